Source: an optimization exercise on an open RTL-to-GDS flow (aim: small area, a short achievable clock period and few clock cycles per item). Production flows keep margins and buffers that such runs may drop. Where RTL was checked, it was by simulation tests only, not by an equivalence proof against the original. Order is by start time. A run may have started before the one above it ended, and the first run may already hold edits. The series may have gaps, and a smaller design here may also do less where the tests do not look. Function not checked in runs 6, 8, 10 to 12 and 16: the RTL went through the layout flow alone.

**flow/run.sh**
```bash
#!/bin/bash
# synth_recipe.tcl (not shown) runs the flow's synth.tcl, then flattens the netlist and writes it again
# the make line also repeats each setting of config.mk as NAME=value (left out here)
make -C /OpenROAD-flow-scripts/flow DESIGN_CONFIG=/design/flow/config.mk WORK_HOME=/design/flow/orfs CLKGATE_MAP_FILE= SYNTH_SCRIPT=/design/flow/synth_recipe.tcl finish
```
**flow/config.mk**
```make
export PLATFORM = sky130hd
export DESIGN_NAME = mac_array
export DESIGN_NICKNAME = mac_array
export VERILOG_FILES = /design/flow/design.v
export SDC_FILE = /design/flow/constraint.sdc
export NUM_CORES = 4
export LEC_CHECK = 0
export CAP_MARGIN = 20
export CORE_MARGIN = 2
export CORE_UTILIZATION = 40
export SLEW_MARGIN = 20
```
**flow/constraint.sdc**
```tcl
create_clock -name core_clock -period 6.0 [get_ports {clk}]
set_input_delay 1.2000 -clock core_clock [delete_from_list [all_inputs] [get_ports {clk}]]
set_output_delay 1.2000 -clock core_clock [all_outputs]
set_load 0.01 [all_outputs]
```
**flow/design.v**
```verilog
package mac_pkg;
  typedef enum logic [1:0] {ACCUM, FLUSH, DONE} state_t;
  localparam int MAX_W = 64;
  function automatic logic [MAX_W:0] sat_add(input logic [MAX_W-1:0] acc, input logic [MAX_W-1:0] prod,
                                             input int w, input logic signed_mode, input logic sat_en);
    logic [MAX_W:0] sum;
    logic [MAX_W-1:0] mask, smax, top, res;
    logic ov;
    mask = {MAX_W{1'b1}} >> (MAX_W - w);
    smax = mask >> 1;
    top = smax ^ mask;
    sum = {1'b0, acc} + {1'b0, prod};
    ov = signed_mode ? !(|((acc ^ prod) & top)) && |((sum[MAX_W-1:0] ^ acc) & top) : |(sum >> w);
    res = !(ov && sat_en) ? sum[MAX_W-1:0] & mask : !signed_mode ? mask : |(acc & top) ? top : smax;
    sat_add = {ov, res};
  endfunction
endpackage
module mac_lane #(
  parameter int DATA_WIDTH = 8,
  parameter int ACC_WIDTH  = 24,
  parameter int SIGNED     = 0
) (
  input  logic                  clk,
  input  logic                  rst_n,
  input  logic                  clr,
  input  logic                  accept,
  input  logic                  clear_acc,
  input  logic [DATA_WIDTH-1:0] a,
  input  logic [DATA_WIDTH-1:0] b,
  input  logic                  sat_en,
  output logic [ACC_WIDTH-1:0]  acc,
  output logic                  overflow
);
  localparam int MAX_W = mac_pkg::MAX_W;
  localparam int PW = 2 * DATA_WIDTH;
  logic [PW-1:0] prod, prod_u;
  logic signed [PW-1:0] prod_s;
  logic signed [ACC_WIDTH-1:0] prod_sx;
  logic [ACC_WIDTH-1:0] prod_x;
  logic pv, psat;
  logic [MAX_W:0] sum;
  logic unused_hi;
  assign prod_u = a * b;
  assign prod_s = $signed(a) * $signed(b);
  assign prod_sx = $signed(prod);
  assign prod_x = (SIGNED != 0) ? prod_sx : ACC_WIDTH'(prod);
  assign sum = mac_pkg::sat_add(MAX_W'(acc), MAX_W'(prod_x), ACC_WIDTH, SIGNED != 0, psat);
  assign unused_hi = ^sum[MAX_W-1:ACC_WIDTH];
  always_ff @(posedge clk or negedge rst_n) begin
    if (!rst_n) begin
      prod <= '0;
      pv <= 1'b0;
      psat <= 1'b0;
      acc <= '0;
      overflow <= 1'b0;
    end else if (clr) begin
      pv <= 1'b0;
      acc <= '0;
      overflow <= 1'b0;
    end else begin
      pv <= accept;
      if (accept) begin
        prod <= (SIGNED != 0) ? prod_s : prod_u;
        psat <= sat_en;
      end
      if (clear_acc) begin
        acc <= '0;
        overflow <= 1'b0;
      end else if (pv) begin
        acc <= sum[ACC_WIDTH-1:0];
        overflow <= overflow | sum[MAX_W];
      end
    end
  end
endmodule
module mac_array #(
  parameter int DATA_WIDTH = 8,
  parameter int ACC_WIDTH  = 16,
  parameter int NUM_LANES  = 8,
  parameter int VEC_LEN    = 8,
  parameter int SIGNED     = 1
) (
  input  logic                           clk,
  input  logic                           rst_n,
  input  logic                           clr,
  input  logic                           in_valid,
  output logic                           in_ready,
  input  logic [NUM_LANES*DATA_WIDTH-1:0] a_in,
  input  logic [DATA_WIDTH-1:0]          b_in,
  input  logic                           sat_en,
  output logic                           out_valid,
  input  logic                           out_ready,
  output logic [NUM_LANES*ACC_WIDTH-1:0] acc_out,
  output logic [NUM_LANES-1:0]           overflow,
  output logic                           busy
);
  localparam int CW = $clog2(VEC_LEN + 1);
  mac_pkg::state_t state;
  logic [CW-1:0] cnt;
  logic accept, take;
  assign in_ready = (state == mac_pkg::ACCUM) && !clr;
  assign accept = in_valid && in_ready;
  assign take = out_valid && out_ready;
  always_ff @(posedge clk or negedge rst_n) begin
    if (!rst_n) begin
      state <= mac_pkg::ACCUM;
      cnt <= '0;
      busy <= 1'b0;
      out_valid <= 1'b0;
    end else if (clr || take) begin
      state <= mac_pkg::ACCUM;
      cnt <= '0;
      busy <= 1'b0;
      out_valid <= 1'b0;
    end else begin
      if (accept) begin
        cnt <= cnt + 1'b1;
        busy <= 1'b1;
        if (cnt == CW'(VEC_LEN - 1)) state <= mac_pkg::FLUSH;
      end
      if (state == mac_pkg::FLUSH) begin
        state <= mac_pkg::DONE;
        out_valid <= 1'b1;
      end
    end
  end
  for (genvar i = 0; i < NUM_LANES; i++) begin : g_lane
    mac_lane #(.DATA_WIDTH(DATA_WIDTH), .ACC_WIDTH(ACC_WIDTH), .SIGNED(SIGNED)) u_lane (
      .clk(clk),
      .rst_n(rst_n),
      .clr(clr),
      .accept(accept),
      .clear_acc(take),
      .a(a_in[i*DATA_WIDTH +: DATA_WIDTH]),
      .b(b_in),
      .sat_en(sat_en),
      .acc(acc_out[i*ACC_WIDTH +: ACC_WIDTH]),
      .overflow(overflow[i])
    );
  end
endmodule
```
==> flow_metrics.tcl, run 1 <==
set metrics [dict create \
    port_buffers 216 \
    synthArstFlopShare 1.000 \
    coreArea_um2 89740 \
    dp_hpwl_um 78990 \
    die_y_um 304.5 \
    finalSetupTns_ns 0 \
    multi_input_area_um2 26190 \
    yosysWarnings 2 \
    die-area_um2 92720 \
    fmax_mhz 185.8 \
    reg2reg_depth 8 \
    crit_end "g_lane[3].u_lane.prod[15]$_DFFE_PN0P_" \
    stdcell_count 5461 \
    crit_path_start_kind "input pin" \
    cts_setup_buffers 0 \
    end_kind "register" \
    fill_cells 8691 \
    syn_to_final_growth_pct 14.16 \
    clk-insertion-delay-late_ns 0.57 \
    drt_first_pass_iters 5 \
    syn_avg_cell_area_um2 8.927 \
    synth-seq-cells 274 \
    drt_iter0_markers 1871 \
    place_congestion 0.8988 \
    drv_slew 0 \
    timing.hold.ws_ns 0.4816 \
    htree_levels 2 \
    worst_pin_slew_ns 1.100 \
    antenna_found_initial 4 \
    rsz0062_at_grt "no" \
    grt.overflow.total 0 \
    io_pins 217 \
    synth.distinct_cells 78 \
    drc 0 \
    final_nets 5137 \
    fin_crit_ns 5.383 \
    hold_viol 0 \
    worstReg2RegStart "g_lane[0].u_lane.acc[12]$_DFFE_PN0P_" \
    cts-buffers-inserted 34 \
    grt_max_degree 127 \
    viasPerCell 5.155 \
    syn_area_um2 36120 \
    grt_usage 0.2156 \
    avgRoutedWirePerCell_um 18.10 \
    final_antenna_net_count 0 \
    hp-start "g_lane[6].u_lane.prod[0]$_DFFE_PN0P_" \
    max_cap_viol_count 0 \
    hold_path.class "reg2reg" \
    cts.sinks 274 \
    wl_um 98820 \
    grt_pass1_wl_um 158700 \
    synth_ff_type "dfrtp_1" \
    critPathMaxFanout 8 \
    crit_start "a_in[27]" \
    grt_pass1_vias 27770 \
    outcome "timing/DRC/antenna clean" \
    postSynthCellCount 4046 \
    skew_ns 0.01996 \
    row_count 110 \
    slew_headroom 0.2613 \
    r2r_end "g_lane[0].u_lane.acc[3]$_DFFE_PN0P_" \
    clock-root-buffer "clkbuf_16" \
    synth_edf_count 0 \
    initial_utilization 0.4025 \
    hold_buffers 0 \
    num_vias 28150 \
    clkSlewWorstSetupHoldPaths_ns 0.06 \
    seqCellArea_um2 6858 \
    placed_cells 5398 \
    layout-drive-gt1-share 0.04413 \
    cts_tree "done" \
    die_x_um 304.5 \
    cp.required_ns 6.42 \
    post_cts_resized 0 \
    setup_viol 0 \
    r2r_setup_slack_ns 2.52 \
    clk_path_buf_depth 3 \
    post-route-period-util 0.8972 \
    synth-seq-area-share 0.1898 \
    arrival_ns 5.81 \
    critPathKind "in2reg" \
]
==> cell usage after synthesis, types with 55 or more instances <==
library cell	instances	share of area
a21o_1	75	0.016
a21oi_1	161	0.022
a221o_1	55	0.015
and2_1	344	0.060
clkbuf_1	116	0.012
dfrtp_1	274	0.19
fa_1	448	0.25
ha_1	353	0.12
inv_1	681	0.071
nand2_1	421	0.044
nor2_1	179	0.019
o21ai_0	215	0.030
xnor2_1	139	0.034
xor2_1	58	0.014
==> state kept, by name, summed over array words and instances (netlist names) <==
| register | cells |
|---|---|
| busy | 1 |
| cnt | 4 |
| g_lane.u_lane.acc | 128 |
| g_lane.u_lane.overflow | 8 |
| g_lane.u_lane.prod | 128 |
| g_lane.u_lane.psat | 1 |
| g_lane.u_lane.pv | 1 |
| out_valid | 1 |
| state | 2 |
==> placed cells by master (no fill, tap or decap), drive strengths merged, types with 164 or more instances in the layout <==
cell,instances
inv,682
clkdlybuf4s50,207
nor2,179
dfrtp,274
fa,448
a21oi,164
ha,353
and2,345
nand2,421
o21ai,218
==> per-layer routing <==
layer | share of wire | vias to the layer above | track usage | wire (um)
met3 | 0.051 | 84 | 0.02635 | 5012
met2 | 0.42 | 639 | 0.3206 | 41440
met5 | 0.00012 | - | 0 | 12
met4 | 0.020 | 2 | 0.04709 | 2019
met1 | 0.51 | 13780 | 0.3335 | 50330
li1 | - | 13650 | - | -
==> metrics by stage <==
stage	worst slack, ns	area (um^2)	utilization
final	0.6166	41230	0.4595
after global routing	0.3588	41230	0.4595
after CTS	0.7106	41230	0.4595
after detailed placement	0.1119	40100	0.4469
after global placement	0.1224	40100	0.4469
after floorplan	0.3772	36120	-
==> how the worst min path moves through the flow <==
| stage | slack, ns | end | cells past startpoint |
|---|---|---|---|
| global placement | 0.46 | g_lane[5].u_lane.prod[0]$_DFFE_PN0P_ | 2 |
| floorplan | 0.44 | g_lane[0].u_lane.prod[0]$_DFFE_PN0P_ | 2 |
| finish | 0.48 | g_lane[6].u_lane.prod[0]$_DFFE_PN0P_ | 2 |
| global route | 0.51 | g_lane[2].u_lane.prod[9]$_DFFE_PN0P_ | 2 |
| detailed placement | 0.47 | g_lane[6].u_lane.prod[0]$_DFFE_PN0P_ | 2 |
| CTS | 0.48 | g_lane[6].u_lane.prod[0]$_DFFE_PN0P_ | 2 |
==> cells by family (layout without fill, tap and decap cells) <==
kind of cell	after synthesis	count (layout)	synth area share
other	0	2	0
and+or+nand+nor	1135	1135	0.1534
muxes	16	16	0.004677
xor gates and xnor gates	197	197	0.04777
adders and majority gates	801	801	0.3706
AOI/OAI and AO/OA	807	807	0.1479
buffers and inverters	816	1053	0.08587
DFF	274	274	0.1898
==> critical path, stage by stage <==
cell,delay (ns)
clkdlybuf4s50_1,0.59
and2_1,0.27
fa_1,0.49
inv_1,0.06
fa_1,0.53
inv_1,0.05
fa_1,0.47
inv_1,0.05
fa_1,0.47
inv_1,0.04
ha_1,0.33
a211oi_1,0.48
o211ai_1,0.20
a31oi_1,0.23
xnor2_1,0.22
o21ai_0,0.12
==> final cells by class <==
cell class / instances / share of cell area
timing repair buffer: 310 / 0.07325
multi-input combinational: 2956 / 0.6352
inverter: 682 / 0.06208
clock buffer: 49 / 0.02452
tap: 1176 / 0.03568
clock inverter: 12 / 0.002883
antenna: 2 / 0.0001214
sequential: 274 / 0.1663
Testbench counts, summed over its fixed seeds: cycles 3,840, vectors 384.
Power of run 1 is not shown: the default activity estimate is doubtful for this run.
==> inputs of run 2 (changes only) <==
==> flow/design.v (replaced) <==
package mac_pkg;
  function automatic logic [11:0] booth_enc(input logic [7:0] b);
    logic [8:0] bx;
    logic [11:0] e;
    bx = {b, 1'b0};
    for (int j = 0; j < 4; j++) begin
      e[3*j]     = bx[2*j+1] ^ bx[2*j];
      e[3*j + 1] = (bx[2*j+2] & ~bx[2*j+1] & ~bx[2*j]) | (~bx[2*j+2] & bx[2*j+1] & bx[2*j]);
      e[3*j + 2] = bx[2*j+2];
    end
    booth_enc = e;
  endfunction
endpackage
module mac_lane (
  input  logic        clk,
  input  logic        load,
  input  logic [7:0]  a_in,
  input  logic [11:0] benc,
  input  logic        sat,
  input  logic        first,
  input  logic        en,
  output logic [15:0] acc,
  output logic        overflow
);
  logic [7:0] a;
  logic [8:0] x0, x1, x2, x3;
  logic [15:0] acc_in;
  logic [16:0] pp, gg, cy, s;
  logic ov;
  logic s1;
  logic c2;
  logic s3;
  logic c4;
  logic s5;
  logic c6;
  logic s7;
  logic c8;
  logic s9;
  logic c10;
  logic s11;
  logic c12;
  logic s13;
  logic c14;
  logic s15;
  logic c16;
  logic s17;
  logic c18;
  logic s19;
  logic c20;
  logic s21;
  logic c22;
  logic s23;
  logic c24;
  logic s25;
  logic c26;
  logic s27;
  logic c28;
  logic s29;
  logic c30;
  logic s31;
  logic c32;
  logic s33;
  logic c34;
  logic s35;
  logic c36;
  logic s37;
  logic c38;
  logic s39;
  logic c40;
  logic s41;
  logic c42;
  logic s43;
  logic c44;
  logic s45;
  logic c46;
  logic s47;
  logic c48;
  logic s49;
  logic c50;
  logic s51;
  logic c52;
  logic s53;
  logic c54;
  logic s55;
  logic c56;
  logic s57;
  logic c58;
  logic s59;
  logic c60;
  logic s61;
  logic c62;
  logic s63;
  logic c64;
  logic s65;
  logic c66;
  logic s67;
  logic c68;
  logic s69;
  logic c70;
  logic s71;
  logic c72;
  logic s73;
  logic c74;
  logic s75;
  logic c76;
  logic s77;
  logic c78;
  logic G79;
  logic G80;
  logic P81;
  logic G82;
  logic P83;
  logic G84;
  logic P85;
  logic G86;
  logic P87;
  logic G88;
  logic P89;
  logic G90;
  logic P91;
  logic G92;
  logic P93;
  logic G94;
  logic G95;
  logic G96;
  logic P97;
  logic G98;
  logic P99;
  logic G100;
  logic P101;
  logic G102;
  logic P103;
  logic G104;
  logic P105;
  logic G106;
  logic P107;
  logic G108;
  logic G109;
  logic G110;
  logic G111;
  logic G112;
  logic P113;
  logic G114;
  logic P115;
  logic G116;
  logic P117;
  logic G118;
  logic P119;
  logic G120;
  logic G121;
  logic G122;
  logic G123;
  logic G124;
  logic G125;
  logic G126;
  logic G127;
  assign x0 = (({9{benc[0]}} & {a[7], a}) | ({9{benc[1]}} & {a, 1'b0})) ^ {9{benc[2]}};
  assign x1 = (({9{benc[3]}} & {a[7], a}) | ({9{benc[4]}} & {a, 1'b0})) ^ {9{benc[5]}};
  assign x2 = (({9{benc[6]}} & {a[7], a}) | ({9{benc[7]}} & {a, 1'b0})) ^ {9{benc[8]}};
  assign x3 = (({9{benc[9]}} & {a[7], a}) | ({9{benc[10]}} & {a, 1'b0})) ^ {9{benc[11]}};
  assign acc_in = first ? 16'd0 : acc;
  assign s1 = acc_in[4] ^ benc[8];
  assign c2 = acc_in[4] & benc[8];
  assign s3 = acc_in[5] ^ x0[5];
  assign c4 = acc_in[5] & x0[5];
  assign s5 = acc_in[6] ^ benc[11] ^ x0[6];
  assign c6 = (acc_in[6] & benc[11]) | (acc_in[6] & x0[6]) | (benc[11] & x0[6]);
  assign s7 = x1[4] ^ x2[2];
  assign c8 = x1[4] & x2[2];
  assign s9 = acc_in[7] ^ x0[7] ^ x1[5];
  assign c10 = (acc_in[7] & x0[7]) | (acc_in[7] & x1[5]) | (x0[7] & x1[5]);
  assign s11 = x2[3] ^ x3[1];
  assign c12 = x2[3] & x3[1];
  assign s13 = 1'b1 ^ acc_in[8] ^ ~x0[8];
  assign c14 = (1'b1 & acc_in[8]) | (1'b1 & ~x0[8]) | (acc_in[8] & ~x0[8]);
  assign s15 = x1[6] ^ x2[4] ^ x3[2];
  assign c16 = (x1[6] & x2[4]) | (x1[6] & x3[2]) | (x2[4] & x3[2]);
  assign s17 = 1'b1 ^ acc_in[9] ^ x1[7];
  assign c18 = (1'b1 & acc_in[9]) | (1'b1 & x1[7]) | (acc_in[9] & x1[7]);
  assign s19 = x2[5] ^ x3[3];
  assign c20 = x2[5] & x3[3];
  assign s21 = acc_in[10] ^ ~x1[8] ^ x2[6];
  assign c22 = (acc_in[10] & ~x1[8]) | (acc_in[10] & x2[6]) | (~x1[8] & x2[6]);
  assign s23 = 1'b1 ^ acc_in[11];
  assign c24 = 1'b1 & acc_in[11];
  assign s25 = acc_in[2] ^ benc[5];
  assign c26 = acc_in[2] & benc[5];
  assign s27 = acc_in[3] ^ x0[3];
  assign c28 = acc_in[3] & x0[3];
  assign s29 = x0[4] ^ x1[2] ^ x2[0];
  assign c30 = (x0[4] & x1[2]) | (x0[4] & x2[0]) | (x1[2] & x2[0]);
  assign s31 = x1[3] ^ x2[1] ^ c2;
  assign c32 = (x1[3] & x2[1]) | (x1[3] & c2) | (x2[1] & c2);
  assign s33 = x3[0] ^ s7 ^ c4;
  assign c34 = (x3[0] & s7) | (x3[0] & c4) | (s7 & c4);
  assign s35 = s11 ^ c8 ^ c6;
  assign c36 = (s11 & c8) | (s11 & c6) | (c8 & c6);
  assign s37 = c12 ^ c10 ^ s13;
  assign c38 = (c12 & c10) | (c12 & s13) | (c10 & s13);
  assign s39 = s19 ^ c14 ^ c16;
  assign c40 = (s19 & c14) | (s19 & c16) | (c14 & c16);
  assign s41 = x3[4] ^ c20 ^ c18;
  assign c42 = (x3[4] & c20) | (x3[4] & c18) | (c20 & c18);
  assign s43 = s23 ^ x2[7] ^ x3[5];
  assign c44 = (s23 & x2[7]) | (s23 & x3[5]) | (x2[7] & x3[5]);
  assign s45 = acc_in[12] ^ c24 ^ ~x2[8];
  assign c46 = (acc_in[12] & c24) | (acc_in[12] & ~x2[8]) | (c24 & ~x2[8]);
  assign s47 = 1'b1 ^ acc_in[13];
  assign c48 = 1'b1 & acc_in[13];
  assign s49 = acc_in[0] ^ benc[2];
  assign c50 = acc_in[0] & benc[2];
  assign s51 = acc_in[1] ^ x0[1];
  assign c52 = acc_in[1] & x0[1];
  assign s53 = x0[2] ^ x1[0] ^ s25;
  assign c54 = (x0[2] & x1[0]) | (x0[2] & s25) | (x1[0] & s25);
  assign s55 = x1[1] ^ c26 ^ s27;
  assign c56 = (x1[1] & c26) | (x1[1] & s27) | (c26 & s27);
  assign s57 = s1 ^ c28 ^ s29;
  assign c58 = (s1 & c28) | (s1 & s29) | (c28 & s29);
  assign s59 = s3 ^ c30 ^ s31;
  assign c60 = (s3 & c30) | (s3 & s31) | (c30 & s31);
  assign s61 = c32 ^ s5 ^ s33;
  assign c62 = (c32 & s5) | (c32 & s33) | (s5 & s33);
  assign s63 = s9 ^ c34 ^ s35;
  assign c64 = (s9 & c34) | (s9 & s35) | (c34 & s35);
  assign s65 = s15 ^ c36 ^ s37;
  assign c66 = (s15 & c36) | (s15 & s37) | (c36 & s37);
  assign s67 = s17 ^ s39 ^ c38;
  assign c68 = (s17 & s39) | (s17 & c38) | (s39 & c38);
  assign s69 = s21 ^ c40 ^ s41;
  assign c70 = (s21 & c40) | (s21 & s41) | (c40 & s41);
  assign s71 = c22 ^ s43 ^ c42;
  assign c72 = (c22 & s43) | (c22 & c42) | (s43 & c42);
  assign s73 = x3[6] ^ c44 ^ s45;
  assign c74 = (x3[6] & c44) | (x3[6] & s45) | (c44 & s45);
  assign s75 = s47 ^ x3[7] ^ c46;
  assign c76 = (s47 & x3[7]) | (s47 & c46) | (x3[7] & c46);
  assign s77 = acc_in[14] ^ c48 ^ ~x3[8];
  assign c78 = (acc_in[14] & c48) | (acc_in[14] & ~x3[8]) | (c48 & ~x3[8]);
  assign pp[0] = (x0[0] ^ s49);
  assign gg[0] = (x0[0] & s49);
  assign pp[1] = (s51 ^ c50);
  assign gg[1] = (s51 & c50);
  assign pp[2] = (s53 ^ c52);
  assign gg[2] = (s53 & c52);
  assign pp[3] = (s55 ^ c54);
  assign gg[3] = (s55 & c54);
  assign pp[4] = (s57 ^ c56);
  assign gg[4] = (s57 & c56);
  assign pp[5] = (s59 ^ c58);
  assign gg[5] = (s59 & c58);
  assign pp[6] = (s61 ^ c60);
  assign gg[6] = (s61 & c60);
  assign pp[7] = (s63 ^ c62);
  assign gg[7] = (s63 & c62);
  assign pp[8] = (s65 ^ c64);
  assign gg[8] = (s65 & c64);
  assign pp[9] = (s67 ^ c66);
  assign gg[9] = (s67 & c66);
  assign pp[10] = (s69 ^ c68);
  assign gg[10] = (s69 & c68);
  assign pp[11] = (s71 ^ c70);
  assign gg[11] = (s71 & c70);
  assign pp[12] = (s73 ^ c72);
  assign gg[12] = (s73 & c72);
  assign pp[13] = (s75 ^ c74);
  assign gg[13] = (s75 & c74);
  assign pp[14] = (s77 ^ c76);
  assign gg[14] = (s77 & c76);
  assign pp[15] = (~acc_in[15] ^ c78);
  assign gg[15] = (~acc_in[15] & c78);
  assign pp[16] = 1'b1;
  assign gg[16] = 1'b0;
  assign G79 = gg[1] | (pp[1] & gg[0]);
  assign G80 = gg[3] | (pp[3] & gg[2]);
  assign P81 = pp[3] & pp[2];
  assign G82 = gg[5] | (pp[5] & gg[4]);
  assign P83 = pp[5] & pp[4];
  assign G84 = gg[7] | (pp[7] & gg[6]);
  assign P85 = pp[7] & pp[6];
  assign G86 = gg[9] | (pp[9] & gg[8]);
  assign P87 = pp[9] & pp[8];
  assign G88 = gg[11] | (pp[11] & gg[10]);
  assign P89 = pp[11] & pp[10];
  assign G90 = gg[13] | (pp[13] & gg[12]);
  assign P91 = pp[13] & pp[12];
  assign G92 = gg[15] | (pp[15] & gg[14]);
  assign P93 = pp[15] & pp[14];
  assign G94 = gg[2] | (pp[2] & G79);
  assign G95 = G80 | (P81 & G79);
  assign G96 = gg[6] | (pp[6] & G82);
  assign P97 = pp[6] & P83;
  assign G98 = G84 | (P85 & G82);
  assign P99 = P85 & P83;
  assign G100 = gg[10] | (pp[10] & G86);
  assign P101 = pp[10] & P87;
  assign G102 = G88 | (P89 & G86);
  assign P103 = P89 & P87;
  assign G104 = gg[14] | (pp[14] & G90);
  assign P105 = pp[14] & P91;
  assign G106 = G92 | (P93 & G90);
  assign P107 = P93 & P91;
  assign G108 = gg[4] | (pp[4] & G95);
  assign G109 = G82 | (P83 & G95);
  assign G110 = G96 | (P97 & G95);
  assign G111 = G98 | (P99 & G95);
  assign G112 = gg[12] | (pp[12] & G102);
  assign P113 = pp[12] & P103;
  assign G114 = G90 | (P91 & G102);
  assign P115 = P91 & P103;
  assign G116 = G104 | (P105 & G102);
  assign P117 = P105 & P103;
  assign G118 = G106 | (P107 & G102);
  assign P119 = P107 & P103;
  assign G120 = gg[8] | (pp[8] & G111);
  assign G121 = G86 | (P87 & G111);
  assign G122 = G100 | (P101 & G111);
  assign G123 = G102 | (P103 & G111);
  assign G124 = G112 | (P113 & G111);
  assign G125 = G114 | (P115 & G111);
  assign G126 = G116 | (P117 & G111);
  assign G127 = G118 | (P119 & G111);
  assign cy[0] = 1'b0;
  assign cy[1] = gg[0];
  assign cy[2] = G79;
  assign cy[3] = G94;
  assign cy[4] = G95;
  assign cy[5] = G108;
  assign cy[6] = G109;
  assign cy[7] = G110;
  assign cy[8] = G111;
  assign cy[9] = G120;
  assign cy[10] = G121;
  assign cy[11] = G122;
  assign cy[12] = G123;
  assign cy[13] = G124;
  assign cy[14] = G125;
  assign cy[15] = G126;
  assign cy[16] = G127;
  assign s = pp ^ cy;
  assign ov = s[16] ^ s[15];
  always_ff @(posedge clk) begin
    if (load) a <= a_in;
    if (en) begin
      acc <= (ov && sat) ? {s[16], {15{~s[16]}}} : s[15:0];
      overflow <= (overflow && !first) || ov;
    end
  end
endmodule
module mac_array #(
  parameter int DATA_WIDTH = 8,
  parameter int ACC_WIDTH  = 16,
  parameter int NUM_LANES  = 8,
  parameter int VEC_LEN    = 8,
  parameter int SIGNED     = 1
) (
  input  logic                           clk,
  input  logic                           rst_n,
  input  logic                           clr,
  input  logic                           in_valid,
  output logic                           in_ready,
  input  logic [NUM_LANES*DATA_WIDTH-1:0] a_in,
  input  logic [DATA_WIDTH-1:0]          b_in,
  input  logic                           sat_en,
  output logic                           out_valid,
  input  logic                           out_ready,
  output logic [NUM_LANES*ACC_WIDTH-1:0] acc_out,
  output logic [NUM_LANES-1:0]           overflow,
  output logic                           busy
);
  logic [2:0] cnt;         
  logic v1;                
  logic first, last;       
  logic sat;
  logic [11:0] benc;
  logic hold, accept, step;
  assign hold = out_valid && !out_ready;
  assign step = v1 && !hold;
  assign in_ready = !clr && !(v1 && hold);
  assign accept = in_valid && in_ready;
  assign busy = (cnt != 3'd0) || (v1 && last) || out_valid;
  always_ff @(posedge clk or negedge rst_n) begin
    if (!rst_n) begin
      cnt <= '0;
      v1 <= 1'b0;
      out_valid <= 1'b0;
    end else if (clr) begin
      cnt <= '0;
      v1 <= 1'b0;
      out_valid <= 1'b0;
    end else begin
      if (accept) cnt <= cnt + 1'b1;
      if (accept) v1 <= 1'b1;
      else if (step) v1 <= 1'b0;
      if (step && last) out_valid <= 1'b1;
      else if (out_valid && out_ready) out_valid <= 1'b0;
    end
  end
  always_ff @(posedge clk) begin
    if (accept) begin
      benc <= mac_pkg::booth_enc(b_in);
      sat <= sat_en;
      first <= (cnt == 3'd0);
      last <= (cnt == 3'd7);
    end
  end
  for (genvar i = 0; i < NUM_LANES; i++) begin : g_lane
    mac_lane u_lane (
      .clk(clk),
      .load(accept),
      .a_in(a_in[i*DATA_WIDTH +: DATA_WIDTH]),
      .benc(benc),
      .sat(sat),
      .first(first),
      .en(step),
      .acc(acc_out[i*ACC_WIDTH +: ACC_WIDTH]),
      .overflow(overflow[i])
    );
  end
endmodule
==> run 2 against run 1 <==
Compared with the run above: first-iteration DRC count is 30% lower; hold slack better by 0.070 ns; register-to-register slack worse by 1.8 ns; global-route usage is 0.17 points higher; clock skew is 0.017 ns higher; non-clock buffer count is 51 lower.
==> flow_metrics.tcl, run 2 <==
set metrics [dict create \
    outcome "timing/DRC/antenna clean" \
    grt_pass1_wl_um 115100 \
    die_y_um 258.1 \
    synth_top_area_share 0.2500 \
    synthArstFlopShare 0.02273 \
    wl_um 72160 \
    port_buffers 216 \
    clock-root-buffer "clkbuf_16" \
    r2r_end "g_lane[2].u_lane.acc[5]$_DFFE_PP_" \
    grt_max_degree 91 \
    cts.sinks 220 \
    cp.required_ns 6.31 \
    fmax_mhz 188.0 \
    timing.hold.ws_ns 0.5516 \
    stdcell_count 3615 \
    postSynthCellCount 2654 \
    slew_headroom 0.3586 \
    die_x_um 258.1 \
    viasPerCell 5.411 \
    drc 0 \
    final_nets 3266 \
    clkSlewWorstSetupHoldPaths_ns 0.06 \
    post_dp_cell_area_um2 28610 \
    hold_buffers 0 \
    final_antenna_net_count 0 \
    layout_common_cells "388 x inv_1, 278 x xnor2_1, 240 x fa_1" \
    avgRoutedWirePerCell_um 19.96 \
    syn_to_final_growth_pct 14.60 \
    worst_pin_slew_ns 0.9621 \
    yosysTopAreaCell "edfxtp_1" \
    critPathKind "reg2reg" \
    reg_top3 "g_lane.u_lane.acc (128), g_lane.u_lane.a (64), benc (12)" \
    final_common_cell "inv_1" \
    cts_tree "done" \
    drv_slew 0 \
    worstReg2RegStart "benc[3]$_DFFE_PP_" \
    io_pins 217 \
    coreArea_um2 64120 \
    cts_setup_buffers 0 \
    cts-buffers-inserted 29 \
    fin_crit_ns 5.319 \
    num_vias 19560 \
    synth.area.top_cells "edfxtp_1 25%, fa_1 19%, ha_1 10%" \
    antenna_found_initial 1 \
    die-area_um2 66610 \
    grt_usage 0.2174 \
    drt_iter0_markers 1305 \
    initial_utilization 0.4028 \
    clk-insertion-delay-late_ns 0.61 \
    layout-drive-gt1-share 0.04239 \
    placed_cells 3561 \
    post_cts_resized 0 \
    hold_path.class "reg2reg" \
    row_count 93 \
    hold_depth 2 \
    fin_area_um2 29590 \
    antennaDiodeCount 0 \
    end_kind "register" \
    arrival_ns 5.63 \
    setup_viol 0 \
    synth.distinct_cells 80 \
    yosysMostFrequentCell "inv_1" \
    dp_hpwl_um 52700 \
    grt_pass1_vias 20700 \
    htree_levels 1 \
    grt.overflow.total 0 \
    syn_area_um2 25820 \
    synth-seq-area-share 0.2548 \
    place_congestion 0.8858 \
    reg2reg_depth 16 \
    synth_edf_count 215 \
    yosysWarnings 2 \
    hp-start "cnt[2]$_DFFE_PN0P_" \
    rsz0062_at_grt "no" \
    largest_reg_flops 128 \
    skew_ns 0.03661 \
    post-route-period-util 0.8865 \
    syn_avg_cell_area_um2 9.731 \
    regMostFlops "g_lane.u_lane.acc" \
    drt_first_pass_iters 5 \
    hold_viol 0 \
    synth_ff_type "edfxtp_1" \
    finalSetupTns_ns 0 \
    synth_common_cells "389 x inv_1, 278 x xnor2_1, 240 x fa_1" \
    r2r_setup_slack_ns 0.68 \
    worst_hold_path.endpoint "cnt[2]$_DFFE_PN0P_" \
    critPathMaxFanout 16 \
    synth-seq-cells 220 \
    crit_path_start_kind "register" \
    max_cap_viol_count 0 \
    clk_path_buf_depth 3 \
]
[run 2: per-stage QoR]
step           worst slack, ns  utilization
2_1_floorplan           0.7734            -
3_3_place_gp            0.8181       0.4462
4_1_cts                 0.6862       0.4616
3_5_place_dp            0.7132       0.4462
6_report                0.6809       0.4616
5_1_grt                 0.2640       0.4616
[run 2: worst max-delay path, stage by stage (launching register included)]
cell and delay [ns]:
edfxtp_1 0.63, buf_4 0.35, a22oi_1 0.14, xnor2_1 0.16
fa_1 0.43, fa_1 0.55, inv_1 0.05, fa_1 0.49
inv_1 0.04, ha_1 0.33, a21oi_1 0.23, o21ai_0 0.18
or3_1 0.34, o21a_1 0.21, a211oi_2 0.41, and2b_1 0.35
o21ai_0 0.13
[run 2: kinds of logic (layout without fill, tap and decap cells)]
group,count (synthesis),after routing,share of synthesized area
AOI/OAI and AO/OA,578,578,0.1530
DFF,220,220,0.2548
buffers and inverters,598,704,0.09162
and+or+nand+nor,427,427,0.08329
adders and majority gates,451,451,0.2883
xor gates and xnor gates,378,378,0.1282
muxes,2,2,0.0007752
[run 2: area by class of cell]
cell class	instances	area (um^2)
Clock buffer	34	744.5
Clock inverter	20	239.0
Fill cell	5983	34520
Inverter	391	1470
Multi-Input combinational cell	1836	16880
Sequential cell	220	6581
Tap cell	855	1070
Timing Repair Buffer	259	2610
[run 2: worst max-delay path by stage]
stage / from / endpoint / slack, ns / cells after the start
floorplan: benc[8]$_DFFE_PP_ / g_lane[2].u_lane.acc[5]$_DFFE_PP_ / 0.77 / 17
global placement: benc[3]$_DFFE_PP_ / g_lane[2].u_lane.acc[3]$_DFFE_PP_ / 0.82 / 16
detailed placement: benc[10]$_DFFE_PP_ / g_lane[4].u_lane.acc[3]$_DFFE_PP_ / 0.71 / 16
CTS: benc[3]$_DFFE_PP_ / g_lane[2].u_lane.acc[6]$_DFFE_PP_ / 0.69 / 16
global route: benc[3]$_DFFE_PP_ / g_lane[2].u_lane.acc[3]$_DFFE_PP_ / 0.26 / 16
finish: benc[3]$_DFFE_PP_ / g_lane[2].u_lane.acc[5]$_DFFE_PP_ / 0.68 / 16
[run 2: routing by layer]
metal  track usage  part of all wire
met5             0           0.00018
met4       0.06150             0.028
met3       0.03200             0.059
met2        0.3818              0.50
met1        0.2778              0.42
Testbench counts for the RTL of run 2, summed over its fixed seeds: cycles 3,088, vectors 384.
Power of run 2 is not shown: the default activity estimate is doubtful for this run.
==> inputs of run 3 (changes only) <==
--- a/flow/config.mk
+++ b/flow/config.mk
@@ -9,3 +9,4 @@
 export CORE_MARGIN = 2
-export CORE_UTILIZATION = 40
+export CORE_UTILIZATION = 60
+export SETUP_SLACK_MARGIN = 2.0
 export SLEW_MARGIN = 20
==> run 3 against run 2 <==
Compared with the run above: first-iteration DRC count up 42%; core utilization increased by 33 points; synthesized cell count unchanged; clock-buffer cell count is 1 lower; critical path type unchanged.
==> flow_metrics.tcl, run 3 <==
set metrics [dict create \
    hold_depth 2 \
    clkSlewWorstSetupHoldPaths_ns 0.06 \
    die-area_um2 44720 \
    finalSetupTns_ns 0 \
    drv_slew 0 \
    die_x_um 211.5 \
    synthArstFlopShare 0.02273 \
    worst_pin_slew_ns 1.010 \
    m1WireLength_um 32120 \
    viasPerCell 6.177 \
    io_pins 217 \
    synth-seq-area-share 0.2548 \
    syn_area_um2 25820 \
    place_congestion 0.8814 \
    postSynthCellCount 2654 \
    grt_usage 0.3649 \
    port_buffers 216 \
    critPathKind "reg2reg" \
    outcome "timing/DRC/antenna clean" \
    synth_edf_count 215 \
    wl_um 83400 \
    skew_ns 0.01845 \
    cts_tree "done" \
    clk_path_buf_depth 3 \
    end_kind "register" \
    layout-drive-gt1-share 0.2385 \
    avgRoutedWirePerCell_um 23.92 \
    post-route-period-util 0.7892 \
    regMostFlops "g_lane.u_lane.acc" \
    synth.area.top_cells "edfxtp_1 25%, fa_1 19%, ha_1 10%" \
    cts.sinks 220 \
    yosysMostFrequentCell "inv_1" \
    hold_path.class "reg2reg" \
    htree_levels 1 \
    hold_viol 0 \
    fmax_mhz 211.2 \
    arrival_ns 5.17 \
    grt_max_degree 68 \
    layout_common_cells "359 x inv_1, 246 x xnor2_1, 216 x fa_1, 216 x clkdlybuf4s50_1, 215 x edfxtp_1" \
    critPathMaxFanout 6 \
    initial_utilization 0.6035 \
    synth_common_cells "389 x inv_1, 278 x xnor2_1, 240 x fa_1" \
    reg2reg_depth 19 \
    setup_viol 0 \
    met3WireLength_um 6873 \
    synth_top_area_share 0.2500 \
    fin_crit_ns 4.735 \
    synth_ff_type "edfxtp_1" \
    dp_hpwl_um 49500 \
    row_count 76 \
    final_nets 3447 \
    drt_iter0_markers 1850 \
    max_cap_viol_count 0 \
    cp.required_ns 6.44 \
    coreArea_um2 42790 \
    grt.overflow.total 0 \
    synth-seq-cells 220 \
    grt_pass1_vias 22440 \
    clock-root-buffer "clkbuf_16" \
    final_antenna_net_count 0 \
    slew_headroom 0.3266 \
    rsz0062_at_grt "yes" \
    yosysWarnings 2 \
    largest_reg_flops 128 \
    crit_path_start_kind "register" \
    num_vias 21530 \
    dr_wl_met2_um 39760 \
    syn_to_final_growth_pct 31.75 \
    grt_pass1_wl_um 125500 \
    highest_layer "met4" \
    yosysTopAreaCell "edfxtp_1" \
    synth.distinct_cells 80 \
    die_y_um 211.5 \
    clk-insertion-delay-late_ns 0.58 \
    syn_avg_cell_area_um2 9.731 \
    final_common_cell "inv_1" \
    antenna_found_initial 0 \
    drc 0 \
    drt_first_pass_iters 5 \
    reg_top3 "g_lane.u_lane.acc (128), g_lane.u_lane.a (64), benc (12)" \
    cts-buffers-inserted 28 \
]
run 3: cell counts after synthesis:
No cell type changed its count.
run 3: critical path: stages, from the launching register on:
cell,delay [ns]
edfxtp_1,0.43
buf_6,0.15
buf_12,0.13
buf_12,0.14
a22oi_2,0.20
xnor2_2,0.11
fa_2,0.37
fa_1,0.52
inv_2,0.04
fa_1,0.56
inv_2,0.06
ha_4,0.15
a21o_1,0.18
a221o_1,0.35
a2111o_1,0.36
a311oi_4,0.33
buf_6,0.17
o21bai_4,0.08
buf_12,0.16
a21oi_2,0.11
run 3: through the flow:
stage          hold slack [ns]  cell area, um^2  std cells  setup WS (ns)    util
2_1_floorplan           0.5024            27180       2654          1.531       -
3_3_place_gp            0.5198            29010       3248         0.7409  0.6779
3_5_place_dp            0.5461            29010       3248         0.5372  0.6779
4_1_cts                 0.5611            32870       3441          1.386  0.7680
5_1_grt                 0.5905            34020       3485          1.119  0.7951
6_report                0.5593            34020       3486          1.265  0.7951
run 3: path summary, 6_finish.rpt:
check | to | start | slack (ns)
max reg2reg | g_lane[4].u_lane.acc[12]$_DFFE_PP_ | benc[3]$_DFFE_PP_ | 1.26
min | out_valid$_DFFE_PN0P_ | last$_DFFE_PP_ | 0.56
min reg2reg | out_valid$_DFFE_PN0P_ | last$_DFFE_PP_ | 0.56
min in group asynchronous | out_valid$_DFFE_PN0P_ | rst_n | 0.85
max in group asynchronous | cnt[0]$_DFFE_PN0P_ | rst_n | 4.95
max | g_lane[4].u_lane.acc[12]$_DFFE_PP_ | benc[3]$_DFFE_PP_ | 1.26
run 3: cell families after synthesis:
logic type | Yosys count | synth area share
XOR/XNOR | 378 | 0.1282
adder cells (fa/ha/maj) | 451 | 0.2883
AO/OA/AOI/OAI | 578 | 0.1530
buffers and inverters | 598 | 0.09162
AND/OR/NAND/NOR | 427 | 0.08329
flip-flops | 220 | 0.2548
multiplexers | 2 | 0.0007752
run 3: layout make-up:
type | count | area (um^2)
multi-input cells | 1845 | 19430
fillers | 2692 | 8767
flip-flops and latches | 220 | 6581
repair buffers | 431 | 4886
inverters | 391 | 1498
clock buffers | 33 | 740.7
well taps | 546 | 683.2
clock inverters | 18 | 195.2
repair inverters | 1 | 8.758
diodes | 1 | 2.502
run 3: layer usage:
metal	vias to the layer above	track usage
li1	9436	-
met3	277	0.05978
met2	1124	0.5990
met4	0	0.1894
met1	10700	0.4673
met5	-	0
run 3: timing repair:
item                                    4_1_cts  5_1_grt
gates cloned                                 29        3
endpoints found under the setup margin      136      136
setup buffers                               113       41
resized for setup                           303      174
pin swaps                                   154      113
hold buffers                                  0        0
Power of run 3 is not shown: the default activity estimate is doubtful for this run.
==> inputs of run 4 (changes only) <==
--- a/flow/design.v
+++ b/flow/design.v
@@ -15,5 +15,6 @@
   input  logic        clk,
-  input  logic        load,
+  input  logic        load_a,
   input  logic [7:0]  a_in,
   input  logic [11:0] benc,
+  input  logic        load_p,
   input  logic        sat,
@@ -26,2 +27,3 @@
   logic [8:0] x0, x1, x2, x3;
+  logic [28:0] pr, pr_d;
   logic [15:0] acc_in;
@@ -161,82 +163,82 @@
   assign acc_in = first ? 16'd0 : acc;
-  assign s1 = acc_in[4] ^ benc[8];
-  assign c2 = acc_in[4] & benc[8];
-  assign s3 = acc_in[5] ^ x0[5];
-  assign c4 = acc_in[5] & x0[5];
-  assign s5 = acc_in[6] ^ benc[11] ^ x0[6];
-  assign c6 = (acc_in[6] & benc[11]) | (acc_in[6] & x0[6]) | (benc[11] & x0[6]);
-  assign s7 = x1[4] ^ x2[2];
-  assign c8 = x1[4] & x2[2];
-  assign s9 = acc_in[7] ^ x0[7] ^ x1[5];
-  assign c10 = (acc_in[7] & x0[7]) | (acc_in[7] & x1[5]) | (x0[7] & x1[5]);
-  assign s11 = x2[3] ^ x3[1];
-  assign c12 = x2[3] & x3[1];
-  assign s13 = 1'b1 ^ acc_in[8] ^ ~x0[8];
-  assign c14 = (1'b1 & acc_in[8]) | (1'b1 & ~x0[8]) | (acc_in[8] & ~x0[8]);
-  assign s15 = x1[6] ^ x2[4] ^ x3[2];
-  assign c16 = (x1[6] & x2[4]) | (x1[6] & x3[2]) | (x2[4] & x3[2]);
-  assign s17 = 1'b1 ^ acc_in[9] ^ x1[7];
-  assign c18 = (1'b1 & acc_in[9]) | (1'b1 & x1[7]) | (acc_in[9] & x1[7]);
-  assign s19 = x2[5] ^ x3[3];
-  assign c20 = x2[5] & x3[3];
-  assign s21 = acc_in[10] ^ ~x1[8] ^ x2[6];
-  assign c22 = (acc_in[10] & ~x1[8]) | (acc_in[10] & x2[6]) | (~x1[8] & x2[6]);
-  assign s23 = 1'b1 ^ acc_in[11];
-  assign c24 = 1'b1 & acc_in[11];
-  assign s25 = acc_in[2] ^ benc[5];
-  assign c26 = acc_in[2] & benc[5];
-  assign s27 = acc_in[3] ^ x0[3];
-  assign c28 = acc_in[3] & x0[3];
-  assign s29 = x0[4] ^ x1[2] ^ x2[0];
-  assign c30 = (x0[4] & x1[2]) | (x0[4] & x2[0]) | (x1[2] & x2[0]);
-  assign s31 = x1[3] ^ x2[1] ^ c2;
-  assign c32 = (x1[3] & x2[1]) | (x1[3] & c2) | (x2[1] & c2);
-  assign s33 = x3[0] ^ s7 ^ c4;
-  assign c34 = (x3[0] & s7) | (x3[0] & c4) | (s7 & c4);
-  assign s35 = s11 ^ c8 ^ c6;
-  assign c36 = (s11 & c8) | (s11 & c6) | (c8 & c6);
-  assign s37 = c12 ^ c10 ^ s13;
-  assign c38 = (c12 & c10) | (c12 & s13) | (c10 & s13);
-  assign s39 = s19 ^ c14 ^ c16;
-  assign c40 = (s19 & c14) | (s19 & c16) | (c14 & c16);
-  assign s41 = x3[4] ^ c20 ^ c18;
-  assign c42 = (x3[4] & c20) | (x3[4] & c18) | (c20 & c18);
-  assign s43 = s23 ^ x2[7] ^ x3[5];
-  assign c44 = (s23 & x2[7]) | (s23 & x3[5]) | (x2[7] & x3[5]);
-  assign s45 = acc_in[12] ^ c24 ^ ~x2[8];
-  assign c46 = (acc_in[12] & c24) | (acc_in[12] & ~x2[8]) | (c24 & ~x2[8]);
-  assign s47 = 1'b1 ^ acc_in[13];
-  assign c48 = 1'b1 & acc_in[13];
-  assign s49 = acc_in[0] ^ benc[2];
-  assign c50 = acc_in[0] & benc[2];
-  assign s51 = acc_in[1] ^ x0[1];
-  assign c52 = acc_in[1] & x0[1];
-  assign s53 = x0[2] ^ x1[0] ^ s25;
-  assign c54 = (x0[2] & x1[0]) | (x0[2] & s25) | (x1[0] & s25);
-  assign s55 = x1[1] ^ c26 ^ s27;
-  assign c56 = (x1[1] & c26) | (x1[1] & s27) | (c26 & s27);
-  assign s57 = s1 ^ c28 ^ s29;
-  assign c58 = (s1 & c28) | (s1 & s29) | (c28 & s29);
-  assign s59 = s3 ^ c30 ^ s31;
-  assign c60 = (s3 & c30) | (s3 & s31) | (c30 & s31);
-  assign s61 = c32 ^ s5 ^ s33;
-  assign c62 = (c32 & s5) | (c32 & s33) | (s5 & s33);
-  assign s63 = s9 ^ c34 ^ s35;
-  assign c64 = (s9 & c34) | (s9 & s35) | (c34 & s35);
-  assign s65 = s15 ^ c36 ^ s37;
-  assign c66 = (s15 & c36) | (s15 & s37) | (c36 & s37);
-  assign s67 = s17 ^ s39 ^ c38;
-  assign c68 = (s17 & s39) | (s17 & c38) | (s39 & c38);
-  assign s69 = s21 ^ c40 ^ s41;
-  assign c70 = (s21 & c40) | (s21 & s41) | (c40 & s41);
-  assign s71 = c22 ^ s43 ^ c42;
-  assign c72 = (c22 & s43) | (c22 & c42) | (s43 & c42);
-  assign s73 = x3[6] ^ c44 ^ s45;
-  assign c74 = (x3[6] & c44) | (x3[6] & s45) | (c44 & s45);
-  assign s75 = s47 ^ x3[7] ^ c46;
-  assign c76 = (s47 & x3[7]) | (s47 & c46) | (x3[7] & c46);
-  assign s77 = acc_in[14] ^ c48 ^ ~x3[8];
-  assign c78 = (acc_in[14] & c48) | (acc_in[14] & ~x3[8]) | (c48 & ~x3[8]);
-  assign pp[0] = (x0[0] ^ s49);
-  assign gg[0] = (x0[0] & s49);
+  assign s1 = benc[11] ^ x0[6];
+  assign c2 = benc[11] & x0[6];
+  assign s3 = x0[7] ^ x1[5];
+  assign c4 = x0[7] & x1[5];
+  assign s5 = 1'b1 ^ ~x0[8] ^ x1[6];
+  assign c6 = (1'b1 & ~x0[8]) | (1'b1 & x1[6]) | (~x0[8] & x1[6]);
+  assign s7 = 1'b1 ^ x1[7];
+  assign c8 = 1'b1 & x1[7];
+  assign s9 = benc[8] ^ x0[4];
+  assign c10 = benc[8] & x0[4];
+  assign s11 = x0[5] ^ x1[3];
+  assign c12 = x0[5] & x1[3];
+  assign s13 = x1[4] ^ x2[2] ^ x3[0];
+  assign c14 = (x1[4] & x2[2]) | (x1[4] & x3[0]) | (x2[2] & x3[0]);
+  assign s15 = x2[3] ^ x3[1] ^ s3;
+  assign c16 = (x2[3] & x3[1]) | (x2[3] & s3) | (x3[1] & s3);
+  assign s17 = x2[4] ^ x3[2] ^ c4;
+  assign c18 = (x2[4] & x3[2]) | (x2[4] & c4) | (x3[2] & c4);
+  assign s19 = x2[5] ^ x3[3] ^ s7;
+  assign c20 = (x2[5] & x3[3]) | (x2[5] & s7) | (x3[3] & s7);
+  assign s21 = ~x1[8] ^ x2[6] ^ x3[4];
+  assign c22 = (~x1[8] & x2[6]) | (~x1[8] & x3[4]) | (x2[6] & x3[4]);
+  assign s23 = 1'b1 ^ x2[7];
+  assign c24 = 1'b1 & x2[7];
+  assign s25 = benc[5] ^ x0[2];
+  assign c26 = benc[5] & x0[2];
+  assign s27 = x0[3] ^ x1[1];
+  assign c28 = x0[3] & x1[1];
+  assign s29 = x1[2] ^ x2[0] ^ s9;
+  assign c30 = (x1[2] & x2[0]) | (x1[2] & s9) | (x2[0] & s9);
+  assign s31 = x2[1] ^ s11 ^ c10;
+  assign c32 = (x2[1] & s11) | (x2[1] & c10) | (s11 & c10);
+  assign s33 = s1 ^ c12 ^ s13;
+  assign c34 = (s1 & c12) | (s1 & s13) | (c12 & s13);
+  assign s35 = c2 ^ c14 ^ s15;
+  assign c36 = (c2 & c14) | (c2 & s15) | (c14 & s15);
+  assign s37 = s5 ^ c16 ^ s17;
+  assign c38 = (s5 & c16) | (s5 & s17) | (c16 & s17);
+  assign s39 = c6 ^ c18 ^ s19;
+  assign c40 = (c6 & c18) | (c6 & s19) | (c18 & s19);
+  assign s41 = c8 ^ s21 ^ c20;
+  assign c42 = (c8 & s21) | (c8 & c20) | (s21 & c20);
+  assign s43 = x3[5] ^ s23 ^ c22;
+  assign c44 = (x3[5] & s23) | (x3[5] & c22) | (s23 & c22);
+  assign s45 = ~x2[8] ^ x3[6] ^ c24;
+  assign c46 = (~x2[8] & x3[6]) | (~x2[8] & c24) | (x3[6] & c24);
+  assign s47 = 1'b1 ^ x3[7];
+  assign c48 = 1'b1 & x3[7];
+  assign s49 = pr[0] ^ pr[1];
+  assign c50 = pr[0] & pr[1];
+  assign s51 = pr[2] ^ acc_in[1];
+  assign c52 = pr[2] & acc_in[1];
+  assign s53 = pr[3] ^ pr[4] ^ acc_in[2];
+  assign c54 = (pr[3] & pr[4]) | (pr[3] & acc_in[2]) | (pr[4] & acc_in[2]);
+  assign s55 = pr[5] ^ pr[6] ^ acc_in[3];
+  assign c56 = (pr[5] & pr[6]) | (pr[5] & acc_in[3]) | (pr[6] & acc_in[3]);
+  assign s57 = pr[7] ^ pr[8] ^ acc_in[4];
+  assign c58 = (pr[7] & pr[8]) | (pr[7] & acc_in[4]) | (pr[8] & acc_in[4]);
+  assign s59 = pr[9] ^ pr[10] ^ acc_in[5];
+  assign c60 = (pr[9] & pr[10]) | (pr[9] & acc_in[5]) | (pr[10] & acc_in[5]);
+  assign s61 = pr[11] ^ pr[12] ^ acc_in[6];
+  assign c62 = (pr[11] & pr[12]) | (pr[11] & acc_in[6]) | (pr[12] & acc_in[6]);
+  assign s63 = pr[13] ^ pr[14] ^ acc_in[7];
+  assign c64 = (pr[13] & pr[14]) | (pr[13] & acc_in[7]) | (pr[14] & acc_in[7]);
+  assign s65 = pr[15] ^ pr[16] ^ acc_in[8];
+  assign c66 = (pr[15] & pr[16]) | (pr[15] & acc_in[8]) | (pr[16] & acc_in[8]);
+  assign s67 = pr[17] ^ pr[18] ^ acc_in[9];
+  assign c68 = (pr[17] & pr[18]) | (pr[17] & acc_in[9]) | (pr[18] & acc_in[9]);
+  assign s69 = pr[19] ^ pr[20] ^ acc_in[10];
+  assign c70 = (pr[19] & pr[20]) | (pr[19] & acc_in[10]) | (pr[20] & acc_in[10]);
+  assign s71 = pr[21] ^ pr[22] ^ acc_in[11];
+  assign c72 = (pr[21] & pr[22]) | (pr[21] & acc_in[11]) | (pr[22] & acc_in[11]);
+  assign s73 = pr[23] ^ pr[24] ^ acc_in[12];
+  assign c74 = (pr[23] & pr[24]) | (pr[23] & acc_in[12]) | (pr[24] & acc_in[12]);
+  assign s75 = pr[25] ^ pr[26] ^ acc_in[13];
+  assign c76 = (pr[25] & pr[26]) | (pr[25] & acc_in[13]) | (pr[26] & acc_in[13]);
+  assign s77 = pr[27] ^ pr[28] ^ acc_in[14];
+  assign c78 = (pr[27] & pr[28]) | (pr[27] & acc_in[14]) | (pr[28] & acc_in[14]);
+  assign pp[0] = (acc_in[0] ^ s49);
+  assign gg[0] = (acc_in[0] & s49);
   assign pp[1] = (s51 ^ c50);
@@ -340,5 +342,35 @@
   assign s = pp ^ cy;
+  assign pr_d[0] = benc[2];   
+  assign pr_d[1] = x0[0];   
+  assign pr_d[2] = x0[1];   
+  assign pr_d[3] = x1[0];   
+  assign pr_d[4] = s25;   
+  assign pr_d[5] = s27;   
+  assign pr_d[6] = c26;   
+  assign pr_d[7] = s29;   
+  assign pr_d[8] = c28;   
+  assign pr_d[9] = s31;   
+  assign pr_d[10] = c30;   
+  assign pr_d[11] = s33;   
+  assign pr_d[12] = c32;   
+  assign pr_d[13] = s35;   
+  assign pr_d[14] = c34;   
+  assign pr_d[15] = s37;   
+  assign pr_d[16] = c36;   
+  assign pr_d[17] = s39;   
+  assign pr_d[18] = c38;   
+  assign pr_d[19] = s41;   
+  assign pr_d[20] = c40;   
+  assign pr_d[21] = s43;   
+  assign pr_d[22] = c42;   
+  assign pr_d[23] = s45;   
+  assign pr_d[24] = c44;   
+  assign pr_d[25] = s47;   
+  assign pr_d[26] = c46;   
+  assign pr_d[27] = ~x3[8];   
+  assign pr_d[28] = c48;   
   assign ov = s[16] ^ s[15];
   always_ff @(posedge clk) begin
-    if (load) a <= a_in;
+    if (load_a) a <= a_in;
+    if (load_p) pr <= pr_d;
     if (en) begin
@@ -370,13 +402,14 @@
 );
-  logic [2:0] cnt;         
-  logic v1;                
-  logic first, last;       
-  logic sat;
+  logic [2:0] cnt;           
+  logic v1, v2;              
+  logic first1, last1, sat1;
+  logic first2, last2, sat2;
   logic [11:0] benc;
-  logic hold, accept, step;
+  logic hold, accept, move, step;
   assign hold = out_valid && !out_ready;
-  assign step = v1 && !hold;
-  assign in_ready = !clr && !(v1 && hold);
+  assign step = v2 && !hold;                  
+  assign move = v1 && !(v2 && hold);          
+  assign in_ready = !clr && !(v1 && v2 && hold);
   assign accept = in_valid && in_ready;
-  assign busy = (cnt != 3'd0) || (v1 && last) || out_valid;
+  assign busy = (cnt != 3'd0) || (v1 && last1) || (v2 && last2) || out_valid;
   always_ff @(posedge clk or negedge rst_n) begin
@@ -385,2 +418,3 @@
       v1 <= 1'b0;
+      v2 <= 1'b0;
       out_valid <= 1'b0;
@@ -389,2 +423,3 @@
       v1 <= 1'b0;
+      v2 <= 1'b0;
       out_valid <= 1'b0;
@@ -393,4 +428,6 @@
       if (accept) v1 <= 1'b1;
-      else if (step) v1 <= 1'b0;
-      if (step && last) out_valid <= 1'b1;
+      else if (move) v1 <= 1'b0;
+      if (move) v2 <= 1'b1;
+      else if (step) v2 <= 1'b0;
+      if (step && last2) out_valid <= 1'b1;
       else if (out_valid && out_ready) out_valid <= 1'b0;
@@ -401,5 +438,10 @@
       benc <= mac_pkg::booth_enc(b_in);
-      sat <= sat_en;
-      first <= (cnt == 3'd0);
-      last <= (cnt == 3'd7);
+      sat1 <= sat_en;
+      first1 <= (cnt == 3'd0);
+      last1 <= (cnt == 3'd7);
+    end
+    if (move) begin
+      sat2 <= sat1;
+      first2 <= first1;
+      last2 <= last1;
     end
@@ -409,7 +451,8 @@
       .clk(clk),
-      .load(accept),
+      .load_a(accept),
       .a_in(a_in[i*DATA_WIDTH +: DATA_WIDTH]),
       .benc(benc),
-      .sat(sat),
-      .first(first),
+      .load_p(move),
+      .sat(sat2),
+      .first(first2),
       .en(step),
--- a/flow/config.mk
+++ b/flow/config.mk
@@ -9,4 +9,4 @@
 export CORE_MARGIN = 2
-export CORE_UTILIZATION = 60
-export SETUP_SLACK_MARGIN = 2.0
+export CORE_UTILIZATION = 40
+export SETUP_SLACK_MARGIN = 2.5
 export SLEW_MARGIN = 20
==> run 4 against run 3 <==
Compared with the run above: still clean on timing, DRC and antenna; clock skew grew 0.0045 ns; via count grew 9.6%; fmax grew 26%; synthesized area grew 29%; wire length grew 15%; synthesized cell count grew 14%; global-route usage shrank 14 points; sequential share of layout area grew 13 points; critical endpoint is now g_lane[6].u_lane.acc[9]$_DFFE_PP_; highest routed layer is now met5.
==> flow_metrics.tcl, run 4 <==
set metrics [dict create \
    outcome "timing/DRC/antenna clean" \
    arrival_ns 4.13 \
    clkSlewWorstSetupHoldPaths_ns 0.06 \
    grt_max_degree 137 \
    antenna_found_initial 8 \
    end_kind "register" \
    rsz0062_at_grt "yes" \
    post-route-period-util 0.6280 \
    crit_path_start_kind "register" \
    syn_avg_cell_area_um2 10.97 \
    viasPerCell 5.344 \
    cts-buffers-inserted 54 \
    syn_area_um2 33200 \
    critPathKind "reg2reg" \
    cts_tree "done" \
    hold_viol 0 \
    synth-seq-cells 449 \
    cts.sinks 449 \
    cp.required_ns 6.36 \
    clk_path_buf_depth 3 \
    avgRoutedWirePerCell_um 21.80 \
    die_y_um 292.1 \
    postSynthCellCount 3027 \
    drv_slew 0 \
    cp_cell_sequence "buf_4, buf_6, buf_16, nor2b_4, fa_1, ha_1, and2_1, a221o_1, o31a_1, o2111ai_4, nand4_1, buf_6, buf_4, a21oi_1, nor2_1" \
    synth.distinct_cells 66 \
    cpPeakStageDelay_ns 0.44 \
    coreArea_um2 82110 \
    synth_top_area_share 0.4007 \
    grt.overflow.total 0 \
    synth_common_cells "497 x inv_1, 443 x edfxtp_1, 262 x xnor2_1" \
    num_vias 23610 \
    largest_reg_flops 225 \
    finalSetupTns_ns 0 \
    htree_levels 2 \
    grt_usage 0.2223 \
    dp_hpwl_um 56820 \
    die-area_um2 85310 \
    fmax_mhz 265.4 \
    final_common_cell "inv_1" \
    drt_iter0_markers 1801 \
    io_pins 217 \
    die_x_um 292.1 \
    yosysWarnings 2 \
    fin_util 0.5122 \
    worst_pin_slew_ns 1.213 \
    synth_ff_type "edfxtp_1" \
    layout_common_cells "471 x inv_1, 443 x edfxtp_1, 252 x xnor2_1" \
    port_buffers 216 \
    synth-seq-area-share 0.4053 \
    layout-drive-gt1-share 0.1940 \
    drc 0 \
    fin_crit_ns 3.768 \
    yosysTopAreaCell "edfxtp_1" \
    final_antenna_net_count 0 \
    synth.area.top_cells "edfxtp_1 40%, fa_1 15%, ha_1 7.3%" \
    place_congestion 0.8175 \
    regMostFlops "g_lane.u_lane.pr" \
    reg_top3 "g_lane.u_lane.pr (225), g_lane.u_lane.acc (128), g_lane.u_lane.a (64)" \
    row_count 105 \
    wl_um 96310 \
    drt_first_pass_iters 5 \
    grt_pass1_wl_um 145000 \
    critPathMaxFanout 11 \
    slowest_stage "fa_1" \
    final_nets 3821 \
    skew_ns 0.02297 \
    hold_path.class "reg2reg" \
    timing.hold.ws_ns 0.4156 \
    synth_edf_count 443 \
    clk-insertion-delay-late_ns 0.63 \
    max_cap_viol_count 0 \
    initial_utilization 0.4043 \
    yosysMostFrequentCell "inv_1" \
    slew_headroom 0.1916 \
    clock-root-buffer "clkbuf_16" \
    synthArstFlopShare 0.01336 \
    hold_buffers 0 \
    grt_pass1_vias 24160 \
    setup_viol 0 \
    syn_to_final_growth_pct 26.69 \
]
-- run 4: per-stage QoR --
stage,cell area [um^2],worst slack [ns],std cells
3_3_place_gp,36270,1.815,4139
2_1_floorplan,33460,0.5599,3027
6_report,42060,2.232,4418
5_1_grt,42050,2.120,4417
3_5_place_dp,36270,1.714,4139
4_1_cts,40960,2.299,4377
-- run 4: final cells by class --
| cell class | instances | area [um^2] |
|---|---|---|
| inverter | 497 | 1896 |
| timing repair buffer | 420 | 4464 |
| multi-input combinational | 1878 | 19080 |
| antenna | 3 | 7.507 |
| tap | 1070 | 1339 |
| fill | 7155 | 40050 |
| clock inverter | 35 | 355.3 |
| sequential | 449 | 13450 |
| clock buffer | 66 | 1460 |
-- run 4: path summary, 6_finish.rpt --
| check | start | endpoint | slack (ns) | cells past startpoint |
|---|---|---|---|---|
| max reg2reg | first2$_DFFE_PP_ | g_lane[6].u_lane.acc[9]$_DFFE_PP_ | 2.23 | 15 |
| min in group asynchronous | rst_n | v1$_DFFE_PN0P_ | 0.83 | 1 |
| max | first2$_DFFE_PP_ | g_lane[6].u_lane.acc[9]$_DFFE_PP_ | 2.23 | 15 |
| max in group asynchronous | rst_n | cnt[1]$_DFFE_PN0P_ | 4.94 | 1 |
| min | first1$_DFFE_PP_ | first2$_DFFE_PP_ | 0.42 | 0 |
| min reg2reg | first1$_DFFE_PP_ | first2$_DFFE_PP_ | 0.42 | 0 |
-- run 4: per-layer routing --
metal	part of all wire	track usage
met1	0.43	0.3062
met2	0.46	0.3503
met5	0.00027	0
met3	0.070	0.04133
met4	0.037	0.08134
-- run 4: critical path, delay by kind of cell, from the launching register on --
kind	cells	cell delay (ns)
simple gates	4	0.50
buf+inv	5	0.76
fa+ha+maj	2	0.72
compound gates	4	1.11
flops	1	0.42
-- run 4: repair_timing --
item / in CTS / in global routing
setup endpoints to repair: 136 / 137
cloned: 23 / 2
setup buffers: 114 / 36
gates resized for setup: 306 / 171
pin swaps: 147 / 91
-- run 4: cell families (layout without fill, tap and decap cells) --
family / Yosys count / after routing / share of synthesized area
buffers and inverters: 708 / 1018 / 0.08390
AO/OA/AOI/OAI: 598 / 600 / 0.1253
flip-flops: 449 / 449 / 0.4053
AND/OR/NAND/NOR: 448 / 454 / 0.06144
adder cells (fa/ha/maj): 443 / 443 / 0.2231
XOR/XNOR: 380 / 380 / 0.1007
multiplexers: 1 / 1 / 0.0003392
other: 0 / 3 / 0
Testbench counts for the RTL of run 4, summed over its fixed seeds: cycles 3,096, vectors 384.
Power of run 4 is not shown: the default activity estimate is doubtful for this run.
==> inputs of run 5 (changes only) <==
==> flow/design.v: back to that of run 2 <==
--- a/flow/config.mk
+++ b/flow/config.mk
@@ -10,3 +10,3 @@
 export CORE_UTILIZATION = 40
-export SETUP_SLACK_MARGIN = 2.5
+export SETUP_SLACK_MARGIN = 2.0
 export SLEW_MARGIN = 20
==> run 5 against run 4 <==
Compared with the run above: non-clock buffer count is 38 lower; first-iteration DRC count fell by 19%; fmax down 19%; sequential share of layout area decreased by 12 points; final cell count fell by 15%; die area shrank 22%; final area is 21% lower; setup slack got worse by 0.88 ns; still clean.
==> flow_metrics.tcl, run 5 <==
set metrics [dict create \
    initial_utilization 0.4028 \
    synth.area.top_cells "edfxtp_1 25%, fa_1 19%, ha_1 10%" \
    cp.required_ns 6.37 \
    row_count 93 \
    clk-insertion-delay-late_ns 0.62 \
    synthSimpleGateAreaFrac 0.08328 \
    synth_top_area_share 0.2500 \
    num_vias 20520 \
    max_cap_viol_count 0 \
    viasPerCell 5.475 \
    synth_edf_count 215 \
    antenna_found_initial 1 \
    grt_max_degree 68 \
    final_antenna_net_count 0 \
    worst_pin_slew_ns 1.011 \
    synth-seq-area-share 0.2548 \
    antennaDiodeCount 0 \
    cts.sinks 220 \
    synth-adder-area-share 0.2883 \
    synth.distinct_cells 80 \
    htree_levels 1 \
    slowest_stage "fa_1" \
    hold_viol 0 \
    io_pins 217 \
    layout_common_cells "369 x inv_1, 255 x xnor2_1, 217 x fa_1" \
    wl_um 81420 \
    fmax_mhz 215.2 \
    clkSlewWorstSetupHoldPaths_ns 0.06 \
    largest_reg_flops 128 \
    synthMuxAreaShare 0.0007752 \
    grt.overflow.total 0 \
    coreArea_um2 64120 \
    synth_compound_area_frac 0.1530 \
    layout-drive-gt1-share 0.1956 \
    syn_avg_cell_area_um2 9.731 \
    slew_headroom 0.3259 \
    grt_usage 0.2409 \
    drv_slew 0 \
    timing.hold.ws_ns 0.5423 \
    clk_path_buf_depth 3 \
    avgRoutedWirePerCell_um 21.72 \
    yosysMostFrequentCell "inv_1" \
    syn_area_um2 25820 \
    synth_xor_area_frac 0.1282 \
    regMostFlops "g_lane.u_lane.acc" \
    synth_ff_type "edfxtp_1" \
    die_x_um 258.1 \
    final_nets 3400 \
    synth_common_cells "389 x inv_1, 278 x xnor2_1, 240 x fa_1" \
    setup_viol 0 \
    postSynthCellCount 2654 \
    rsz0062_at_grt "yes" \
    cts_tree "done" \
    cp_cell_sequence "buf_12, buf_8, buf_8, a22oi_2, xnor2_2, ha_1, fa_1, inv_1, fa_1, inv_2, ha_4, o211ai_1, nor3_2, a221oi_2, buf_4, a21oi_4, mux2i_2, a21bo_2, o21ai_2" \
    place_congestion 0.8699 \
    drt_iter0_markers 1462 \
    port_buffers 216 \
    hold_buffers 0 \
    final_common_cell "inv_1" \
    synthArstFlopShare 0.02273 \
    die_y_um 258.1 \
    synth_comb_area_leader "adder cells" \
    synth-seq-cells 220 \
    dp_hpwl_um 52390 \
    critPathMaxFanout 7 \
    syn_to_final_growth_pct 28.51 \
    post-route-period-util 0.7744 \
    fin_crit_ns 4.647 \
    outcome "timing/DRC/antenna clean" \
    yosysWarnings 2 \
    end_kind "register" \
    fill_cells 5661 \
    crit_path_start_kind "register" \
    clock-root-buffer "clkbuf_16" \
    drc 0 \
    die-area_um2 66610 \
    cts-buffers-inserted 29 \
    cpPeakStageDelay_ns 0.53 \
    drt_first_pass_iters 5 \
    arrival_ns 5.02 \
    reg_top3 "g_lane.u_lane.acc (128), g_lane.u_lane.a (64), benc (12)" \
    hold_path.class "reg2reg" \
    skew_ns 0.02436 \
    yosysTopAreaCell "edfxtp_1" \
    critPathKind "reg2reg" \
    finalSetupTns_ns 0 \
    grt_pass1_wl_um 124600 \
    grt_pass1_vias 21660 \
]
[run 5: logic make-up (layout without fill, tap and decap cells)]
logic type / count (synthesis) / in the layout
AND/OR/NAND/NOR: 427 / 433
XOR/XNOR: 378 / 378
adder cells (fa/ha/maj): 451 / 451
flip-flops: 220 / 220
buffers and inverters: 598 / 826
multiplexers: 2 / 2
AO/OA/AOI/OAI: 578 / 583
[run 5: path summary, 6_finish.rpt]
path	startpoint	end	slack [ns]	cells past startpoint
worst max-delay path	benc[9]$_DFFE_PP_	g_lane[5].u_lane.acc[13]$_DFFE_PP_	1.35	19
max in group asynchronous	rst_n	v1$_DFFE_PN0P_	4.99	1
worst min register to register	last$_DFFE_PP_	out_valid$_DFFE_PN0P_	0.54	2
worst min-delay path	last$_DFFE_PP_	out_valid$_DFFE_PN0P_	0.54	2
min in group asynchronous	rst_n	cnt[1]$_DFFE_PN0P_	0.82	1
worst max register to register	benc[9]$_DFFE_PP_	g_lane[5].u_lane.acc[13]$_DFFE_PP_	1.35	19
[run 5: what timing repair did]
action / CTS / global route
setup buffers: 81 / 27
gates resized for setup: 226 / 102
setup endpoints to repair: 136 / 136
pin swaps: 77 / 83
cloned: 24 / 5
[run 5: area by class of cell]
class / count / area [um^2] / area share
well taps: 855 / 1070 / 0.03223
clock inverters: 22 / 211.5 / 0.006371
clock buffers: 31 / 733.2 / 0.02209
flip-flops and latches: 220 / 6581 / 0.1983
repair buffers: 382 / 4208 / 0.1268
multi-input cells: 1847 / 18900 / 0.5695
inverters: 391 / 1485 / 0.04475
[run 5: through the flow]
stage / cells / utilization / setup slack (ns) / instance area, um^2
3_5_place_dp: 3558 / 0.4586 / 0.7357 / 29410
2_1_floorplan: 2654 / - / 1.531 / 27180
6_report: 3748 / 0.5176 / 1.353 / 33190
3_3_place_gp: 3558 / 0.4586 / 0.8767 / 29410
5_1_grt: 3748 / 0.5176 / 1.183 / 33190
4_1_cts: 3716 / 0.5067 / 1.378 / 32490
[run 5: critical path, delay by kind of cell, from the launching register on]
| kind | cells | cell delay [ns] |
|---|---|---|
| fa+ha+maj | 4 | 1.57 |
| compound gates | 6 | 1.03 |
| buf+inv | 6 | 0.65 |
| flops | 1 | 0.42 |
| mux | 1 | 0.33 |
| simple gates | 1 | 0.24 |
| xor+xnor | 1 | 0.15 |
[run 5: routing by layer]
metal	track usage	vias to the layer above	wire [um]
li1	-	9330	-
met1	0.3088	10320	33830
met2	0.3996	701	38550
met3	0.04967	167	5562
met4	0.09281	0	3477
met5	0	-	0
Testbench counts for the RTL of run 5, summed over its fixed seeds: cycles 3,088, vectors 384.
Power of run 5 is not shown: the default activity estimate is doubtful for this run.
==> inputs of run 6 (changes only) <==
--- a/flow/design.v
+++ b/flow/design.v
@@ -13,7 +13,10 @@
 endpackage
-module mac_lane (
+module mac_lane #(
+  parameter bit INV = 1'b0    
+) (
   input  logic        clk,
-  input  logic        load,
+  input  logic        load_a,
   input  logic [7:0]  a_in,
   input  logic [11:0] benc,
+  input  logic        load_p,
   input  logic        sat,
@@ -25,6 +28,10 @@
   logic [7:0] a;
+  logic [11:0] be;
+  logic fi;
   logic [8:0] x0, x1, x2, x3;
+  logic [28:0] pr, pr_d;
   logic [15:0] acc_in;
   logic [16:0] pp, gg, cy, s;
-  logic ov;
+  logic ov, ov0, ov1, ovs;
+  logic [15:0] acc_d;
   logic s1;
@@ -156,87 +163,89 @@
   logic G127;
-  assign x0 = (({9{benc[0]}} & {a[7], a}) | ({9{benc[1]}} & {a, 1'b0})) ^ {9{benc[2]}};
-  assign x1 = (({9{benc[3]}} & {a[7], a}) | ({9{benc[4]}} & {a, 1'b0})) ^ {9{benc[5]}};
-  assign x2 = (({9{benc[6]}} & {a[7], a}) | ({9{benc[7]}} & {a, 1'b0})) ^ {9{benc[8]}};
-  assign x3 = (({9{benc[9]}} & {a[7], a}) | ({9{benc[10]}} & {a, 1'b0})) ^ {9{benc[11]}};
-  assign acc_in = first ? 16'd0 : acc;
-  assign s1 = acc_in[4] ^ benc[8];
-  assign c2 = acc_in[4] & benc[8];
-  assign s3 = acc_in[5] ^ x0[5];
-  assign c4 = acc_in[5] & x0[5];
-  assign s5 = acc_in[6] ^ benc[11] ^ x0[6];
-  assign c6 = (acc_in[6] & benc[11]) | (acc_in[6] & x0[6]) | (benc[11] & x0[6]);
-  assign s7 = x1[4] ^ x2[2];
-  assign c8 = x1[4] & x2[2];
-  assign s9 = acc_in[7] ^ x0[7] ^ x1[5];
-  assign c10 = (acc_in[7] & x0[7]) | (acc_in[7] & x1[5]) | (x0[7] & x1[5]);
-  assign s11 = x2[3] ^ x3[1];
-  assign c12 = x2[3] & x3[1];
-  assign s13 = 1'b1 ^ acc_in[8] ^ ~x0[8];
-  assign c14 = (1'b1 & acc_in[8]) | (1'b1 & ~x0[8]) | (acc_in[8] & ~x0[8]);
-  assign s15 = x1[6] ^ x2[4] ^ x3[2];
-  assign c16 = (x1[6] & x2[4]) | (x1[6] & x3[2]) | (x2[4] & x3[2]);
-  assign s17 = 1'b1 ^ acc_in[9] ^ x1[7];
-  assign c18 = (1'b1 & acc_in[9]) | (1'b1 & x1[7]) | (acc_in[9] & x1[7]);
-  assign s19 = x2[5] ^ x3[3];
-  assign c20 = x2[5] & x3[3];
-  assign s21 = acc_in[10] ^ ~x1[8] ^ x2[6];
-  assign c22 = (acc_in[10] & ~x1[8]) | (acc_in[10] & x2[6]) | (~x1[8] & x2[6]);
-  assign s23 = 1'b1 ^ acc_in[11];
-  assign c24 = 1'b1 & acc_in[11];
-  assign s25 = acc_in[2] ^ benc[5];
-  assign c26 = acc_in[2] & benc[5];
-  assign s27 = acc_in[3] ^ x0[3];
-  assign c28 = acc_in[3] & x0[3];
-  assign s29 = x0[4] ^ x1[2] ^ x2[0];
-  assign c30 = (x0[4] & x1[2]) | (x0[4] & x2[0]) | (x1[2] & x2[0]);
-  assign s31 = x1[3] ^ x2[1] ^ c2;
-  assign c32 = (x1[3] & x2[1]) | (x1[3] & c2) | (x2[1] & c2);
-  assign s33 = x3[0] ^ s7 ^ c4;
-  assign c34 = (x3[0] & s7) | (x3[0] & c4) | (s7 & c4);
-  assign s35 = s11 ^ c8 ^ c6;
-  assign c36 = (s11 & c8) | (s11 & c6) | (c8 & c6);
-  assign s37 = c12 ^ c10 ^ s13;
-  assign c38 = (c12 & c10) | (c12 & s13) | (c10 & s13);
-  assign s39 = s19 ^ c14 ^ c16;
-  assign c40 = (s19 & c14) | (s19 & c16) | (c14 & c16);
-  assign s41 = x3[4] ^ c20 ^ c18;
-  assign c42 = (x3[4] & c20) | (x3[4] & c18) | (c20 & c18);
-  assign s43 = s23 ^ x2[7] ^ x3[5];
-  assign c44 = (s23 & x2[7]) | (s23 & x3[5]) | (x2[7] & x3[5]);
-  assign s45 = acc_in[12] ^ c24 ^ ~x2[8];
-  assign c46 = (acc_in[12] & c24) | (acc_in[12] & ~x2[8]) | (c24 & ~x2[8]);
-  assign s47 = 1'b1 ^ acc_in[13];
-  assign c48 = 1'b1 & acc_in[13];
-  assign s49 = acc_in[0] ^ benc[2];
-  assign c50 = acc_in[0] & benc[2];
-  assign s51 = acc_in[1] ^ x0[1];
-  assign c52 = acc_in[1] & x0[1];
-  assign s53 = x0[2] ^ x1[0] ^ s25;
-  assign c54 = (x0[2] & x1[0]) | (x0[2] & s25) | (x1[0] & s25);
-  assign s55 = x1[1] ^ c26 ^ s27;
-  assign c56 = (x1[1] & c26) | (x1[1] & s27) | (c26 & s27);
-  assign s57 = s1 ^ c28 ^ s29;
-  assign c58 = (s1 & c28) | (s1 & s29) | (c28 & s29);
-  assign s59 = s3 ^ c30 ^ s31;
-  assign c60 = (s3 & c30) | (s3 & s31) | (c30 & s31);
-  assign s61 = c32 ^ s5 ^ s33;
-  assign c62 = (c32 & s5) | (c32 & s33) | (s5 & s33);
-  assign s63 = s9 ^ c34 ^ s35;
-  assign c64 = (s9 & c34) | (s9 & s35) | (c34 & s35);
-  assign s65 = s15 ^ c36 ^ s37;
-  assign c66 = (s15 & c36) | (s15 & s37) | (c36 & s37);
-  assign s67 = s17 ^ s39 ^ c38;
-  assign c68 = (s17 & s39) | (s17 & c38) | (s39 & c38);
-  assign s69 = s21 ^ c40 ^ s41;
-  assign c70 = (s21 & c40) | (s21 & s41) | (c40 & s41);
-  assign s71 = c22 ^ s43 ^ c42;
-  assign c72 = (c22 & s43) | (c22 & c42) | (s43 & c42);
-  assign s73 = x3[6] ^ c44 ^ s45;
-  assign c74 = (x3[6] & c44) | (x3[6] & s45) | (c44 & s45);
-  assign s75 = s47 ^ x3[7] ^ c46;
-  assign c76 = (s47 & x3[7]) | (s47 & c46) | (x3[7] & c46);
-  assign s77 = acc_in[14] ^ c48 ^ ~x3[8];
-  assign c78 = (acc_in[14] & c48) | (acc_in[14] & ~x3[8]) | (c48 & ~x3[8]);
-  assign pp[0] = (x0[0] ^ s49);
-  assign gg[0] = (x0[0] & s49);
+  assign x0 = (({9{be[0]}} & {a[7], a}) | ({9{be[1]}} & {a, 1'b0})) ^ {9{be[2]}};
+  assign x1 = (({9{be[3]}} & {a[7], a}) | ({9{be[4]}} & {a, 1'b0})) ^ {9{be[5]}};
+  assign x2 = (({9{be[6]}} & {a[7], a}) | ({9{be[7]}} & {a, 1'b0})) ^ {9{be[8]}};
+  assign x3 = (({9{be[9]}} & {a[7], a}) | ({9{be[10]}} & {a, 1'b0})) ^ {9{be[11]}};
+  assign be = benc ^ {12{INV}};
+  assign fi = first ^ INV;
+  assign acc_in = fi ? 16'd0 : acc;
+  assign s1 = be[11] ^ x0[6];
+  assign c2 = be[11] & x0[6];
+  assign s3 = x0[7] ^ x1[5];
+  assign c4 = x0[7] & x1[5];
+  assign s5 = 1'b1 ^ ~x0[8] ^ x1[6];
+  assign c6 = (1'b1 & ~x0[8]) | (1'b1 & x1[6]) | (~x0[8] & x1[6]);
+  assign s7 = 1'b1 ^ x1[7];
+  assign c8 = 1'b1 & x1[7];
+  assign s9 = be[8] ^ x0[4];
+  assign c10 = be[8] & x0[4];
+  assign s11 = x0[5] ^ x1[3];
+  assign c12 = x0[5] & x1[3];
+  assign s13 = x1[4] ^ x2[2] ^ x3[0];
+  assign c14 = (x1[4] & x2[2]) | (x1[4] & x3[0]) | (x2[2] & x3[0]);
+  assign s15 = x2[3] ^ x3[1] ^ s3;
+  assign c16 = (x2[3] & x3[1]) | (x2[3] & s3) | (x3[1] & s3);
+  assign s17 = x2[4] ^ x3[2] ^ c4;
+  assign c18 = (x2[4] & x3[2]) | (x2[4] & c4) | (x3[2] & c4);
+  assign s19 = x2[5] ^ x3[3] ^ s7;
+  assign c20 = (x2[5] & x3[3]) | (x2[5] & s7) | (x3[3] & s7);
+  assign s21 = ~x1[8] ^ x2[6] ^ x3[4];
+  assign c22 = (~x1[8] & x2[6]) | (~x1[8] & x3[4]) | (x2[6] & x3[4]);
+  assign s23 = 1'b1 ^ x2[7];
+  assign c24 = 1'b1 & x2[7];
+  assign s25 = be[5] ^ x0[2];
+  assign c26 = be[5] & x0[2];
+  assign s27 = x0[3] ^ x1[1];
+  assign c28 = x0[3] & x1[1];
+  assign s29 = x1[2] ^ x2[0] ^ s9;
+  assign c30 = (x1[2] & x2[0]) | (x1[2] & s9) | (x2[0] & s9);
+  assign s31 = x2[1] ^ s11 ^ c10;
+  assign c32 = (x2[1] & s11) | (x2[1] & c10) | (s11 & c10);
+  assign s33 = s1 ^ c12 ^ s13;
+  assign c34 = (s1 & c12) | (s1 & s13) | (c12 & s13);
+  assign s35 = c2 ^ c14 ^ s15;
+  assign c36 = (c2 & c14) | (c2 & s15) | (c14 & s15);
+  assign s37 = s5 ^ c16 ^ s17;
+  assign c38 = (s5 & c16) | (s5 & s17) | (c16 & s17);
+  assign s39 = c6 ^ c18 ^ s19;
+  assign c40 = (c6 & c18) | (c6 & s19) | (c18 & s19);
+  assign s41 = c8 ^ s21 ^ c20;
+  assign c42 = (c8 & s21) | (c8 & c20) | (s21 & c20);
+  assign s43 = x3[5] ^ s23 ^ c22;
+  assign c44 = (x3[5] & s23) | (x3[5] & c22) | (s23 & c22);
+  assign s45 = ~x2[8] ^ x3[6] ^ c24;
+  assign c46 = (~x2[8] & x3[6]) | (~x2[8] & c24) | (x3[6] & c24);
+  assign s47 = 1'b1 ^ x3[7];
+  assign c48 = 1'b1 & x3[7];
+  assign s49 = pr[0] ^ pr[1];
+  assign c50 = pr[0] & pr[1];
+  assign s51 = pr[2] ^ acc_in[1];
+  assign c52 = pr[2] & acc_in[1];
+  assign s53 = pr[3] ^ pr[4] ^ acc_in[2];
+  assign c54 = (pr[3] & pr[4]) | (pr[3] & acc_in[2]) | (pr[4] & acc_in[2]);
+  assign s55 = pr[5] ^ pr[6] ^ acc_in[3];
+  assign c56 = (pr[5] & pr[6]) | (pr[5] & acc_in[3]) | (pr[6] & acc_in[3]);
+  assign s57 = pr[7] ^ pr[8] ^ acc_in[4];
+  assign c58 = (pr[7] & pr[8]) | (pr[7] & acc_in[4]) | (pr[8] & acc_in[4]);
+  assign s59 = pr[9] ^ pr[10] ^ acc_in[5];
+  assign c60 = (pr[9] & pr[10]) | (pr[9] & acc_in[5]) | (pr[10] & acc_in[5]);
+  assign s61 = pr[11] ^ pr[12] ^ acc_in[6];
+  assign c62 = (pr[11] & pr[12]) | (pr[11] & acc_in[6]) | (pr[12] & acc_in[6]);
+  assign s63 = pr[13] ^ pr[14] ^ acc_in[7];
+  assign c64 = (pr[13] & pr[14]) | (pr[13] & acc_in[7]) | (pr[14] & acc_in[7]);
+  assign s65 = pr[15] ^ pr[16] ^ acc_in[8];
+  assign c66 = (pr[15] & pr[16]) | (pr[15] & acc_in[8]) | (pr[16] & acc_in[8]);
+  assign s67 = pr[17] ^ pr[18] ^ acc_in[9];
+  assign c68 = (pr[17] & pr[18]) | (pr[17] & acc_in[9]) | (pr[18] & acc_in[9]);
+  assign s69 = pr[19] ^ pr[20] ^ acc_in[10];
+  assign c70 = (pr[19] & pr[20]) | (pr[19] & acc_in[10]) | (pr[20] & acc_in[10]);
+  assign s71 = pr[21] ^ pr[22] ^ acc_in[11];
+  assign c72 = (pr[21] & pr[22]) | (pr[21] & acc_in[11]) | (pr[22] & acc_in[11]);
+  assign s73 = pr[23] ^ pr[24] ^ acc_in[12];
+  assign c74 = (pr[23] & pr[24]) | (pr[23] & acc_in[12]) | (pr[24] & acc_in[12]);
+  assign s75 = pr[25] ^ pr[26] ^ acc_in[13];
+  assign c76 = (pr[25] & pr[26]) | (pr[25] & acc_in[13]) | (pr[26] & acc_in[13]);
+  assign s77 = pr[27] ^ pr[28] ^ acc_in[14];
+  assign c78 = (pr[27] & pr[28]) | (pr[27] & acc_in[14]) | (pr[28] & acc_in[14]);
+  assign pp[0] = (acc_in[0] ^ s49);
+  assign gg[0] = (acc_in[0] & s49);
   assign pp[1] = (s51 ^ c50);
@@ -340,8 +349,42 @@
   assign s = pp ^ cy;
-  assign ov = s[16] ^ s[15];
+  assign pr_d[0] = be[2];   
+  assign pr_d[1] = x0[0];   
+  assign pr_d[2] = x0[1];   
+  assign pr_d[3] = x1[0];   
+  assign pr_d[4] = s25;   
+  assign pr_d[5] = s27;   
+  assign pr_d[6] = c26;   
+  assign pr_d[7] = s29;   
+  assign pr_d[8] = c28;   
+  assign pr_d[9] = s31;   
+  assign pr_d[10] = c30;   
+  assign pr_d[11] = s33;   
+  assign pr_d[12] = c32;   
+  assign pr_d[13] = s35;   
+  assign pr_d[14] = c34;   
+  assign pr_d[15] = s37;   
+  assign pr_d[16] = c36;   
+  assign pr_d[17] = s39;   
+  assign pr_d[18] = c38;   
+  assign pr_d[19] = s41;   
+  assign pr_d[20] = c40;   
+  assign pr_d[21] = s43;   
+  assign pr_d[22] = c42;   
+  assign pr_d[23] = s45;   
+  assign pr_d[24] = c44;   
+  assign pr_d[25] = s47;   
+  assign pr_d[26] = c46;   
+  assign pr_d[27] = ~x3[8];   
+  assign pr_d[28] = c48;   
+  assign ov0 = pp[16] ^ gg[15] ^ pp[15];
+  assign ov1 = pp[16] ^ (gg[15] | pp[15]) ^ ~pp[15];
+  assign ov = cy[15] ? ov1 : ov0;
+  assign ovs = ov && sat;
+  assign acc_d = ovs ? {~s[15], {15{s[15]}}} : s[15:0];
   always_ff @(posedge clk) begin
-    if (load) a <= a_in;
+    if (load_a) a <= a_in;
+    if (load_p) pr <= pr_d;
     if (en) begin
-      acc <= (ov && sat) ? {s[16], {15{~s[16]}}} : s[15:0];
-      overflow <= (overflow && !first) || ov;
+      acc <= acc_d;
+      overflow <= (overflow && !fi) || ov;
     end
@@ -370,13 +413,36 @@
 );
-  logic [2:0] cnt;         
-  logic v1;                
-  logic first, last;       
-  logic sat;
-  logic [11:0] benc;
-  logic hold, accept, step;
+  logic [2:0] cnt;           
+  logic v1, v2;              
+  logic first1, last1, sat1;
+  logic first2, last2, sat2;
+  logic first2_n;            
+  logic [11:0] benc, benc_n;   
+  logic [11:0] benc_d;
+  assign benc_d = mac_pkg::booth_enc(b_in);
+  logic hold, accept, move, step;
+  logic blk;                 
+  logic v1_n, v2_n, ov_n;
   assign hold = out_valid && !out_ready;
-  assign step = v1 && !hold;
-  assign in_ready = !clr && !(v1 && hold);
+  assign step = v2 && !hold;                  
+  assign move = v1 && !(v2 && hold);          
+  assign in_ready = !clr && !(blk && !out_ready);
   assign accept = in_valid && in_ready;
-  assign busy = (cnt != 3'd0) || (v1 && last) || out_valid;
+  assign busy = (cnt != 3'd0) || (v1 && last1) || (v2 && last2) || out_valid;
+  always_comb begin
+    v1_n = v1;
+    v2_n = v2;
+    ov_n = out_valid;
+    if (clr) begin
+      v1_n = 1'b0;
+      v2_n = 1'b0;
+      ov_n = 1'b0;
+    end else begin
+      if (accept) v1_n = 1'b1;
+      else if (move) v1_n = 1'b0;
+      if (move) v2_n = 1'b1;
+      else if (step) v2_n = 1'b0;
+      if (step && last2) ov_n = 1'b1;
+      else if (out_valid && out_ready) ov_n = 1'b0;
+    end
+  end
   always_ff @(posedge clk or negedge rst_n) begin
@@ -385,13 +451,12 @@
       v1 <= 1'b0;
+      v2 <= 1'b0;
       out_valid <= 1'b0;
-    end else if (clr) begin
-      cnt <= '0;
-      v1 <= 1'b0;
-      out_valid <= 1'b0;
+      blk <= 1'b0;
     end else begin
-      if (accept) cnt <= cnt + 1'b1;
-      if (accept) v1 <= 1'b1;
-      else if (step) v1 <= 1'b0;
-      if (step && last) out_valid <= 1'b1;
-      else if (out_valid && out_ready) out_valid <= 1'b0;
+      if (clr) cnt <= '0;
+      else if (accept) cnt <= cnt + 1'b1;
+      v1 <= v1_n;
+      v2 <= v2_n;
+      out_valid <= ov_n;
+      blk <= v1_n && v2_n && ov_n;
     end
@@ -400,6 +465,13 @@
     if (accept) begin
-      benc <= mac_pkg::booth_enc(b_in);
-      sat <= sat_en;
-      first <= (cnt == 3'd0);
-      last <= (cnt == 3'd7);
+      benc <= benc_d;
+      benc_n <= ~benc_d;
+      sat1 <= sat_en;
+      first1 <= (cnt == 3'd0);
+      last1 <= (cnt == 3'd7);
+    end
+    if (move) begin
+      sat2 <= sat1;
+      first2 <= first1;
+      first2_n <= !first1;
+      last2 <= last1;
     end
@@ -407,9 +479,15 @@
   for (genvar i = 0; i < NUM_LANES; i++) begin : g_lane
-    mac_lane u_lane (
+    localparam bit INVL = (i >= NUM_LANES / 2);
+    logic [11:0] lane_benc;
+    logic lane_first;
+    assign lane_benc = INVL ? benc_n : benc;
+    assign lane_first = INVL ? first2_n : first2;
+    mac_lane #(.INV(INVL)) u_lane (
       .clk(clk),
-      .load(accept),
+      .load_a(accept),
       .a_in(a_in[i*DATA_WIDTH +: DATA_WIDTH]),
-      .benc(benc),
-      .sat(sat),
-      .first(first),
+      .benc(lane_benc),
+      .load_p(move),
+      .sat(sat2),
+      .first(lane_first),
       .en(step),
==> flow/flow/run.sh (new file) <==
#!/bin/bash
# Own layout flow: the standard layout (standard synthesis unchanged), with each port buffered
# by a buf_2 instead of the default delay-buffer cell. The make output goes to flow_make.log here.
set -euo pipefail
cd "$(dirname "$0")/.."
bash standard.sh 'BUFFER_PORTS_ARGS=-buffer_cell sky130_fd_sc_hd__buf_2' finish > flow_make.log 2>&1
==> flow/standard.sh (new file) <==
#!/bin/bash
# synth_recipe.tcl (not shown) runs the flow's synth.tcl, then flattens the netlist and writes it again
# the make line also repeats each setting of config.mk as NAME=value (left out here)
make -C /OpenROAD-flow-scripts/flow DESIGN_CONFIG=/design/flow/config.mk WORK_HOME=/design/flow/orfs CLKGATE_MAP_FILE= SYNTH_SCRIPT=/design/flow/synth_recipe.tcl "${@:-finish}"
--- a/flow/config.mk
+++ b/flow/config.mk
@@ -10,3 +10,3 @@
 export CORE_UTILIZATION = 40
-export SETUP_SLACK_MARGIN = 2.0
+export SETUP_SLACK_MARGIN = 3.0
 export SLEW_MARGIN = 20
removed: flow/run.sh
==> run 6 against run 5 <==
Compared with the run above: still clean on timing, DRC and antenna; non-clock buffer count up 69; core utilization down 1.1 points; first-iteration DRC count up 21%; synthesized area up 30%; sequential share of layout area up 13 points; register-to-register slack better by 1.0 ns; final area up 28%; highest routed layer is now met5.
==> flow_metrics.tcl, run 6 <==
set metrics [dict create \
    outcome "timing/DRC/antenna clean" \
    num_vias 24090 \
    antennaDiodeCount 0 \
    coreArea_um2 83560 \
    largest_reg_flops 226 \
    globalRouteMet1Util 0.2882 \
    port_buffers 216 \
    grt_use_met2 0.3445 \
    worst_pin_slew_ns 1.127 \
    initial_utilization 0.4032 \
    grt_pass1_wl_um 141500 \
    die_y_um 294.2 \
    drv_slew 0 \
    grt_usage 0.2096 \
    finalSetupTns_ns 0 \
    drt_iter0_markers 1775 \
    arrival_ns 4.03 \
    crit_path_start_kind "register" \
    slew_headroom 0.2486 \
    grt_pass1_vias 24380 \
    synth-seq-area-share 0.4126 \
    clk_path_buf_depth 3 \
    final_nets 3931 \
    clk-insertion-delay-late_ns 0.64 \
    layout_common_cells "498 x inv_1, 457 x edfxtp_1, 271 x xnor2_1" \
    grt_max_degree 137 \
    wl_um 91950 \
    synth_top_area_share 0.4074 \
    io_pins 217 \
    die-area_um2 86550 \
    avgRoutedWirePerCell_um 20.32 \
    drt_first_pass_iters 5 \
    drc 0 \
    yosysTopAreaCell "edfxtp_1" \
    yosysMostFrequentCell "inv_1" \
    synth.area.top_cells "edfxtp_1 41%, fa_1 15%, ha_1 7.5%" \
    synth_common_cells "519 x inv_1, 457 x edfxtp_1, 273 x xnor2_1" \
    synthArstFlopShare 0.01509 \
    synth_ff_type "edfxtp_1" \
    syn_to_final_growth_pct 25.78 \
    htree_levels 2 \
    end_kind "register" \
    grt-busiest-layer "met2" \
    cts.sinks 464 \
    viasPerCell 5.324 \
    syn_avg_cell_area_um2 11.06 \
    die_x_um 294.2 \
    critPathMaxFanout 8 \
    post-route-period-util 0.6043 \
    hold_buffers 0 \
    row_count 106 \
    cts_tree "done" \
    setup_viol 0 \
    rsz0062_at_grt "yes" \
    final_antenna_net_count 0 \
    skew_ns 0.01745 \
    globalRouteMet3Util 0.03097 \
    synth-seq-cells 464 \
    final_common_cell "inv_1" \
    layout-drive-gt1-share 0.2604 \
    clkSlewWorstSetupHoldPaths_ns 0.06 \
    antenna_found_initial 5 \
    yosysWarnings 3 \
    clock-root-buffer "clkbuf_16" \
    fmax_mhz 275.8 \
    grt.overflow.total 0 \
    place_congestion 0.8497 \
    hold_path.class "in2async" \
    max_cap_viol_count 0 \
    hold_viol 0 \
    postSynthCellCount 3046 \
    regMostFlops "g_lane.u_lane.pr" \
    syn_area_um2 33690 \
    reg_top3 "g_lane.u_lane.pr (226), g_lane.u_lane.acc (128), g_lane.u_lane.a (64)" \
    fin_crit_ns 3.626 \
    fill_cells 7280 \
    synth.distinct_cells 84 \
    critPathKind "reg2reg" \
    synth_edf_count 457 \
    cts-buffers-inserted 56 \
    cp.required_ns 6.40 \
    dp_hpwl_um 57670 \
]
-- run 6: final timing paths --
check                              startpoint  depth (start not counted)  slack (ns)                            endpoint
min                                     rst_n                          1        0.40                       blk$_DFF_PN0_
max in group asynchronous               rst_n                          1        5.44                        v2$_DFF_PN0_
max reg2reg                first2_n$_DFFE_PP_                         13        2.37  g_lane[7].u_lane.acc[10]$_DFFE_PP_
min reg2reg                    sat1$_DFFE_PP_                          0        0.43                      sat2$_DFFE_PP_
min in group core_clock        sat1$_DFFE_PP_                          0        0.43                      sat2$_DFFE_PP_
max                        first2_n$_DFFE_PP_                         13        2.37  g_lane[7].u_lane.acc[10]$_DFFE_PP_
-- run 6: logic make-up (layout without fill, tap and decap cells) --
logic type               after synthesis  after routing  share of synthesized area
AO/OA/AOI/OAI                        606            609                     0.1194
adder cells (fa/ha/maj)              451            451                     0.2228
XOR/XNOR                             365            365                    0.09490
flip-flops                           464            464                     0.4126
buffers and inverters                687           1079                    0.07874
AND/OR/NAND/NOR                      459            460                    0.06719
multiplexers                          14             17                   0.004383
-- run 6: cell type report --
class                           count  area (um^2)  share of cell area
Tap cell                         1080         1351             0.03189
Clock buffer                       68         1446             0.03414
Inverter                          527         1987             0.04689
Timing Repair Buffer              451         3618             0.08540
Sequential cell                   464        13900              0.3280
Multi-Input combinational cell   1902        19680              0.4644
Clock inverter                     33        391.6            0.009243
-- run 6: per-stage QoR --
step / setup WS [ns] / instances / hold slack [ns] / area (um^2) / util
2_1_floorplan: 0.3460 / 3046 / 0.4003 / 34030 / -
3_3_place_gp: 1.580 / 4215 / 0.4173 / 35990 / 0.4307
3_5_place_dp: 1.523 / 4216 / 0.4158 / 36010 / 0.4309
4_1_cts: 2.430 / 4475 / 0.3503 / 41220 / 0.4934
5_1_grt: 2.312 / 4525 / 0.3747 / 42370 / 0.5071
6_report: 2.374 / 4525 / 0.3970 / 42370 / 0.5071
-- run 6: per-layer routing --
metal / routed length (um) / part of all wire
met1: 39560 / 0.43
met2: 44130 / 0.48
met3: 5377 / 0.058
met4: 2830 / 0.031
met5: 57 / 0.00062
-- run 6: timing repair --
action,CTS,global route
resized for setup,378,147
setup endpoints to repair,182,141
cloned,17,5
setup buffers,141,44
pin swaps,127,121
-- run 6: worst max-delay path: stages (launching register included) --
cell and delay [ns]:
edfxtp_1 0.44, buf_12 0.18, buf_12 0.13, nand2_4 0.05
fa_1 0.42, inv_2 0.10, ha_4 0.19, a21o_1 0.18
a221o_2 0.43, o21ai_4 0.20, o2111ai_4 0.16, a21oi_4 0.29
mux2_4 0.40, a21o_1 0.19
Power of run 6 is not shown: the default activity estimate is doubtful for this run.
==> inputs of run 7 (changes only) <==
==> flow/design.v: back to that of run 4 <==
--- a/flow/config.mk
+++ b/flow/config.mk
@@ -10,3 +10,3 @@
 export CORE_UTILIZATION = 40
-export SETUP_SLACK_MARGIN = 3.0
+export SETUP_SLACK_MARGIN = 2.5
 export SLEW_MARGIN = 20
==> run 7 against run 6 <==
Compared with the run above: final area decreased by 3.6%; final cell count fell by 2.5%; first-iteration DRC count down 4.9%; non-clock buffer count decreased by 40; sequential share of layout area grew 0.12 points; critical path type unchanged.
==> flow_metrics.tcl, run 7 <==
set metrics [dict create \
    io_pins 217 \
    rsz0062_at_grt "yes" \
    reg_top3 "g_lane.u_lane.pr (225), g_lane.u_lane.acc (128), g_lane.u_lane.a (64)" \
    fmax_mhz 267.4 \
    coreArea_um2 82110 \
    end_kind "register" \
    final_antenna_net_count 0 \
    cts_tree "done" \
    cpPeakStageDelay_ns 0.52 \
    critPathKind "reg2reg" \
    die_y_um 292.1 \
    cts.sinks 449 \
    drv_slew 0 \
    grt_pass1_vias 23570 \
    regMostFlops "g_lane.u_lane.pr" \
    viasPerCell 5.328 \
    synth_common_cells "497 x inv_1, 443 x edfxtp_1, 262 x xnor2_1" \
    fill_cells 7260 \
    antenna_found_initial 7 \
    grt_usage 0.2128 \
    wl_um 93230 \
    critPathMaxFanout 7 \
    grt_max_degree 137 \
    grt_pass1_wl_um 140600 \
    row_count 105 \
    fin_crit_ns 3.740 \
    hold_viol 0 \
    final_common_cell "inv_1" \
    synth.distinct_cells 66 \
    die_x_um 292.1 \
    synth-seq-cells 449 \
    synth_ff_type "edfxtp_1" \
    avgRoutedWirePerCell_um 21.14 \
    cts-buffers-inserted 56 \
    yosysWarnings 2 \
    place_congestion 0.8177 \
    arrival_ns 4.22 \
    worst_pin_slew_ns 1.071 \
    syn_to_final_growth_pct 23.09 \
    syn_avg_cell_area_um2 10.97 \
    clk-insertion-delay-late_ns 0.63 \
    layout_common_cells "474 x inv_1, 443 x edfxtp_1, 252 x xnor2_1" \
    max_cap_viol_count 0 \
    htree_levels 2 \
    yosysTopAreaCell "edfxtp_1" \
    die-area_um2 85310 \
    clk_path_buf_depth 3 \
    dp_hpwl_um 56760 \
    slew_headroom 0.2863 \
    synth-seq-area-share 0.4053 \
    cp.required_ns 6.48 \
    drc 0 \
    post-route-period-util 0.6233 \
    hold_buffers 0 \
    synth.area.top_cells "edfxtp_1 40%, fa_1 15%, ha_1 7.3%" \
    finalSetupTns_ns 0 \
    num_vias 23500 \
    drt_first_pass_iters 6 \
    skew_ns 0.02911 \
    synthArstFlopShare 0.01336 \
    grt.overflow.total 0 \
    synth_edf_count 443 \
    cp_top_family "buffers and inverters" \
    port_buffers 216 \
    setup_viol 0 \
    postSynthCellCount 3027 \
    cp_cell_sequence "bufinv_16, buf_16, buf_12, nand2_4, fa_1, inv_2, ha_4, a211o_1, buf_6, a21oi_4, o31ai_4, buf_4, a41oi_4, xnor2_2, nand3_2, buf_6, a21oi_2" \
    drt_iter0_markers 1688 \
    clock-root-buffer "clkbuf_16" \
    crit_top_cell "buf_6" \
    final_nets 3817 \
    largest_reg_flops 225 \
    crit_path_start_kind "register" \
    outcome "timing/DRC/antenna clean" \
    yosysMostFrequentCell "inv_1" \
    slowest_stage "fa_1" \
    hold_path.class "in2async" \
    synth_top_area_share 0.4007 \
    initial_utilization 0.4043 \
    crit_buf_inv 7 \
    layout-drive-gt1-share 0.2525 \
    clkSlewWorstSetupHoldPaths_ns 0.06 \
    syn_area_um2 33200 \
]
-- run 7: cell types whose count changed after synthesis, sizes merged, moves of 18 or more --
| cell | delta |
|---|---|
| nand2b | -39 |
| xor2 | +26 |
| nand2 | +96 |
| o22ai | -115 |
| buf | +18 |
| and2 | -29 |
| inv | -27 |
| a22oi | +112 |
| clkbuf | +33 |
-- run 7: path summary, 6_finish.rpt --
kind	cells past startpoint	end	start	slack, ns
setup / recovery	17	g_lane[3].u_lane.acc[10]$_DFFE_PP_	first2$_DFFE_PP_	2.26
hold / removal	1	out_valid$_DFFE_PN0P_	rst_n	0.40
setup reg to reg	17	g_lane[3].u_lane.acc[10]$_DFFE_PP_	first2$_DFFE_PP_	2.26
hold reg to reg	0	sat2$_DFFE_PP_	sat1$_DFFE_PP_	0.42
max in group asynchronous	1	cnt[1]$_DFFE_PN0P_	rst_n	5.46
min in group core_clock	0	sat2$_DFFE_PP_	sat1$_DFFE_PP_	0.42
-- run 7: metal layers --
layer / global-route usage / vias up / share of wire
met5: 0 / - / 0.00029
met4: 0.05884 / 4 / 0.031
met3: 0.03722 / 143 / 0.078
met2: 0.3395 / 854 / 0.46
met1: 0.2985 / 11760 / 0.43
li1: - / 10730 / -
-- run 7: area by class of cell --
type / count / area (um^2) / share of cell area
Inverter: 497 / 1896 / 0.04639
Timing Repair inverter: 4 / 75.07 / 0.001837
Timing Repair Buffer: 411 / 3292 / 0.08057
Clock buffer: 64 / 1453 / 0.03555
Antenna cell: 2 / 5.005 / 0.0001225
Tap cell: 1070 / 1339 / 0.03277
Sequential cell: 449 / 13450 / 0.3293
Clock inverter: 36 / 367.9 / 0.009003
Multi-Input combinational cell: 1877 / 18980 / 0.4645
-- run 7: cells by family (layout without fill, tap and decap cells) --
logic type,Yosys count,count (layout),synth area share
compound gates,598,599,0.1253
mux,1,1,0.0003392
flops,449,449,0.4053
xor+xnor,380,380,0.1007
other cells,0,2,0
fa+ha+maj,443,443,0.2231
buf+inv,708,1012,0.08390
simple gates,448,454,0.06144
-- run 7: repair_timing --
item	4_1_cts	5_1_grt
resized for setup	269	195
pin swaps	117	85
cloned	17	6
setup buffers	116	35
setup endpoints to repair	136	136
-- run 7: worst reg2reg max path, cell delays in order (launching register included) --
cell and delay [ns]:
edfxtp_1 0.45, bufinv_16 0.28, buf_16 0.14, buf_12 0.12, nand2_4 0.06, fa_1 0.52
inv_2 0.06, ha_4 0.21, a211o_1 0.29, buf_6 0.13, a21oi_4 0.18, o31ai_4 0.08
buf_4 0.15, a41oi_4 0.28, xnor2_2 0.17, nand3_2 0.15, buf_6 0.22, a21oi_2 0.11
-- run 7: per-stage QoR --
step / utilization / cell area (um^2) / setup WS, ns / instances / hold slack (ns)
after detailed placement: 0.4284 / 35180 / 1.587 / 4134 / 0.4080
final: 0.4976 / 40860 / 2.260 / 4410 / 0.3951
after CTS: 0.4832 / 39680 / 2.328 / 4367 / 0.3554
after global placement: 0.4284 / 35180 / 1.657 / 4134 / 0.4147
after floorplan: - / 33460 / 0.5599 / 3027 / 0.4003
after global routing: 0.4976 / 40850 / 2.109 / 4408 / 0.3780
Testbench counts for the RTL of run 7, summed over its fixed seeds: cycles 3,096, vectors 384.
Power of run 7 is not shown: the default activity estimate is doubtful for this run.
==> inputs of run 8 (changes only) <==
--- a/flow/design.v
+++ b/flow/design.v
@@ -13,6 +13,7 @@
 endpackage
-module mac_lane (
+module mac_lane #(
+  parameter bit INV = 1'b0    
+) (
   input  logic        clk,
-  input  logic        load_a,
-  input  logic [7:0]  a_in,
+  input  logic [7:0]  a,
   input  logic [11:0] benc,
@@ -25,3 +26,4 @@
 );
-  logic [7:0] a;
+  logic [11:0] be;
+  logic fi;
   logic [8:0] x0, x1, x2, x3;
@@ -29,4 +31,5 @@
   logic [15:0] acc_in;
-  logic [16:0] pp, gg, cy, s;
-  logic ov;
+  logic [16:0] pp, gg, cy, s, row0, row1;
+  logic ov, ov0, ov1, ovs;
+  logic [15:0] acc_d;
   logic s1;
@@ -158,9 +161,11 @@
   logic G127;
-  assign x0 = (({9{benc[0]}} & {a[7], a}) | ({9{benc[1]}} & {a, 1'b0})) ^ {9{benc[2]}};
-  assign x1 = (({9{benc[3]}} & {a[7], a}) | ({9{benc[4]}} & {a, 1'b0})) ^ {9{benc[5]}};
-  assign x2 = (({9{benc[6]}} & {a[7], a}) | ({9{benc[7]}} & {a, 1'b0})) ^ {9{benc[8]}};
-  assign x3 = (({9{benc[9]}} & {a[7], a}) | ({9{benc[10]}} & {a, 1'b0})) ^ {9{benc[11]}};
-  assign acc_in = first ? 16'd0 : acc;
-  assign s1 = benc[11] ^ x0[6];
-  assign c2 = benc[11] & x0[6];
+  assign x0 = (({9{be[0]}} & {a[7], a}) | ({9{be[1]}} & {a, 1'b0})) ^ {9{be[2]}};
+  assign x1 = (({9{be[3]}} & {a[7], a}) | ({9{be[4]}} & {a, 1'b0})) ^ {9{be[5]}};
+  assign x2 = (({9{be[6]}} & {a[7], a}) | ({9{be[7]}} & {a, 1'b0})) ^ {9{be[8]}};
+  assign x3 = (({9{be[9]}} & {a[7], a}) | ({9{be[10]}} & {a, 1'b0})) ^ {9{be[11]}};
+  assign be = benc;
+  assign fi = first ^ INV;
+  assign acc_in = fi ? 16'd0 : acc;
+  assign s1 = be[11] ^ x0[6];
+  assign c2 = be[11] & x0[6];
   assign s3 = x0[7] ^ x1[5];
@@ -171,4 +176,4 @@
   assign c8 = 1'b1 & x1[7];
-  assign s9 = benc[8] ^ x0[4];
-  assign c10 = benc[8] & x0[4];
+  assign s9 = be[8] ^ x0[4];
+  assign c10 = be[8] & x0[4];
   assign s11 = x0[5] ^ x1[3];
@@ -187,4 +192,4 @@
   assign c24 = 1'b1 & x2[7];
-  assign s25 = benc[5] ^ x0[2];
-  assign c26 = benc[5] & x0[2];
+  assign s25 = be[5] ^ x0[2];
+  assign c26 = be[5] & x0[2];
   assign s27 = x0[3] ^ x1[1];
@@ -342,3 +347,3 @@
   assign s = pp ^ cy;
-  assign pr_d[0] = benc[2];   
+  assign pr_d[0] = be[2];   
   assign pr_d[1] = x0[0];   
@@ -371,9 +376,12 @@
   assign pr_d[28] = c48;   
-  assign ov = s[16] ^ s[15];
+  assign ov0 = pp[16] ^ gg[15] ^ pp[15];
+  assign ov1 = pp[16] ^ (gg[15] | pp[15]) ^ ~pp[15];
+  assign ov = cy[15] ? ov1 : ov0;
+  assign ovs = ov && sat;
+  assign acc_d = ovs ? {~s[15], {15{s[15]}}} : s[15:0];
   always_ff @(posedge clk) begin
-    if (load_a) a <= a_in;
     if (load_p) pr <= pr_d;
     if (en) begin
-      acc <= (ov && sat) ? {s[16], {15{~s[16]}}} : s[15:0];
-      overflow <= (overflow && !first) || ov;
+      acc <= acc_d;
+      overflow <= (overflow && !fi) || ov;
     end
@@ -403,13 +411,28 @@
   logic [2:0] cnt;           
-  logic v1, v2;              
-  logic first1, last1, sat1;
+  logic v2;                  
   logic first2, last2, sat2;
-  logic [11:0] benc;
-  logic hold, accept, move, step;
+  logic first2_n;            
+  logic [11:0] benc;         
+  logic hold, accept, step;
+  logic blk;                 
+  logic v2_n, ov_n;
+  assign benc = mac_pkg::booth_enc(b_in);
   assign hold = out_valid && !out_ready;
   assign step = v2 && !hold;                  
-  assign move = v1 && !(v2 && hold);          
-  assign in_ready = !clr && !(v1 && v2 && hold);
+  assign in_ready = !clr && !(blk && !out_ready);
   assign accept = in_valid && in_ready;
-  assign busy = (cnt != 3'd0) || (v1 && last1) || (v2 && last2) || out_valid;
+  assign busy = (cnt != 3'd0) || (v2 && last2) || out_valid;
+  always_comb begin
+    v2_n = v2;
+    ov_n = out_valid;
+    if (clr) begin
+      v2_n = 1'b0;
+      ov_n = 1'b0;
+    end else begin
+      if (accept) v2_n = 1'b1;
+      else if (step) v2_n = 1'b0;
+      if (step && last2) ov_n = 1'b1;
+      else if (out_valid && out_ready) ov_n = 1'b0;
+    end
+  end
   always_ff @(posedge clk or negedge rst_n) begin
@@ -417,18 +440,11 @@
       cnt <= '0;
-      v1 <= 1'b0;
-      v2 <= 1'b0;
-      out_valid <= 1'b0;
-    end else if (clr) begin
-      cnt <= '0;
-      v1 <= 1'b0;
       v2 <= 1'b0;
       out_valid <= 1'b0;
+      blk <= 1'b0;
     end else begin
-      if (accept) cnt <= cnt + 1'b1;
-      if (accept) v1 <= 1'b1;
-      else if (move) v1 <= 1'b0;
-      if (move) v2 <= 1'b1;
-      else if (step) v2 <= 1'b0;
-      if (step && last2) out_valid <= 1'b1;
-      else if (out_valid && out_ready) out_valid <= 1'b0;
+      if (clr) cnt <= '0;
+      else if (accept) cnt <= cnt + 1'b1;
+      v2 <= v2_n;
+      out_valid <= ov_n;
+      blk <= v2_n && ov_n;
     end
@@ -437,11 +453,6 @@
     if (accept) begin
-      benc <= mac_pkg::booth_enc(b_in);
-      sat1 <= sat_en;
-      first1 <= (cnt == 3'd0);
-      last1 <= (cnt == 3'd7);
-    end
-    if (move) begin
-      sat2 <= sat1;
-      first2 <= first1;
-      last2 <= last1;
+      sat2 <= sat_en;
+      first2 <= (cnt == 3'd0);
+      first2_n <= (cnt != 3'd0);
+      last2 <= (cnt == 3'd7);
     end
@@ -449,10 +460,12 @@
   for (genvar i = 0; i < NUM_LANES; i++) begin : g_lane
-    mac_lane u_lane (
+    localparam bit INVL = (i >= NUM_LANES / 2);
+    logic lane_first;
+    assign lane_first = INVL ? first2_n : first2;
+    mac_lane #(.INV(INVL)) u_lane (
       .clk(clk),
-      .load_a(accept),
-      .a_in(a_in[i*DATA_WIDTH +: DATA_WIDTH]),
+      .a(a_in[i*DATA_WIDTH +: DATA_WIDTH]),
       .benc(benc),
-      .load_p(move),
+      .load_p(accept),
       .sat(sat2),
-      .first(first2),
+      .first(lane_first),
       .en(step),
==> run 8 against run 7 <==
Compared with the run above: via count increased by 25%; sequential share of layout area decreased by 6.7 points; critical path type unchanged; register-to-register slack improved by 0.05 ns; sequential cell count decreased by 78; non-clock buffer count increased by 13; final area increased by 3.6%; fmax increased by 1.4%; synthesized cell count increased by 27%; critical endpoint is now g_lane[5].u_lane.acc[7]$_DFFE_PP_; setup slack improved by 0.051 ns.
==> flow_metrics.tcl, run 8 <==
set metrics [dict create \
    grt_max_degree 155 \
    synth_top_area_share 0.3154 \
    synth_edf_count 365 \
    drv_slew 0 \
    cts_tree "done" \
    viasPerCell 5.621 \
    syn_avg_cell_area_um2 9.041 \
    layout-drive-gt1-share 0.2197 \
    synth.distinct_cells 85 \
    critPathKind "reg2reg" \
    worst_pin_slew_ns 0.9980 \
    grt-busiest-layer "met2" \
    antenna_found_initial 24 \
    grt.overflow.total 0 \
    r2r_setup_slack_ns 2.31 \
    row_count 108 \
    die-area_um2 89260 \
    cpPeakStageDelay_ns 0.46 \
    syn_area_um2 34750 \
    synthArstFlopShare 0.01617 \
    io_pins 217 \
    avgRoutedWirePerCell_um 20.75 \
    synth.area.top_cells "edfxtp_1 32%, fa_1 14%, a21oi_1 8.7%" \
    place_congestion 0.8521 \
    clk-insertion-delay-late_ns 0.59 \
    htree_levels 2 \
    syn_to_final_growth_pct 21.83 \
    synth_ff_type "edfxtp_1" \
    post-route-period-util 0.6149 \
    grt_use_met2 0.3766 \
    clk_path_buf_depth 3 \
    die_y_um 298.8 \
    globalRouteMet1Util 0.3181 \
    largest_reg_flops 225 \
    crit_path_start_kind "register" \
    max_cap_viol_count 0 \
    yosysTopAreaCell "edfxtp_1" \
    coreArea_um2 86480 \
    layout_common_cells "536 x a21oi_1, 519 x inv_1, 365 x edfxtp_1" \
    synth-seq-area-share 0.3197 \
    cp.required_ns 6.30 \
    crit_top_cell "buf_12" \
    cp_cell_sequence "buf_12, buf_12, buf_8, and2_4, fa_2, ha_4, nand3_4, a21oi_4, o21ai_4, o21ai_4, a311oi_4, buf_6, and2b_2, buf_12, mux2i_4, o211ai_1" \
    setup_viol 0 \
    cts-buffers-inserted 48 \
    arrival_ns 3.99 \
    cts.sinks 371 \
    num_vias 29290 \
    port_buffers 216 \
    drc 0 \
    yosysWarnings 3 \
    postSynthCellCount 3844 \
    reg2reg_depth 16 \
    hold_viol 0 \
    globalRouteMet3Util 0.03889 \
    critPathMaxFanout 7 \
    final_common_cell "a21oi_1" \
    slew_headroom 0.3339 \
    finalSetupTns_ns 0 \
    yosysMostFrequentCell "a21oi_1" \
    clkSlewWorstSetupHoldPaths_ns 0.06 \
    end_kind "register" \
    dp_hpwl_um 69140 \
    drt_first_pass_iters 6 \
    worstReg2RegStart "first2_n$_DFFE_PP_" \
    hold_path.class "in2async" \
    crit_start "first2_n$_DFFE_PP_" \
    final_antenna_net_count 0 \
    final_nets 4536 \
    outcome "timing/DRC/antenna clean" \
    clock-root-buffer "clkbuf_16" \
    initial_utilization 0.4019 \
    synth-seq-cells 371 \
    regMostFlops "g_lane.u_lane.pr" \
    fmax_mhz 271.0 \
    r2r_end "g_lane[5].u_lane.acc[7]$_DFFE_PP_" \
    fin_crit_ns 3.689 \
    die_x_um 298.8 \
    reg_top3 "g_lane.u_lane.pr (225), g_lane.u_lane.acc (128), g_lane.u_lane.overflow (8)" \
    synth_common_cells "607 x a21oi_1, 533 x inv_1, 365 x edfxtp_1" \
    fill_cells 8033 \
    drt_iter0_markers 2646 \
    grt_pass1_wl_um 164900 \
    grt_usage 0.2319 \
    wl_um 108100 \
    grt_pass1_vias 28470 \
    skew_ns 0.01507 \
    slowest_stage "fa_2" \
    rsz0062_at_grt "yes" \
]
==> run 8: through the flow <==
stage	area (um^2)	utilization	hold slack, ns	setup slack, ns	cells
final	42340	0.4896	0.4289	2.311	5211
after global routing	42330	0.4894	0.4198	2.205	5205
after global placement	36690	0.4242	0.4886	0.9817	4939
after CTS	40940	0.4734	0.3992	2.325	5152
after floorplan	35300	-	0.4526	0.7184	3844
after detailed placement	36690	0.4242	0.4874	0.9342	4939
==> run 8: worst max path at each step <==
stage	end	depth (start not counted)
2_1_floorplan	cnt[0]$_DFFE_PN0P_	6
3_3_place_gp	g_lane[7].u_lane.acc[5]$_DFFE_PP_	12
3_5_place_dp	g_lane[7].u_lane.acc[5]$_DFFE_PP_	12
4_1_cts	g_lane[1].u_lane.acc[0]$_DFFE_PP_	15
5_1_grt	g_lane[5].u_lane.acc[7]$_DFFE_PP_	17
6_report	g_lane[5].u_lane.acc[7]$_DFFE_PP_	16
==> run 8: critical path: cells and delay by family, from the launching register on <==
kind | cells | cell delay, ns
DFF | 1 | 0.42
muxes | 1 | 0.28
AOI/OAI and AO/OA | 5 | 0.73
buffers and inverters | 5 | 0.75
and+or+nand+nor | 3 | 0.43
adders and majority gates | 2 | 0.77
==> run 8: kinds of logic (layout without fill, tap and decap cells) <==
group	Yosys count	after routing	synth area share
adder cells (fa/ha/maj)	467	467	0.2205
multiplexers	34	38	0.01040
AO/OA/AOI/OAI	1241	1244	0.2223
other	0	14	0
flip-flops	371	371	0.3197
AND/OR/NAND/NOR	704	708	0.08989
XOR/XNOR	170	170	0.04284
buffers and inverters	857	1044	0.09432
==> run 8: metal layers <==
| metal | wire length, um | vias to the layer above |
|---|---|---|
| li1 | - | 13720 |
| met1 | 46320 | 14340 |
| met2 | 51360 | 1017 |
| met3 | 7355 | 198 |
| met4 | 2900 | 26 |
| met5 | 172 | - |
==> run 8: layout make-up <==
cell class / count / area (um^2) / share of cell area
Timing Repair Buffer: 424 / 3516 / 0.08304
Clock inverter: 27 / 246.5 / 0.005822
Clock buffer: 58 / 1260 / 0.02976
Tap cell: 1155 / 1445 / 0.03413
Multi-Input combinational cell: 2627 / 22680 / 0.5356
Sequential cell: 371 / 11110 / 0.2624
Antenna cell: 14 / 35.03 / 0.0008274
Inverter: 535 / 2049 / 0.04840
==> run 8: repair_timing <==
action,CTS,global route
hold buffers,0,0
pin swaps,98,105
setup endpoints to repair,274,199
setup buffers,111,38
resized for setup,306,200
hold endpoints to repair,0,0
cloned,17,6
Power of run 8 is not shown: the default activity estimate is doubtful for this run.
==> inputs of run 9 (changes only) <==
==> flow/design.v: back to that of run 4 <==
--- a/flow/config.mk
+++ b/flow/config.mk
@@ -10,3 +10,3 @@
 export CORE_UTILIZATION = 40
-export SETUP_SLACK_MARGIN = 2.5
+export SETUP_SLACK_MARGIN = 3.0
 export SLEW_MARGIN = 20
==> run 9 against run 8 <==
Compared with the run above: wire length down 15%; core utilization down 0.091 points; synthesized area down 4.5%; hold slack worse by 0.022 ns; via count down 22%; setup slack better by 0.085 ns; highest routed layer unchanged.
==> flow_metrics.tcl, run 9 <==
set metrics [dict create \
    outcome "timing/DRC/antenna clean" \
    cp.required_ns 6.35 \
    yosysMostFrequentCell "inv_1" \
    grt.overflow.total 0 \
    num_vias 22930 \
    reg_top3 "g_lane.u_lane.pr (225), g_lane.u_lane.acc (128), g_lane.u_lane.a (64)" \
    largest_reg_flops 225 \
    synth_common_cells "497 x inv_1, 443 x edfxtp_1, 262 x xnor2_1" \
    skew_ns 0.01585 \
    synth.distinct_cells 66 \
    cts.sinks 449 \
    wl_um 92330 \
    slew_headroom 0.3625 \
    syn_to_final_growth_pct 20.87 \
    io_pins 217 \
    grt_max_degree 140 \
    die_y_um 292.1 \
    grt_pass1_vias 22890 \
    port_buffers 216 \
    avgRoutedWirePerCell_um 21.15 \
    final_common_cell "inv_1" \
    antennaDiodeCount 0 \
    r2r_setup_slack_ns 2.40 \
    die-area_um2 85310 \
    timing.hold.ws_ns 0.4072 \
    final_antenna_net_count 0 \
    synth_edf_count 443 \
    layout-drive-gt1-share 0.2358 \
    synth_top_area_share 0.4007 \
    syn_area_um2 33200 \
    fin_crit_ns 3.605 \
    syn_avg_cell_area_um2 10.97 \
    crit_start "first2$_DFFE_PP_" \
    critPathMaxFanout 8 \
    setup_viol 0 \
    synthArstFlopShare 0.01336 \
    initial_utilization 0.4043 \
    layout_common_cells "479 x inv_1, 443 x edfxtp_1, 251 x xnor2_1" \
    fill_cells 7298 \
    crit_path_start_kind "register" \
    yosysTopAreaCell "edfxtp_1" \
    stdcell_count 4365 \
    r2r_end "g_lane[4].u_lane.acc[4]$_DFFE_PP_" \
    hold_buffers 0 \
    coreArea_um2 82110 \
    critPathKind "reg2reg" \
    fmax_mhz 277.4 \
    reg2reg_depth 15 \
    final_nets 3773 \
    viasPerCell 5.253 \
    placed_cells 4137 \
    drt_iter0_markers 1743 \
    die_x_um 292.1 \
    cp_cell_sequence "buf_12, buf_12, inv_12, nand2_2, fa_1, inv_2, ha_4, and2_4, a221o_1, o31a_1, o2111ai_2, nand4_1, buf_6, a21oi_2, a21oi_1" \
    synth_ff_type "edfxtp_1" \
    grt_pass1_wl_um 137700 \
    finalSetupTns_ns 0 \
    worst_pin_slew_ns 0.9563 \
    postSynthCellCount 3027 \
    crit_top_cell "buf_12" \
    post-route-period-util 0.6008 \
    hold_viol 0 \
    yosysWarnings 2 \
    clk-insertion-delay-late_ns 0.61 \
    worstReg2RegStart "first2$_DFFE_PP_" \
    drc 0 \
    regMostFlops "g_lane.u_lane.pr" \
    end_kind "register" \
    slowest_stage "fa_1" \
    cts_tree "done" \
    hold_path.class "in2async" \
    clock-root-buffer "clkbuf_16" \
    place_congestion 0.8474 \
    cts-buffers-inserted 55 \
    synth-seq-area-share 0.4053 \
    max_cap_viol_count 0 \
    dp_hpwl_um 58100 \
    synth-seq-cells 449 \
    drt_first_pass_iters 6 \
    htree_levels 2 \
    clkSlewWorstSetupHoldPaths_ns 0.06 \
    clk_path_buf_depth 3 \
    row_count 105 \
    arrival_ns 3.95 \
    grt_usage 0.2090 \
    cpPeakStageDelay_ns 0.49 \
    synth.area.top_cells "edfxtp_1 40%, fa_1 15%, ha_1 7.3%" \
    drv_slew 0 \
    antenna_found_initial 3 \
    rsz0062_at_grt "yes" \
    crit_end "g_lane[4].u_lane.acc[4]$_DFFE_PP_" \
]
==> run 9: what timing repair did <==
item	4_1_cts	5_1_grt
setup buffers	52	53
pin swaps	28	66
resized for setup	120	182
cloned	16	7
endpoints found under the setup margin	220	149
==> run 9: layout make-up <==
class | instances | area (um^2) | area share
Clock buffer | 63 | 1449 | 0.03611
Clock inverter | 37 | 386.6 | 0.009635
Inverter | 497 | 1896 | 0.04724
Multi-Input combinational cell | 1878 | 18840 | 0.4696
Sequential cell | 449 | 13450 | 0.3353
Tap cell | 1070 | 1339 | 0.03337
Timing Repair Buffer | 364 | 2644 | 0.06589
Timing Repair inverter | 7 | 117.6 | 0.002931
==> run 9: metrics by stage <==
stage,utilization,worst slack (ns),cell area [um^2]
floorplan,-,0.5599,33940
global placement,0.4337,1.618,35610
detailed placement,0.4337,1.543,35610
CTS,0.4708,2.427,38660
global route,0.4887,2.245,40120
finish,0.4887,2.395,40120
==> run 9: layer usage <==
metal | global-route usage | wire (um) | up-vias
met2 | 0.3307 | 42340 | 729
met1 | 0.3020 | 41610 | 11450
met4 | 0.04916 | 2326 | 2
li1 | - | - | 10620
met5 | 0 | 16 | -
met3 | 0.03197 | 6032 | 124
==> run 9: worst max-delay path: cells and delay by family, from the launching register on <==
| kind | cells | cell delay (ns) |
|---|---|---|
| compound gates | 5 | 1.06 |
| buf+inv | 5 | 0.74 |
| fa+ha+maj | 2 | 0.70 |
| simple gates | 3 | 0.41 |
| flops | 1 | 0.41 |
==> run 9: worst min path at each step <==
stage	end	slack, ns
4_1_cts	out_valid$_DFFE_PN0P_	0.37
6_report	out_valid$_DFFE_PN0P_	0.41
3_3_place_gp	sat2$_DFFE_PP_	0.40
2_1_floorplan	first2$_DFFE_PP_	0.40
5_1_grt	out_valid$_DFFE_PN0P_	0.39
3_5_place_dp	sat2$_DFFE_PP_	0.41
==> run 9: logic make-up after synthesis <==
group	share of synthesized area
buffers and inverters	0.08390
flip-flops	0.4053
AND/OR/NAND/NOR	0.06144
AO/OA/AOI/OAI	0.1253
XOR/XNOR	0.1007
multiplexers	0.0003392
adder cells (fa/ha/maj)	0.2231
Testbench counts for the RTL of run 9, summed over its fixed seeds: cycles 3,096, vectors 384.
Power of run 9 is not shown: the default activity estimate is doubtful for this run.
==> inputs of run 10 (changes only) <==
--- a/flow/design.v
+++ b/flow/design.v
@@ -13,3 +13,5 @@
 endpackage
-module mac_lane (
+module mac_lane #(
+  parameter bit INV = 1'b0    
+) (
   input  logic        clk,
@@ -26,2 +28,4 @@
   logic [7:0] a;
+  logic [11:0] be;
+  logic fi;
   logic [8:0] x0, x1, x2, x3;
@@ -29,4 +33,7 @@
   logic [15:0] acc_in;
-  logic [16:0] pp, gg, cy, s;
-  logic ov;
+  logic [16:0] pp, gg, cy, s, row0, row1;
+  logic ov, ov0, ov1, ovs;
+  logic [15:0] wacc;        
+  logic pend, psgn;         
+  logic [15:0] acc_d;
   logic s1;
@@ -158,9 +165,12 @@
   logic G127;
-  assign x0 = (({9{benc[0]}} & {a[7], a}) | ({9{benc[1]}} & {a, 1'b0})) ^ {9{benc[2]}};
-  assign x1 = (({9{benc[3]}} & {a[7], a}) | ({9{benc[4]}} & {a, 1'b0})) ^ {9{benc[5]}};
-  assign x2 = (({9{benc[6]}} & {a[7], a}) | ({9{benc[7]}} & {a, 1'b0})) ^ {9{benc[8]}};
-  assign x3 = (({9{benc[9]}} & {a[7], a}) | ({9{benc[10]}} & {a, 1'b0})) ^ {9{benc[11]}};
-  assign acc_in = first ? 16'd0 : acc;
-  assign s1 = benc[11] ^ x0[6];
-  assign c2 = benc[11] & x0[6];
+  assign x0 = (({9{be[0]}} & {a[7], a}) | ({9{be[1]}} & {a, 1'b0})) ^ {9{be[2]}};
+  assign x1 = (({9{be[3]}} & {a[7], a}) | ({9{be[4]}} & {a, 1'b0})) ^ {9{be[5]}};
+  assign x2 = (({9{be[6]}} & {a[7], a}) | ({9{be[7]}} & {a, 1'b0})) ^ {9{be[8]}};
+  assign x3 = (({9{be[9]}} & {a[7], a}) | ({9{be[10]}} & {a, 1'b0})) ^ {9{be[11]}};
+  assign be = benc ^ {12{INV}};
+  assign fi = first ^ INV;
+  assign acc_in = fi ? 16'd0 : acc;
+  assign acc = pend ? {psgn, {15{~psgn}}} : wacc;
+  assign s1 = be[11] ^ x0[6];
+  assign c2 = be[11] & x0[6];
   assign s3 = x0[7] ^ x1[5];
@@ -171,4 +181,4 @@
   assign c8 = 1'b1 & x1[7];
-  assign s9 = benc[8] ^ x0[4];
-  assign c10 = benc[8] & x0[4];
+  assign s9 = be[8] ^ x0[4];
+  assign c10 = be[8] & x0[4];
   assign s11 = x0[5] ^ x1[3];
@@ -187,4 +197,4 @@
   assign c24 = 1'b1 & x2[7];
-  assign s25 = benc[5] ^ x0[2];
-  assign c26 = benc[5] & x0[2];
+  assign s25 = be[5] ^ x0[2];
+  assign c26 = be[5] & x0[2];
   assign s27 = x0[3] ^ x1[1];
@@ -342,3 +352,3 @@
   assign s = pp ^ cy;
-  assign pr_d[0] = benc[2];   
+  assign pr_d[0] = be[2];   
   assign pr_d[1] = x0[0];   
@@ -372,2 +382,3 @@
   assign ov = s[16] ^ s[15];
+  assign acc_d = s[15:0];
   always_ff @(posedge clk) begin
@@ -376,4 +387,6 @@
     if (en) begin
-      acc <= (ov && sat) ? {s[16], {15{~s[16]}}} : s[15:0];
-      overflow <= (overflow && !first) || ov;
+      wacc <= acc_d;
+      pend <= ov && sat;
+      psgn <= s[16];
+      overflow <= (overflow && !fi) || ov;
     end
@@ -406,4 +419,9 @@
   logic first2, last2, sat2;
-  logic [11:0] benc;
+  logic first2_n;            
+  logic [11:0] benc, benc_n;   
+  logic [11:0] benc_d;
+  assign benc_d = mac_pkg::booth_enc(b_in);
   logic hold, accept, move, step;
+  logic blk;                 
+  logic v1_n, v2_n, ov_n;
   assign hold = out_valid && !out_ready;
@@ -411,5 +429,22 @@
   assign move = v1 && !(v2 && hold);          
-  assign in_ready = !clr && !(v1 && v2 && hold);
+  assign in_ready = !clr && !(blk && !out_ready);
   assign accept = in_valid && in_ready;
   assign busy = (cnt != 3'd0) || (v1 && last1) || (v2 && last2) || out_valid;
+  always_comb begin
+    v1_n = v1;
+    v2_n = v2;
+    ov_n = out_valid;
+    if (clr) begin
+      v1_n = 1'b0;
+      v2_n = 1'b0;
+      ov_n = 1'b0;
+    end else begin
+      if (accept) v1_n = 1'b1;
+      else if (move) v1_n = 1'b0;
+      if (move) v2_n = 1'b1;
+      else if (step) v2_n = 1'b0;
+      if (step && last2) ov_n = 1'b1;
+      else if (out_valid && out_ready) ov_n = 1'b0;
+    end
+  end
   always_ff @(posedge clk or negedge rst_n) begin
@@ -420,15 +455,10 @@
       out_valid <= 1'b0;
-    end else if (clr) begin
-      cnt <= '0;
-      v1 <= 1'b0;
-      v2 <= 1'b0;
-      out_valid <= 1'b0;
+      blk <= 1'b0;
     end else begin
-      if (accept) cnt <= cnt + 1'b1;
-      if (accept) v1 <= 1'b1;
-      else if (move) v1 <= 1'b0;
-      if (move) v2 <= 1'b1;
-      else if (step) v2 <= 1'b0;
-      if (step && last2) out_valid <= 1'b1;
-      else if (out_valid && out_ready) out_valid <= 1'b0;
+      if (clr) cnt <= '0;
+      else if (accept) cnt <= cnt + 1'b1;
+      v1 <= v1_n;
+      v2 <= v2_n;
+      out_valid <= ov_n;
+      blk <= v1_n && v2_n && ov_n;
     end
@@ -437,3 +467,4 @@
     if (accept) begin
-      benc <= mac_pkg::booth_enc(b_in);
+      benc <= benc_d;
+      benc_n <= ~benc_d;
       sat1 <= sat_en;
@@ -445,2 +476,3 @@
       first2 <= first1;
+      first2_n <= !first1;
       last2 <= last1;
@@ -449,3 +481,8 @@
   for (genvar i = 0; i < NUM_LANES; i++) begin : g_lane
-    mac_lane u_lane (
+    localparam bit INVL = (i >= NUM_LANES / 2);
+    logic [11:0] lane_benc;
+    logic lane_first;
+    assign lane_benc = INVL ? benc_n : benc;
+    assign lane_first = INVL ? first2_n : first2;
+    mac_lane #(.INV(INVL)) u_lane (
       .clk(clk),
@@ -453,6 +490,6 @@
       .a_in(a_in[i*DATA_WIDTH +: DATA_WIDTH]),
-      .benc(benc),
+      .benc(lane_benc),
       .load_p(move),
       .sat(sat2),
-      .first(first2),
+      .first(lane_first),
       .en(step),
==> run 10 against run 9 <==
Compared with the run above: critical path depth down 1; fmax rose by 5.1%; register-to-register slack improved by 0.17 ns; highest routed layer unchanged.
==> flow_metrics.tcl, run 10 <==
set metrics [dict create \
    drt_iter0_markers 1631 \
    syn_to_final_growth_pct 25.94 \
    yosysTopAreaCell "edfxtp_1" \
    num_vias 22970 \
    viasPerCell 5.069 \
    cpPeakStageDelay_ns 0.46 \
    fill_cells 7188 \
    worstReg2RegStart "first2$_DFFE_PP_" \
    grt_pass1_wl_um 132500 \
    antenna_found_initial 6 \
    layout-drive-gt1-share 0.2620 \
    hold_viol 0 \
    rsz0062_at_grt "yes" \
    yosysWarnings 3 \
    die_x_um 292.9 \
    post-route-period-util 0.5717 \
    r2r_end "g_lane[0].u_lane.wacc[9]$_DFFE_PP_" \
    avgRoutedWirePerCell_um 19.19 \
    synth_top_area_share 0.4253 \
    clock-root-buffer "clkbuf_16" \
    io_pins 217 \
    outcome "timing/DRC/antenna clean" \
    syn_area_um2 33400 \
    wl_um 86950 \
    critPathMaxFanout 8 \
    row_count 105 \
    cp_cell_sequence "bufinv_16, buf_12, buf_12, and2_4, fa_1, ha_1, a21o_1, a21oi_2, nand2_1, and2_4, o21ai_2, nand2b_1, fa_2, xor2_2" \
    crit_start "first2$_DFFE_PP_" \
    synth_edf_count 473 \
    syn_avg_cell_area_um2 11.03 \
    hold_path.class "in2async" \
    die_y_um 292.9 \
    grt_usage 0.1986 \
    regMostFlops "g_lane.u_lane.pr" \
    grt_pass1_vias 23350 \
    critPathKind "reg2reg" \
    cts.sinks 480 \
    clkSlewWorstSetupHoldPaths_ns 0.06 \
    synth.area.top_cells "edfxtp_1 43%, fa_1 15%, xnor2_1 7.7%" \
    layout_common_cells "636 x inv_1, 473 x edfxtp_1, 289 x xnor2_1" \
    r2r_setup_slack_ns 2.57 \
    slowest_stage "fa_1" \
    reg_top3 "g_lane.u_lane.pr (226), g_lane.u_lane.wacc (128), g_lane.u_lane.a (64)" \
    fmax_mhz 291.5 \
    final_common_cell "inv_1" \
    place_congestion 0.8334 \
    finalSetupTns_ns 0 \
    max_cap_viol_count 0 \
    htree_levels 2 \
    die-area_um2 85820 \
    cts-buffers-inserted 58 \
    synth-seq-cells 480 \
    yosysMostFrequentCell "inv_1" \
    worst_pin_slew_ns 0.7744 \
    hold_buffers 0 \
    synth_ff_type "edfxtp_1" \
    crit_end "g_lane[0].u_lane.wacc[9]$_DFFE_PP_" \
    drv_slew 0 \
    cts_tree "done" \
    setup_viol 0 \
    slew_headroom 0.4827 \
    cp.required_ns 6.38 \
    postSynthCellCount 3027 \
    grt.overflow.total 0 \
    grt_max_degree 120 \
    final_antenna_net_count 0 \
    synth_common_cells "649 x inv_1, 473 x edfxtp_1, 294 x xnor2_1" \
    synthArstFlopShare 0.01458 \
    dp_hpwl_um 56200 \
    synth-seq-area-share 0.4306 \
    port_buffers 216 \
    coreArea_um2 82370 \
    final_nets 3929 \
    crit_path_start_kind "register" \
    clk_path_buf_depth 3 \
    largest_reg_flops 226 \
    clk-insertion-delay-late_ns 0.67 \
    initial_utilization 0.4054 \
    end_kind "register" \
    fin_crit_ns 3.430 \
    drc 0 \
    skew_ns 0.06613 \
    reg2reg_depth 14 \
    drt_first_pass_iters 5 \
    synth.distinct_cells 56 \
    arrival_ns 3.81 \
]
[run 10: cell types whose count changed in the layout (fill, tap and decap cells not counted), sizes merged, moves of 22 or more]
cell,before,now
inv,498,656
o22ai,0,112
a22oi,224,113
buf,361,464
nand2,255,179
o21ai,98,170
a21oi,129,67
xor2,118,81
xnor2,262,294
and2,12,42
edfxtp,443,473
nor2b,39,17
[run 10: critical path: cells and delay by family, from the launching register on]
family | cells | cell delay (ns)
adder cells (fa/ha/maj) | 3 | 1.15
AND/OR/NAND/NOR | 4 | 0.52
AO/OA/AOI/OAI | 3 | 0.48
buffers and inverters | 3 | 0.45
flip-flops | 1 | 0.40
XOR/XNOR | 1 | 0.16
[run 10: cell families after synthesis]
logic type	count (synthesis)	share of synthesized area
buffers and inverters	808	0.09250
AO/OA/AOI/OAI	539	0.1017
flip-flops	480	0.4306
adder cells (fa/ha/maj)	443	0.2217
XOR/XNOR	375	0.09835
AND/OR/NAND/NOR	368	0.05069
multiplexers	14	0.004459
[run 10: worst min-delay path by stage]
stage | to | cells past startpoint
finish | blk$_DFF_PN0_ | 1
detailed placement | sat2$_DFFE_PP_ | 0
floorplan | sat2$_DFFE_PP_ | 0
CTS | blk$_DFF_PN0_ | 1
global route | blk$_DFF_PN0_ | 1
global placement | sat2$_DFFE_PP_ | 0
[run 10: timing repair]
action	CTS	global route
pin swaps	120	124
endpoints found under the setup margin	306	155
gates cloned	13	1
gates resized for setup	423	229
setup buffers	144	60
[run 10: stage by stage]
stage               cells  utilization  hold WS (ns)  setup slack [ns]  instance area, um^2
floorplan            3027            -        0.4003            0.3460                33590
global placement     4200       0.4328        0.4039             1.791                35650
detailed placement   4200       0.4328        0.4071             1.724                35650
CTS                  4467       0.4916        0.3668             2.635                40500
global route         4529       0.5105        0.3754             2.491                42050
finish               4531       0.5106        0.3943             2.570                42060
[run 10: final cells by class]
type	count	area, um^2	share of cell area
repair buffers	465	3656	0.08693
flip-flops and latches	480	14380	0.3419
multi-input cells	1742	18160	0.4318
inverters	656	2497	0.05938
diodes	3	7.507	0.0001785
clock buffers	70	1496	0.03558
repair inverters	5	63.81	0.001517
clock inverters	40	460.4	0.01095
well taps	1070	1339	0.03183
[run 10: routing by layer]
| layer | global-route usage | share of wire |
|---|---|---|
| met1 | 0.2696 | 0.43 |
| met5 | 0 | 0.00066 |
| met2 | 0.3225 | 0.47 |
| met4 | 0.06266 | 0.029 |
| met3 | 0.03714 | 0.063 |
Power of run 10 is not shown: the default activity estimate is doubtful for this run.
==> inputs of run 11 (changes only) <==
--- a/flow/design.v
+++ b/flow/design.v
@@ -37,2 +37,3 @@
   logic pend, psgn;         
+  logic sel_w, sel_hi, sel_lo;
   logic [15:0] acc_d;
@@ -171,4 +172,7 @@
   assign fi = first ^ INV;
-  assign acc_in = fi ? 16'd0 : acc;
   assign acc = pend ? {psgn, {15{~psgn}}} : wacc;
+  assign sel_w = !fi && !pend;
+  assign sel_hi = !fi && pend && psgn;
+  assign sel_lo = !fi && pend && !psgn;
+  assign acc_in = ({16{sel_w}} & wacc) | {sel_hi, {15{sel_lo}}};
   assign s1 = be[11] ^ x0[6];
==> run 11 against run 10 <==
Compared with the run above: die area rose by 0.48%; final area rose by 1.5%; global-route usage rose by 0.20 points; non-clock buffer count rose by 22; critical path depth rose by 2; clock skew fell by 0.014 ns; highest routed layer unchanged.
==> flow_metrics.tcl, run 11 <==
set metrics [dict create \
    worst_pin_slew_ns 0.8846 \
    die-area_um2 86230 \
    synthArstFlopShare 0.01458 \
    synth-seq-cells 480 \
    post_dp_cell_area_um2 35800 \
    final_antenna_net_count 0 \
    antenna_found_initial 13 \
    cp_cell_sequence "buf_6, o21a_1, and2_4, fa_1, ha_1, a21o_1, a21oi_2, nand2_2, buf_4, buf_4, buf_4, buf_4, buf_4, buf_4, nor2_2, nor2_1" \
    viasPerCell 5.068 \
    synth_top_area_share 0.4233 \
    port_buffers 216 \
    syn_avg_cell_area_um2 11.09 \
    drt_iter0_markers 1557 \
    grt_pass1_vias 23320 \
    yosysWarnings 3 \
    outcome "timing/DRC/antenna clean" \
    avgRoutedWirePerCell_um 19.65 \
    coreArea_um2 83420 \
    clk_path_buf_depth 3 \
    slowest_stage "edfxtp_1" \
    dp_hpwl_um 57070 \
    fin_crit_ns 3.400 \
    yosysMostFrequentCell "inv_1" \
    drv_slew 0 \
    worstReg2RegStart "g_lane[5].u_lane.pend$_DFFE_PP_" \
    slew_headroom 0.4090 \
    grt_max_degree 96 \
    fin_area_um2 42680 \
    grt_pass1_wl_um 133800 \
    end_kind "register" \
    r2r_end "g_lane[5].u_lane.wacc[6]$_DFFE_PP_" \
    crit_top_cell "buf_4" \
    grt_usage 0.2006 \
    cp.required_ns 6.38 \
    drc 0 \
    final_nets 3937 \
    cts.sinks 480 \
    htree_levels 2 \
    die_x_um 293.7 \
    layout-drive-gt1-share 0.2787 \
    fmax_mhz 294.1 \
    critPathKind "reg2reg" \
    drt_first_pass_iters 5 \
    synth-seq-area-share 0.4285 \
    place_congestion 0.8380 \
    max_cap_viol_count 0 \
    hold_viol 0 \
    syn_area_um2 33560 \
    syn_to_final_growth_pct 27.18 \
    synth_common_cells "610 x inv_1, 473 x edfxtp_1, 297 x xnor2_1" \
    layout_common_cells "585 x inv_1, 473 x edfxtp_1, 294 x xnor2_1" \
    cts_tree "done" \
    clk-insertion-delay-late_ns 0.66 \
    cp_top_family "buffers and inverters" \
    crit_buf_inv 7 \
    synth_ff_type "edfxtp_1" \
    hold_path.class "in2async" \
    clkSlewWorstSetupHoldPaths_ns 0.06 \
    reg2reg_depth 16 \
    skew_ns 0.05196 \
    r2r_setup_slack_ns 2.60 \
    setup_viol 0 \
    grt.overflow.total 0 \
    synth_edf_count 473 \
    row_count 106 \
    regMostFlops "g_lane.u_lane.pr" \
    wl_um 89220 \
    postSynthCellCount 3026 \
    yosysTopAreaCell "edfxtp_1" \
    cpPeakStageDelay_ns 0.51 \
    rsz0062_at_grt "yes" \
    clock-root-buffer "clkbuf_16" \
    post-route-period-util 0.5667 \
    reg_top3 "g_lane.u_lane.pr (226), g_lane.u_lane.wacc (128), g_lane.u_lane.a (64)" \
    num_vias 23010 \
    hold_buffers 0 \
    arrival_ns 3.78 \
    final_common_cell "inv_1" \
    synth.distinct_cells 66 \
    initial_utilization 0.4023 \
    die_y_um 293.7 \
    largest_reg_flops 226 \
    io_pins 217 \
    finalSetupTns_ns 0 \
    critPathMaxFanout 5 \
    synth.area.top_cells "edfxtp_1 42%, fa_1 15%, xnor2_1 7.8%" \
    crit_path_start_kind "register" \
    cts-buffers-inserted 56 \
]
[run 11: changes by cell type after synthesis, sizes merged, moves of 6 or more]
cell,change
a21o,-16
a21oi,+11
buf,+6
inv,-39
nand2,+12
nand3,+8
nor3,+6
o21a,+44
o21ai,-45
[run 11: worst max-delay path by stage]
stage                                    startpoint                                  to  slack [ns]  depth (start not counted)
floorplan                                 out_ready                    first2$_DFFE_PP_        0.35                          2
global placement                   first2$_DFFE_PP_  g_lane[1].u_lane.wacc[9]$_DFFE_PP_        1.87                         13
detailed placement                 first2$_DFFE_PP_  g_lane[1].u_lane.wacc[9]$_DFFE_PP_        1.85                         13
CTS                 g_lane[1].u_lane.pend$_DFFE_PP_  g_lane[1].u_lane.wacc[9]$_DFFE_PP_        2.61                         14
global route        g_lane[7].u_lane.pend$_DFFE_PP_     g_lane[7].u_lane.pend$_DFFE_PP_        2.47                         17
finish              g_lane[5].u_lane.pend$_DFFE_PP_  g_lane[5].u_lane.wacc[6]$_DFFE_PP_        2.60                         16
[run 11: layout make-up]
type	count	area [um^2]
fill	7201	40740
sequential	480	14380
clock inverter	38	405.4
timing repair buffer	487	4005
timing repair inverter	2	25.02
antenna	2	5.005
inverter	617	2351
tap	1080	1351
clock buffer	63	1428
multi-input combinational	1772	18730
[run 11: what timing repair did]
action,CTS,global route
hold endpoints to repair,0,0
cloned,8,4
setup buffers,141,89
setup endpoints to repair,311,179
pin swaps,139,151
gates resized for setup,412,264
[run 11: layer usage]
| layer | part of all wire | vias up | GRT usage |
|---|---|---|---|
| met5 | 0.0012 | - | 0 |
| met4 | 0.030 | 18 | 0.06322 |
| met3 | 0.064 | 174 | 0.04199 |
| met2 | 0.46 | 628 | 0.3192 |
| met1 | 0.44 | 11410 | 0.2750 |
| li1 | - | 10790 | - |
[run 11: cells by family (layout without fill, tap and decap cells)]
group | Yosys count | in the layout | synth area share
AOI/OAI and AO/OA | 537 | 537 | 0.1038
xor gates and xnor gates | 378 | 378 | 0.09865
adders and majority gates | 443 | 443 | 0.2206
buffers and inverters | 777 | 1207 | 0.08896
DFF | 480 | 480 | 0.4285
muxes | 15 | 15 | 0.004623
other | 0 | 2 | 0
and+or+nand+nor | 396 | 399 | 0.05485
[run 11: stage by stage]
step | instances | util | hold slack [ns] | worst slack (ns)
2_1_floorplan | 3026 | - | 0.4003 | 0.3460
3_3_place_gp | 4196 | 0.4291 | 0.4040 | 1.873
6_report | 4541 | 0.5116 | 0.4066 | 2.600
4_1_cts | 4446 | 0.4890 | 0.3762 | 2.608
3_5_place_dp | 4196 | 0.4291 | 0.4103 | 1.848
5_1_grt | 4539 | 0.5115 | 0.3881 | 2.467
Power of run 11 is not shown: the default activity estimate is doubtful for this run.
==> inputs of run 12 (changes only) <==
--- a/flow/design.v
+++ b/flow/design.v
@@ -37,3 +37,2 @@
   logic pend, psgn;         
-  logic sel_w, sel_hi, sel_lo;
   logic [15:0] acc_d;
@@ -172,7 +171,4 @@
   assign fi = first ^ INV;
+  assign acc_in = fi ? 16'd0 : acc;
   assign acc = pend ? {psgn, {15{~psgn}}} : wacc;
-  assign sel_w = !fi && !pend;
-  assign sel_hi = !fi && pend && psgn;
-  assign sel_lo = !fi && pend && !psgn;
-  assign acc_in = ({16{sel_w}} & wacc) | {sel_hi, {15{sel_lo}}};
   assign s1 = be[11] ^ x0[6];
==> flow/flow/run.sh (replaced) <==
#!/bin/bash
# Own layout flow: the standard layout (standard synthesis unchanged), with each port buffered
# by a buf_2 instead of the default delay-buffer cell, and with Yosys/ABC's buffers removed at
# floorplan instead of a timing repair before placement (timing is repaired after placement).
# The make output goes to flow_make.log here.
set -euo pipefail
cd "$(dirname "$0")/.."
bash standard.sh 'BUFFER_PORTS_ARGS=-buffer_cell sky130_fd_sc_hd__buf_2' 'REMOVE_ABC_BUFFERS=1' finish > flow_make.log 2>&1
==> run 12 against run 11 <==
Compared with the run above: core utilization decreased by 0.32 points; synthesized cell count about the same; via count is 0.56% lower; sequential cell count stayed put; final cell count shrank 0.64%; global-route usage down 0.35 points; fmax is essentially flat; setup slack hardly changed; sequential share of layout area grew 0.64 points; hold slack improved by 0.0035 ns; first-iteration DRC count rose by 0.19%; critical path type unchanged; critical endpoint is now g_lane[6].u_lane.wacc[9]$_DFFE_PP_; highest routed layer unchanged.
==> flow_metrics.tcl, run 12 <==
set metrics [dict create \
    synth-seq-cells 480 \
    cp_cell_sequence "buf_6, o21ai_4, nand2_2, fa_2, inv_1, ha_1, a21o_1, a21o_1, or2_1, and2_4, o21ai_2, nand2b_1, fa_2, xor2_1" \
    crit_path_start_kind "register" \
    fin_util 0.5085 \
    crit_buf_inv 2 \
    dp_hpwl_um 55350 \
    synth.distinct_cells 56 \
    final_common_cell "inv_1" \
    post-route-period-util 0.5667 \
    drt_first_pass_iters 5 \
    port_buffers 216 \
    critPathKind "reg2reg" \
    clk_path_buf_depth 3 \
    postSynthCellCount 3027 \
    syn_avg_cell_area_um2 11.03 \
    setup_viol 0 \
    slew_headroom 0.3365 \
    multi_input_area_um2 18130 \
    grt_pass1_vias 23500 \
    antenna_found_initial 8 \
    wl_um 86530 \
    row_count 105 \
    arrival_ns 3.79 \
    synth_ff_type "edfxtp_1" \
    avgRoutedWirePerCell_um 19.18 \
    syn_area_um2 33400 \
    grt.overflow.total 0 \
    htree_levels 2 \
    max_cap_viol_count 0 \
    viasPerCell 5.072 \
    grt_pass1_wl_um 132000 \
    fin_crit_ns 3.400 \
    die_y_um 292.9 \
    io_pins 217 \
    layout_common_cells "637 x inv_1, 473 x edfxtp_1, 290 x xnor2_1" \
    place_congestion 0.8317 \
    clkSlewWorstSetupHoldPaths_ns 0.06 \
    skew_ns 0.03304 \
    rsz0062_at_grt "yes" \
    final_antenna_net_count 0 \
    slowest_stage "fa_2" \
    outcome "timing/DRC/antenna clean" \
    synth-seq-area-share 0.4306 \
    post_dp_cell_area_um2 35500 \
    clock-root-buffer "clkbuf_16" \
    cts-buffers-inserted 57 \
    drv_slew 0 \
    clk-insertion-delay-late_ns 0.63 \
    placed_cells 4195 \
    synthArstFlopShare 0.01458 \
    yosysWarnings 3 \
    critPathMaxFanout 7 \
    synth_common_cells "649 x inv_1, 473 x edfxtp_1, 294 x xnor2_1" \
    num_vias 22890 \
    die-area_um2 85820 \
    antennaDiodeCount 0 \
    worst_pin_slew_ns 0.9952 \
    yosysMostFrequentCell "inv_1" \
    reg_top3 "g_lane.u_lane.pr (226), g_lane.u_lane.wacc (128), g_lane.u_lane.a (64)" \
    syn_to_final_growth_pct 25.41 \
    fill_cells 7145 \
    hold_buffers 0 \
    die_x_um 292.9 \
    layout-drive-gt1-share 0.2571 \
    cts.sinks 480 \
    stdcell_count 4512 \
    synth_edf_count 473 \
    synth.area.top_cells "edfxtp_1 43%, fa_1 15%, xnor2_1 7.7%" \
    finalSetupTns_ns 0 \
    crit_start "g_lane[6].u_lane.pend$_DFFE_PP_" \
    drt_iter0_markers 1560 \
    seqCellArea_um2 14380 \
    regMostFlops "g_lane.u_lane.pr" \
    drc 0 \
    cts_tree "done" \
    fmax_mhz 294.1 \
    grt_max_degree 146 \
    grt_usage 0.1971 \
    yosysTopAreaCell "edfxtp_1" \
    hold_viol 0 \
    worstReg2RegStart "g_lane[6].u_lane.pend$_DFFE_PP_" \
    end_kind "register" \
    cp.required_ns 6.39 \
    synth_top_area_share 0.4253 \
    cpPeakStageDelay_ns 0.51 \
    coreArea_um2 82370 \
    hold_path.class "in2async" \
    final_nets 3917 \
    initial_utilization 0.4054 \
    fin_area_um2 41880 \
    cp_top_family "adder cells" \
    largest_reg_flops 226 \
]
run 12: changes by cell type after synthesis, moves of 5 or more:
cell     delta
nand2_1    -12
nor3_1      -6
nand3_1     -8
nand4_1     +5
o21ai_0    +40
o21ai_1     +7
a21o_1     +16
inv_1      +39
a21oi_1    -10
buf_2      -10
o21a_1     -44
run 12: cell families after synthesis:
family	count (synthesis)	share of synthesized area
compound gates	539	0.1017
mux	14	0.004459
simple gates	368	0.05069
xor+xnor	375	0.09835
fa+ha+maj	443	0.2217
flops	480	0.4306
buf+inv	808	0.09250
run 12: cell type report:
class                      count  share of cell area
clock buffer                  75             0.03713
inverter                     656             0.05966
timing repair inverter         1           0.0003884
clock inverter                30            0.006602
timing repair buffer         460             0.08795
tap                         1070             0.03196
sequential                   480              0.3433
multi-input combinational   1740              0.4330
run 12: path summary, 6_finish.rpt:
kind                                                 endpoint  slack (ns)  depth (start not counted)
setup / recovery           g_lane[6].u_lane.wacc[9]$_DFFE_PP_        2.60                         14
hold / removal                            out_valid$_DFF_PN0_        0.41                          1
setup reg to reg           g_lane[6].u_lane.wacc[9]$_DFFE_PP_        2.60                         14
hold reg to reg                                sat2$_DFFE_PP_        0.46                          0
max in group asynchronous                  cnt[0]$_DFFE_PN0P_        5.44                          1
min in group core_clock                        sat2$_DFFE_PP_        0.46                          0
run 12: what timing repair did:
action | 4_1_cts | 5_1_grt
setup endpoints to repair | 303 | 205
cloned | 11 | 0
pin swaps | 141 | 104
resized for setup | 502 | 207
setup buffers | 139 | 62
run 12: routing by layer:
metal,up-vias,share of wire,track usage
li1,10700,-,-
met1,11420,0.43,0.2683
met2,611,0.47,0.3170
met4,16,0.028,0.05816
met3,142,0.064,0.04213
met5,-,0.0011,0
run 12: per-stage QoR:
step	setup slack [ns]	hold WS, ns
after global placement	1.719	0.4226
after floorplan	-7.800	0.4003
after detailed placement	1.727	0.4416
after CTS	2.625	0.3779
final	2.600	0.4101
after global routing	2.470	0.3956
Power of run 12 is not shown: the default activity estimate is doubtful for this run.
==> inputs of run 13 (changes only) <==
--- a/flow/design.v
+++ b/flow/design.v
@@ -14,9 +14,8 @@
 module mac_lane #(
-  parameter bit INV = 1'b0    
+  parameter bit INV = 1'b0
 ) (
   input  logic        clk,
-  input  logic        load_a,
+  input  logic        load,
   input  logic [7:0]  a_in,
   input  logic [11:0] benc,
-  input  logic        load_p,
   input  logic        sat,
@@ -31,9 +30,8 @@
   logic [8:0] x0, x1, x2, x3;
-  logic [28:0] pr, pr_d;
   logic [15:0] acc_in;
-  logic [16:0] pp, gg, cy, s, row0, row1;
-  logic ov, ov0, ov1, ovs;
+  logic [16:0] pp, gg, cy, s;
+  logic ov;
   logic [15:0] wacc;        
   logic pend, psgn;         
-  logic [15:0] acc_d;
+  logic sel_w, sel_hi, sel_lo;
   logic s1;
@@ -165,2 +163,4 @@
   logic G127;
+  assign be = benc ^ {12{INV}};
+  assign fi = first ^ INV;
   assign x0 = (({9{be[0]}} & {a[7], a}) | ({9{be[1]}} & {a, 1'b0})) ^ {9{be[2]}};
@@ -169,86 +169,87 @@
   assign x3 = (({9{be[9]}} & {a[7], a}) | ({9{be[10]}} & {a, 1'b0})) ^ {9{be[11]}};
-  assign be = benc ^ {12{INV}};
-  assign fi = first ^ INV;
-  assign acc_in = fi ? 16'd0 : acc;
   assign acc = pend ? {psgn, {15{~psgn}}} : wacc;
-  assign s1 = be[11] ^ x0[6];
-  assign c2 = be[11] & x0[6];
-  assign s3 = x0[7] ^ x1[5];
-  assign c4 = x0[7] & x1[5];
-  assign s5 = 1'b1 ^ ~x0[8] ^ x1[6];
-  assign c6 = (1'b1 & ~x0[8]) | (1'b1 & x1[6]) | (~x0[8] & x1[6]);
-  assign s7 = 1'b1 ^ x1[7];
-  assign c8 = 1'b1 & x1[7];
-  assign s9 = be[8] ^ x0[4];
-  assign c10 = be[8] & x0[4];
-  assign s11 = x0[5] ^ x1[3];
-  assign c12 = x0[5] & x1[3];
-  assign s13 = x1[4] ^ x2[2] ^ x3[0];
-  assign c14 = (x1[4] & x2[2]) | (x1[4] & x3[0]) | (x2[2] & x3[0]);
-  assign s15 = x2[3] ^ x3[1] ^ s3;
-  assign c16 = (x2[3] & x3[1]) | (x2[3] & s3) | (x3[1] & s3);
-  assign s17 = x2[4] ^ x3[2] ^ c4;
-  assign c18 = (x2[4] & x3[2]) | (x2[4] & c4) | (x3[2] & c4);
-  assign s19 = x2[5] ^ x3[3] ^ s7;
-  assign c20 = (x2[5] & x3[3]) | (x2[5] & s7) | (x3[3] & s7);
-  assign s21 = ~x1[8] ^ x2[6] ^ x3[4];
-  assign c22 = (~x1[8] & x2[6]) | (~x1[8] & x3[4]) | (x2[6] & x3[4]);
-  assign s23 = 1'b1 ^ x2[7];
-  assign c24 = 1'b1 & x2[7];
-  assign s25 = be[5] ^ x0[2];
-  assign c26 = be[5] & x0[2];
-  assign s27 = x0[3] ^ x1[1];
-  assign c28 = x0[3] & x1[1];
-  assign s29 = x1[2] ^ x2[0] ^ s9;
-  assign c30 = (x1[2] & x2[0]) | (x1[2] & s9) | (x2[0] & s9);
-  assign s31 = x2[1] ^ s11 ^ c10;
-  assign c32 = (x2[1] & s11) | (x2[1] & c10) | (s11 & c10);
-  assign s33 = s1 ^ c12 ^ s13;
-  assign c34 = (s1 & c12) | (s1 & s13) | (c12 & s13);
-  assign s35 = c2 ^ c14 ^ s15;
-  assign c36 = (c2 & c14) | (c2 & s15) | (c14 & s15);
-  assign s37 = s5 ^ c16 ^ s17;
-  assign c38 = (s5 & c16) | (s5 & s17) | (c16 & s17);
-  assign s39 = c6 ^ c18 ^ s19;
-  assign c40 = (c6 & c18) | (c6 & s19) | (c18 & s19);
-  assign s41 = c8 ^ s21 ^ c20;
-  assign c42 = (c8 & s21) | (c8 & c20) | (s21 & c20);
-  assign s43 = x3[5] ^ s23 ^ c22;
-  assign c44 = (x3[5] & s23) | (x3[5] & c22) | (s23 & c22);
-  assign s45 = ~x2[8] ^ x3[6] ^ c24;
-  assign c46 = (~x2[8] & x3[6]) | (~x2[8] & c24) | (x3[6] & c24);
-  assign s47 = 1'b1 ^ x3[7];
-  assign c48 = 1'b1 & x3[7];
-  assign s49 = pr[0] ^ pr[1];
-  assign c50 = pr[0] & pr[1];
-  assign s51 = pr[2] ^ acc_in[1];
-  assign c52 = pr[2] & acc_in[1];
-  assign s53 = pr[3] ^ pr[4] ^ acc_in[2];
-  assign c54 = (pr[3] & pr[4]) | (pr[3] & acc_in[2]) | (pr[4] & acc_in[2]);
-  assign s55 = pr[5] ^ pr[6] ^ acc_in[3];
-  assign c56 = (pr[5] & pr[6]) | (pr[5] & acc_in[3]) | (pr[6] & acc_in[3]);
-  assign s57 = pr[7] ^ pr[8] ^ acc_in[4];
-  assign c58 = (pr[7] & pr[8]) | (pr[7] & acc_in[4]) | (pr[8] & acc_in[4]);
-  assign s59 = pr[9] ^ pr[10] ^ acc_in[5];
-  assign c60 = (pr[9] & pr[10]) | (pr[9] & acc_in[5]) | (pr[10] & acc_in[5]);
-  assign s61 = pr[11] ^ pr[12] ^ acc_in[6];
-  assign c62 = (pr[11] & pr[12]) | (pr[11] & acc_in[6]) | (pr[12] & acc_in[6]);
-  assign s63 = pr[13] ^ pr[14] ^ acc_in[7];
-  assign c64 = (pr[13] & pr[14]) | (pr[13] & acc_in[7]) | (pr[14] & acc_in[7]);
-  assign s65 = pr[15] ^ pr[16] ^ acc_in[8];
-  assign c66 = (pr[15] & pr[16]) | (pr[15] & acc_in[8]) | (pr[16] & acc_in[8]);
-  assign s67 = pr[17] ^ pr[18] ^ acc_in[9];
-  assign c68 = (pr[17] & pr[18]) | (pr[17] & acc_in[9]) | (pr[18] & acc_in[9]);
-  assign s69 = pr[19] ^ pr[20] ^ acc_in[10];
-  assign c70 = (pr[19] & pr[20]) | (pr[19] & acc_in[10]) | (pr[20] & acc_in[10]);
-  assign s71 = pr[21] ^ pr[22] ^ acc_in[11];
-  assign c72 = (pr[21] & pr[22]) | (pr[21] & acc_in[11]) | (pr[22] & acc_in[11]);
-  assign s73 = pr[23] ^ pr[24] ^ acc_in[12];
-  assign c74 = (pr[23] & pr[24]) | (pr[23] & acc_in[12]) | (pr[24] & acc_in[12]);
-  assign s75 = pr[25] ^ pr[26] ^ acc_in[13];
-  assign c76 = (pr[25] & pr[26]) | (pr[25] & acc_in[13]) | (pr[26] & acc_in[13]);
-  assign s77 = pr[27] ^ pr[28] ^ acc_in[14];
-  assign c78 = (pr[27] & pr[28]) | (pr[27] & acc_in[14]) | (pr[28] & acc_in[14]);
-  assign pp[0] = (acc_in[0] ^ s49);
-  assign gg[0] = (acc_in[0] & s49);
+  assign sel_w = !fi && !pend;
+  assign sel_hi = !fi && pend && psgn;
+  assign sel_lo = !fi && pend && !psgn;
+  assign acc_in = ({16{sel_w}} & wacc) | {sel_hi, {15{sel_lo}}};
+  assign s1 = acc_in[4] ^ be[8];
+  assign c2 = acc_in[4] & be[8];
+  assign s3 = acc_in[5] ^ x0[5];
+  assign c4 = acc_in[5] & x0[5];
+  assign s5 = acc_in[6] ^ be[11] ^ x0[6];
+  assign c6 = (acc_in[6] & be[11]) | (acc_in[6] & x0[6]) | (be[11] & x0[6]);
+  assign s7 = x1[4] ^ x2[2];
+  assign c8 = x1[4] & x2[2];
+  assign s9 = acc_in[7] ^ x0[7] ^ x1[5];
+  assign c10 = (acc_in[7] & x0[7]) | (acc_in[7] & x1[5]) | (x0[7] & x1[5]);
+  assign s11 = x2[3] ^ x3[1];
+  assign c12 = x2[3] & x3[1];
+  assign s13 = 1'b1 ^ acc_in[8] ^ ~x0[8];
+  assign c14 = (1'b1 & acc_in[8]) | (1'b1 & ~x0[8]) | (acc_in[8] & ~x0[8]);
+  assign s15 = x1[6] ^ x2[4] ^ x3[2];
+  assign c16 = (x1[6] & x2[4]) | (x1[6] & x3[2]) | (x2[4] & x3[2]);
+  assign s17 = 1'b1 ^ acc_in[9] ^ x1[7];
+  assign c18 = (1'b1 & acc_in[9]) | (1'b1 & x1[7]) | (acc_in[9] & x1[7]);
+  assign s19 = x2[5] ^ x3[3];
+  assign c20 = x2[5] & x3[3];
+  assign s21 = acc_in[10] ^ ~x1[8] ^ x2[6];
+  assign c22 = (acc_in[10] & ~x1[8]) | (acc_in[10] & x2[6]) | (~x1[8] & x2[6]);
+  assign s23 = 1'b1 ^ acc_in[11];
+  assign c24 = 1'b1 & acc_in[11];
+  assign s25 = acc_in[2] ^ be[5];
+  assign c26 = acc_in[2] & be[5];
+  assign s27 = acc_in[3] ^ x0[3];
+  assign c28 = acc_in[3] & x0[3];
+  assign s29 = x0[4] ^ x1[2] ^ x2[0];
+  assign c30 = (x0[4] & x1[2]) | (x0[4] & x2[0]) | (x1[2] & x2[0]);
+  assign s31 = x1[3] ^ x2[1] ^ c2;
+  assign c32 = (x1[3] & x2[1]) | (x1[3] & c2) | (x2[1] & c2);
+  assign s33 = x3[0] ^ s7 ^ c4;
+  assign c34 = (x3[0] & s7) | (x3[0] & c4) | (s7 & c4);
+  assign s35 = s11 ^ c8 ^ c6;
+  assign c36 = (s11 & c8) | (s11 & c6) | (c8 & c6);
+  assign s37 = c12 ^ c10 ^ s13;
+  assign c38 = (c12 & c10) | (c12 & s13) | (c10 & s13);
+  assign s39 = s19 ^ c14 ^ c16;
+  assign c40 = (s19 & c14) | (s19 & c16) | (c14 & c16);
+  assign s41 = x3[4] ^ c20 ^ c18;
+  assign c42 = (x3[4] & c20) | (x3[4] & c18) | (c20 & c18);
+  assign s43 = s23 ^ x2[7] ^ x3[5];
+  assign c44 = (s23 & x2[7]) | (s23 & x3[5]) | (x2[7] & x3[5]);
+  assign s45 = acc_in[12] ^ c24 ^ ~x2[8];
+  assign c46 = (acc_in[12] & c24) | (acc_in[12] & ~x2[8]) | (c24 & ~x2[8]);
+  assign s47 = 1'b1 ^ acc_in[13];
+  assign c48 = 1'b1 & acc_in[13];
+  assign s49 = acc_in[0] ^ be[2];
+  assign c50 = acc_in[0] & be[2];
+  assign s51 = acc_in[1] ^ x0[1];
+  assign c52 = acc_in[1] & x0[1];
+  assign s53 = x0[2] ^ x1[0] ^ s25;
+  assign c54 = (x0[2] & x1[0]) | (x0[2] & s25) | (x1[0] & s25);
+  assign s55 = x1[1] ^ c26 ^ s27;
+  assign c56 = (x1[1] & c26) | (x1[1] & s27) | (c26 & s27);
+  assign s57 = s1 ^ c28 ^ s29;
+  assign c58 = (s1 & c28) | (s1 & s29) | (c28 & s29);
+  assign s59 = s3 ^ c30 ^ s31;
+  assign c60 = (s3 & c30) | (s3 & s31) | (c30 & s31);
+  assign s61 = c32 ^ s5 ^ s33;
+  assign c62 = (c32 & s5) | (c32 & s33) | (s5 & s33);
+  assign s63 = s9 ^ c34 ^ s35;
+  assign c64 = (s9 & c34) | (s9 & s35) | (c34 & s35);
+  assign s65 = s15 ^ c36 ^ s37;
+  assign c66 = (s15 & c36) | (s15 & s37) | (c36 & s37);
+  assign s67 = s17 ^ s39 ^ c38;
+  assign c68 = (s17 & s39) | (s17 & c38) | (s39 & c38);
+  assign s69 = s21 ^ c40 ^ s41;
+  assign c70 = (s21 & c40) | (s21 & s41) | (c40 & s41);
+  assign s71 = c22 ^ s43 ^ c42;
+  assign c72 = (c22 & s43) | (c22 & c42) | (s43 & c42);
+  assign s73 = x3[6] ^ c44 ^ s45;
+  assign c74 = (x3[6] & c44) | (x3[6] & s45) | (c44 & s45);
+  assign s75 = s47 ^ x3[7] ^ c46;
+  assign c76 = (s47 & x3[7]) | (s47 & c46) | (x3[7] & c46);
+  assign s77 = acc_in[14] ^ c48 ^ ~x3[8];
+  assign c78 = (acc_in[14] & c48) | (acc_in[14] & ~x3[8]) | (c48 & ~x3[8]);
+  assign pp[0] = (x0[0] ^ s49);
+  assign gg[0] = (x0[0] & s49);
   assign pp[1] = (s51 ^ c50);
@@ -352,38 +353,7 @@
   assign s = pp ^ cy;
-  assign pr_d[0] = be[2];   
-  assign pr_d[1] = x0[0];   
-  assign pr_d[2] = x0[1];   
-  assign pr_d[3] = x1[0];   
-  assign pr_d[4] = s25;   
-  assign pr_d[5] = s27;   
-  assign pr_d[6] = c26;   
-  assign pr_d[7] = s29;   
-  assign pr_d[8] = c28;   
-  assign pr_d[9] = s31;   
-  assign pr_d[10] = c30;   
-  assign pr_d[11] = s33;   
-  assign pr_d[12] = c32;   
-  assign pr_d[13] = s35;   
-  assign pr_d[14] = c34;   
-  assign pr_d[15] = s37;   
-  assign pr_d[16] = c36;   
-  assign pr_d[17] = s39;   
-  assign pr_d[18] = c38;   
-  assign pr_d[19] = s41;   
-  assign pr_d[20] = c40;   
-  assign pr_d[21] = s43;   
-  assign pr_d[22] = c42;   
-  assign pr_d[23] = s45;   
-  assign pr_d[24] = c44;   
-  assign pr_d[25] = s47;   
-  assign pr_d[26] = c46;   
-  assign pr_d[27] = ~x3[8];   
-  assign pr_d[28] = c48;   
   assign ov = s[16] ^ s[15];
-  assign acc_d = s[15:0];
   always_ff @(posedge clk) begin
-    if (load_a) a <= a_in;
-    if (load_p) pr <= pr_d;
+    if (load) a <= a_in;
     if (en) begin
-      wacc <= acc_d;
+      wacc <= s[15:0];
       pend <= ov && sat;
@@ -415,22 +385,19 @@
 );
-  logic [2:0] cnt;           
-  logic v1, v2;              
-  logic first1, last1, sat1;
-  logic first2, last2, sat2;
-  logic first2_n;            
+  logic [2:0] cnt;             
+  logic v1;                    
+  logic first, last, sat;      
+  logic first_n;               
   logic [11:0] benc, benc_n;   
   logic [11:0] benc_d;
+  logic hold, accept, step;
+  logic blk;                   
+  logic v1_n, ov_n;
   assign benc_d = mac_pkg::booth_enc(b_in);
-  logic hold, accept, move, step;
-  logic blk;                 
-  logic v1_n, v2_n, ov_n;
   assign hold = out_valid && !out_ready;
-  assign step = v2 && !hold;                  
-  assign move = v1 && !(v2 && hold);          
+  assign step = v1 && !hold;
   assign in_ready = !clr && !(blk && !out_ready);
   assign accept = in_valid && in_ready;
-  assign busy = (cnt != 3'd0) || (v1 && last1) || (v2 && last2) || out_valid;
+  assign busy = (cnt != 3'd0) || (v1 && last) || out_valid;
   always_comb begin
     v1_n = v1;
-    v2_n = v2;
     ov_n = out_valid;
@@ -438,3 +405,2 @@
       v1_n = 1'b0;
-      v2_n = 1'b0;
       ov_n = 1'b0;
@@ -442,6 +408,4 @@
       if (accept) v1_n = 1'b1;
-      else if (move) v1_n = 1'b0;
-      if (move) v2_n = 1'b1;
-      else if (step) v2_n = 1'b0;
-      if (step && last2) ov_n = 1'b1;
+      else if (step) v1_n = 1'b0;
+      if (step && last) ov_n = 1'b1;
       else if (out_valid && out_ready) ov_n = 1'b0;
@@ -453,3 +417,2 @@
       v1 <= 1'b0;
-      v2 <= 1'b0;
       out_valid <= 1'b0;
@@ -460,5 +423,4 @@
       v1 <= v1_n;
-      v2 <= v2_n;
       out_valid <= ov_n;
-      blk <= v1_n && v2_n && ov_n;
+      blk <= v1_n && ov_n;
     end
@@ -469,11 +431,6 @@
       benc_n <= ~benc_d;
-      sat1 <= sat_en;
-      first1 <= (cnt == 3'd0);
-      last1 <= (cnt == 3'd7);
-    end
-    if (move) begin
-      sat2 <= sat1;
-      first2 <= first1;
-      first2_n <= !first1;
-      last2 <= last1;
+      sat <= sat_en;
+      first <= (cnt == 3'd0);
+      first_n <= (cnt != 3'd0);
+      last <= (cnt == 3'd7);
     end
@@ -485,10 +442,9 @@
     assign lane_benc = INVL ? benc_n : benc;
-    assign lane_first = INVL ? first2_n : first2;
+    assign lane_first = INVL ? first_n : first;
     mac_lane #(.INV(INVL)) u_lane (
       .clk(clk),
-      .load_a(accept),
+      .load(accept),
       .a_in(a_in[i*DATA_WIDTH +: DATA_WIDTH]),
       .benc(lane_benc),
-      .load_p(move),
-      .sat(sat2),
+      .sat(sat),
       .first(lane_first),
--- a/flow/config.mk
+++ b/flow/config.mk
@@ -10,3 +10,3 @@
 export CORE_UTILIZATION = 40
-export SETUP_SLACK_MARGIN = 3.0
+export SETUP_SLACK_MARGIN = 2.5
 export SLEW_MARGIN = 20
==> run 13 against run 12 <==
Compared with the run above: wire length is 6.4% lower; critical path depth increased by 8; hold slack lost 0.026 ns; clock-buffer cell count decreased by 33; non-clock buffer count up 138; still clean on timing, DRC and antenna; core utilization is 4.1 points higher; synthesized area fell by 21%; clock skew grew 0.0076 ns; setup slack worse by 0.80 ns; sequential cell count down 230; critical endpoint is now g_lane[3].u_lane.wacc[6]$_DFFE_PP_; largest cell class unchanged; sequential share of layout area down 13 points.
==> flow_metrics.tcl, run 13 <==
set metrics [dict create \
    final_antenna_net_count 0 \
    drt_iter0_markers 1400 \
    skew_ns 0.04068 \
    cp_top_family "adder cells" \
    fill_cells 5413 \
    drv_slew 0 \
    clk-insertion-delay-late_ns 0.64 \
    grt_pass1_wl_um 119300 \
    hold_path.class "in2async" \
    cpPeakStageDelay_ns 0.53 \
    coreArea_um2 64700 \
    syn_to_final_growth_pct 35.33 \
    cts-buffers-inserted 31 \
    hold_buffers 0 \
    arrival_ns 4.59 \
    synth-seq-cells 250 \
    port_buffers 216 \
    fin_crit_ns 4.204 \
    synth_top_area_share 0.2792 \
    clk_path_buf_depth 3 \
    regMostFlops "g_lane.u_lane.wacc" \
    grt.overflow.total 0 \
    synthArstFlopShare 0.02400 \
    critPathKind "reg2reg" \
    viasPerCell 5.303 \
    antenna_found_initial 9 \
    final_common_cell "inv_1" \
    drt_first_pass_iters 5 \
    seqCellArea_um2 7477 \
    layout_common_cells "392 x inv_1, 260 x xnor2_1, 255 x buf_4" \
    yosysWarnings 3 \
    synth_common_cells "452 x inv_1, 302 x xnor2_1, 244 x edfxtp_1" \
    synth.area.top_cells "edfxtp_1 28%, fa_1 18%, xnor2_1 10%" \
    slowest_stage "fa_1" \
    die_y_um 260.2 \
    met3WireLength_um 5030 \
    multi_input_area_um2 19380 \
    cts.sinks 250 \
    place_congestion 0.8613 \
    yosysMostFrequentCell "inv_1" \
    dp_hpwl_um 52640 \
    m1WireLength_um 35000 \
    critPathMaxFanout 4 \
    die_x_um 260.2 \
    worst_pin_slew_ns 1.056 \
    avgRoutedWirePerCell_um 20.27 \
    max_cap_viol_count 0 \
    clock-root-buffer "clkbuf_16" \
    yosysTopAreaCell "edfxtp_1" \
    wl_um 81010 \
    die-area_um2 67680 \
    synth.distinct_cells 67 \
    crit_path_start_kind "register" \
    cp.required_ns 6.39 \
    finalSetupTns_ns 0 \
    setup_viol 0 \
    outcome "timing/DRC/antenna clean" \
    largest_reg_flops 128 \
    clkSlewWorstSetupHoldPaths_ns 0.06 \
    rsz0062_at_grt "yes" \
    drc 0 \
    cp_cell_sequence "buf_12, nand2_8, o21a_4, and2_4, ha_4, inv_2, fa_1, fa_1, inv_2, ha_4, and2_4, a221oi_4, nand2_2, buf_4, buf_4, buf_4, buf_4, buf_4, buf_4, buf_4, nor2_2, nor2_1" \
    postSynthCellCount 2637 \
    synth-seq-area-share 0.2849 \
    row_count 93 \
    layout-drive-gt1-share 0.3707 \
    num_vias 21190 \
    reg_top3 "g_lane.u_lane.wacc (128), g_lane.u_lane.a (64)" \
    crit_top_cell "buf_4" \
    io_pins 217 \
    grt_pass1_vias 21440 \
    cts_tree "done" \
    crit_buf_inv 10 \
    post-route-period-util 0.7006 \
    final_nets 3639 \
    fmax_mhz 237.9 \
    htree_levels 1 \
    grt_max_degree 153 \
    dr_wl_met2_um 37750 \
    grt_usage 0.2233 \
    hold_viol 0 \
    end_kind "register" \
    syn_avg_cell_area_um2 9.953 \
    synth_edf_count 244 \
    syn_area_um2 26250 \
    synth_ff_type "edfxtp_1" \
    highest_layer "met5" \
    fin_util 0.5490 \
    slew_headroom 0.2957 \
    initial_utilization 0.4057 \
]
==> run 13: changes by cell type in the layout (fill, tap and decap cells not counted), sizes merged, moves of 50 or more <==
| cell | before | now |
|---|---|---|
| o21a | 8 | 85 |
| buf | 459 | 590 |
| edfxtp | 473 | 244 |
| inv | 654 | 445 |
| o21ai | 170 | 91 |
| and2 | 42 | 92 |
==> run 13: area by class of cell <==
class                           count  area share
Sequential cell                   250      0.2105
Inverter                          455     0.04970
Clock inverter                     16    0.004403
Antenna cell                        6   0.0004227
Clock buffer                       42     0.02413
Tap cell                          855     0.03012
Multi-Input combinational cell   1774      0.5456
Timing Repair Buffer              598      0.1351
==> run 13: cell families after synthesis <==
kind of cell,after synthesis,synth area share
compound gates,548,0.1390
xor+xnor,372,0.1241
flops,250,0.2849
simple gates,395,0.07427
fa+ha+maj,452,0.2841
mux,5,0.001955
buf+inv,615,0.09167
==> run 13: path summary, 6_finish.rpt <==
kind,start,endpoint,slack [ns],cells after the start
setup / recovery,g_lane[3].u_lane.pend$_DFFE_PP_,g_lane[3].u_lane.wacc[6]$_DFFE_PP_,1.80,22
hold / removal,rst_n,out_valid$_DFF_PN0_,0.38,1
setup reg to reg,g_lane[3].u_lane.pend$_DFFE_PP_,g_lane[3].u_lane.wacc[6]$_DFFE_PP_,1.80,22
hold reg to reg,cnt[0]$_DFFE_PN0P_,cnt[0]$_DFFE_PN0P_,0.53,1
max in group asynchronous,rst_n,cnt[1]$_DFFE_PN0P_,5.44,1
min in group core_clock,cnt[0]$_DFFE_PN0P_,cnt[0]$_DFFE_PN0P_,0.53,1
==> run 13: routing by layer <==
layer	GRT usage	vias up
li1	-	9710
met1	0.3059	10560
met2	0.3549	727
met3	0.03392	194
met4	0.08873	2
met5	0	-
==> run 13: through the flow <==
stage	hold WS (ns)	cells	cell area (um^2)	setup slack [ns]
after floorplan	0.4647	2477	25550	0.6775
after global placement	0.4934	3594	28090	0.7586
after detailed placement	0.5280	3594	28090	0.7470
after CTS	0.3593	3859	32590	1.934
after global routing	0.3769	3992	35510	1.682
final	0.3843	3996	35520	1.796
==> run 13: repair_timing <==
| action | CTS | global route |
|---|---|---|
| pin swaps | 184 | 271 |
| setup buffers | 200 | 123 |
| gates resized for setup | 382 | 376 |
| setup endpoints to repair | 148 | 111 |
| gates cloned | 7 | 8 |
Testbench counts for the RTL of run 13, summed over its fixed seeds: cycles 3,088, vectors 384.
Power of run 13 is not shown: the default activity estimate is doubtful for this run.
==> inputs of run 14 (changes only) <==
--- a/flow/config.mk
+++ b/flow/config.mk
@@ -10,3 +10,3 @@
 export CORE_UTILIZATION = 40
-export SETUP_SLACK_MARGIN = 2.5
+export SETUP_SLACK_MARGIN = 2.0
 export SLEW_MARGIN = 20
==> run 14 against run 13 <==
Compared with the run above: still clean on timing, DRC and antenna; synthesized area did not move; critical path depth shrank 1; clock skew shrank 0.0047 ns; core utilization down 2.1 points; fmax up 0.60%; wire length fell by 3.8%; register-to-register slack improved by 0.03 ns; die area stayed put; final area decreased by 3.9%; non-clock buffer count is 93 lower; synthesized cell count did not move.
==> flow_metrics.tcl, run 14 <==
set metrics [dict create \
    antenna_found_initial 8 \
    io_pins 217 \
    yosysTopAreaCell "edfxtp_1" \
    grt.overflow.total 0 \
    synthSimpleGateAreaFrac 0.07427 \
    setup_ws_ns 1.821 \
    regMostFlops "g_lane.u_lane.wacc" \
    cts.sinks 250 \
    rsz0062_at_grt "yes" \
    synth_comb_area_leader "adder cells" \
    grt_pass1_wl_um 116900 \
    port_buffers 216 \
    clk_path_buf_depth 3 \
    cts_tree "done" \
    placed_cells 3594 \
    avgRoutedWirePerCell_um 19.98 \
    synth_compound_area_frac 0.1390 \
    final_nets 3544 \
    slew_headroom 0.3316 \
    outcome "timing/DRC/antenna clean" \
    place_ws_ns 0.7470 \
    coreArea_um2 64700 \
    die-area_um2 67680 \
    drc 0 \
    reg_top3 "g_lane.u_lane.wacc (128), g_lane.u_lane.a (64)" \
    htree_levels 1 \
    synth_ff_type "edfxtp_1" \
    end_kind "register" \
    hold_viol 0 \
    synthMuxAreaShare 0.001955 \
    initial_utilization 0.4057 \
    fin_crit_ns 4.179 \
    synth_top_area_share 0.2792 \
    worst_pin_slew_ns 1.003 \
    wl_um 77910 \
    final_common_cell "inv_1" \
    syn_to_final_growth_pct 30.09 \
    setup_viol 0 \
    largest_reg_flops 128 \
    dp_hpwl_um 52640 \
    synth.distinct_cells 67 \
    clk-insertion-delay-late_ns 0.63 \
    synth-adder-area-share 0.2841 \
    crit_path_start_kind "register" \
    syn_avg_cell_area_um2 9.953 \
    grt_max_degree 153 \
    synth.area.top_cells "edfxtp_1 28%, fa_1 18%, xnor2_1 10%" \
    drt_first_pass_iters 5 \
    clock-root-buffer "clkbuf_16" \
    synth-seq-area-share 0.2849 \
    synth_common_cells "452 x inv_1, 302 x xnor2_1, 244 x edfxtp_1" \
    finalSetupTns_ns 0 \
    post-route-period-util 0.6964 \
    drt_iter0_markers 1324 \
    cts-buffers-inserted 31 \
    fmax_mhz 239.3 \
    postSynthCellCount 2637 \
    layout-drive-gt1-share 0.3234 \
    yosysWarnings 3 \
    die_x_um 260.2 \
    row_count 93 \
    stdcell_count 3899 \
    arrival_ns 4.56 \
    synthArstFlopShare 0.02400 \
    synth_xor_area_frac 0.1241 \
    max_cap_viol_count 0 \
    skew_ns 0.03601 \
    syn_area_um2 26250 \
    final_antenna_net_count 0 \
    die_y_um 260.2 \
    synth-seq-cells 250 \
    hold_buffers 0 \
    critPathMaxFanout 4 \
    place_congestion 0.8613 \
    num_vias 20720 \
    synth_edf_count 244 \
    grt_usage 0.2183 \
    hold_path.class "in2async" \
    drv_slew 0 \
    critPathKind "reg2reg" \
    cp.required_ns 6.38 \
    layout_common_cells "410 x inv_1, 265 x xnor2_1, 244 x edfxtp_1" \
    viasPerCell 5.315 \
    grt_pass1_vias 21060 \
    clkSlewWorstSetupHoldPaths_ns 0.06 \
    yosysMostFrequentCell "inv_1" \
]
-- run 14: changes by cell type in the layout (fill, tap and decap cells not counted), moves of 7 or more --
cell     before  now
ha_1        149  159
a21oi_1      24   37
a21oi_2      42   34
nor2_1       48   63
ha_4         55   44
inv_1       392  410
nor2_2       14    6
buf_4       255  195
inv_2        47   30
buf_6        82   52
nor2_4        9    2
-- run 14: worst max-delay path: stages (launching register included) --
cell      delay (ns)
edfxtp_1        0.41
buf_12          0.16
o21a_4          0.21
and2_4          0.17
ha_4            0.14
inv_2           0.05
fa_1            0.43
fa_1            0.53
inv_2           0.05
ha_4            0.22
and2_4          0.15
a221oi_4        0.30
nand2_2         0.11
buf_4           0.15
buf_4           0.12
buf_4           0.12
buf_4           0.13
buf_4           0.12
buf_4           0.12
buf_4           0.13
nor2_4          0.07
nor2_1          0.04
-- run 14: timing repair --
action	4_1_cts	5_1_grt
resized for setup	287	315
pin swaps	138	198
cloned	5	6
setup endpoints to repair	100	79
setup buffers	151	81
-- run 14: final timing paths --
kind	cells past startpoint	startpoint	to	slack, ns
worst min register to register	1	cnt[0]$_DFFE_PN0P_	cnt[0]$_DFFE_PN0P_	0.53
min in group core_clock	1	cnt[0]$_DFFE_PN0P_	cnt[0]$_DFFE_PN0P_	0.53
worst min-delay path	1	rst_n	v1$_DFF_PN0_	0.39
worst max register to register	21	g_lane[3].u_lane.pend$_DFFE_PP_	g_lane[3].u_lane.wacc[6]$_DFFE_PP_	1.82
max in group asynchronous	1	rst_n	cnt[1]$_DFFE_PN0P_	5.44
worst max-delay path	21	g_lane[3].u_lane.pend$_DFFE_PP_	g_lane[3].u_lane.wacc[6]$_DFFE_PP_	1.82
-- run 14: metrics by stage --
| stage | instance area (um^2) | hold slack [ns] | util |
|---|---|---|---|
| 3_3_place_gp | 28090 | 0.4934 | 0.4341 |
| 4_1_cts | 31810 | 0.3593 | 0.4917 |
| 3_5_place_dp | 28090 | 0.5280 | 0.4341 |
| 2_1_floorplan | 25550 | 0.4647 | - |
| 6_report | 34140 | 0.3924 | 0.5277 |
| 5_1_grt | 34140 | 0.3769 | 0.5276 |
-- run 14: layout make-up --
| class | count | area [um^2] |
|---|---|---|
| diodes | 4 | 10.01 |
| clock buffers | 42 | 857.1 |
| clock inverters | 16 | 156.4 |
| fillers | 5608 | 30550 |
| inverters | 455 | 1762 |
| multi-input cells | 1772 | 18850 |
| flip-flops and latches | 250 | 7477 |
| well taps | 855 | 1070 |
| repair buffers | 505 | 3959 |
-- run 14: cells by family (layout without fill, tap and decap cells) --
| logic type | Yosys count | after routing |
|---|---|---|
| buffers and inverters | 615 | 1018 |
| AO/OA/AOI/OAI | 548 | 548 |
| adder cells (fa/ha/maj) | 452 | 452 |
| AND/OR/NAND/NOR | 395 | 395 |
| XOR/XNOR | 372 | 372 |
| flip-flops | 250 | 250 |
| multiplexers | 5 | 5 |
| other | 0 | 4 |
-- run 14: per-layer routing --
layer  routed length, um  GRT usage  vias to the layer above
met3                4496    0.03431                      190
met4                3027    0.08794                        2
met5                   9          0                        -
li1                    -          -                     9522
met2               36490     0.3460                      693
met1               33890     0.2986                    10320
Power of run 14 is not shown: the default activity estimate is doubtful for this run.
==> inputs of run 15 (changes only) <==
==> flow/flow/run.sh (replaced) <==
#!/bin/bash
# Own layout flow: the standard layout (standard synthesis unchanged), with each port buffered
# by a buf_2 instead of the default delay-buffer cell. The make output goes to flow_make.log here.
set -euo pipefail
cd "$(dirname "$0")/.."
bash standard.sh 'BUFFER_PORTS_ARGS=-buffer_cell sky130_fd_sc_hd__buf_2' finish > flow_make.log 2>&1
==> run 15 against run 14 <==
Compared with the run above: register-to-register slack better by 0.06 ns; setup slack better by 0.056 ns; die area unchanged; clock-buffer cell count grew 7; wire length is 1.1% lower; largest cell class unchanged; highest routed layer unchanged.
==> flow_metrics.tcl, run 15 <==
set metrics [dict create \
    yosysTopAreaCell "edfxtp_1" \
    grt.overflow.total 0 \
    cpPeakStageDelay_ns 0.54 \
    avgRoutedWirePerCell_um 19.81 \
    syn_area_um2 26250 \
    hold_path.class "in2async" \
    skew_ns 0.03925 \
    hold_viol 0 \
    cp_cell_sequence "buf_8, buf_8, a22oi_2, xnor2_1, ha_1, fa_1, inv_2, fa_1, inv_2, ha_4, and3_4, nand4_1, a21oi_2, o31ai_4, and3_4, nor3_1" \
    row_count 93 \
    synth.area.top_cells "edfxtp_1 28%, fa_1 18%, xnor2_1 10%" \
    critPathMaxFanout 5 \
    port_buffers 216 \
    grt_pass1_vias 21590 \
    grt-busiest-layer "met2" \
    slowest_stage "fa_1" \
    end_kind "register" \
    layout-drive-gt1-share 0.3205 \
    grt_pass1_wl_um 117300 \
    slew_headroom 0.3330 \
    post-route-period-util 0.6870 \
    viasPerCell 5.290 \
    rsz0062_at_grt "yes" \
    outcome "timing/DRC/antenna clean" \
    worst_pin_slew_ns 0.9994 \
    synthArstFlopShare 0.02400 \
    synth_common_cells "452 x inv_1, 302 x xnor2_1, 244 x edfxtp_1" \
    yosysWarnings 3 \
    globalRouteMet3Util 0.03353 \
    finalSetupTns_ns 0 \
    dp_hpwl_um 52080 \
    r2r_end "g_lane[3].u_lane.pend$_DFFE_PP_" \
    worstReg2RegStart "benc[9]$_DFFE_PP_" \
    wl_um 77020 \
    hold_buffers 0 \
    drt_first_pass_iters 5 \
    timing.hold.ws_ns 0.4743 \
    globalRouteMet1Util 0.2780 \
    clock-root-buffer "clkbuf_16" \
    clk_path_buf_depth 3 \
    final_nets 3532 \
    largest_reg_flops 128 \
    syn_avg_cell_area_um2 9.953 \
    reg2reg_depth 16 \
    drc 0 \
    synth-seq-area-share 0.2849 \
    reg_top3 "g_lane.u_lane.wacc (128), g_lane.u_lane.a (64)" \
    grt_use_met2 0.3823 \
    num_vias 20570 \
    yosysMostFrequentCell "inv_1" \
    syn_to_final_growth_pct 29.58 \
    crit_path_start_kind "register" \
    layout_common_cells "394 x inv_1, 268 x xnor2_1, 244 x edfxtp_1" \
    initial_utilization 0.4057 \
    final_common_cell "inv_1" \
    die-area_um2 67680 \
    cp_top_family "adder cells" \
    synth_edf_count 244 \
    fmax_mhz 242.6 \
    synth_top_area_share 0.2792 \
    drt_iter0_markers 1261 \
    crit_buf_inv 4 \
    clkSlewWorstSetupHoldPaths_ns 0.05 \
    r2r_setup_slack_ns 1.88 \
    htree_levels 2 \
    postSynthCellCount 2637 \
    synth.distinct_cells 67 \
    grt_max_degree 98 \
    cp.required_ns 6.25 \
    arrival_ns 4.37 \
    max_cap_viol_count 0 \
    drv_slew 0 \
    cts.sinks 250 \
    synth-seq-cells 250 \
    setup_viol 0 \
    antenna_found_initial 6 \
    synth_ff_type "edfxtp_1" \
    fill_cells 5721 \
    regMostFlops "g_lane.u_lane.wacc" \
    die_y_um 260.2 \
    clk-insertion-delay-late_ns 0.57 \
    critPathKind "reg2reg" \
    fin_util 0.5257 \
    grt_usage 0.2197 \
    coreArea_um2 64700 \
    die_x_um 260.2 \
    io_pins 217 \
    cts-buffers-inserted 36 \
    final_antenna_net_count 0 \
    place_congestion 0.8972 \
    cts_tree "done" \
    fin_crit_ns 4.122 \
]
## run 15: kinds of logic after synthesis
group,after synthesis,synth area share
buffers and inverters,615,0.09167
AO/OA/AOI/OAI,548,0.1390
adder cells (fa/ha/maj),452,0.2841
AND/OR/NAND/NOR,395,0.07427
XOR/XNOR,372,0.1241
flip-flops,250,0.2849
multiplexers,5,0.001955
## run 15: worst reg2reg max path, stage by stage (launching register included)
cell	delay [ns]
edfxtp_1	0.47
buf_8	0.19
buf_8	0.12
a22oi_2	0.21
xnor2_1	0.11
ha_1	0.35
fa_1	0.54
inv_2	0.04
fa_1	0.49
inv_2	0.05
ha_4	0.25
and3_4	0.18
nand4_1	0.11
a21oi_2	0.07
o31ai_4	0.32
and3_4	0.25
nor3_1	0.05
## run 15: timing repair
action,in CTS,in global routing
setup endpoints to repair,96,80
pin swaps,104,212
gates cloned,4,5
setup buffers,130,92
resized for setup,268,282
## run 15: layout make-up
type / count / area, um^2 / area share
antenna: 3 / 7.507 / 0.0002207
clock buffer: 49 / 991.0 / 0.02914
clock inverter: 16 / 193.9 / 0.005702
inverter: 455 / 1754 / 0.05158
multi-input combinational: 1772 / 18690 / 0.5495
sequential: 250 / 7477 / 0.2199
tap: 855 / 1070 / 0.03145
timing repair buffer: 488 / 3829 / 0.1126
## run 15: how the worst max path moves through the flow
| stage | from | to | slack (ns) | cells past startpoint |
|---|---|---|---|---|
| 5_1_grt | benc[9]$_DFFE_PP_ | g_lane[0].u_lane.pend$_DFFE_PP_ | 1.74 | 16 |
| 2_1_floorplan | g_lane[7].u_lane.pend$_DFFE_PP_ | g_lane[7].u_lane.wacc[15]$_DFFE_PP_ | 2.00 | 15 |
| 6_report | benc[9]$_DFFE_PP_ | g_lane[3].u_lane.pend$_DFFE_PP_ | 1.88 | 16 |
| 3_3_place_gp | g_lane[2].u_lane.pend$_DFFE_PP_ | g_lane[2].u_lane.wacc[9]$_DFFE_PP_ | 1.17 | 16 |
| 4_1_cts | g_lane[2].u_lane.pend$_DFFE_PP_ | g_lane[2].u_lane.wacc[9]$_DFFE_PP_ | 1.89 | 16 |
| 3_5_place_dp | g_lane[2].u_lane.pend$_DFFE_PP_ | g_lane[2].u_lane.wacc[9]$_DFFE_PP_ | 1.08 | 16 |
## run 15: routing by layer
metal	part of all wire	up-vias
met5	0.00025	-
met4	0.030	4
li1	-	9515
met2	0.50	623
met3	0.061	151
met1	0.41	10270
## run 15: stage by stage
stage,cells,instance area (um^2),worst slack [ns]
after floorplan,2637,26600,1.999
after global placement,3589,28210,1.174
after detailed placement,3589,28210,1.084
after CTS,3788,31900,1.886
after global routing,3885,34000,1.739
final,3888,34010,1.878
Power of run 15 is not shown: the default activity estimate is doubtful for this run.
==> inputs of run 16 (changes only) <==
--- a/flow/design.v
+++ b/flow/design.v
@@ -130,3 +130,3 @@
   logic G94;
-  logic G95;
+  logic P95;
   logic G96;
@@ -146,3 +146,3 @@
   logic G110;
-  logic G111;
+  logic P111;
   logic G112;
@@ -156,9 +156,43 @@
   logic G120;
-  logic G121;
+  logic P121;
   logic G122;
-  logic G123;
+  logic P123;
   logic G124;
-  logic G125;
+  logic P125;
   logic G126;
-  logic G127;
+  logic P127;
+  logic G128;
+  logic P129;
+  logic G130;
+  logic P131;
+  logic G132;
+  logic P133;
+  logic G134;
+  logic G135;
+  logic G136;
+  logic G137;
+  logic G138;
+  logic P139;
+  logic G140;
+  logic P141;
+  logic G142;
+  logic P143;
+  logic G144;
+  logic P145;
+  logic G146;
+  logic P147;
+  logic G148;
+  logic P149;
+  logic G150;
+  logic P151;
+  logic G152;
+  logic P153;
+  logic G154;
+  logic G155;
+  logic G156;
+  logic G157;
+  logic G158;
+  logic G159;
+  logic G160;
+  logic G161;
   assign be = benc ^ {12{INV}};
@@ -287,50 +321,84 @@
   assign G79 = gg[1] | (pp[1] & gg[0]);
-  assign G80 = gg[3] | (pp[3] & gg[2]);
-  assign P81 = pp[3] & pp[2];
-  assign G82 = gg[5] | (pp[5] & gg[4]);
-  assign P83 = pp[5] & pp[4];
-  assign G84 = gg[7] | (pp[7] & gg[6]);
-  assign P85 = pp[7] & pp[6];
-  assign G86 = gg[9] | (pp[9] & gg[8]);
-  assign P87 = pp[9] & pp[8];
-  assign G88 = gg[11] | (pp[11] & gg[10]);
-  assign P89 = pp[11] & pp[10];
-  assign G90 = gg[13] | (pp[13] & gg[12]);
-  assign P91 = pp[13] & pp[12];
-  assign G92 = gg[15] | (pp[15] & gg[14]);
-  assign P93 = pp[15] & pp[14];
-  assign G94 = gg[2] | (pp[2] & G79);
-  assign G95 = G80 | (P81 & G79);
-  assign G96 = gg[6] | (pp[6] & G82);
-  assign P97 = pp[6] & P83;
-  assign G98 = G84 | (P85 & G82);
-  assign P99 = P85 & P83;
-  assign G100 = gg[10] | (pp[10] & G86);
-  assign P101 = pp[10] & P87;
-  assign G102 = G88 | (P89 & G86);
-  assign P103 = P89 & P87;
-  assign G104 = gg[14] | (pp[14] & G90);
-  assign P105 = pp[14] & P91;
-  assign G106 = G92 | (P93 & G90);
-  assign P107 = P93 & P91;
-  assign G108 = gg[4] | (pp[4] & G95);
-  assign G109 = G82 | (P83 & G95);
-  assign G110 = G96 | (P97 & G95);
-  assign G111 = G98 | (P99 & G95);
-  assign G112 = gg[12] | (pp[12] & G102);
-  assign P113 = pp[12] & P103;
-  assign G114 = G90 | (P91 & G102);
-  assign P115 = P91 & P103;
-  assign G116 = G104 | (P105 & G102);
-  assign P117 = P105 & P103;
-  assign G118 = G106 | (P107 & G102);
-  assign P119 = P107 & P103;
-  assign G120 = gg[8] | (pp[8] & G111);
-  assign G121 = G86 | (P87 & G111);
-  assign G122 = G100 | (P101 & G111);
-  assign G123 = G102 | (P103 & G111);
-  assign G124 = G112 | (P113 & G111);
-  assign G125 = G114 | (P115 & G111);
-  assign G126 = G116 | (P117 & G111);
-  assign G127 = G118 | (P119 & G111);
+  assign G80 = gg[2] | (pp[2] & gg[1]);
+  assign P81 = pp[2] & pp[1];
+  assign G82 = gg[3] | (pp[3] & gg[2]);
+  assign P83 = pp[3] & pp[2];
+  assign G84 = gg[4] | (pp[4] & gg[3]);
+  assign P85 = pp[4] & pp[3];
+  assign G86 = gg[5] | (pp[5] & gg[4]);
+  assign P87 = pp[5] & pp[4];
+  assign G88 = gg[6] | (pp[6] & gg[5]);
+  assign P89 = pp[6] & pp[5];
+  assign G90 = gg[7] | (pp[7] & gg[6]);
+  assign P91 = pp[7] & pp[6];
+  assign G92 = gg[8] | (pp[8] & gg[7]);
+  assign P93 = pp[8] & pp[7];
+  assign G94 = gg[9] | (pp[9] & gg[8]);
+  assign P95 = pp[9] & pp[8];
+  assign G96 = gg[10] | (pp[10] & gg[9]);
+  assign P97 = pp[10] & pp[9];
+  assign G98 = gg[11] | (pp[11] & gg[10]);
+  assign P99 = pp[11] & pp[10];
+  assign G100 = gg[12] | (pp[12] & gg[11]);
+  assign P101 = pp[12] & pp[11];
+  assign G102 = gg[13] | (pp[13] & gg[12]);
+  assign P103 = pp[13] & pp[12];
+  assign G104 = gg[14] | (pp[14] & gg[13]);
+  assign P105 = pp[14] & pp[13];
+  assign G106 = gg[15] | (pp[15] & gg[14]);
+  assign P107 = pp[15] & pp[14];
+  assign G108 = G80 | (P81 & gg[0]);
+  assign G109 = G82 | (P83 & G79);
+  assign G110 = G84 | (P85 & G80);
+  assign P111 = P85 & P81;
+  assign G112 = G86 | (P87 & G82);
+  assign P113 = P87 & P83;
+  assign G114 = G88 | (P89 & G84);
+  assign P115 = P89 & P85;
+  assign G116 = G90 | (P91 & G86);
+  assign P117 = P91 & P87;
+  assign G118 = G92 | (P93 & G88);
+  assign P119 = P93 & P89;
+  assign G120 = G94 | (P95 & G90);
+  assign P121 = P95 & P91;
+  assign G122 = G96 | (P97 & G92);
+  assign P123 = P97 & P93;
+  assign G124 = G98 | (P99 & G94);
+  assign P125 = P99 & P95;
+  assign G126 = G100 | (P101 & G96);
+  assign P127 = P101 & P97;
+  assign G128 = G102 | (P103 & G98);
+  assign P129 = P103 & P99;
+  assign G130 = G104 | (P105 & G100);
+  assign P131 = P105 & P101;
+  assign G132 = G106 | (P107 & G102);
+  assign P133 = P107 & P103;
+  assign G134 = G110 | (P111 & gg[0]);
+  assign G135 = G112 | (P113 & G79);
+  assign G136 = G114 | (P115 & G108);
+  assign G137 = G116 | (P117 & G109);
+  assign G138 = G118 | (P119 & G110);
+  assign P139 = P119 & P111;
+  assign G140 = G120 | (P121 & G112);
+  assign P141 = P121 & P113;
+  assign G142 = G122 | (P123 & G114);
+  assign P143 = P123 & P115;
+  assign G144 = G124 | (P125 & G116);
+  assign P145 = P125 & P117;
+  assign G146 = G126 | (P127 & G118);
+  assign P147 = P127 & P119;
+  assign G148 = G128 | (P129 & G120);
+  assign P149 = P129 & P121;
+  assign G150 = G130 | (P131 & G122);
+  assign P151 = P131 & P123;
+  assign G152 = G132 | (P133 & G124);
+  assign P153 = P133 & P125;
+  assign G154 = G138 | (P139 & gg[0]);
+  assign G155 = G140 | (P141 & G79);
+  assign G156 = G142 | (P143 & G108);
+  assign G157 = G144 | (P145 & G109);
+  assign G158 = G146 | (P147 & G134);
+  assign G159 = G148 | (P149 & G135);
+  assign G160 = G150 | (P151 & G136);
+  assign G161 = G152 | (P153 & G137);
   assign cy[0] = 1'b0;
@@ -338,16 +406,16 @@
   assign cy[2] = G79;
-  assign cy[3] = G94;
-  assign cy[4] = G95;
-  assign cy[5] = G108;
-  assign cy[6] = G109;
-  assign cy[7] = G110;
-  assign cy[8] = G111;
-  assign cy[9] = G120;
-  assign cy[10] = G121;
-  assign cy[11] = G122;
-  assign cy[12] = G123;
-  assign cy[13] = G124;
-  assign cy[14] = G125;
-  assign cy[15] = G126;
-  assign cy[16] = G127;
+  assign cy[3] = G108;
+  assign cy[4] = G109;
+  assign cy[5] = G134;
+  assign cy[6] = G135;
+  assign cy[7] = G136;
+  assign cy[8] = G137;
+  assign cy[9] = G154;
+  assign cy[10] = G155;
+  assign cy[11] = G156;
+  assign cy[12] = G157;
+  assign cy[13] = G158;
+  assign cy[14] = G159;
+  assign cy[15] = G160;
+  assign cy[16] = G161;
   assign s = pp ^ cy;
==> run 16 against run 15 <==
Compared with the run above: still clean on timing, DRC and antenna; synthesized cell count grew 6.9%; via count rose by 9.1%; hold slack worse by 0.012 ns.
==> flow_metrics.tcl, run 16 <==
set metrics [dict create \
    finalSetupTns_ns 0 \
    grt_pass1_vias 22370 \
    regMostFlops "g_lane.u_lane.wacc" \
    clkSlewWorstSetupHoldPaths_ns 0.06 \
    outcome "timing/DRC/antenna clean" \
    avgRoutedWirePerCell_um 20.24 \
    clock-root-buffer "clkbuf_16" \
    row_count 95 \
    setup_viol 0 \
    die-area_um2 69830 \
    r2r_setup_slack_ns 1.74 \
    die_x_um 264.3 \
    dp_hpwl_um 56140 \
    cts.sinks 250 \
    num_vias 22440 \
    final_common_cell "inv_1" \
    port_buffers 216 \
    max_cap_viol_count 0 \
    cp_cell_sequence "a22oi_2, xnor2_2, fa_1, inv_1, fa_1, fa_1, inv_1, ha_2, a21o_1, o21bai_4, nor4_2, mux2_4, nor2_4, xor2_1, a21o_1" \
    grt.overflow.total 0 \
    layout_common_cells "370 x inv_1, 271 x xnor2_1, 244 x edfxtp_1" \
    rsz0062_at_grt "yes" \
    synth_top_area_share 0.2704 \
    clk-insertion-delay-late_ns 0.57 \
    layout-drive-gt1-share 0.3145 \
    yosysTopAreaCell "edfxtp_1" \
    yosysWarnings 3 \
    synthArstFlopShare 0.02400 \
    place_congestion 0.9062 \
    critPathKind "reg2reg" \
    hold_path.class "in2async" \
    wl_um 83220 \
    io_pins 217 \
    fill_cells 5813 \
    initial_utilization 0.4034 \
    final_antenna_net_count 0 \
    postSynthCellCount 2820 \
    synth_edf_count 244 \
    die_y_um 264.3 \
    worst_pin_slew_ns 0.9647 \
    synth.area.top_cells "edfxtp_1 27%, fa_1 16%, xnor2_1 10%" \
    cts-buffers-inserted 34 \
    cp_top_family "adder cells" \
    synth.distinct_cells 53 \
    stdcell_count 4111 \
    drt_iter0_markers 1711 \
    skew_ns 0.04014 \
    synth-seq-area-share 0.2760 \
    viasPerCell 5.459 \
    grt_max_degree 62 \
    crit_buf_inv 2 \
    drt_first_pass_iters 5 \
    crit_top_cell "fa_1" \
    placed_cells 3787 \
    timing.hold.ws_ns 0.4627 \
    yosysMostFrequentCell "inv_1" \
    syn_avg_cell_area_um2 9.607 \
    clk_path_buf_depth 3 \
    syn_to_final_growth_pct 30.13 \
    end_kind "register" \
    post-route-period-util 0.7096 \
    largest_reg_flops 128 \
    slowest_stage "edfxtp_1" \
    final_nets 3724 \
    cts_tree "done" \
    critPathMaxFanout 8 \
    antenna_found_initial 11 \
    hold_viol 0 \
    drc 0 \
    drv_slew 0 \
    syn_area_um2 27090 \
    synth-seq-cells 250 \
    post_dp_cell_area_um2 29490 \
    reg_top3 "g_lane.u_lane.wacc (128), g_lane.u_lane.a (64)" \
    cp.required_ns 6.31 \
    cpPeakStageDelay_ns 0.58 \
    synth_common_cells "427 x inv_1, 314 x xnor2_1, 244 x edfxtp_1" \
    fin_crit_ns 4.258 \
    fin_area_um2 35260 \
    arrival_ns 4.57 \
    grt_usage 0.2260 \
    slew_headroom 0.3569 \
    crit_path_start_kind "register" \
    grt_pass1_wl_um 125400 \
    synth_ff_type "edfxtp_1" \
    coreArea_um2 67160 \
    hold_buffers 0 \
    fmax_mhz 234.9 \
    htree_levels 2 \
]
run 16: changes by cell type after synthesis, moves of 14 or more:
| cell | previous run | this run |
|---|---|---|
| a21oi_1 | 82 | 100 |
| inv_1 | 452 | 427 |
| buf_1 | 7 | 25 |
| o21ai_1 | 4 | 18 |
| fa_1 | 240 | 216 |
| nor2_1 | 70 | 135 |
| a211oi_1 | 1 | 36 |
| buf_2 | 25 | 6 |
| clkbuf_1 | 99 | 120 |
| a21o_1 | 24 | 53 |
run 16: repair_timing:
action	CTS	global route
pin swaps	73	175
resized for setup	231	291
cloned	10	5
endpoints found under the setup margin	94	67
setup buffers	138	108
run 16: kinds of logic after synthesis:
| kind of cell | synth area share |
|---|---|
| AO/OA/AOI/OAI | 0.1687 |
| buffers and inverters | 0.08581 |
| AND/OR/NAND/NOR | 0.07823 |
| adder cells (fa/ha/maj) | 0.2607 |
| XOR/XNOR | 0.1274 |
| flip-flops | 0.2760 |
| multiplexers | 0.003140 |
run 16: final timing paths:
kind / startpoint / endpoint / depth (start not counted)
min in group core_clock: cnt[0]$_DFFE_PN0P_ / cnt[0]$_DFFE_PN0P_ / 1
max in group asynchronous: rst_n / cnt[2]$_DFFE_PN0P_ / 1
worst min register to register: cnt[0]$_DFFE_PN0P_ / cnt[0]$_DFFE_PN0P_ / 1
worst max register to register: g_lane[2].u_lane.a[4]$_DFFE_PP_ / g_lane[2].u_lane.overflow$_DFFE_PP_ / 15
worst min-delay path: rst_n / v1$_DFF_PN0_ / 1
worst max-delay path: g_lane[2].u_lane.a[4]$_DFFE_PP_ / g_lane[2].u_lane.overflow$_DFFE_PP_ / 15
run 16: cell type report:
type                            instances  area (um^2)  share of cell area
Timing Repair Buffer                  525         3973              0.1127
Clock buffer                           37        883.3             0.02506
Antenna cell                            4        10.01           0.0002839
Sequential cell                       250         7477              0.2121
Inverter                              431         1685             0.04780
Clock inverter                         22        147.6            0.004188
Tap cell                              873         1092             0.03098
Multi-Input combinational cell       1968        19980              0.5667
Timing Repair inverter                  1        7.507           0.0002129
run 16: stage by stage:
step,util,worst slack (ns)
after detailed placement,0.4391,1.043
after floorplan,-,1.981
final,0.5250,1.742
after global placement,0.4391,1.206
after global routing,0.5249,1.585
after CTS,0.4906,1.801
run 16: metal layers:
metal	share of wire	track usage	wire, um
met2	0.47	0.3679	39200
met4	0.028	0.06711	2302
met1	0.44	0.3129	36750
met5	0.00081	0	67
met3	0.059	0.03169	4896
Power of run 16 is not shown: the default activity estimate is doubtful for this run.
==> inputs of run 17 (changes only) <==
==> flow/design.v: back to that of run 13 <==
--- a/flow/config.mk
+++ b/flow/config.mk
@@ -12 +12,2 @@
 export SLEW_MARGIN = 20
+export TNS_END_PERCENT = 25
==> run 17 against run 16 <==
Compared with the run above: still clean on timing, DRC and antenna; register-to-register slack better by 0.11 ns; wire length is 5.8% lower; clock skew fell by 0.0077 ns; final area decreased by 6.3%; global-route usage increased by 0.39 points; non-clock buffer count down 54; largest cell class unchanged.
==> flow_metrics.tcl, run 17 <==
set metrics [dict create \
    outcome "timing/DRC/antenna clean" \
    syn_area_um2 26250 \
    final_antenna_net_count 0 \
    wl_um 78400 \
    dr_wl_met2_um 36120 \
    die-area_um2 67680 \
    place_congestion 0.9086 \
    final_nets 3514 \
    final_common_cell "inv_1" \
    cp.required_ns 6.28 \
    clk_path_buf_depth 3 \
    crit_buf_inv 6 \
    syn_avg_cell_area_um2 9.953 \
    antenna_found_initial 8 \
    largest_reg_flops 128 \
    die_y_um 260.2 \
    met3WireLength_um 5609 \
    hold_viol 0 \
    synth_ff_type "edfxtp_1" \
    clk-insertion-delay-late_ns 0.56 \
    crit_path_start_kind "register" \
    critPathMaxFanout 5 \
    htree_levels 2 \
    slew_headroom 0.2857 \
    die_x_um 260.2 \
    drt_iter0_markers 1499 \
    cp_top_family "adder cells" \
    cts.sinks 250 \
    grt_pass1_vias 21580 \
    cts_tree "done" \
    synth-seq-area-share 0.2849 \
    yosysWarnings 3 \
    m1WireLength_um 33240 \
    dp_hpwl_um 53730 \
    synthArstFlopShare 0.02400 \
    synth-seq-cells 250 \
    max_cap_viol_count 0 \
    end_kind "register" \
    grt_max_degree 67 \
    grt_pass1_wl_um 121200 \
    coreArea_um2 64700 \
    synth.distinct_cells 67 \
    cpPeakStageDelay_ns 0.53 \
    skew_ns 0.03248 \
    slowest_stage "fa_1" \
    fin_util 0.5104 \
    cp_cell_sequence "buf_6, buf_4, buf_6, a22oi_2, xnor2_1, ha_1, fa_1, inv_1, fa_1, inv_2, ha_4, nand4_1, buf_4, o22ai_4, nor2_4, o21bai_1, a21oi_1, xnor2_1" \
    layout_common_cells "419 x inv_1, 280 x xnor2_1, 244 x edfxtp_1" \
    cts-buffers-inserted 34 \
    fin_crit_ns 4.147 \
    r2r_end "g_lane[0].u_lane.wacc[13]$_DFFE_PP_" \
    yosysMostFrequentCell "inv_1" \
    fill_cells 5811 \
    worstReg2RegStart "benc[7]$_DFFE_PP_" \
    synth_common_cells "452 x inv_1, 302 x xnor2_1, 244 x edfxtp_1" \
    r2r_setup_slack_ns 1.85 \
    critPathKind "reg2reg" \
    arrival_ns 4.43 \
    synth_top_area_share 0.2792 \
    reg_top3 "g_lane.u_lane.wacc (128), g_lane.u_lane.a (64)" \
    num_vias 20630 \
    setup_viol 0 \
    worstSetupPathDepth 18 \
    reg2reg_depth 18 \
    synth.area.top_cells "edfxtp_1 28%, fa_1 18%, xnor2_1 10%" \
    clkSlewWorstSetupHoldPaths_ns 0.06 \
    layout-drive-gt1-share 0.2825 \
    grt_usage 0.2300 \
    highest_layer "met5" \
    avgRoutedWirePerCell_um 20.28 \
    regMostFlops "g_lane.u_lane.wacc" \
    clock-root-buffer "clkbuf_16" \
    hold_path.class "in2async" \
    yosysTopAreaCell "edfxtp_1" \
    port_buffers 216 \
    synth_edf_count 244 \
    postSynthCellCount 2637 \
    initial_utilization 0.4057 \
    io_pins 217 \
    fmax_mhz 241.1 \
    post-route-period-util 0.6912 \
    drt_first_pass_iters 6 \
    grt.overflow.total 0 \
    hold_buffers 0 \
    row_count 93 \
    worst_pin_slew_ns 1.070 \
    viasPerCell 5.335 \
    rsz0062_at_grt "yes" \
    drc 0 \
    finalSetupTns_ns 0 \
    syn_to_final_growth_pct 25.80 \
    drv_slew 0 \
]
==> run 17: through the flow <==
stage	hold slack (ns)	setup WS [ns]	instances	area [um^2]
finish	0.4652	1.853	3866	33020
global route	0.4569	1.728	3864	33010
CTS	0.4343	1.956	3829	32120
detailed placement	0.5167	1.076	3595	28110
global placement	0.4944	1.177	3595	28110
floorplan	0.4647	1.442	2637	26250
==> run 17: worst max-delay path by stage <==
stage,start,endpoint
global placement,first$_DFFE_PP_,g_lane[3].u_lane.wacc[9]$_DFFE_PP_
finish,benc[7]$_DFFE_PP_,g_lane[0].u_lane.wacc[13]$_DFFE_PP_
global route,benc[7]$_DFFE_PP_,g_lane[0].u_lane.wacc[13]$_DFFE_PP_
detailed placement,benc[3]$_DFFE_PP_,g_lane[2].u_lane.pend$_DFFE_PP_
floorplan,g_lane[3].u_lane.pend$_DFFE_PP_,g_lane[3].u_lane.wacc[9]$_DFFE_PP_
CTS,benc_n[0]$_DFFE_PP_,g_lane[7].u_lane.wacc[9]$_DFFE_PP_
==> run 17: logic make-up (layout without fill, tap and decap cells) <==
family / after synthesis / count (layout) / synth area share
buffers and inverters: 615 / 987 / 0.09167
AO/OA/AOI/OAI: 548 / 548 / 0.1390
AND/OR/NAND/NOR: 395 / 395 / 0.07427
adder cells (fa/ha/maj): 452 / 452 / 0.2841
XOR/XNOR: 372 / 372 / 0.1241
multiplexers: 5 / 5 / 0.001955
other: 0 / 2 / 0
flip-flops: 250 / 250 / 0.2849
==> run 17: timing repair <==
action / 4_1_cts / 5_1_grt
gates cloned: 6 / 1
resized for setup: 313 / 132
setup buffers: 168 / 34
setup endpoints to repair: 98 / 76
pin swaps: 156 / 87
==> run 17: worst reg2reg max path, delay by kind of cell (launching register included) <==
kind	cells	cell delay, ns
buf+inv	6	0.74
compound gates	4	0.65
xor+xnor	2	0.25
fa+ha+maj	4	1.63
flops	1	0.37
simple gates	2	0.23
==> run 17: area by class of cell <==
type / count / area, um^2 / share of cell area
well taps: 855 / 1070 / 0.03240
repair inverters: 1 / 7.507 / 0.0002274
clock inverters: 20 / 121.4 / 0.003676
inverters: 455 / 1739 / 0.05267
flip-flops and latches: 250 / 7477 / 0.2264
multi-input cells: 1772 / 18140 / 0.5493
repair buffers: 471 / 3566 / 0.1080
clock buffers: 40 / 894.6 / 0.02709
diodes: 2 / 5.005 / 0.0001516
==> run 17: metal layers <==
| metal | track usage | vias to the layer above |
|---|---|---|
| met5 | 0 | - |
| met4 | 0.08841 | 12 |
| met3 | 0.04503 | 190 |
| met2 | 0.3698 | 762 |
| met1 | 0.3062 | 10200 |
| li1 | - | 9464 |
Testbench counts for the RTL of run 17, summed over its fixed seeds: cycles 3,088, vectors 384.
Power of run 17 is not shown: the default activity estimate is doubtful for this run.
==> inputs of run 18 (changes only) <==
--- a/flow/config.mk
+++ b/flow/config.mk
@@ -10,4 +10,3 @@
 export CORE_UTILIZATION = 40
-export SETUP_SLACK_MARGIN = 2.0
+export SETUP_SLACK_MARGIN = 1.8
 export SLEW_MARGIN = 20
-export TNS_END_PERCENT = 25
==> run 18 against run 17 <==
Compared with the run above: still clean; global-route usage down 1.8 points; setup slack better by 0.00096 ns; synthesized cell count unchanged; critical path depth down 3; final cell count down 0.85%; clock skew down 0.015 ns; clock-buffer cell count down 8; die area unchanged; via count down 3.2%; highest routed layer unchanged.
==> flow_metrics.tcl, run 18 <==
set metrics [dict create \
    grt_max_degree 106 \
    grt_pass1_wl_um 113500 \
    clkSlewWorstSetupHoldPaths_ns 0.07 \
    setup_viol 0 \
    yosysWarnings 3 \
    postSynthCellCount 2637 \
    antenna_found_initial 9 \
    viasPerCell 5.210 \
    coreArea_um2 64700 \
    arrival_ns 4.48 \
    clk-insertion-delay-late_ns 0.60 \
    skew_ns 0.01725 \
    synth_common_cells "452 x inv_1, 302 x xnor2_1, 244 x edfxtp_1" \
    clk_path_buf_depth 3 \
    fmax_mhz 241.2 \
    final_nets 3479 \
    place_congestion 0.8590 \
    rsz0062_at_grt "yes" \
    synth.distinct_cells 67 \
    critPathKind "reg2reg" \
    max_cap_viol_count 0 \
    reg_top3 "g_lane.u_lane.wacc (128), g_lane.u_lane.a (64)" \
    row_count 93 \
    hold_path.class "in2async" \
    fill_cells 5862 \
    wl_um 74920 \
    cts_tree "done" \
    synthArstFlopShare 0.02400 \
    crit_path_start_kind "register" \
    yosysMostFrequentCell "inv_1" \
    yosysTopAreaCell "edfxtp_1" \
    slew_headroom 0.3316 \
    multi_input_area_um2 17920 \
    grt.overflow.total 0 \
    cp.required_ns 6.33 \
    synth_edf_count 244 \
    finalSetupTns_ns 0 \
    grt_pass1_vias 20240 \
    syn_area_um2 26250 \
    drt_iter0_markers 1272 \
    syn_avg_cell_area_um2 9.953 \
    cts.sinks 250 \
    dp_hpwl_um 53020 \
    regMostFlops "g_lane.u_lane.wacc" \
    die-area_um2 67680 \
    post-route-period-util 0.6910 \
    worst_pin_slew_ns 1.003 \
    avgRoutedWirePerCell_um 19.55 \
    synth_top_area_share 0.2792 \
    final_common_cell "inv_1" \
    synth-seq-cells 250 \
    die_x_um 260.2 \
    end_kind "register" \
    synth_ff_type "edfxtp_1" \
    port_buffers 216 \
    cts-buffers-inserted 31 \
    final_antenna_net_count 0 \
    largest_reg_flops 128 \
    reg2reg_depth 15 \
    grt_usage 0.2119 \
    seqCellArea_um2 7477 \
    drc 0 \
    r2r_end "g_lane[7].u_lane.overflow$_DFFE_PP_" \
    fin_crit_ns 4.146 \
    hold_viol 0 \
    num_vias 19970 \
    drt_first_pass_iters 5 \
    synth.area.top_cells "edfxtp_1 28%, fa_1 18%, xnor2_1 10%" \
    io_pins 217 \
    synth-seq-area-share 0.2849 \
    critPathMaxFanout 4 \
    layout_common_cells "423 x inv_1, 283 x xnor2_1, 244 x edfxtp_1" \
    worstReg2RegStart "benc_n[3]$_DFFE_PP_" \
    initial_utilization 0.4057 \
    die_y_um 260.2 \
    outcome "timing/DRC/antenna clean" \
    drv_slew 0 \
    syn_to_final_growth_pct 23.38 \
    htree_levels 1 \
    layout-drive-gt1-share 0.2636 \
    r2r_setup_slack_ns 1.85 \
    clock-root-buffer "clkbuf_16" \
]
## run 18: how the worst max path moves through the flow
stage	cells past startpoint	slack [ns]	end	start
2_1_floorplan	16	1.80	g_lane[4].u_lane.overflow$_DFFE_PP_	g_lane[4].u_lane.pend$_DFFE_PP_
3_3_place_gp	16	0.96	g_lane[2].u_lane.wacc[9]$_DFFE_PP_	g_lane[2].u_lane.pend$_DFFE_PP_
3_5_place_dp	16	0.96	g_lane[2].u_lane.wacc[9]$_DFFE_PP_	g_lane[2].u_lane.pend$_DFFE_PP_
4_1_cts	15	1.73	g_lane[1].u_lane.overflow$_DFFE_PP_	benc[0]$_DFFE_PP_
5_1_grt	15	1.71	g_lane[7].u_lane.pend$_DFFE_PP_	benc_n[3]$_DFFE_PP_
6_report	15	1.85	g_lane[7].u_lane.overflow$_DFFE_PP_	benc_n[3]$_DFFE_PP_
## run 18: per-stage QoR
stage               hold WS (ns)  cells  setup slack, ns  cell area, um^2  utilization
floorplan                 0.4647   2637            1.801            26340            -
finish                    0.4276   3833            1.854            32380       0.5005
detailed placement        0.5069   3590           0.9581            28060       0.4337
CTS                       0.3960   3735            1.735            30180       0.4665
global placement          0.4918   3590           0.9615            28060       0.4337
global route              0.4119   3831            1.706            32380       0.5005
## run 18: logic make-up after synthesis
kind of cell,after synthesis,share of synthesized area
AOI/OAI and AO/OA,548,0.1390
xor gates and xnor gates,372,0.1241
adders and majority gates,452,0.2841
buffers and inverters,615,0.09167
DFF,250,0.2849
muxes,5,0.001955
and+or+nand+nor,395,0.07427
## run 18: routing by layer
metal / GRT usage / routed length [um] / vias up
li1: - / - / 9403
met1: 0.2975 / 33400 / 9832
met2: 0.3347 / 34480 / 582
met3: 0.03470 / 4619 / 147
met4: 0.06619 / 2391 / 6
met5: 0 / 32 / -
## run 18: final cells by class
class | count | area share
well taps | 855 | 0.03303
flip-flops and latches | 250 | 0.2309
diodes | 4 | 0.0003091
inverters | 455 | 0.05363
repair buffers | 439 | 0.09791
multi-input cells | 1773 | 0.5534
clock inverters | 25 | 0.006800
clock buffers | 32 | 0.02407
## run 18: repair_timing
action,CTS,global route
hold buffers,0,0
setup buffers,87,88
resized for setup,93,312
setup endpoints to repair,90,68
endpoints found under the hold margin,0,0
pin swaps,29,168
gates cloned,1,6
## run 18: worst max-delay path, cell delays in order (launching register included)
cell      delay, ns
edfxtp_1       0.42
buf_6          0.16
o22ai_2        0.20
xnor2_1        0.12
fa_1           0.45
fa_1           0.50
inv_1          0.06
fa_1           0.50
inv_1          0.06
ha_4           0.25
a21oi_1        0.19
o21ai_2        0.10
and3_1         0.22
o31a_1         0.31
nor3_2         0.23
o21ai_1        0.11
Power of run 18 is not shown: the default activity estimate is doubtful for this run.
==> inputs of run 19 (changes only) <==
==> flow/flow/run.sh (replaced) <==
#!/bin/bash
# Own layout flow: the standard layout (standard synthesis unchanged), with each port buffered
# by a buf_2 instead of the default delay-buffer cell, and with timing repair free to resize a cell
# to any cell of the same function (not only the same footprint).
# The make output goes to flow_make.log here.
set -euo pipefail
cd "$(dirname "$0")/.."
bash standard.sh 'BUFFER_PORTS_ARGS=-buffer_cell sky130_fd_sc_hd__buf_2' 'MATCH_CELL_FOOTPRINT=0' finish > flow_make.log 2>&1
--- a/flow/config.mk
+++ b/flow/config.mk
@@ -10,3 +10,4 @@
 export CORE_UTILIZATION = 40
-export SETUP_SLACK_MARGIN = 1.8
+export SETUP_SLACK_MARGIN = 2.0
 export SLEW_MARGIN = 20
+export TNS_END_PERCENT = 25
==> run 19 against run 18 <==
Compared with the run above: still clean; wire length up 2.6%; via count up 2.0%; synthesized area did not move; sequential share of layout area down 0.28 points; critical path depth increased by 1.
==> flow_metrics.tcl, run 19 <==
set metrics [dict create \
    critPathKind "reg2reg" \
    critPathMaxFanout 6 \
    synth-seq-area-share 0.2849 \
    grt_max_degree 67 \
    finalSetupTns_ns 0 \
    port_buffers 216 \
    outcome "timing/DRC/antenna clean" \
    place_congestion 0.9086 \
    r2r_end "g_lane[2].u_lane.pend$_DFFE_PP_" \
    clk_path_buf_depth 3 \
    yosysTopAreaCell "edfxtp_1" \
    clock-root-buffer "clkbuf_16" \
    dp_hpwl_um 53730 \
    drt_iter0_markers 1444 \
    worst_pin_slew_ns 1.084 \
    synth.area.top_cells "edfxtp_1 28%, fa_1 18%, xnor2_1 10%" \
    antenna_found_initial 8 \
    post-route-period-util 0.6901 \
    largest_reg_flops 128 \
    synth_ff_type "edfxtp_1" \
    cts_tree "done" \
    r2r_setup_slack_ns 1.86 \
    postSynthCellCount 2637 \
    regMostFlops "g_lane.u_lane.wacc" \
    final_common_cell "inv_1" \
    grt_pass1_vias 21470 \
    drv_slew 0 \
    crit_path_start_kind "register" \
    layout-drive-gt1-share 0.2720 \
    yosysWarnings 3 \
    syn_area_um2 26250 \
    grt.overflow.total 0 \
    syn_to_final_growth_pct 24.91 \
    end_kind "register" \
    syn_avg_cell_area_um2 9.953 \
    final_nets 3498 \
    synthArstFlopShare 0.02400 \
    hold_buffers 0 \
    reg_top3 "g_lane.u_lane.wacc (128), g_lane.u_lane.a (64)" \
    initial_utilization 0.4057 \
    max_cap_viol_count 0 \
    grt_pass1_wl_um 119900 \
    grt_usage 0.2268 \
    avgRoutedWirePerCell_um 19.96 \
    row_count 93 \
    clkSlewWorstSetupHoldPaths_ns 0.07 \
    io_pins 217 \
    cts.sinks 250 \
    die_y_um 260.2 \
    layout_common_cells "421 x inv_1, 279 x xnor2_1, 244 x edfxtp_1" \
    synth_top_area_share 0.2792 \
    fin_crit_ns 4.141 \
    synth_edf_count 244 \
    clk-insertion-delay-late_ns 0.56 \
    cp.required_ns 6.26 \
    drt_first_pass_iters 6 \
    setup_viol 0 \
    htree_levels 2 \
    cts-buffers-inserted 34 \
    die_x_um 260.2 \
    final_antenna_net_count 0 \
    wl_um 76830 \
    hold_path.class "in2async" \
    synth-seq-cells 250 \
    crit_start "benc[0]$_DFFE_PP_" \
    coreArea_um2 64700 \
    die-area_um2 67680 \
    drc 0 \
    crit_end "g_lane[2].u_lane.pend$_DFFE_PP_" \
    viasPerCell 5.290 \
    fmax_mhz 241.5 \
    yosysMostFrequentCell "inv_1" \
    arrival_ns 4.40 \
    worstReg2RegStart "benc[0]$_DFFE_PP_" \
    synth.distinct_cells 67 \
    skew_ns 0.03157 \
    num_vias 20370 \
    rsz0062_at_grt "yes" \
    slew_headroom 0.2767 \
    synth_common_cells "452 x inv_1, 302 x xnor2_1, 244 x edfxtp_1" \
    hold_viol 0 \
    reg2reg_depth 16 \
]
[run 19: cell types whose count changed in the layout (fill, tap and decap cells not counted), sizes merged]
cell / change
diode: -2
nand2: -1
clkinvlp: -1
bufinv: -3
buf: +14
clkbuf: +10
clkinv: -1
inv: +1
[run 19: cell families (layout without fill, tap and decap cells)]
family	after synthesis	in the layout	share of synthesized area
muxes	5	5	0.001955
adders and majority gates	452	452	0.2841
buffers and inverters	615	971	0.09167
xor gates and xnor gates	372	372	0.1241
AOI/OAI and AO/OA	548	548	0.1390
and+or+nand+nor	395	395	0.07427
DFF	250	250	0.2849
other	0	2	0
[run 19: how the worst min path moves through the flow]
| stage | to | start | depth (start not counted) |
|---|---|---|---|
| after detailed placement | cnt[0]$_DFFE_PN0P_ | cnt[0]$_DFFE_PN0P_ | 1 |
| after global routing | cnt[2]$_DFFE_PN0P_ | rst_n | 1 |
| after floorplan | cnt[0]$_DFFE_PN0P_ | cnt[0]$_DFFE_PN0P_ | 1 |
| after global placement | cnt[0]$_DFFE_PN0P_ | cnt[0]$_DFFE_PN0P_ | 1 |
| after CTS | cnt[2]$_DFFE_PN0P_ | rst_n | 1 |
| final | cnt[2]$_DFFE_PN0P_ | rst_n | 1 |
[run 19: metal layers]
metal	track usage	up-vias	wire [um]
met5	0	-	80
met3	0.04259	173	5278
met1	0.3039	10060	32840
met2	0.3631	702	35560
met4	0.08905	12	3070
li1	-	9419	-
[run 19: per-stage QoR]
| step | utilization | instances | cell area [um^2] | setup slack (ns) | hold WS, ns |
|---|---|---|---|---|---|
| after floorplan | - | 2637 | 26250 | 1.442 | 0.4647 |
| after global placement | 0.4344 | 3595 | 28110 | 1.177 | 0.4944 |
| after detailed placement | 0.4344 | 3595 | 28110 | 1.076 | 0.5167 |
| after CTS | 0.4950 | 3826 | 32020 | 1.954 | 0.4343 |
| after global routing | 0.5067 | 3848 | 32780 | 1.734 | 0.4569 |
| final | 0.5067 | 3850 | 32780 | 1.859 | 0.4668 |
[run 19: layout make-up]
type	count	area (um^2)
multi-input cells	1772	18080
clock inverters	20	121.4
repair inverters	1	7.507
inverters	455	1734
well taps	855	1070
clock buffers	40	894.6
diodes	2	5.005
repair buffers	455	3398
flip-flops and latches	250	7477
fillers	5848	31910
[run 19: timing repair]
action / in CTS / in global routing
hold endpoints to repair: 0 / 0
gates cloned: 4 / 2
setup buffers: 167 / 20
pin swaps: 151 / 93
endpoints found under the setup margin: 98 / 75
gates resized for setup: 303 / 116
[run 19: worst max-delay path, cell delays in order, from the launching register on]
cell and delay (ns):
edfxtp_1 0.45, buf_12 0.18, buf_4 0.14, a22oi_2 0.23, xnor2_2 0.11, fa_2 0.35, inv_1 0.07, fa_1 0.43
fa_1 0.55, inv_1 0.06, ha_4 0.23, a21oi_2 0.14, o21ai_2 0.09, and3_4 0.21, o31ai_4 0.31, and3_4 0.24
nor3_1 0.05
Power of run 19 is not shown: the default activity estimate is doubtful for this run.
==> inputs of run 20 (changes only) <==
==> flow/flow/run.sh (replaced) <==
#!/bin/bash
# Own layout flow: the standard layout (standard synthesis unchanged), with each port buffered
# by a buf_2 instead of the default delay-buffer cell. The make output goes to flow_make.log here.
set -euo pipefail
cd "$(dirname "$0")/.."
bash standard.sh 'BUFFER_PORTS_ARGS=-buffer_cell sky130_fd_sc_hd__buf_2' finish > flow_make.log 2>&1
--- a/flow/config.mk
+++ b/flow/config.mk
@@ -10,4 +10,3 @@
 export CORE_UTILIZATION = 40
-export SETUP_SLACK_MARGIN = 2.0
+export SETUP_SLACK_MARGIN = 1.6
 export SLEW_MARGIN = 20
-export TNS_END_PERCENT = 25
==> run 20 against run 19 <==
Compared with the run above: critical path depth did not move; largest cell class unchanged; critical endpoint is now g_lane[0].u_lane.wacc[9]$_DFFE_PP_; hold slack barely moved; highest routed layer unchanged; synthesized area did not move; register-to-register slack got worse by 0.13 ns.
==> flow_metrics.tcl, run 20 <==
set metrics [dict create \
    regMostFlops "g_lane.u_lane.wacc" \
    layout-drive-gt1-share 0.1807 \
    drt_iter0_markers 1456 \
    crit_path_start_kind "register" \
    yosysTopAreaCell "edfxtp_1" \
    io_pins 217 \
    placed_cells 3589 \
    final_common_cell "inv_1" \
    final_nets 3401 \
    dp_hpwl_um 52990 \
    stdcell_count 3754 \
    globalRouteMet1Util 0.2930 \
    fill_cells 6088 \
    synth-seq-cells 250 \
    yosysWarnings 3 \
    cts_tree "done" \
    end_kind "register" \
    synth.area.top_cells "edfxtp_1 28%, fa_1 18%, xnor2_1 10%" \
    die_x_um 260.2 \
    clk_path_buf_depth 3 \
    yosysMostFrequentCell "inv_1" \
    syn_area_um2 26250 \
    row_count 93 \
    port_buffers 216 \
    slew_headroom 0.3485 \
    drv_slew 0 \
    hold_viol 0 \
    worst_pin_slew_ns 0.9762 \
    die_y_um 260.2 \
    grt_pass1_wl_um 114900 \
    clock-root-buffer "clkbuf_16" \
    fin_area_um2 30730 \
    setup_viol 0 \
    reg_top3 "g_lane.u_lane.wacc (128), g_lane.u_lane.a (64)" \
    die-area_um2 67680 \
    drc 0 \
    postSynthCellCount 2637 \
    clk-insertion-delay-late_ns 0.55 \
    max_cap_viol_count 0 \
    skew_ns 0.01802 \
    arrival_ns 4.57 \
    rsz0062_at_grt "yes" \
    cp.required_ns 6.30 \
    grt_max_degree 93 \
    coreArea_um2 64700 \
    place_congestion 0.8753 \
    wl_um 73130 \
    syn_avg_cell_area_um2 9.953 \
    cts.sinks 250 \
    syn_to_final_growth_pct 17.08 \
    grt_use_met2 0.3471 \
    synth_ff_type "edfxtp_1" \
    finalSetupTns_ns 0 \
    synth.distinct_cells 67 \
    grt_usage 0.2157 \
    initial_utilization 0.4057 \
    synthArstFlopShare 0.02400 \
    largest_reg_flops 128 \
    synth_top_area_share 0.2792 \
    critPathKind "reg2reg" \
    critPathMaxFanout 31 \
    cts-buffers-inserted 34 \
    globalRouteMet3Util 0.04113 \
    synth_common_cells "452 x inv_1, 302 x xnor2_1, 244 x edfxtp_1" \
    grt-busiest-layer "met2" \
    num_vias 19660 \
    grt_pass1_vias 20560 \
    fin_util 0.4750 \
    final_antenna_net_count 0 \
    grt.overflow.total 0 \
    synth-seq-area-share 0.2849 \
    drt_first_pass_iters 7 \
    layout_common_cells "445 x inv_1, 301 x xnor2_1, 244 x edfxtp_1" \
    fmax_mhz 233.9 \
    outcome "timing/DRC/antenna clean" \
    avgRoutedWirePerCell_um 19.48 \
    htree_levels 2 \
    viasPerCell 5.236 \
    antenna_found_initial 10 \
    post_dp_cell_area_um2 28090 \
    post-route-period-util 0.7126 \
    clkSlewWorstSetupHoldPaths_ns 0.05 \
    fin_crit_ns 4.276 \
    synth_edf_count 244 \
    hold_path.class "in2async" \
]
run 20: layout make-up:
| class | instances | area [um^2] | area share |
|---|---|---|---|
| inverters | 455 | 1740 | 0.05664 |
| clock buffers | 41 | 918.4 | 0.02989 |
| clock inverters | 18 | 242.7 | 0.007899 |
| repair inverters | 2 | 17.52 | 0.0005701 |
| well taps | 855 | 1070 | 0.03481 |
| repair buffers | 357 | 2411 | 0.07846 |
| diodes | 4 | 10.01 | 0.0003257 |
| multi-input cells | 1772 | 16840 | 0.5481 |
| flip-flops and latches | 250 | 7477 | 0.2433 |
run 20: through the flow:
step           setup slack [ns]  hold slack (ns)
2_1_floorplan             1.610           0.4647
3_3_place_gp             0.7219           0.4905
3_5_place_dp             0.6528           0.5052
4_1_cts                   1.568           0.4338
5_1_grt                   1.514           0.4473
6_report                  1.724           0.4671
run 20: logic make-up after synthesis:
family / share of synthesized area
AOI/OAI and AO/OA: 0.1390
xor gates and xnor gates: 0.1241
adders and majority gates: 0.2841
buffers and inverters: 0.09167
DFF: 0.2849
muxes: 0.001955
and+or+nand+nor: 0.07427
run 20: per-layer routing:
layer,vias up,part of all wire
li1,9232,-
met4,10,0.031
met1,9708,0.45
met5,-,0.00072
met3,119,0.060
met2,587,0.46
run 20: repair_timing:
action	4_1_cts	5_1_grt
setup endpoints to repair	80	53
gates cloned	0	4
setup buffers	63	35
hold buffers	0	0
resized for setup	25	115
pin swaps	1	26
run 20: path summary, 6_finish.rpt:
path	startpoint	to	slack, ns	cells past startpoint
max	first$_DFFE_PP_	g_lane[0].u_lane.wacc[9]$_DFFE_PP_	1.72	16
min	rst_n	cnt[1]$_DFFE_PN0P_	0.47	1
max reg2reg	first$_DFFE_PP_	g_lane[0].u_lane.wacc[9]$_DFFE_PP_	1.72	16
min reg2reg	cnt[0]$_DFFE_PN0P_	cnt[0]$_DFFE_PN0P_	0.52	1
max in group asynchronous	rst_n	v1$_DFF_PN0_	5.39	1
min in group core_clock	cnt[0]$_DFFE_PN0P_	cnt[0]$_DFFE_PN0P_	0.52	1
run 20: worst max-delay path, stage by stage (launching register included):
cell and delay, ns:
edfxtp_1 0.49, bufinv_16 0.27, buf_16 0.17, and2_1 0.16, ha_1 0.15, inv_1 0.06
fa_1 0.50, fa_1 0.54, inv_1 0.04, ha_1 0.33, a21oi_2 0.18, o21ai_0 0.12
and2_1 0.21, nand2_1 0.09, nand2_1 0.07, fa_1 0.46, xor2_1 0.18
Power of run 20 is not shown: the default activity estimate is doubtful for this run.
==> inputs of run 21 (changes only) <==
==> flow/flow/run.sh (replaced) <==
#!/bin/bash
# Own layout flow: the standard layout (standard synthesis unchanged), with each port buffered
# by a buf_2 instead of the default delay-buffer cell, and with timing repair free to resize a cell
# to any cell of the same function (not only the same footprint).
# The make output goes to flow_make.log here.
set -euo pipefail
cd "$(dirname "$0")/.."
bash standard.sh 'BUFFER_PORTS_ARGS=-buffer_cell sky130_fd_sc_hd__buf_2' 'MATCH_CELL_FOOTPRINT=0' finish > flow_make.log 2>&1
--- a/flow/config.mk
+++ b/flow/config.mk
@@ -10,3 +10,4 @@
 export CORE_UTILIZATION = 40
-export SETUP_SLACK_MARGIN = 1.6
+export SETUP_SLACK_MARGIN = 1.8
 export SLEW_MARGIN = 20
+export TNS_END_PERCENT = 10
==> run 21 against run 20 <==
Compared with the run above: first-iteration DRC count increased by 1.4%; sequential share of layout area decreased by 0.94 points; setup slack improved by 0.089 ns; hold slack got worse by 0.0022 ns; clock-buffer cell count decreased by 1; final area increased by 4.0%; core utilization increased by 1.9 points; synthesized area unchanged; critical path depth increased by 1; wire length increased by 3.7%; die area unchanged; final cell count increased by 1.6%; highest routed layer unchanged.
==> flow_metrics.tcl, run 21 <==
set metrics [dict create \
    outcome "timing/DRC/antenna clean" \
    crit_end "g_lane[0].u_lane.wacc[11]$_DFFE_PP_" \
    synth_edf_count 244 \
    grt_pass1_wl_um 115700 \
    rsz0062_at_grt "yes" \
    postSynthCellCount 2637 \
    final_nets 3464 \
    synth.distinct_cells 67 \
    viasPerCell 5.275 \
    yosysWarnings 3 \
    setup_viol 0 \
    slew_headroom 0.3126 \
    clock-root-buffer "clkbuf_16" \
    drc 0 \
    io_pins 217 \
    synth_xor_area_frac 0.1241 \
    grt_usage 0.2182 \
    htree_levels 2 \
    reg_top3 "g_lane.u_lane.wacc (128), g_lane.u_lane.a (64)" \
    port_buffers 216 \
    crit_top_cell "fa_1" \
    place_congestion 0.9086 \
    synth.area.top_cells "edfxtp_1 28%, fa_1 18%, xnor2_1 10%" \
    drv_slew 0 \
    cts_tree "done" \
    worst_pin_slew_ns 1.030 \
    r2r_end "g_lane[0].u_lane.wacc[11]$_DFFE_PP_" \
    cts.sinks 250 \
    slowest_stage "fa_1" \
    skew_ns 0.03275 \
    finalSetupTns_ns 0 \
    clkSlewWorstSetupHoldPaths_ns 0.06 \
    final_antenna_net_count 0 \
    grt_pass1_vias 20590 \
    synth_common_cells "452 x inv_1, 302 x xnor2_1, 244 x edfxtp_1" \
    crit_start "benc[0]$_DFFE_PP_" \
    fmax_mhz 238.9 \
    num_vias 20120 \
    die-area_um2 67680 \
    drt_first_pass_iters 5 \
    synth-seq-cells 250 \
    dp_hpwl_um 53730 \
    cp_cell_sequence "buf_12, buf_6, a22oi_2, xnor2_2, fa_2, inv_2, fa_1, fa_1, inv_1, ha_4, nand4_1, nor3_2, nor2_4, buf_4, nand2_2, a21oi_1, xnor2_1" \
    cts-buffers-inserted 34 \
    syn_to_final_growth_pct 21.76 \
    avgRoutedWirePerCell_um 19.88 \
    synthSimpleGateAreaFrac 0.07427 \
    syn_avg_cell_area_um2 9.953 \
    arrival_ns 4.47 \
    largest_reg_flops 128 \
    post-route-period-util 0.6977 \
    synth-seq-area-share 0.2849 \
    initial_utilization 0.4057 \
    crit_path_start_kind "register" \
    hold_viol 0 \
    final_common_cell "inv_1" \
    hold_path.class "in2async" \
    reg2reg_depth 17 \
    fin_crit_ns 4.186 \
    synth_comb_area_leader "adder cells" \
    row_count 93 \
    synth_ff_type "edfxtp_1" \
    clk_path_buf_depth 3 \
    cp.required_ns 6.29 \
    clk-insertion-delay-late_ns 0.56 \
    yosysTopAreaCell "edfxtp_1" \
    grt_max_degree 67 \
    critPathMaxFanout 15 \
    synth_compound_area_frac 0.1390 \
    max_cap_viol_count 0 \
    grt.overflow.total 0 \
    cpPeakStageDelay_ns 0.55 \
    die_y_um 260.2 \
    antenna_found_initial 8 \
    synthArstFlopShare 0.02400 \
    die_x_um 260.2 \
    layout_common_cells "435 x inv_1, 292 x xnor2_1, 244 x edfxtp_1" \
    fill_cells 5952 \
    r2r_setup_slack_ns 1.81 \
    yosysMostFrequentCell "inv_1" \
    drt_iter0_markers 1476 \
    synth_top_area_share 0.2792 \
    synth-adder-area-share 0.2841 \
    wl_um 75860 \
    coreArea_um2 64700 \
    worstReg2RegStart "benc[0]$_DFFE_PP_" \
    synthMuxAreaShare 0.001955 \
    critPathKind "reg2reg" \
    end_kind "register" \
    layout-drive-gt1-share 0.2393 \
    regMostFlops "g_lane.u_lane.wacc" \
    syn_area_um2 26250 \
]
run 21: timing repair:
action,CTS,global route
pin swaps,23,113
resized for setup,86,227
gates cloned,2,4
setup buffers,75,78
hold buffers,0,0
setup endpoints to repair,91,71
run 21: final cells by class:
class	instances	area [um^2]	area share
tap	855	1070	0.03347
clock inverter	20	121.4	0.003798
clock buffer	40	894.6	0.02799
multi-input combinational	1773	17600	0.5507
sequential	250	7477	0.2340
timing repair inverter	1	7.507	0.0002349
antenna	1	2.502	0.00007830
inverter	455	1727	0.05403
timing repair buffer	420	3058	0.09569
run 21: layer usage:
| layer | vias up | wire length (um) | GRT usage |
|---|---|---|---|
| met5 | - | 80 | 0 |
| met1 | 10010 | 33530 | 0.2951 |
| met4 | 12 | 2482 | 0.07413 |
| met3 | 145 | 4634 | 0.04542 |
| met2 | 603 | 35130 | 0.3480 |
| li1 | 9357 | - | - |
run 21: how the worst min path moves through the flow:
stage / start / end / slack, ns
floorplan: cnt[0]$_DFFE_PN0P_ / cnt[0]$_DFFE_PN0P_ / 0.46
global placement: cnt[0]$_DFFE_PN0P_ / cnt[0]$_DFFE_PN0P_ / 0.49
detailed placement: cnt[0]$_DFFE_PN0P_ / cnt[0]$_DFFE_PN0P_ / 0.52
CTS: rst_n / cnt[2]$_DFFE_PN0P_ / 0.43
global route: rst_n / cnt[2]$_DFFE_PN0P_ / 0.46
finish: rst_n / cnt[2]$_DFFE_PN0P_ / 0.46
run 21: logic make-up after synthesis:
| logic type | after synthesis |
|---|---|
| buf+inv | 615 |
| compound gates | 548 |
| fa+ha+maj | 452 |
| simple gates | 395 |
| xor+xnor | 372 |
| flops | 250 |
| mux | 5 |
run 21: metrics by stage:
step	instance area, um^2	hold WS (ns)	utilization	std cells	setup WS [ns]
final	31960	0.4649	0.4940	3815	1.814
after CTS	30190	0.4343	0.4666	3732	1.714
after floorplan	26250	0.4647	-	2637	1.442
after global placement	28110	0.4944	0.4344	3595	1.177
after detailed placement	28110	0.5167	0.4344	3595	1.076
after global routing	31960	0.4601	0.4939	3814	1.660
run 21: worst max-delay path, delay by kind of cell, from the launching register on:
| family | cells | cell delay, ns |
|---|---|---|
| simple gates | 4 | 0.66 |
| xor+xnor | 2 | 0.23 |
| fa+ha+maj | 4 | 1.63 |
| buf+inv | 5 | 0.63 |
| flops | 1 | 0.50 |
| compound gates | 2 | 0.26 |
Power of run 21 is not shown: the default activity estimate is doubtful for this run.
==> inputs of run 22 (changes only) <==
==> flow/flow/run.sh (replaced) <==
#!/bin/bash
# Own layout flow: the standard layout (standard synthesis unchanged), with each port buffered
# by a buf_2 instead of the default delay-buffer cell. The make output goes to flow_make.log here.
set -euo pipefail
cd "$(dirname "$0")/.."
bash standard.sh 'BUFFER_PORTS_ARGS=-buffer_cell sky130_fd_sc_hd__buf_2' finish > flow_make.log 2>&1
--- a/flow/config.mk
+++ b/flow/config.mk
@@ -12,2 +12,2 @@
 export SLEW_MARGIN = 20
-export TNS_END_PERCENT = 10
+export TNS_END_PERCENT = 25
==> run 22 against run 21 <==
Compared with the run above: still clean on timing, DRC and antenna; synthesized cell count stayed put; first-iteration DRC count is 11% lower; sequential cell count stayed put; final area is 1.4% lower; die area stayed put; clock skew is 0.00070 ns lower; critical path depth is 1 lower; wire length is 1.2% lower; synthesized area stayed put; critical endpoint is now g_lane[2].u_lane.wacc[9]$_DFFE_PP_.
==> flow_metrics.tcl, run 22 <==
set metrics [dict create \
    outcome "timing/DRC/antenna clean" \
    synth-seq-cells 250 \
    final_antenna_net_count 0 \
    syn_avg_cell_area_um2 9.953 \
    slowest_stage "fa_2" \
    rsz0062_at_grt "yes" \
    synth_xor_area_frac 0.1241 \
    dp_hpwl_um 53730 \
    clock-root-buffer "clkbuf_16" \
    end_kind "register" \
    syn_to_final_growth_pct 20.04 \
    place_congestion 0.9086 \
    hold_viol 0 \
    final_nets 3441 \
    reg2reg_depth 16 \
    skew_ns 0.03205 \
    cp_cell_sequence "buf_12, buf_4, buf_4, a22oi_2, xnor2_2, fa_1, fa_2, ha_4, a21o_1, a21oi_2, nand2_1, and2_4, o21ai_1, nand2b_1, fa_2, xor2_1" \
    postSynthCellCount 2637 \
    fin_crit_ns 4.166 \
    synthArstFlopShare 0.02400 \
    post-route-period-util 0.6943 \
    synthMuxAreaShare 0.001955 \
    final_common_cell "inv_1" \
    initial_utilization 0.4057 \
    port_buffers 216 \
    r2r_setup_slack_ns 1.83 \
    yosysMostFrequentCell "inv_1" \
    avgRoutedWirePerCell_um 19.75 \
    reg_top3 "g_lane.u_lane.wacc (128), g_lane.u_lane.a (64)" \
    synth.area.top_cells "edfxtp_1 28%, fa_1 18%, xnor2_1 10%" \
    grt.overflow.total 0 \
    cp_top_family "adder cells" \
    viasPerCell 5.272 \
    cts_tree "done" \
    synth_compound_area_frac 0.1390 \
    coreArea_um2 64700 \
    synth_edf_count 244 \
    synth_ff_type "edfxtp_1" \
    die_y_um 260.2 \
    cts.sinks 250 \
    grt_usage 0.2186 \
    layout_common_cells "439 x inv_1, 294 x xnor2_1, 244 x edfxtp_1" \
    die_x_um 260.2 \
    synth-seq-area-share 0.2849 \
    clkSlewWorstSetupHoldPaths_ns 0.06 \
    setup_viol 0 \
    syn_area_um2 26250 \
    num_vias 20000 \
    finalSetupTns_ns 0 \
    drv_slew 0 \
    r2r_end "g_lane[2].u_lane.wacc[9]$_DFFE_PP_" \
    grt_max_degree 67 \
    fin_util 0.4870 \
    io_pins 217 \
    antenna_found_initial 10 \
    critPathMaxFanout 12 \
    synth-adder-area-share 0.2841 \
    cpPeakStageDelay_ns 0.60 \
    htree_levels 2 \
    place_ws_ns 1.076 \
    synth_common_cells "452 x inv_1, 302 x xnor2_1, 244 x edfxtp_1" \
    yosysWarnings 3 \
    die-area_um2 67680 \
    arrival_ns 4.48 \
    fmax_mhz 240.0 \
    crit_buf_inv 3 \
    cp.required_ns 6.31 \
    synth_top_area_share 0.2792 \
    layout-drive-gt1-share 0.2207 \
    crit_path_start_kind "register" \
    worst_pin_slew_ns 1.012 \
    synth.distinct_cells 67 \
    largest_reg_flops 128 \
    wl_um 74930 \
    drc 0 \
    grt_pass1_wl_um 115800 \
    hold_path.class "in2async" \
    worstReg2RegStart "benc[0]$_DFFE_PP_" \
    yosysTopAreaCell "edfxtp_1" \
    clk_path_buf_depth 3 \
    synth_comb_area_leader "adder cells" \
    max_cap_viol_count 0 \
    setup_ws_ns 1.834 \
    drt_first_pass_iters 5 \
    clk-insertion-delay-late_ns 0.56 \
    grt_pass1_vias 20610 \
    synthSimpleGateAreaFrac 0.07427 \
    row_count 93 \
    slew_headroom 0.3253 \
    drt_iter0_markers 1320 \
    cts-buffers-inserted 34 \
    critPathKind "reg2reg" \
    regMostFlops "g_lane.u_lane.wacc" \
]
run 22: cell counts after synthesis:
No cell type changed its count.
run 22: kinds of logic after synthesis:
kind of cell    count (synthesis)
xor+xnor                      372
fa+ha+maj                     452
compound gates                548
flops                         250
mux                             5
simple gates                  395
buf+inv                       615
run 22: metrics by stage:
step           cell area [um^2]  std cells  hold WS, ns
3_3_place_gp              28110       3595       0.4944
6_report                  31510       3794       0.4667
2_1_floorplan             26250       2637       0.4647
4_1_cts                   30220       3733       0.4343
5_1_grt                   31500       3792       0.4601
3_5_place_dp              28110       3595       0.5167
run 22: layout make-up:
type / count / area, um^2
repair buffers: 397 / 2815
well taps: 855 / 1070
repair inverters: 1 / 7.507
clock inverters: 20 / 121.4
fillers: 5999 / 33190
diodes: 3 / 7.507
inverters: 455 / 1725
clock buffers: 40 / 894.6
flip-flops and latches: 250 / 7477
multi-input cells: 1773 / 17390
run 22: routing by layer:
layer	vias to the layer above	global-route usage	part of all wire	wire, um
li1	9308	-	-	-
met3	154	0.04532	0.069	5171
met1	9849	0.2953	0.44	32730
met2	678	0.3492	0.46	34340
met5	-	0	0.0011	80
met4	12	0.07444	0.035	2612
run 22: how the worst max path moves through the flow:
stage,from,to,slack [ns],cells past startpoint
6_report,benc[0]$_DFFE_PP_,g_lane[2].u_lane.wacc[9]$_DFFE_PP_,1.83,16
5_1_grt,benc[3]$_DFFE_PP_,g_lane[0].u_lane.pend$_DFFE_PP_,1.65,16
4_1_cts,benc[0]$_DFFE_PP_,g_lane[2].u_lane.wacc[9]$_DFFE_PP_,1.71,16
3_5_place_dp,benc[3]$_DFFE_PP_,g_lane[2].u_lane.pend$_DFFE_PP_,1.08,14
3_3_place_gp,first$_DFFE_PP_,g_lane[3].u_lane.wacc[9]$_DFFE_PP_,1.18,16
2_1_floorplan,g_lane[3].u_lane.pend$_DFFE_PP_,g_lane[3].u_lane.wacc[9]$_DFFE_PP_,1.44,19
run 22: repair_timing:
item | CTS | global route
cloned | 2 | 1
resized for setup | 90 | 171
setup buffers | 76 | 57
pin swaps | 27 | 90
hold buffers | 0 | 0
setup endpoints to repair | 91 | 69
Power of run 22 is not shown: the default activity estimate is doubtful for this run.
==> inputs of run 23 (changes only) <==
--- a/flow/config.mk
+++ b/flow/config.mk
@@ -10,3 +10,3 @@
 export CORE_UTILIZATION = 40
-export SETUP_SLACK_MARGIN = 1.8
+export SETUP_SLACK_MARGIN = 1.6
 export SLEW_MARGIN = 20
==> run 23 against run 22 <==
Compared with the run above: still clean; first-iteration DRC count grew 7.1%; final area shrank 3.5%; sequential share of layout area grew 0.85 points; global-route usage decreased by 0.17 points; critical endpoint is now g_lane[3].u_lane.wacc[9]$_DFFE_PP_; largest cell class unchanged; highest routed layer unchanged.
==> flow_metrics.tcl, run 23 <==
set metrics [dict create \
    clock-root-buffer "clkbuf_16" \
    row_count 93 \
    cpPeakStageDelay_ns 0.57 \
    grt.overflow.total 0 \
    crit_path_start_kind "register" \
    avgRoutedWirePerCell_um 19.53 \
    layout-drive-gt1-share 0.1731 \
    worst_pin_slew_ns 1.020 \
    cp_cell_sequence "buf_12, buf_4, a22oi_1, xnor2_1, fa_1, fa_1, ha_1, and2_4, a221oi_4, nand2_1, and2_1, o21ai_1, nand2b_1, fa_1, xor2_1" \
    grt_usage 0.2170 \
    grt_pass1_vias 20420 \
    drt_iter0_markers 1414 \
    syn_to_final_growth_pct 15.89 \
    hold_viol 0 \
    outcome "timing/DRC/antenna clean" \
    die_x_um 260.2 \
    cp_top_family "adder cells" \
    drv_slew 0 \
    antenna_found_initial 9 \
    setup_viol 0 \
    dp_hpwl_um 53730 \
    postSynthCellCount 2637 \
    clk_path_buf_depth 3 \
    clk-insertion-delay-late_ns 0.56 \
    crit_top_cell "fa_1" \
    die-area_um2 67680 \
    multi_input_area_um2 16720 \
    grt_pass1_wl_um 115200 \
    critPathMaxFanout 15 \
    synth-adder-area-share 0.2841 \
    seqCellArea_um2 7477 \
    htree_levels 2 \
    synthMuxAreaShare 0.001955 \
    post_dp_cell_area_um2 28110 \
    num_vias 19760 \
    syn_area_um2 26250 \
    fin_util 0.4701 \
    place_congestion 0.9086 \
    synth_xor_area_frac 0.1241 \
    synth.area.top_cells "edfxtp_1 28%, fa_1 18%, xnor2_1 10%" \
    skew_ns 0.03488 \
    synth-seq-area-share 0.2849 \
    critPathKind "reg2reg" \
    layout_common_cells "444 x inv_1, 302 x xnor2_1, 244 x edfxtp_1" \
    end_kind "register" \
    rsz0062_at_grt "yes" \
    synthArstFlopShare 0.02400 \
    synth_ff_type "edfxtp_1" \
    arrival_ns 4.65 \
    synth_compound_area_frac 0.1390 \
    reg_top3 "g_lane.u_lane.wacc (128), g_lane.u_lane.a (64)" \
    cts-buffers-inserted 34 \
    slew_headroom 0.3197 \
    post-route-period-util 0.7241 \
    initial_utilization 0.4057 \
    largest_reg_flops 128 \
    synth_edf_count 244 \
    synth_common_cells "452 x inv_1, 302 x xnor2_1, 244 x edfxtp_1" \
    clkSlewWorstSetupHoldPaths_ns 0.06 \
    wl_um 73250 \
    yosysTopAreaCell "edfxtp_1" \
    cp.required_ns 6.31 \
    yosysMostFrequentCell "inv_1" \
    io_pins 217 \
    synth_comb_area_leader "adder cells" \
    hold_path.class "in2async" \
    synth.distinct_cells 67 \
    cts.sinks 250 \
    final_common_cell "inv_1" \
    drc 0 \
    port_buffers 216 \
    syn_avg_cell_area_um2 9.953 \
    yosysWarnings 3 \
    fill_cells 6125 \
    fin_area_um2 30420 \
    drt_first_pass_iters 5 \
    max_cap_viol_count 0 \
    fmax_mhz 230.2 \
    viasPerCell 5.268 \
    cts_tree "done" \
    synthSimpleGateAreaFrac 0.07427 \
    crit_buf_inv 2 \
    synth_top_area_share 0.2792 \
    coreArea_um2 64700 \
    slowest_stage "fa_1" \
    final_antenna_net_count 0 \
    synth-seq-cells 250 \
    die_y_um 260.2 \
    regMostFlops "g_lane.u_lane.wacc" \
    fin_crit_ns 4.344 \
    final_nets 3400 \
    finalSetupTns_ns 0 \
    grt_max_degree 67 \
]
run 23: cell count changes in the layout (fill, tap and decap cells not counted), moves of 16 or more:
cell and delta:
fa_2 -16, fa_1 +16, ha_4 -19, a22oi_2 -19, ha_1 +20, buf_4 -26
a22oi_1 +19
run 23: cells by family after synthesis:
family | after synthesis
AO/OA/AOI/OAI | 548
adder cells (fa/ha/maj) | 452
buffers and inverters | 615
multiplexers | 5
AND/OR/NAND/NOR | 395
flip-flops | 250
XOR/XNOR | 372
run 23: metrics by stage:
stage          hold WS, ns  instances  setup WS (ns)
6_report            0.4617       3751          1.656
5_1_grt             0.4602       3750          1.499
4_1_cts             0.4343       3716          1.515
3_5_place_dp        0.5167       3595          1.076
3_3_place_gp        0.4944       3595          1.177
2_1_floorplan       0.4647       2637          1.442
run 23: repair_timing:
item,4_1_cts,5_1_grt
setup buffers,60,34
hold buffers,0,0
cloned,1,0
pin swaps,2,20
setup endpoints to repair,76,55
resized for setup,26,94
run 23: final timing paths:
| check | startpoint | end | slack (ns) | cells past startpoint |
|---|---|---|---|---|
| worst max-delay path | benc[0]$_DFFE_PP_ | g_lane[3].u_lane.wacc[9]$_DFFE_PP_ | 1.66 | 15 |
| worst min-delay path | rst_n | cnt[2]$_DFFE_PN0P_ | 0.46 | 1 |
| worst max register to register | benc[0]$_DFFE_PP_ | g_lane[3].u_lane.wacc[9]$_DFFE_PP_ | 1.66 | 15 |
| worst min register to register | cnt[0]$_DFFE_PN0P_ | cnt[0]$_DFFE_PN0P_ | 0.51 | 1 |
| max in group asynchronous | rst_n | v1$_DFF_PN0_ | 5.38 | 1 |
| min in group core_clock | cnt[0]$_DFFE_PN0P_ | cnt[0]$_DFFE_PN0P_ | 0.51 | 1 |
run 23: layout make-up:
cell class	count	share of cell area
Tap cell	855	0.03517
Inverter	455	0.05664
Clock inverter	20	0.003990
Clock buffer	40	0.02941
Timing Repair Buffer	357	0.07894
Timing Repair inverter	1	0.0002468
Multi-Input combinational cell	1772	0.5497
Sequential cell	250	0.2458
Antenna cell	1	0.00008227
run 23: layer usage:
| metal | wire, um | vias to the layer above | GRT usage |
|---|---|---|---|
| met5 | 80 | - | 0 |
| li1 | - | 9215 | - |
| met4 | 2654 | 12 | 0.07587 |
| met2 | 33250 | 644 | 0.3435 |
| met1 | 32050 | 9728 | 0.2946 |
| met3 | 5217 | 161 | 0.04532 |
run 23: worst register-to-register path: cells and delay by family, from the launching register on:
kind | cells | cell delay (ns)
flops | 1 | 0.42
simple gates | 4 | 0.60
compound gates | 3 | 0.61
xor+xnor | 2 | 0.35
buf+inv | 2 | 0.38
fa+ha+maj | 4 | 1.73
Power of run 23 is not shown: the default activity estimate is doubtful for this run.

==> re-timing with driven ports <==
No port has a modelled driver above. Below, the same layouts with a new extraction and two added sets of constraints.
Step 1 (the two cells are an assumption about what drives the block):
set clk [get_ports {clk}]
set_driving_cell -lib_cell sky130_fd_sc_hd__clkbuf_16 $clk
set_driving_cell -lib_cell sky130_fd_sc_hd__buf_2 [delete_from_list [all_inputs] $clk]
Step 2 moves the port delays by t, midway between the first and last clock arrival at a register: inputs arrive t later, outputs are due t later. That takes back most of the time a late clock gives input paths.
Three values: no drivers, after step 1, after step 2; two values: the first two.
| run | shift t [ns] | setup slack, ns | worst data-port slew with drivers (ns) |
|---|---|---|---|
| run 1 | 0.616 | 0.617 / 0.655 / 0.039 | 0.10 |
| run 2 | 0.656 | 0.681 / 0.681 / 0.681 | 0.11 |
| run 3 | 0.639 | 1.265 / 1.265 / 1.265 | 0.10 |
| run 4 | 0.680 | 2.232 / 2.232 / 2.194 | 0.09 |
| run 5 | 0.669 | 1.353 / 1.353 / 1.353 | 0.06 |
| run 6 | 0.704 | 2.374 / 2.374 / 2.374 | 0.11 |
| run 7 | 0.674 | 2.260 / 2.260 / 2.220 | 0.09 |
| run 8 | 0.654 | 2.311 / 2.311 / 1.849 | 0.29 |
| run 9 | 0.669 | 2.395 / 2.395 / 2.395 | 0.08 |
| run 10 | 0.700 | 2.570 / 2.570 / 2.554 | 0.11 |
| run 11 | 0.698 | 2.600 / 2.558 / 2.588 | 0.11 |
| run 12 | 0.669 | 2.600 / 2.600 / 2.600 | 0.10 |
| run 13 | 0.675 | 1.796 / 1.796 / 1.796 | 0.11 |
| run 14 | 0.669 | 1.821 / 1.821 / 1.821 | 0.11 |
| run 15 | 0.615 | 1.878 / 1.878 / 1.878 | 0.13 |
| run 16 | 0.611 | 1.742 / 1.742 / 1.742 | 0.12 |
| run 17 | 0.608 | 1.853 / 1.853 / 1.853 | 0.11 |
| run 18 | 0.647 | 1.854 / 1.854 / 1.854 | 0.12 |
| run 19 | 0.608 | 1.859 / 1.859 / 1.859 | 0.11 |
| run 20 | 0.602 | 1.724 / 1.724 / 1.724 | 0.12 |
| run 21 | 0.612 | 1.814 / 1.814 / 1.814 | 0.11 |
| run 22 | 0.608 | 1.834 / 1.834 / 1.834 | 0.11 |
| run 23 | 0.601 | 1.656 / 1.656 / 1.656 | 0.11 |
After both steps setup and hold are still met in every run listed. For run 1, which loses most, drivers alone change the setup slack by +0.038 ns; drivers and shift together by -0.578 ns.
